This is an optimization exercise on Yosys and OpenROAD, whose aim is small area, a short achievable clock period and few clock cycles per item, not a production implementation. RTL that was checked went through simulation tests only; none was proved equivalent to the original. The runs stand in the order in which they began. Some may have run side by side, so a run need not build on the results above it, and the first need not be the original design. The series may have gaps, and a smaller design here may also do less where the tests do not look. The RTL of runs 2, 6 and 8 was laid out without a check of its function. No activity file was given, so power comes from the tool's default toggle rates.

File: flow/config.mk
export PLATFORM = sky130hd
export DESIGN_NAME = xoroshiro_range_generator_top
export DESIGN_NICKNAME = xoroshiro_range_generator_top
export VERILOG_FILES = /design/flow/design.v
export SDC_FILE = /design/flow/constraint.sdc
export NUM_CORES = 4
export LEC_CHECK = 0
export CAP_MARGIN = 20
export CORE_MARGIN = 2
export CORE_UTILIZATION = 40
export SETUP_SLACK_MARGIN = 0.25
export SLEW_MARGIN = 20
File: flow/constraint.sdc
create_clock -name core_clock -period 6.0 [get_ports {clk}]
set_input_delay 1.2000 -clock core_clock [delete_from_list [all_inputs] [get_ports {clk}]]
set_output_delay 1.2000 -clock core_clock [all_outputs]
set_load 0.01 [all_outputs]
File: flow/design.v
package xrg_pkg;
  localparam int unsigned WORD_W = 64;
  localparam logic [WORD_W-1:0] ALL_ONES = '1;
  localparam int unsigned ROT_A   = 55;
  localparam int unsigned SHIFT_B = 14;
  localparam int unsigned ROT_C   = 36;
  localparam logic [WORD_W-1:0] SEED0_RESET = WORD_W'(1);
  localparam logic [WORD_W-1:0] SEED1_RESET = WORD_W'(0);
  localparam int unsigned CFG_IDX_W = 1;
  localparam logic [CFG_IDX_W-1:0] CFG_SEED0 = 1'b0;
  localparam logic [CFG_IDX_W-1:0] CFG_SEED1 = 1'b1;
  localparam logic [1:0] REQ_RAW  = 2'd0;
  localparam logic [1:0] REQ_UPTO = 2'd1;
  localparam logic [1:0] REQ_SPAN = 2'd2;
  localparam int unsigned QDEPTH  = 2;
  localparam int unsigned QPTR_W  = (QDEPTH > 1) ? $clog2(QDEPTH) : 1;
  localparam int unsigned QCNT_W  = $clog2(QDEPTH + 1);
  localparam int unsigned DIV_STEPS = WORD_W;
  localparam int unsigned DCNT_W    = $clog2(DIV_STEPS);
  typedef enum logic {
    OP_PASS = 1'b0,
    OP_MOD  = 1'b1
  } xrg_op_t;
  typedef struct packed {
    logic [1:0]        req_type;
    logic [WORD_W-1:0] bound_low;
    logic [WORD_W-1:0] bound_high;
  } xrg_req_t;
  typedef struct packed {
    logic [WORD_W-1:0] value;
    logic              range_error;
  } xrg_rsp_t;
  typedef struct packed {
    xrg_op_t           op;
    logic [WORD_W-1:0] operand;
    logic [WORD_W-1:0] bound;
    logic [WORD_W-1:0] offset;
    logic              err;
  } xrg_job_t;
  localparam int unsigned JOB_W = 1 + 3 * WORD_W + 1;
  function automatic logic [WORD_W-1:0] rotl(input logic [WORD_W-1:0] v,
                                             input int unsigned amt);
    rotl = (v << amt) | (v >> (WORD_W - amt));
  endfunction
endpackage
import xrg_pkg::*;
module xrg_front
(
  input  logic                 clk,
  input  logic                 rst,
  input  logic                 req_valid,
  output logic                 req_stall,
  input  xrg_pkg::xrg_req_t             req,
  input  logic                 cfg_valid,
  input  logic [xrg_pkg::CFG_IDX_W-1:0] cfg_index,
  input  logic [xrg_pkg::WORD_W-1:0]    cfg_data,
  input  logic                 q_full,
  output logic                 q_push,
  output xrg_pkg::xrg_job_t             q_job
);
  logic [WORD_W-1:0] gen0;
  logic [WORD_W-1:0] gen1;
  logic [WORD_W-1:0] gen0_next;
  logic [WORD_W-1:0] gen1_next;
  logic [WORD_W-1:0] raw_sum;
  logic [WORD_W-1:0] mix;
  logic [WORD_W:0]   span;
  logic              adv;
  assign raw_sum   = gen0 + gen1;
  assign mix       = gen0 ^ gen1;
  assign gen0_next = ((gen0 << ROT_A) | (gen0 >> (WORD_W-ROT_A))) ^ mix ^ (mix << SHIFT_B);
  assign gen1_next = ((mix << ROT_C) | (mix >> (WORD_W-ROT_C)));
  assign span = {1'b0, req.bound_high} - {1'b0, req.bound_low};
  assign req_stall = q_full;
  assign q_push    = req_valid && !q_full;
  always_comb begin
    adv           = 1'b0;
    q_job.op      = OP_PASS;
    q_job.operand = '0;
    q_job.bound   = req.bound_high;
    q_job.offset  = '0;
    q_job.err     = 1'b0;
    case (req.req_type)
      REQ_RAW: begin
        adv           = 1'b1;
        q_job.operand = raw_sum;
      end
      REQ_UPTO: begin
        if (req.bound_high == ALL_ONES) begin
          adv           = 1'b1;
          q_job.operand = raw_sum;
        end else if (req.bound_high != '0) begin
          adv           = 1'b1;
          q_job.op      = OP_MOD;
          q_job.operand = raw_sum;
        end
      end
      REQ_SPAN: begin
        if (span[WORD_W]) begin
          q_job.err = 1'b1;
        end else if (req.bound_high == ALL_ONES) begin
          adv           = 1'b1;
          q_job.operand = raw_sum;
        end else if (span[WORD_W-1:0] == '0) begin
          q_job.operand = req.bound_low;
        end else begin
          adv           = 1'b1;
          q_job.op      = OP_MOD;
          q_job.operand = raw_sum;
          q_job.bound   = span[WORD_W-1:0];
          q_job.offset  = req.bound_low;
        end
      end
      default: begin
      end
    endcase
  end
  always_ff @(posedge clk) begin
    if (rst) begin
      gen0 <= SEED0_RESET;
      gen1 <= SEED1_RESET;
    end else if (cfg_valid) begin
      case (cfg_index)
        CFG_SEED0: gen0 <= cfg_data;
        CFG_SEED1: gen1 <= cfg_data;
        default: begin
        end
      endcase
    end else if (q_push && adv) begin
      gen0 <= gen0_next;
      gen1 <= gen1_next;
    end
  end
endmodule
import xrg_pkg::*;
module xrg_queue
(
  input  logic     clk,
  input  logic     rst,
  input  logic     push,
  input  xrg_pkg::xrg_job_t push_job,
  output logic     full,
  input  logic     pop,
  output xrg_pkg::xrg_job_t pop_job,
  output logic     empty
);
  logic [JOB_W-1:0] slots [QDEPTH];
  logic [QPTR_W-1:0] wptr;
  logic [QPTR_W-1:0] rptr;
  logic [QCNT_W-1:0] count;
  assign full    = (count == QCNT_W'(QDEPTH));
  assign empty   = (count == '0);
  assign pop_job = slots[rptr];
  always_ff @(posedge clk) begin
    if (push) begin
      slots[wptr] <= push_job;
    end
  end
  always_ff @(posedge clk) begin
    if (rst) begin
      wptr  <= '0;
      rptr  <= '0;
      count <= '0;
    end else begin
      if (push) begin
        wptr <= (wptr == QPTR_W'(QDEPTH - 1)) ? '0 : wptr + 1'b1;
      end
      if (pop) begin
        rptr <= (rptr == QPTR_W'(QDEPTH - 1)) ? '0 : rptr + 1'b1;
      end
      case ({push, pop})
        2'b10:   count <= count + 1'b1;
        2'b01:   count <= count - 1'b1;
        default: count <= count;
      endcase
    end
  end
endmodule
import xrg_pkg::*;
module xrg_back
(
  input  logic     clk,
  input  logic     rst,
  input  logic     q_empty,
  input  xrg_pkg::xrg_job_t q_job,
  output logic     q_pop,
  output logic     rsp_valid,
  input  logic     rsp_stall,
  output xrg_pkg::xrg_rsp_t rsp
);
  typedef enum logic [1:0] {
    S_IDLE,
    S_DIV,
    S_DONE
  } state_t;
  localparam logic [DCNT_W-1:0] CNT_LAST = DCNT_W'(DIV_STEPS - 1);
  state_t            state;
  logic [DCNT_W-1:0] cnt;
  logic [WORD_W-1:0] dvd;
  logic [WORD_W-1:0] rem;
  logic [WORD_W-1:0] bnd;
  logic [WORD_W-1:0] off;
  logic [WORD_W:0]   shifted;
  logic [WORD_W:0]   reduced;
  logic [WORD_W-1:0] rem_next;
  logic              take;
  logic              out_free;
  logic              rsp_load;
  assign shifted  = {rem, dvd[WORD_W-1]};
  assign take     = shifted > {1'b0, bnd};
  assign reduced  = shifted + {1'b1, ~bnd};
  assign rem_next = take ? reduced[WORD_W-1:0] : shifted[WORD_W-1:0];
  assign out_free = !rsp_valid || !rsp_stall;
  assign q_pop    = !q_empty && (state == S_IDLE) && (q_job.op == OP_MOD || out_free);
  assign rsp_load = (state == S_IDLE && q_pop && q_job.op == OP_PASS) ||
                    (state == S_DONE && out_free);
  always_ff @(posedge clk) begin
    if (rst) begin
      state     <= S_IDLE;
      cnt       <= '0;
      rsp_valid <= 1'b0;
    end else begin
      if (rsp_load) begin
        rsp_valid <= 1'b1;
      end else if (!rsp_stall) begin
        rsp_valid <= 1'b0;
      end
      case (state)
        S_IDLE: begin
          if (q_pop) begin
            if (q_job.op == OP_MOD) begin
              dvd   <= q_job.operand;
              rem   <= '0;
              bnd   <= q_job.bound;
              off   <= q_job.offset;
              cnt   <= '0;
              state <= S_DIV;
            end else begin
              rsp.value       <= q_job.operand;
              rsp.range_error <= q_job.err;
            end
          end
        end
        S_DIV: begin
          rem <= rem_next;
          dvd <= dvd << 1;
          cnt <= cnt + 1'b1;
          if (cnt == CNT_LAST) begin
            state <= S_DONE;
          end
        end
        S_DONE: begin
          if (out_free) begin
            rsp.value       <= rem + off;
            rsp.range_error <= 1'b0;
            state           <= S_IDLE;
          end
        end
        default: state <= S_IDLE;
      endcase
    end
  end
endmodule
import xrg_pkg::*;
module xoroshiro_range_generator_top
(
  input  logic                 clk,
  input  logic                 rst,
  input  logic                 req_valid,
  output logic                 req_stall,
  input  xrg_pkg::xrg_req_t             req,
  output logic                 rsp_valid,
  input  logic                 rsp_stall,
  output xrg_pkg::xrg_rsp_t             rsp,
  input  logic                 cfg_valid,
  output logic                 cfg_ready,
  input  logic [xrg_pkg::CFG_IDX_W-1:0] cfg_index,
  input  logic [xrg_pkg::WORD_W-1:0]    cfg_data
);
  logic     q_full;
  logic     q_empty;
  logic     q_push;
  logic     q_pop;
  xrg_pkg::xrg_job_t push_job;
  xrg_pkg::xrg_job_t pop_job;
  assign cfg_ready = 1'b1;
  xrg_front u_front (
    .clk       (clk),
    .rst       (rst),
    .req_valid (req_valid),
    .req_stall (req_stall),
    .req       (req),
    .cfg_valid (cfg_valid),
    .cfg_index (cfg_index),
    .cfg_data  (cfg_data),
    .q_full    (q_full),
    .q_push    (q_push),
    .q_job     (push_job)
  );
  xrg_queue u_queue (
    .clk      (clk),
    .rst      (rst),
    .push     (q_push),
    .push_job (push_job),
    .full     (q_full),
    .pop      (q_pop),
    .pop_job  (pop_job),
    .empty    (q_empty)
  );
  xrg_back u_back (
    .clk       (clk),
    .rst       (rst),
    .q_empty   (q_empty),
    .q_job     (pop_job),
    .q_pop     (q_pop),
    .rsp_valid (rsp_valid),
    .rsp_stall (rsp_stall),
    .rsp       (rsp)
  );
endmodule
File: flow/run.sh
#!/bin/bash
# synth_recipe.tcl (not shown) runs the flow's synth.tcl, then flattens the netlist and writes it again
# the make line also repeats each setting of config.mk as NAME=value (left out here)
make -C /OpenROAD-flow-scripts/flow DESIGN_CONFIG=/design/flow/config.mk WORK_HOME=/design/flow/orfs CLKGATE_MAP_FILE= SYNTH_SCRIPT=/design/flow/synth_recipe.tcl finish
==> results of run 1 <==
==> where the power goes <==
group	leakage (uW)	internal, uW	switching (uW)
combinational	0.0153	3180	4660
clock	0.00150	3420	2510
sequential	0.00783	7750	591
==> worst max-delay path, cell delays in order <==
cell and delay [ns]:
clkdlybuf4s50_1 0.59, inv_1 0.20, ha_4 0.33, buf_4 0.12, nand2_1 0.06, nor2_1 0.18
nand3_1 0.18, or4_4 0.58, o21ai_4 0.16, o31ai_4 0.11, buf_4 0.17, a2111oi_2 0.38
a311oi_2 0.15, nor4b_2 0.32, nand3_1 0.12, buf_4 0.17, buf_4 0.16, o31ai_4 0.31
buf_12 0.21, o21ai_4 0.10, buf_12 0.22, o211a_1 0.23
==> logic make-up (layout without fill, tap and decap cells) <==
logic type                 count (synthesis)  in the layout
AOI/OAI and AO/OA                       1495           1495
and+or+nand+nor                         1195           1195
DFF                                      851            851
buffers and inverters                    522           1138
muxes                                    338            338
xor gates and xnor gates                 335            335
adders and majority gates                265            265
other                                      1              3
==> placed cells by master (no fill, tap or decap), types with 206 or more instances in the layout <==
| cell type | Yosys | final |
|---|---|---|
| clkdlybuf4s50_1 | 0 | 262 |
| buf_4 | 1 | 462 |
| a21oi_1 | 494 | 490 |
| edfxtp_1 | 709 | 709 |
| o21ai_0 | 238 | 237 |
| ha_1 | 261 | 257 |
| nand2_1 | 281 | 277 |
| inv_1 | 207 | 206 |
| nor2_1 | 379 | 372 |
| xnor2_1 | 207 | 207 |
==> stage by stage <==
step | total power (uW) | utilization (%) | std cells
final | 22100 | 49.1 | 7282
after global routing | 23100 | 49.0 | 7280
after CTS | 22100 | 48.9 | 7277
after detailed placement | 16100 | 46.3 | 7100
after global placement | 16000 | 46.3 | 7100
after floorplan | 13200 | - | 5002
==> layout make-up <==
cell class | count | area, um2 | area share [%]
antenna | 2 | 5.00 | 0.00799
clock buffer | 116 | 2430 | 3.89
clock inverter | 54 | 657 | 1.05
inverter | 209 | 785 | 1.25
multi-input combinational | 3629 | 25800 | 41.2
sequential | 851 | 24100 | 38.5
tap | 1662 | 2080 | 3.32
timing repair buffer | 759 | 6740 | 10.8
==> cell usage after synthesis, types with 33 or more instances <==
cell type	instances
mux2i_1	141
nor2b_1	34
clkbuf_1	246
o2bb2ai_1	97
xnor2_1	207
nand2b_1	77
a31oi_1	33
o211a_1	55
dfxtp_1	142
mux2_2	197
buf_2	37
a21o_1	170
o21ai_0	238
nand4_1	81
nor4_1	42
o211ai_1	95
inv_1	207
o221ai_1	52
xor2_1	128
a21oi_1	494
nand2_1	281
nor3_1	115
nand3_1	61
o21bai_1	52
nor2_1	379
ha_1	261
edfxtp_1	709
==> state kept, by name (all words and copies together) (netlist names), 2 cells and up, named ones only <==
| name | flops |
|---|---|
| u_back.off | 64 |
| u_queue.slots | 388 |
| u_front.gen1 | 64 |
| u_front.gen0 | 64 |
| u_back.state | 2 |
| u_back.rem | 64 |
| u_back.bnd | 64 |
| u_back.rsp | 65 |
| u_back.dvd | 64 |
| u_queue.count | 2 |
| u_back.cnt | 6 |
==> path summary, 6_finish.rpt <==
check,to,slack (ns),cells past startpoint,startpoint
setup reg to reg,u_back.rem[62],0.75,16,u_back.dvd[63]
setup / recovery,u_front.gen0[18],0.28,22,req[80]
hold / removal,u_front.gen0[63],0.49,2,u_front.gen0[63]
hold reg to reg,u_front.gen0[63],0.49,2,u_front.gen0[63]
==> metal layers <==
layer	GRT usage (%)	part of all wire, %
met5	0	0.013
met4	14.2	5.5
met3	4.32	7.3
met2	43.7	45
met1	37.2	42
==> repair_timing <==
action | 4_1_cts | 5_1_grt
gates resized for setup | 31 | 29
setup buffers | 5 | 2
gates cloned | 2 | 1
endpoints found under the setup margin | 512 | 460
pin swaps | 8 | 10
==> results_dict.tcl, run 1 <==
set metrics [dict create \
    vias 42924 \
    synth-xor-area-share_pct 5.69 \
    die_area_um2 132000 \
    final_area_um2 62600 \
    avgSynthCellArea_um2 10.3 \
    synth_adder_area_share_pct 6.49 \
    post-place-ws_ns -0.958 \
    status "timing/DRC/antenna clean" \
    grt_overflow 0 \
    end_kind "flop" \
    drtIter0Drc 4293 \
    placementRows 131 \
    ys_types 83 \
    ctsHtreeMaxLevel 3 \
    yosys_warnings 3 \
    synth_area_leader_cell "edfxtp_1" \
    grt_antenna_before_repair 5 \
    ys_ff_latch 851 \
    setup_viol 0 \
    clk_pin_slew_worst_paths_ns 0.06 \
    cts_root_buf "clkbuf_16" \
    synth_nets 5467 \
    leakagePower_uw 0.0246 \
    wl_um 188000 \
    synthTopCellsByArea "edfxtp_1 (41%), ha_1 (6.3%), dfxtp_1 (5.5%)" \
    drv_cap 0 \
    cts_buffers 93 \
    fmax_ghz 0.175 \
    period_needed_ns 5.72 \
    tightest_slew_ns 0.982 \
    start_util_pct 40.4 \
    drv_slew 0 \
    min_path_type "reg -> reg" \
    setup_slack_ns 0.282 \
    synth_mux_area_share_pct 7.04 \
    async_reset_ff_share_pct 0 \
    synthSimpleGateAreaFrac_pct 11.1 \
    die_w_um 363 \
    final_nets 6008 \
    yosysTopAreaCellShare_pct 41.3 \
    post_dp_cell_area_um2 59100 \
    ys.flop_type "edfxtp_1" \
    critPathKind "in -> reg" \
    irDropWorstVdd_mv 0.293 \
    hpwl_um 143000 \
    cp_max_fo 36 \
    max_slew_margin_pct 34.5 \
    gp_congestion 0.969 \
    clock-sinks 851 \
    fin_tns_setup_ns 0 \
    core_um2 128000 \
    period_share_pct 95.3 \
    cts_tree "done" \
    track_usage_pct 27.8 \
    io_pins 268 \
    clock_path_buffers 3 \
    grt_pass1_wl_um 271000 \
    cp.required_ns 6.60 \
    crit_path_start_kind "primary input" \
    syn_area_um2 51600 \
    drtAntennaViolNets 0 \
    routed_via_density 5.89 \
    first_pass_iters 6 \
    routedWlPerCell_um 25.9 \
    grt_pass1_vias 41579 \
    drc 0 \
    hold_violations 0 \
    worstSkewPairLatency_ns 0.72 \
    synth_comb_area_leader "compound AO/OA/AOI/OAI gates" \
    rsz0062_at_grt "yes" \
    die_y_um 363 \
    grt_max_degree 144 \
    io_buffer_count 266 \
    fill_cells 11742 \
    layout-drive-gt1-share_pct 16.2 \
    clock-skew-final_ns 0.0311 \
    synth-edff-count 709 \
    postCtsHoldBufs 0 \
    hold_ws_ns 0.487 \
    arrival_ns 6.32 \
    cellPowerDensity_nw_per_um2 353 \
    netlist_instances 5002 \
    area_growth_pct 21.5 \
    ys_seq_area_share_pct 46.8 \
    synth_compound_area_share_pct 19.0 \
]
Testbench counts, summed over its fixed seeds: cycles 87,806, items 1,600.
==> run 2, diff against run 1 <==
==> flow/design.v (replaced) <==
package xrg_pkg;
  localparam int unsigned WORD_W = 64;
  localparam logic [WORD_W-1:0] ALL_ONES = '1;
  localparam int unsigned ROT_A   = 55;
  localparam int unsigned SHIFT_B = 14;
  localparam int unsigned ROT_C   = 36;
  localparam logic [WORD_W-1:0] SEED0_RESET = WORD_W'(1);
  localparam logic [WORD_W-1:0] SEED1_RESET = WORD_W'(0);
  localparam int unsigned CFG_IDX_W = 1;
  localparam logic [CFG_IDX_W-1:0] CFG_SEED0 = 1'b0;
  localparam logic [CFG_IDX_W-1:0] CFG_SEED1 = 1'b1;
  localparam logic [1:0] REQ_RAW  = 2'd0;
  localparam logic [1:0] REQ_UPTO = 2'd1;
  localparam logic [1:0] REQ_SPAN = 2'd2;
  localparam int unsigned QDEPTH  = 2;
  localparam int unsigned QPTR_W  = (QDEPTH > 1) ? $clog2(QDEPTH) : 1;
  localparam int unsigned QCNT_W  = $clog2(QDEPTH + 1);
  localparam int unsigned DIV_STEPS = WORD_W;
  localparam int unsigned DCNT_W    = $clog2(DIV_STEPS);
  typedef enum logic {
    OP_PASS = 1'b0,
    OP_MOD  = 1'b1
  } xrg_op_t;
  typedef struct packed {
    logic [1:0]        req_type;
    logic [WORD_W-1:0] bound_low;
    logic [WORD_W-1:0] bound_high;
  } xrg_req_t;
  typedef struct packed {
    logic [WORD_W-1:0] value;
    logic              range_error;
  } xrg_rsp_t;
  typedef struct packed {
    xrg_op_t           op;
    logic [WORD_W-1:0] operand;
    logic [WORD_W-1:0] bound;
    logic [WORD_W-1:0] offset;
    logic              err;
  } xrg_job_t;
  localparam int unsigned JOB_W = 1 + 3 * WORD_W + 1;
  function automatic logic [WORD_W-1:0] rotl(input logic [WORD_W-1:0] v,
                                             input int unsigned amt);
    rotl = (v << amt) | (v >> (WORD_W - amt));
  endfunction
endpackage
import xrg_pkg::*;
module xrg_front
(
  input  logic                          clk,
  input  logic                          rst,
  input  logic                          adv,
  input  logic                          cfg_valid,
  input  logic [xrg_pkg::CFG_IDX_W-1:0] cfg_index,
  input  logic [xrg_pkg::WORD_W-1:0]    cfg_data,
  output logic [xrg_pkg::WORD_W-1:0]    raw
);
  logic [WORD_W-1:0] gen0;
  logic [WORD_W-1:0] gen1;
  logic [WORD_W-1:0] mix;
  logic [WORD_W-1:0] gen0_next;
  logic [WORD_W-1:0] gen1_next;
  assign raw       = gen0 + gen1;
  assign mix       = gen0 ^ gen1;
  assign gen0_next = ((gen0 << ROT_A) | (gen0 >> (WORD_W-ROT_A))) ^ mix ^ (mix << SHIFT_B);
  assign gen1_next = ((mix << ROT_C) | (mix >> (WORD_W-ROT_C)));
  always_ff @(posedge clk) begin
    if (rst) begin
      gen0 <= SEED0_RESET;
      gen1 <= SEED1_RESET;
    end else begin
      if (cfg_valid && cfg_index == CFG_SEED0) gen0 <= cfg_data;
      else if (adv)                            gen0 <= gen0_next;
      if (cfg_valid && cfg_index == CFG_SEED1) gen1 <= cfg_data;
      else if (adv)                            gen1 <= gen1_next;
    end
  end
endmodule
import xrg_pkg::*;
module xrg_back
(
  input  logic                       clk,
  input  logic                       rst,
  input  logic                       req_valid,
  output logic                       req_stall,
  input  xrg_pkg::xrg_req_t          req,
  input  logic                       cfg_valid,
  input  logic [xrg_pkg::WORD_W-1:0] raw,
  output logic                       adv,
  output logic                       rsp_valid,
  input  logic                       rsp_stall,
  output xrg_pkg::xrg_rsp_t          rsp
);
  logic       st_a;       
  logic       st_b;       
  logic       st_div;     
  logic       st_fin;     
  logic       first;      
  logic [5:0] cnt;        
  logic [1:0] kind;
  logic       hi_ones;
  logic       hi_zero;
  logic       lo_eq_hi;
  logic       pend;       
  logic       span_lt;
  logic       err;
  logic [63:0] r;
  logic [64:0] b1;
  logic [64:0] b3;
  logic [63:0] nlo;       
  logic take;
  logic out_free;
  assign take     = req_valid && !req_stall;
  assign out_free = !rsp_valid || !rsp_stall;
  assign rsp      = {r, err};
  logic [64:0] s1;
  logic [64:0] s2;
  logic [64:0] s3;
  logic        c1;
  logic        c2;
  logic        c3;
  logic [63:0] r_div;
  assign s1 = {1'b0, r} + {1'b0, ~b1[63:0]};
  assign s2 = {1'b0, r} + {1'b0, ~{b1[62:0], 1'b1}};
  assign s3 = {1'b0, r} + {1'b0, ~b3[63:0]};
  assign c1 = s1[64] && !b1[64];
  assign c2 = s2[64] && !b1[64] && !b1[63];
  assign c3 = s3[64] && !b3[64];
  always_comb begin
    if (c3)      r_div = s3[63:0];
    else if (c2) r_div = s2[63:0];
    else if (c1) r_div = s1[63:0];
    else         r_div = r;
  end
  logic [63:0] px;
  logic [63:0] py;
  logic [64:0] ps;
  assign px = first ? {1'b0, b1[64:2]} : b1[63:0];
  assign py = first ? {b1[64:2], 1'b1} : nlo;
  assign ps = {1'b0, px} + {1'b0, py} + 65'd1;
  logic [63:0] nb;
  logic [31:0] pv;        
  logic [4:0]  klo;
  logic        k32;
  logic [5:0]  k;
  logic [64:0] bn;
  assign nb = b1[63:0];
  always_comb begin
    for (int i = 0; i < 32; i++) begin
      if (i == 0) pv[31] = nb[63];
      else        pv[31 - i] = nb[64 - 2*i] | nb[63 - 2*i];
    end
  end
  assign k32 = (nb[63:1] == 63'd0);
  logic [15:0] z2;
  logic [15:0] n2;
  logic [7:0]  z4;
  logic [15:0] n4;
  logic [3:0]  z8;
  logic [11:0] n8;
  logic [1:0]  z16;
  logic [7:0]  n16;
  always_comb begin
    for (int g = 0; g < 16; g++) begin
      z2[g] = !(pv[2*g+1] || pv[2*g]);
      n2[g] = !pv[2*g+1];
    end
    for (int g = 0; g < 8; g++) begin
      z4[g] = z2[2*g+1] && z2[2*g];
      n4[2*g +: 2] = z2[2*g+1] ? {1'b1, n2[2*g]} : {1'b0, n2[2*g+1]};
    end
    for (int g = 0; g < 4; g++) begin
      z8[g] = z4[2*g+1] && z4[2*g];
      n8[3*g +: 3] = z4[2*g+1] ? {1'b1, n4[2*(2*g) +: 2]} : {1'b0, n4[2*(2*g+1) +: 2]};
    end
    for (int g = 0; g < 2; g++) begin
      z16[g] = z8[2*g+1] && z8[2*g];
      n16[4*g +: 4] = z8[2*g+1] ? {1'b1, n8[3*(2*g) +: 3]} : {1'b0, n8[3*(2*g+1) +: 3]};
    end
    klo = z16[1] ? {1'b1, n16[3:0]} : {1'b0, n16[7:4]};
  end
  assign k = k32 ? 6'd32 : {1'b0, klo};
  logic [64:0] sh0;
  logic [64:0] sh1;
  logic [64:0] sh2;
  logic [64:0] sh3;
  logic [64:0] sh4;
  assign sh0 = {1'b0, nb};
  assign sh1 = klo[4] ? {sh0[32:0], {32{1'b1}}} : sh0;
  assign sh2 = klo[3] ? {sh1[48:0], {16{1'b1}}} : sh1;
  assign sh3 = klo[2] ? {sh2[56:0], {8{1'b1}}}  : sh2;
  assign sh4 = klo[1] ? {sh3[60:0], {4{1'b1}}}  : sh3;
  assign bn  = k32 ? {65{1'b1}} : (klo[0] ? {sh4[62:0], {2{1'b1}}} : sh4);
  logic a_go;             
  logic a_upto_div;
  logic a_done;           
  logic a_zero;           
  logic b_div;
  logic div_last;
  logic span_ge;
  assign span_ge    = ps[64];
  assign a_go       = st_a && out_free;
  assign a_upto_div = (kind == REQ_UPTO) && !hi_ones && !hi_zero;
  assign a_done     = (kind == REQ_RAW) || (kind == 2'd3) ||
                      ((kind == REQ_UPTO) && (hi_ones || hi_zero));
  assign a_zero     = (kind == 2'd3) || ((kind == REQ_UPTO) && !hi_ones && hi_zero);
  assign b_div      = !span_lt && !hi_ones && !lo_eq_hi;
  assign div_last   = (cnt == 6'd0);
  always_comb begin
    adv = 1'b0;
    if (st_a && pend) begin
      case (kind)
        REQ_RAW:  adv = 1'b1;
        REQ_UPTO: adv = hi_ones || !hi_zero;
        REQ_SPAN: adv = span_ge && (hi_ones || !lo_eq_hi);
        default:  adv = 1'b0;
      endcase
    end
  end
  logic       n_a;
  logic       n_b;
  logic       n_div;
  logic       n_fin;
  logic [5:0] n_cnt;
  always_comb begin
    n_a   = st_a && !out_free;
    n_b   = 1'b0;
    n_div = 1'b0;
    n_fin = 1'b0;
    n_cnt = cnt;
    if (a_go) begin
      if (kind == REQ_SPAN) begin
        n_b = 1'b1;
      end else if (a_upto_div) begin
        n_div = 1'b1;
        n_cnt = k;
      end
    end
    if (st_b) begin
      if (!span_lt && !hi_ones) begin
        if (lo_eq_hi) begin
          n_fin = 1'b1;
        end else begin
          n_div = 1'b1;
          n_cnt = k;
        end
      end
    end
    if (st_div) begin
      n_cnt = cnt - 6'd1;
      if (!div_last)              n_div = 1'b1;
      else if (kind == REQ_SPAN)  n_fin = 1'b1;
    end
    if (take) begin
      n_a = 1'b1;
    end
  end
  always_ff @(posedge clk) begin
    if (rst) begin
      st_a      <= 1'b0;
      st_b      <= 1'b0;
      st_div    <= 1'b0;
      st_fin    <= 1'b0;
      rsp_valid <= 1'b0;
      req_stall <= 1'b0;
    end else begin
      st_a   <= n_a;
      st_b   <= n_b;
      st_div <= n_div;
      st_fin <= n_fin;
      req_stall <= n_a || n_b || (n_div && !(n_cnt == 6'd0 && (take ? req.req_type : kind) != REQ_SPAN));
      if ((a_go && a_done) || (st_b && !b_div && !lo_eq_hi) || (st_b && hi_ones) ||
          (st_div && div_last && kind != REQ_SPAN) || st_fin) begin
        rsp_valid <= 1'b1;
      end else if (!rsp_stall) begin
        rsp_valid <= 1'b0;
      end
    end
  end
  always_ff @(posedge clk) begin
    cnt   <= n_cnt;
    first <= 1'b0;
    if (st_a) pend <= 1'b0;
    if (a_go) begin
      r   <= a_zero ? 64'd0 : b3[63:0];
      err <= 1'b0;
    end else if (st_b) begin
      if (span_lt) begin
        r   <= 64'd0;
        err <= 1'b1;
      end else if (!hi_ones && lo_eq_hi) begin
        r   <= 64'd0;
      end
    end else if (st_div) begin
      r <= r_div;
    end else if (st_fin) begin
      r <= s1[63:0];
    end
    if (a_go) begin
      if (kind == REQ_SPAN) begin
        b1      <= {1'b0, ps[63:0]};
        span_lt <= !ps[64];
      end else begin
        b1    <= bn;
        b3    <= {65{1'b1}};
        first <= 1'b1;
      end
    end
    if (st_b) begin
      if (lo_eq_hi) begin
        b1 <= {1'b0, nlo};
      end else begin
        b1    <= bn;
        b3    <= {65{1'b1}};
        first <= 1'b1;
      end
    end
    if (st_div) begin
      if (div_last) b1 <= {1'b0, nlo};
      else          b1 <= {2'b00, b1[64:2]};
      if (first)    b3 <= ps;
      else          b3 <= {2'b00, b3[64:2]};
    end
    if (take) begin
      b3       <= {1'b0, raw};
      b1       <= {1'b0, req.bound_high};
      nlo      <= ~req.bound_low;
      kind     <= req.req_type;
      hi_ones  <= (req.bound_high == ALL_ONES);
      hi_zero  <= (req.bound_high == '0);
      lo_eq_hi <= (req.bound_high == req.bound_low);
      pend     <= !cfg_valid;
    end
  end
endmodule
import xrg_pkg::*;
module xoroshiro_range_generator_top
(
  input  logic                 clk,
  input  logic                 rst,
  input  logic                 req_valid,
  output logic                 req_stall,
  input  xrg_pkg::xrg_req_t             req,
  output logic                 rsp_valid,
  input  logic                 rsp_stall,
  output xrg_pkg::xrg_rsp_t             rsp,
  input  logic                 cfg_valid,
  output logic                 cfg_ready,
  input  logic [xrg_pkg::CFG_IDX_W-1:0] cfg_index,
  input  logic [xrg_pkg::WORD_W-1:0]    cfg_data
);
  logic                      adv;
  logic [xrg_pkg::WORD_W-1:0] raw;
  assign cfg_ready = 1'b1;
  xrg_front u_front (
    .clk       (clk),
    .rst       (rst),
    .adv       (adv),
    .cfg_valid (cfg_valid),
    .cfg_index (cfg_index),
    .cfg_data  (cfg_data),
    .raw       (raw)
  );
  xrg_back u_back (
    .clk       (clk),
    .rst       (rst),
    .req_valid (req_valid),
    .req_stall (req_stall),
    .req       (req),
    .cfg_valid (cfg_valid),
    .raw       (raw),
    .adv       (adv),
    .rsp_valid (rsp_valid),
    .rsp_stall (rsp_stall),
    .rsp       (rsp)
  );
endmodule
==> run 2 against run 1 <==
Against the previous run: global-route usage rose by 13 points; register-to-register slack lost 0.17 ns; worst hold slack got worse by 0.00095 ns; cell count up 6.2%; critical path type is now reg -> reg; largest cell class unchanged; largest power group is now combinational logic.
==> results_dict.tcl, run 2 <==
set metrics [dict create \
    gp_congestion 1.08 \
    drc 0 \
    hold_violations 0 \
    track_usage_pct 40.9 \
    syn_area_um2 45200 \
    io_buffer_count 266 \
    fill_cells 11485 \
    cp_common_cell "o21ai_0" \
    synth_common_cells "nand2_1 (676), a21oi_1 (625), o21ai_0 (593), nor2_1 (441), clkbuf_1 (377)" \
    grt_max_degree 124 \
    synth_nets 6709 \
    grt_overflow 0 \
    worstSkewPairLatency_ns 0.70 \
    ys.flop_type "dfxtp_1" \
    drtIter0Drc 6580 \
    die_y_um 340 \
    cp_top_family "compound AO/OA/AOI/OAI gates" \
    final_common_cell "nand2_1" \
    cts_buffers 53 \
    critPathBufInv 2 \
    ys_seq_area_share_pct 22.4 \
    post_cts_resized 0 \
    drtAntennaViolNets 0 \
    cts_root_buf "clkbuf_16" \
    cellPowerDensity_nw_per_um2 510 \
    final_cell_mix "nand2_1 (674), a21oi_1 (623), o21ai_0 (592)" \
    synth_most_common_cell "nand2_1" \
    first_pass_iters 6 \
    largest_registers "u_back.b1 x65, u_back.b3 x65" \
    yosysTopAreaCellShare_pct 13.1 \
    rr_worst_depth 14 \
    hpwl_um 197000 \
    irDropWorstVdd_mv 0.235 \
    grt_pass1_vias 47094 \
    worst-path-stages 14 \
    max_stage_delay_ns 0.65 \
    die_area_um2 116000 \
    yosys_warnings 2 \
    fmax_ghz 0.184 \
    layout-drive-gt1-share_pct 4.94 \
    cts_setup_buffers 0 \
    crit_path_top_delay_cell "o21a_4" \
    cp_max_fo 48 \
    ctsHtreeMaxLevel 2 \
    io_pins 268 \
    period_share_pct 90.3 \
    clock-sinks 407 \
    synth-edff-count 197 \
    clock_path_buffers 3 \
    final_nets 6713 \
    critPathKind "reg -> reg" \
    setup_viol 0 \
    routed_via_density 6.60 \
    grt_antenna_before_repair 13 \
    max_slew_margin_pct 19.9 \
    clk_pin_slew_worst_paths_ns 0.06 \
    postCtsHoldBufs 0 \
    avgSynthCellArea_um2 7.31 \
    ys_ff_latch 407 \
    rrSetupSlack_ns 0.58 \
    wl_um 248000 \
    synth_area_leader_cell "edfxtp_1" \
    start_util_pct 40.3 \
    period_needed_ns 5.42 \
    leakagePower_uw 0.0203 \
    placementRows 123 \
    area_growth_pct 13.1 \
    die_w_um 340 \
    routedWlPerCell_um 32.0 \
    cts_tree "done" \
    clock-skew-final_ns 0.0497 \
    min_path_type "reg -> reg" \
    post_dp_cell_area_um2 49200 \
    hold_depth 2 \
    grt_pass1_wl_um 344000 \
    rsz0062_at_grt "no" \
    crit_chain "inv_1, o21ai_0, ha_1, a21oi_1, o21ai_0, a221o_1, o21ai_0, a21boi_0, o21ai_1, o21a_1, o21a_4, buf_12, mux2i_1, a211oi_1" \
    drv_slew 0 \
    arrival_ns 5.94 \
    status "timing/DRC/antenna clean" \
    synthTopCellsByArea "edfxtp_1 (13%), dfxtp_1 (9.3%), ha_1 (8.9%)" \
    core_um2 112000 \
    async_reset_ff_share_pct 0 \
    crit_path_start_kind "flop" \
    ys_types 108 \
    netlist_instances 6181 \
    end_kind "flop" \
    final_area_um2 51100 \
    vias 50996 \
    cp.required_ns 6.52 \
    fin_tns_setup_ns 0 \
    drv_cap 0 \
    tightest_slew_ns 1.20 \
]
## run 2: cell count changes in the layout (fill, tap and decap cells not counted), moves of 67 or more
| cell | delta |
|---|---|
| a21oi_1 | +133 |
| buf_4 | -342 |
| dfxtp_1 | +67 |
| edfxtp_1 | -512 |
| inv_1 | +141 |
| mux2_2 | -191 |
| nand2_1 | +397 |
| nor4_1 | +78 |
| o21ai_0 | +355 |
| o22ai_1 | +71 |
| o2bb2ai_1 | -96 |
| xnor2_1 | +86 |
## run 2: report_power, final
part           internal, uW  leakage, uW  total (uW)  switching [uW]
sequential             3680      0.00364        4640             960
clock                  2010     0.000898        3530            1520
combinational          6230       0.0158       17900           11600
## run 2: logic make-up (layout without fill, tap and decap cells)
| kind of cell | count (synthesis) | after routing | synth area share, % |
|---|---|---|---|
| mux | 101 | 101 | 2.26 |
| flops | 407 | 407 | 22.4 |
| xor+xnor | 475 | 475 | 9.21 |
| simple gates | 1824 | 1824 | 18.5 |
| other cells | 1 | 4 | 0.00830 |
| buf+inv | 803 | 851 | 7.00 |
| compound gates | 2242 | 2242 | 31.4 |
| fa+ha+maj | 328 | 328 | 9.17 |
## run 2: per-layer routing
metal | routed length, um | track usage [%] | share of wire (%) | vias up
li1 | - | - | - | 22767
met1 | 93400 | 49.2 | 38 | 24418
met2 | 107000 | 63.0 | 43 | 3008
met3 | 22600 | 7.88 | 9.1 | 789
met4 | 24700 | 34.5 | 10 | 14
met5 | 102 | 0 | 0.041 | -
## run 2: cell type report
cell class | count | area [um2] | share of cell area [%]
multi-input combinational | 4971 | 32000 | 62.7
sequential | 407 | 10100 | 19.8
timing repair buffer | 402 | 3880 | 7.59
tap | 1500 | 1880 | 3.67
clock buffer | 62 | 1380 | 2.70
inverter | 350 | 1320 | 2.58
clock inverter | 37 | 445 | 0.872
antenna | 3 | 7.51 | 0.0147
## run 2: worst paths after layout
path | from | end
worst min-delay path | u_front.gen1[12] | u_front.gen1[12]
worst max-delay path | u_back.b1[15] | u_front.gen1[24]
worst max register to register | u_back.b1[15] | u_front.gen1[24]
worst min register to register | u_front.gen1[12] | u_front.gen1[12]
## run 2: worst min-delay path: cells and delay by family, from the launching register on
| kind | cells | cell delay (ns) |
|---|---|---|
| simple gates | 1 | 0.05 |
| compound gates | 1 | 0.07 |
| flops | 1 | 0.31 |
## run 2: per-stage QoR
stage / total power, uW / util [%] / setup slack [ns] / std cells / hold WS (ns)
3_5_place_dp: 21900 / 43.9 / 0.876 / 7629 / 0.474
3_3_place_gp: 21900 / 43.9 / 0.681 / 7629 / 0.469
4_1_cts: 25400 / 45.5 / 0.871 / 7728 / 0.485
2_1_floorplan: 15500 / - / 0.827 / 6181 / 0.438
5_1_grt: 27200 / 45.5 / 0.390 / 7731 / 0.496
6_report: 26000 / 45.5 / 0.579 / 7732 / 0.486
==> run 3, diff against run 2 <==
--- a/flow/design.v
+++ b/flow/design.v
@@ -61,3 +61,4 @@
   logic [WORD_W-1:0] gen1_next;
-  assign raw       = gen0 + gen1;
+  logic raw_co;
+  xrg_add #(.W(WORD_W)) u_raw (.a(gen0), .b(gen1), .ci(1'b0), .s(raw), .co(raw_co));
   assign mix       = gen0 ^ gen1;
@@ -77,2 +78,42 @@
 endmodule
+module xrg_add #(
+  parameter int W = 64
+) (
+  input  logic [W-1:0] a,
+  input  logic [W-1:0] b,
+  input  logic         ci,
+  output logic [W-1:0] s,
+  output logic         co
+);
+  localparam int L = $clog2(W);
+  logic [W-1:0] p;
+  logic [W-1:0] g;
+  logic [W-1:0] gp;
+  logic [W-1:0] pp;
+  always_comb begin
+    p = a ^ b;
+    g = a & b;
+    gp = g;
+    pp = p;
+    gp[0] = g[0] | (p[0] & ci);
+    for (int l = 0; l < L; l++) begin
+      for (int j = 0; j < W; j++) begin
+        if (((j + 1) % (2 << l)) == 0) begin
+          gp[j] = gp[j] | (pp[j] & gp[j - (1 << l)]);
+          pp[j] = pp[j] & pp[j - (1 << l)];
+        end
+      end
+    end
+    for (int l = L - 2; l >= 0; l--) begin
+      for (int j = 0; j < W; j++) begin
+        if ((((j + 1) % (2 << l)) == (1 << l)) && (j >= (2 << l))) begin
+          gp[j] = gp[j] | (pp[j] & gp[j - (1 << l)]);
+          pp[j] = pp[j] & pp[j - (1 << l)];
+        end
+      end
+    end
+    s  = p ^ {gp[W-2:0], ci};
+    co = gp[W-1];
+  end
+endmodule
 import xrg_pkg::*;
@@ -93,3 +134,2 @@
   logic       st_a;       
-  logic       st_b;       
   logic       st_div;     
@@ -102,4 +142,4 @@
   logic       lo_eq_hi;
-  logic       pend;       
   logic       span_lt;
+  logic       pend;       
   logic       err;
@@ -114,5 +154,13 @@
   assign rsp      = {r, err};
-  logic [64:0] s1;
-  logic [64:0] s2;
-  logic [64:0] s3;
+  logic [63:0] diff;
+  logic        diff_co;
+  xrg_add #(.W(64)) u_diff (
+    .a (req.bound_high), .b (~req.bound_low), .ci (1'b1), .s (diff), .co (diff_co)
+  );
+  logic [63:0] s1;
+  logic [63:0] s2;
+  logic [63:0] s3;
+  logic        k1;
+  logic        k2;
+  logic        k3;
   logic        c1;
@@ -121,20 +169,19 @@
   logic [63:0] r_div;
-  assign s1 = {1'b0, r} + {1'b0, ~b1[63:0]};
-  assign s2 = {1'b0, r} + {1'b0, ~{b1[62:0], 1'b1}};
-  assign s3 = {1'b0, r} + {1'b0, ~b3[63:0]};
-  assign c1 = s1[64] && !b1[64];
-  assign c2 = s2[64] && !b1[64] && !b1[63];
-  assign c3 = s3[64] && !b3[64];
+  xrg_add #(.W(64)) u_s1 (.a (r), .b (~b1[63:0]),           .ci (1'b0), .s (s1), .co (k1));
+  xrg_add #(.W(64)) u_s2 (.a (r), .b (~{b1[62:0], 1'b1}),   .ci (1'b0), .s (s2), .co (k2));
+  xrg_add #(.W(64)) u_s3 (.a (r), .b (~b3[63:0]),           .ci (1'b0), .s (s3), .co (k3));
+  assign c1 = k1 && !b1[64];
+  assign c2 = k2 && !b1[64] && !b1[63];
+  assign c3 = k3 && !b3[64];
   always_comb begin
-    if (c3)      r_div = s3[63:0];
-    else if (c2) r_div = s2[63:0];
-    else if (c1) r_div = s1[63:0];
+    if (c3)      r_div = s3;
+    else if (c2) r_div = s2;
+    else if (c1) r_div = s1;
     else         r_div = r;
   end
-  logic [63:0] px;
-  logic [63:0] py;
-  logic [64:0] ps;
-  assign px = first ? {1'b0, b1[64:2]} : b1[63:0];
-  assign py = first ? {b1[64:2], 1'b1} : nlo;
-  assign ps = {1'b0, px} + {1'b0, py} + 65'd1;
+  logic [63:0] ps;
+  logic        ps_co;
+  xrg_add #(.W(64)) u_b3 (
+    .a ({1'b0, b1[64:2]}), .b ({b1[64:2], 1'b1}), .ci (1'b1), .s (ps), .co (ps_co)
+  );
   logic [63:0] nb;
@@ -192,17 +239,22 @@
   assign bn  = k32 ? {65{1'b1}} : (klo[0] ? {sh4[62:0], {2{1'b1}}} : sh4);
+  logic is_raw;
+  logic is_upto;
+  logic is_span;
   logic a_go;             
-  logic a_upto_div;
+  logic a_div;            
+  logic a_fin;            
   logic a_done;           
   logic a_zero;           
-  logic b_div;
   logic div_last;
-  logic span_ge;
-  assign span_ge    = ps[64];
-  assign a_go       = st_a && out_free;
-  assign a_upto_div = (kind == REQ_UPTO) && !hi_ones && !hi_zero;
-  assign a_done     = (kind == REQ_RAW) || (kind == 2'd3) ||
-                      ((kind == REQ_UPTO) && (hi_ones || hi_zero));
-  assign a_zero     = (kind == 2'd3) || ((kind == REQ_UPTO) && !hi_ones && hi_zero);
-  assign b_div      = !span_lt && !hi_ones && !lo_eq_hi;
-  assign div_last   = (cnt == 6'd0);
+  assign is_raw   = (kind == REQ_RAW);
+  assign is_upto  = (kind == REQ_UPTO);
+  assign is_span  = (kind == REQ_SPAN);
+  assign a_go     = st_a && out_free;
+  assign a_div    = (is_upto && !hi_ones && !hi_zero) ||
+                    (is_span && !span_lt && !hi_ones && !lo_eq_hi);
+  assign a_fin    = is_span && !span_lt && !hi_ones && lo_eq_hi;
+  assign a_done   = !a_div && !a_fin;
+  assign a_zero   = (kind == 2'd3) || (is_upto && !hi_ones && hi_zero) ||
+                    (is_span && (span_lt || (!hi_ones && lo_eq_hi)));
+  assign div_last = (cnt == 6'd0);
   always_comb begin
@@ -213,3 +265,3 @@
         REQ_UPTO: adv = hi_ones || !hi_zero;
-        REQ_SPAN: adv = span_ge && (hi_ones || !lo_eq_hi);
+        REQ_SPAN: adv = !span_lt && (hi_ones || !lo_eq_hi);
         default:  adv = 1'b0;
@@ -219,3 +271,2 @@
   logic       n_a;
-  logic       n_b;
   logic       n_div;
@@ -223,5 +274,5 @@
   logic [5:0] n_cnt;
+  logic [1:0] n_kind;
   always_comb begin
     n_a   = st_a && !out_free;
-    n_b   = 1'b0;
     n_div = 1'b0;
@@ -230,18 +281,5 @@
     if (a_go) begin
-      if (kind == REQ_SPAN) begin
-        n_b = 1'b1;
-      end else if (a_upto_div) begin
-        n_div = 1'b1;
-        n_cnt = k;
-      end
-    end
-    if (st_b) begin
-      if (!span_lt && !hi_ones) begin
-        if (lo_eq_hi) begin
-          n_fin = 1'b1;
-        end else begin
-          n_div = 1'b1;
-          n_cnt = k;
-        end
-      end
+      n_div = a_div;
+      n_fin = a_fin;
+      n_cnt = k;
     end
@@ -249,4 +287,4 @@
       n_cnt = cnt - 6'd1;
-      if (!div_last)              n_div = 1'b1;
-      else if (kind == REQ_SPAN)  n_fin = 1'b1;
+      if (!div_last)    n_div = 1'b1;
+      else if (is_span) n_fin = 1'b1;
     end
@@ -255,2 +293,3 @@
     end
+    n_kind = take ? req.req_type : kind;
   end
@@ -259,3 +298,2 @@
       st_a      <= 1'b0;
-      st_b      <= 1'b0;
       st_div    <= 1'b0;
@@ -266,8 +304,6 @@
       st_a   <= n_a;
-      st_b   <= n_b;
       st_div <= n_div;
       st_fin <= n_fin;
-      req_stall <= n_a || n_b || (n_div && !(n_cnt == 6'd0 && (take ? req.req_type : kind) != REQ_SPAN));
-      if ((a_go && a_done) || (st_b && !b_div && !lo_eq_hi) || (st_b && hi_ones) ||
-          (st_div && div_last && kind != REQ_SPAN) || st_fin) begin
+      req_stall <= n_a || (n_div && !(n_cnt == 6'd0 && n_kind != REQ_SPAN));
+      if ((a_go && a_done) || (st_div && div_last && !is_span) || st_fin) begin
         rsp_valid <= 1'b1;
@@ -282,29 +318,12 @@
     if (st_a) pend <= 1'b0;
-    if (a_go) begin
-      r   <= a_zero ? 64'd0 : b3[63:0];
-      err <= 1'b0;
-    end else if (st_b) begin
-      if (span_lt) begin
-        r   <= 64'd0;
-        err <= 1'b1;
-      end else if (!hi_ones && lo_eq_hi) begin
-        r   <= 64'd0;
-      end
-    end else if (st_div) begin
+    if (st_div) begin
       r <= r_div;
     end else if (st_fin) begin
-      r <= s1[63:0];
+      r <= s1;
+    end else if (a_go) begin
+      r   <= a_zero ? 64'd0 : b3[63:0];
+      err <= is_span && span_lt;
     end
     if (a_go) begin
-      if (kind == REQ_SPAN) begin
-        b1      <= {1'b0, ps[63:0]};
-        span_lt <= !ps[64];
-      end else begin
-        b1    <= bn;
-        b3    <= {65{1'b1}};
-        first <= 1'b1;
-      end
-    end
-    if (st_b) begin
-      if (lo_eq_hi) begin
+      if (a_fin) begin
         b1 <= {1'b0, nlo};
@@ -319,3 +338,3 @@
       else          b1 <= {2'b00, b1[64:2]};
-      if (first)    b3 <= ps;
+      if (first)    b3 <= {ps_co, ps};
       else          b3 <= {2'b00, b3[64:2]};
@@ -324,3 +343,3 @@
       b3       <= {1'b0, raw};
-      b1       <= {1'b0, req.bound_high};
+      b1       <= {1'b0, (req.req_type == REQ_SPAN) ? diff : req.bound_high};
       nlo      <= ~req.bound_low;
@@ -330,2 +349,3 @@
       lo_eq_hi <= (req.bound_high == req.bound_low);
+      span_lt  <= !diff_co;
       pend     <= !cfg_valid;
--- a/flow/config.mk
+++ b/flow/config.mk
@@ -9,4 +9,4 @@
 export CORE_MARGIN = 2
-export CORE_UTILIZATION = 40
-export SETUP_SLACK_MARGIN = 0.25
+export CORE_UTILIZATION = 55
+export SETUP_SLACK_MARGIN = 1.0
 export SLEW_MARGIN = 20
==> run 3 against run 2 <==
Against the previous run: clock skew is 0.025 ns lower; worst hold slack better by 0.0049 ns; combinational power down 48%; routed wire length down 31%; sequential power shrank 14%; maximum frequency increased by 10%; synthesized cell count fell by 23%; first-iteration DRC count decreased by 20%; sequential share of layout area is 2.6 points higher; largest power group unchanged.
==> results_dict.tcl, run 3 <==
set metrics [dict create \
    layout-drive-gt1-share_pct 7.46 \
    grt_antenna_before_repair 14 \
    clock-skew-final_ns 0.0248 \
    cp_max_fo 5 \
    min_path_type "reg -> reg" \
    drtAntennaViolNets 0 \
    p_sw_share_pct 45.5 \
    routed_via_density 6.73 \
    area_growth_pct 14.9 \
    p_sw_uw 7560 \
    post-route-util_pct 63.6 \
    die_w_um 280 \
    fill_cells 6579 \
    crit_chain "ha_1, fa_1, a21oi_2, o211ai_1, a211oi_2, buf_4, nor4_1, or3_4, a31o_2, a21boi_0, inv_1, a21o_1, a21o_1, fa_1, nor2_1, a21oi_1" \
    p_seq_share_pct 23.9 \
    ys_ff_latch 406 \
    cellPowerDensity_nw_per_um2 346 \
    p_comb_share_pct 55.8 \
    post_dp_cell_area_um2 45900 \
    crit_path_top_delay_cell "fa_1" \
    yosys_warnings 4 \
    cts_buffers 52 \
    syn_area_um2 41800 \
    io_buffer_count 266 \
    synthTopCellsByArea "edfxtp_1 (19%), ha_1 (12%), fa_1 (9.1%)" \
    netlist_instances 4758 \
    placementRows 101 \
    setup_viol 0 \
    async_reset_ff_share_pct 0 \
    power.share.clock_pct 20.3 \
    irDropWorstVdd_mv 0.241 \
    grt_overflow 0 \
    worstSkewPairLatency_ns 0.67 \
    synth_area_leader_cell "edfxtp_1" \
    die_area_um2 78300 \
    fin_tns_setup_ns 0 \
    largest_registers "u_back.b1 x65, u_back.b3 x65" \
    gp_congestion 1.03 \
    cts_root_buf "clkbuf_16" \
    critPathKind "reg -> reg" \
    final_nets 5758 \
    synth_common_cells "nand2_1 (537), ha_1 (411), nor2_1 (371), a21oi_1 (334), inv_1 (324)" \
    tightest_slew_ns 1.13 \
    grt_pass1_wl_um 250000 \
    power.internal_uw 9040 \
    wl_um 172000 \
    ys.flop_type "edfxtp_1" \
    vias 40246 \
    final_cell_mix "nand2_1 (534), ha_1 (411), nor2_1 (366)" \
    max_slew_margin_pct 24.2 \
    track_usage_pct 42.9 \
    period_needed_ns 4.92 \
    clock-sinks 406 \
    ctsHtreeMaxLevel 2 \
    status "timing/DRC/antenna clean" \
    avgSynthCellArea_um2 8.79 \
    leakagePower_uw 0.0205 \
    core_um2 75600 \
    grt_pass1_vias 37243 \
    end_kind "flop" \
    clock_path_buffers 3 \
    power_uw 16600 \
    arrival_ns 5.29 \
    ys_seq_area_share_pct 25.7 \
    grt_max_degree 94 \
    io_pins 268 \
    crit_path_start_kind "flop" \
    setup_slack_ns 1.08 \
    clk_pin_slew_worst_paths_ns 0.06 \
    drtIter0Drc 5265 \
    yosysTopAreaCellShare_pct 18.8 \
    routedWlPerCell_um 28.7 \
    hpwl_um 134000 \
    drv_cap 0 \
    die_y_um 280 \
    drv_slew 0 \
    rsz0062_at_grt "no" \
    first_pass_iters 8 \
    post-place-ws_ns 0.273 \
    cp.required_ns 6.37 \
    cts_tree "done" \
    period_share_pct 82.0 \
    critPathBufInv 2 \
    cp_top_family "compound AO/OA/AOI/OAI gates" \
    max_stage_delay_ns 0.58 \
    final_area_um2 48000 \
    drc 0 \
    synth-edff-count 262 \
    synth_most_common_cell "nand2_1" \
    start_util_pct 55.4 \
    final_common_cell "nand2_1" \
    hold_violations 0 \
    fmax_ghz 0.203 \
    synth_nets 5559 \
    ys_types 90 \
]
run 3: tightest hold or removal path, stage by stage, from the launching register on:
cell      delay (ns)
dfxtp_1         0.31
nand2_1         0.06
a311oi_1        0.08
run 3: power groups by stage:
stage | Combinational (uW) | Sequential, uW | Clock (uW)
after floorplan | 5850 | 3880 | 0
after global placement | 8770 | 3970 | 0
after detailed placement | 8850 | 3970 | 0
after CTS | 8920 | 3920 | 3370
after global routing | 9970 | 3970 | 3470
final | 9270 | 3970 | 3370
run 3: final cells by class:
type | instances | area [um2] | share of cell area [%]
multi-input combinational | 3733 | 29000 | 60.4
sequential | 406 | 10800 | 22.4
timing repair buffer | 439 | 4040 | 8.40
clock buffer | 72 | 1460 | 3.03
inverter | 325 | 1230 | 2.57
tap | 978 | 1220 | 2.55
clock inverter | 25 | 319 | 0.664
antenna | 3 | 7.51 | 0.0156
run 3: per-stage QoR:
| step | hold WS, ns | cells |
|---|---|---|
| 4_1_cts | 0.489 | 5966 |
| 2_1_floorplan | 0.455 | 4758 |
| 5_1_grt | 0.499 | 5979 |
| 3_3_place_gp | 0.475 | 5865 |
| 3_5_place_dp | 0.478 | 5865 |
| 6_report | 0.491 | 5981 |
run 3: final timing paths:
check                                      start                to  slack (ns)  cells past startpoint
worst min-delay path            u_front.gen1[13]  u_front.gen1[13]        0.49                      2
worst max-delay path             u_front.gen0[0]     u_back.b3[46]        1.08                     16
worst max register to register   u_front.gen0[0]     u_back.b3[46]        1.08                     16
worst min register to register  u_front.gen1[13]  u_front.gen1[13]        0.49                      2
run 3: logic make-up after synthesis:
group / Yosys count / share of synthesized area, %
and+or+nand+nor: 1221 / 12.8
DFF: 406 / 25.7
muxes: 208 / 5.17
other: 1 / 0.00897
adders and majority gates: 601 / 21.4
AOI/OAI and AO/OA: 1397 / 22.9
xor gates and xnor gates: 304 / 6.37
buffers and inverters: 620 / 5.75
run 3: what timing repair did:
action                                  CTS  global route
gates resized for setup                   8            34
hold buffers                              0             0
pin swaps                                 4            10
setup buffers                             3            11
endpoints found under the setup margin   63           126
gates cloned                              1             0
run 3: metal layers:
| metal | up-vias | share of wire (%) | global-route usage [%] |
|---|---|---|---|
| met5 | - | 0.076 | 0 |
| met4 | 14 | 5.4 | 18.0 |
| met3 | 511 | 14 | 14.2 |
| met2 | 2590 | 41 | 61.1 |
| met1 | 19323 | 40 | 59.4 |
| li1 | 17808 | - | - |
Testbench counts for the RTL of run 3, summed over its fixed seeds: cycles 25,818, items 1,600.
==> run 4, diff against run 3 <==
--- a/flow/config.mk
+++ b/flow/config.mk
@@ -9,4 +9,4 @@
 export CORE_MARGIN = 2
-export CORE_UTILIZATION = 55
-export SETUP_SLACK_MARGIN = 1.0
+export CORE_UTILIZATION = 40
+export SETUP_SLACK_MARGIN = 1.5
 export SLEW_MARGIN = 20
==> run 4 against run 3 <==
Against the previous run: still clean; non-clock buffer count is 82 higher; combinational power up 5.0%; clock power is 3% higher.
==> results_dict.tcl, run 4 <==
set metrics [dict create \
    final_nets 5841 \
    hold_ws_ns 0.491 \
    io_pins 268 \
    post-place-cells 6259 \
    leakagePower_uw 0.0213 \
    grt_pass1_vias 38057 \
    hold_violations 0 \
    gp_congestion 1.00 \
    start_util_pct 40.4 \
    fin_tns_setup_ns 0 \
    cp.required_ns 6.37 \
    setup_slack_ns 1.39 \
    track_usage_pct 30.6 \
    grt_antenna_before_repair 2 \
    cellPowerDensity_nw_per_um2 340 \
    synth_nets 5559 \
    irDropWorstVdd_mv 0.241 \
    cts_buffers 53 \
    cts_root_buf "clkbuf_16" \
    status "timing/DRC/antenna clean" \
    drv_slew 0 \
    yosys_warnings 4 \
    period_needed_ns 4.61 \
    max_slew_margin_pct 21.0 \
    placementRows 118 \
    synth_most_common_cell "nand2_1" \
    antenna_cells 0 \
    final_common_cell "nand2_1" \
    setup_viol 0 \
    clk_pin_slew_worst_paths_ns 0.06 \
    final_cell_mix "nand2_1 (534), ha_1 (393), nor2_1 (361)" \
    avgSynthCellArea_um2 8.79 \
    critPathKind "reg -> reg" \
    yosysTopAreaCellShare_pct 18.8 \
    area_growth_pct 20.6 \
    period_share_pct 76.9 \
    end_kind "flop" \
    drtAntennaViolNets 0 \
    cp_max_fo 8 \
    cp_common_cell "buf_4" \
    arrival_ns 4.98 \
    async_reset_ff_share_pct 0 \
    synth_common_cells "nand2_1 (537), ha_1 (411), nor2_1 (371), a21oi_1 (334), inv_1 (324)" \
    die_w_um 327 \
    ys.flop_type "edfxtp_1" \
    fmax_ghz 0.217 \
    postCtsHoldBufs 0 \
    drtIter0Drc 4673 \
    grt_overflow 0 \
    routed_via_density 6.21 \
    layout-drive-gt1-share_pct 11.8 \
    ys_types 90 \
    io_buffer_count 266 \
    syn_area_um2 41800 \
    grt_pass1_wl_um 248000 \
    crit_path_top_delay_cell "a311o_2" \
    worstSkewPairLatency_ns 0.66 \
    die_area_um2 107000 \
    crit_chain "inv_1, ha_2, nand3_1, nor2_2, nand3_1, a311o_2, a2111oi_4, buf_4, o211ai_1, buf_4, a2111oi_4, buf_4, nor3_4, buf_6, buf_4, o21a_4, o22ai_4, buf_6, buf_12, clkbuf_16" \
    cts_tree "done" \
    clock-skew-final_ns 0.0213 \
    cp_top_family "compound AO/OA/AOI/OAI gates" \
    hpwl_um 128000 \
    fin_cells 6459 \
    clock-sinks 406 \
    synthTopCellsByArea "edfxtp_1 (19%), ha_1 (12%), fa_1 (9.1%)" \
    synth-edff-count 262 \
    post-place-ws_ns 0.258 \
    power.share.clock_pct 20.2 \
    drv_cap 0 \
    critPathBufInv 9 \
    p_sw_share_pct 44.4 \
    tightest_slew_ns 1.17 \
    crit_path_start_kind "flop" \
    p_sw_uw 7610 \
    grt_max_degree 98 \
    p_seq_share_pct 23.1 \
    ctsHtreeMaxLevel 2 \
    max_stage_delay_ns 0.45 \
    first_pass_iters 6 \
    routedWlPerCell_um 26.8 \
    netlist_instances 4758 \
    die_y_um 327 \
    synth_area_leader_cell "edfxtp_1" \
    min_path_type "reg -> reg" \
    vias 40079 \
    drc 0 \
    power.internal_uw 9530 \
    core_um2 104000 \
    largest_registers "u_back.b1 x65, u_back.b3 x65" \
    clock_path_buffers 3 \
    ys_seq_area_share_pct 25.7 \
    wl_um 173000 \
    ys_ff_latch 406 \
    rsz0062_at_grt "yes" \
    p_comb_share_pct 56.7 \
]
[run 4: cell counts after synthesis]
Identical to the previous run, type by type.
[run 4: logic make-up after synthesis]
family / after synthesis / synth area share, %
flops: 406 / 25.7
simple gates: 1221 / 12.8
buf+inv: 620 / 5.75
fa+ha+maj: 601 / 21.4
mux: 208 / 5.17
other cells: 1 / 0.00897
compound gates: 1397 / 22.9
xor+xnor: 304 / 6.37
[run 4: final timing paths]
check,slack [ns],cells after the start,start,to
max,1.39,20,u_back.b1[13],u_back.r[41]
min reg2reg,0.49,2,u_front.gen1[55],u_front.gen1[55]
max reg2reg,1.39,20,u_back.b1[13],u_back.r[41]
min,0.49,2,u_front.gen1[55],u_front.gen1[55]
[run 4: metal layers]
layer	vias to the layer above	share of wire, %	GRT usage (%)
li1	17990	-	-
met1	19612	41	41.8
met2	2098	44	46.7
met3	375	11	6.93
met4	4	4.6	12.4
met5	-	0.14	0
[run 4: worst register-to-register path, delay by kind of cell, from the launching register on]
kind / cells / cell delay (ns)
and+or+nand+nor: 4 / 0.45
AOI/OAI and AO/OA: 6 / 1.52
adders and majority gates: 1 / 0.43
buffers and inverters: 9 / 1.53
DFF: 1 / 0.38
[run 4: area by class of cell]
| cell class | instances | area (um2) |
|---|---|---|
| fillers | 9856 | 53200 |
| multi-input cells | 3733 | 29900 |
| flip-flops and latches | 406 | 10800 |
| repair buffers | 521 | 5010 |
| well taps | 1380 | 1730 |
| clock buffers | 76 | 1580 |
| inverters | 325 | 1250 |
| clock inverters | 18 | 230 |
[run 4: power by group through the flow]
stage | clock network (uW) | logic (uW) | registers [uW]
2_1_floorplan | 0 | 5860 | 3880
3_3_place_gp | 0 | 8610 | 4010
3_5_place_dp | 0 | 8700 | 4010
4_1_cts | 3480 | 9110 | 3940
5_1_grt | 3570 | 10500 | 3970
6_report | 3460 | 9730 | 3950
[run 4: through the flow]
step,area (um2),power (uW),util (%)
detailed placement,46500,12700,44.8
global placement,46500,12600,44.8
CTS,49200,16500,47.5
floorplan,41900,9740,-
finish,50500,17100,48.7
global route,50500,18100,48.7
[run 4: what timing repair did]
action                                  4_1_cts  5_1_grt
endpoints found under the setup margin      211      191
setup buffers                                45       47
pin swaps                                    72       92
cloned                                        3       11
gates resized for setup                     122      162
==> run 5, diff against run 4 <==
--- a/flow/design.v
+++ b/flow/design.v
@@ -136,4 +136,3 @@
   logic       st_fin;     
-  logic       first;      
-  logic [5:0] cnt;        
+  logic [4:0] cnt;        
   logic [1:0] kind;
@@ -146,4 +145,4 @@
   logic [63:0] r;
-  logic [64:0] b1;
-  logic [64:0] b3;
+  logic [63:0] b1;
+  logic [63:0] rawq;      
   logic [63:0] nlo;       
@@ -169,8 +168,21 @@
   logic [63:0] r_div;
-  xrg_add #(.W(64)) u_s1 (.a (r), .b (~b1[63:0]),           .ci (1'b0), .s (s1), .co (k1));
+  logic [66:0] t3x;
+  logic [66:0] t3y;
+  logic [66:0] t3z;
+  logic [66:0] t3s;
+  logic [66:0] t3c;
+  logic [66:0] t3;
+  logic        t3_co;
+  xrg_add #(.W(64)) u_s1 (.a (r), .b (~b1),                 .ci (1'b0), .s (s1), .co (k1));
   xrg_add #(.W(64)) u_s2 (.a (r), .b (~{b1[62:0], 1'b1}),   .ci (1'b0), .s (s2), .co (k2));
-  xrg_add #(.W(64)) u_s3 (.a (r), .b (~b3[63:0]),           .ci (1'b0), .s (s3), .co (k3));
-  assign c1 = k1 && !b1[64];
-  assign c2 = k2 && !b1[64] && !b1[63];
-  assign c3 = k3 && !b3[64];
+  assign t3x = {3'b000, r};
+  assign t3y = {3'b111, ~b1};
+  assign t3z = {2'b11, ~b1, 1'b0};
+  assign t3s = t3x ^ t3y ^ t3z;
+  assign t3c = {(t3x[65:0] & t3y[65:0]) | (t3x[65:0] & t3z[65:0]) | (t3y[65:0] & t3z[65:0]), 1'b0};
+  xrg_add #(.W(67)) u_s3 (.a (t3s), .b (t3c), .ci (1'b0), .s (t3), .co (t3_co));
+  assign s3 = t3[63:0];
+  assign c1 = k1;
+  assign c2 = k2 && !b1[63];
+  assign c3 = !t3[66];
   always_comb begin
@@ -181,21 +193,10 @@
   end
-  logic [63:0] ps;
-  logic        ps_co;
-  xrg_add #(.W(64)) u_b3 (
-    .a ({1'b0, b1[64:2]}), .b ({b1[64:2], 1'b1}), .ci (1'b1), .s (ps), .co (ps_co)
-  );
-  logic [63:0] nb;
   logic [31:0] pv;        
-  logic [4:0]  klo;
-  logic        k32;
-  logic [5:0]  k;
-  logic [64:0] bn;
-  assign nb = b1[63:0];
+  logic [4:0]  k;
+  logic [63:0] bn;
   always_comb begin
     for (int i = 0; i < 32; i++) begin
-      if (i == 0) pv[31] = nb[63];
-      else        pv[31 - i] = nb[64 - 2*i] | nb[63 - 2*i];
+      pv[31 - i] = b1[63 - 2*i] | b1[62 - 2*i];
     end
   end
-  assign k32 = (nb[63:1] == 63'd0);
   logic [15:0] z2;
@@ -225,16 +226,13 @@
     end
-    klo = z16[1] ? {1'b1, n16[3:0]} : {1'b0, n16[7:4]};
+    k = z16[1] ? {1'b1, n16[3:0]} : {1'b0, n16[7:4]};
   end
-  assign k = k32 ? 6'd32 : {1'b0, klo};
-  logic [64:0] sh0;
-  logic [64:0] sh1;
-  logic [64:0] sh2;
-  logic [64:0] sh3;
-  logic [64:0] sh4;
-  assign sh0 = {1'b0, nb};
-  assign sh1 = klo[4] ? {sh0[32:0], {32{1'b1}}} : sh0;
-  assign sh2 = klo[3] ? {sh1[48:0], {16{1'b1}}} : sh1;
-  assign sh3 = klo[2] ? {sh2[56:0], {8{1'b1}}}  : sh2;
-  assign sh4 = klo[1] ? {sh3[60:0], {4{1'b1}}}  : sh3;
-  assign bn  = k32 ? {65{1'b1}} : (klo[0] ? {sh4[62:0], {2{1'b1}}} : sh4);
+  logic [63:0] sh1;
+  logic [63:0] sh2;
+  logic [63:0] sh3;
+  logic [63:0] sh4;
+  assign sh1 = k[4] ? {b1[31:0],  {32{1'b1}}} : b1;
+  assign sh2 = k[3] ? {sh1[47:0], {16{1'b1}}} : sh1;
+  assign sh3 = k[2] ? {sh2[55:0], {8{1'b1}}}  : sh2;
+  assign sh4 = k[1] ? {sh3[59:0], {4{1'b1}}}  : sh3;
+  assign bn  = k[0] ? {sh4[61:0], {2{1'b1}}}  : sh4;
   logic is_raw;
@@ -258,3 +256,3 @@
                     (is_span && (span_lt || (!hi_ones && lo_eq_hi)));
-  assign div_last = (cnt == 6'd0);
+  assign div_last = (cnt == 5'd0);
   always_comb begin
@@ -273,3 +271,3 @@
   logic       n_fin;
-  logic [5:0] n_cnt;
+  logic [4:0] n_cnt;
   logic [1:0] n_kind;
@@ -286,3 +284,3 @@
     if (st_div) begin
-      n_cnt = cnt - 6'd1;
+      n_cnt = cnt - 5'd1;
       if (!div_last)    n_div = 1'b1;
@@ -306,3 +304,3 @@
       st_fin <= n_fin;
-      req_stall <= n_a || (n_div && !(n_cnt == 6'd0 && n_kind != REQ_SPAN));
+      req_stall <= n_a || (n_div && !(n_cnt == 5'd0 && n_kind != REQ_SPAN));
       if ((a_go && a_done) || (st_div && div_last && !is_span) || st_fin) begin
@@ -315,4 +313,3 @@
   always_ff @(posedge clk) begin
-    cnt   <= n_cnt;
-    first <= 1'b0;
+    cnt <= n_cnt;
     if (st_a) pend <= 1'b0;
@@ -323,23 +320,14 @@
     end else if (a_go) begin
-      r   <= a_zero ? 64'd0 : b3[63:0];
+      r   <= a_zero ? 64'd0 : rawq;
       err <= is_span && span_lt;
     end
-    if (a_go) begin
-      if (a_fin) begin
-        b1 <= {1'b0, nlo};
-      end else begin
-        b1    <= bn;
-        b3    <= {65{1'b1}};
-        first <= 1'b1;
-      end
-    end
-    if (st_div) begin
-      if (div_last) b1 <= {1'b0, nlo};
-      else          b1 <= {2'b00, b1[64:2]};
-      if (first)    b3 <= {ps_co, ps};
-      else          b3 <= {2'b00, b3[64:2]};
+    if (take) begin
+      b1 <= (req.req_type == REQ_SPAN) ? diff : req.bound_high;
+    end else if (a_go) begin
+      b1 <= a_fin ? nlo : bn;
+    end else if (st_div) begin
+      b1 <= div_last ? nlo : {2'b00, b1[63:2]};
     end
     if (take) begin
-      b3       <= {1'b0, raw};
-      b1       <= {1'b0, (req.req_type == REQ_SPAN) ? diff : req.bound_high};
+      rawq     <= raw;
       nlo      <= ~req.bound_low;
--- a/flow/config.mk
+++ b/flow/config.mk
@@ -9,4 +9,4 @@
 export CORE_MARGIN = 2
-export CORE_UTILIZATION = 40
-export SETUP_SLACK_MARGIN = 1.5
+export CORE_UTILIZATION = 50
+export SETUP_SLACK_MARGIN = 1.8
 export SLEW_MARGIN = 20
==> run 5 against run 4 <==
Against the previous run: still clean; clock skew fell by 0.0024 ns; flip-flop and latch count fell by 4; final area fell by 7.0%; core utilization rose by 14 points; worst hold slack got worse by 0.0056 ns; maximum frequency rose by 1.2%; die area fell by 28%; largest cell class unchanged.
==> results_dict.tcl, run 5 <==
set metrics [dict create \
    status "timing/DRC/antenna clean" \
    clock-skew-final_ns 0.0189 \
    rrSetupSlack_ns 1.44 \
    cts_tree "done" \
    synth_area_leader_cell "edfxtp_1" \
    ys.flop_type "edfxtp_1" \
    yosysTopAreaCellShare_pct 20.9 \
    gp_congestion 1.06 \
    max_slew_margin_pct 29.3 \
    tightest_slew_ns 1.05 \
    critPathKind "reg -> reg" \
    cp.required_ns 6.43 \
    wl_um 160000 \
    crit_path_top_delay_cell "fa_1" \
    final_nets 5231 \
    io_pins 268 \
    grt_overflow 0 \
    max_stage_delay_ns 0.56 \
    postCtsHoldBufs 0 \
    cts_root_buf "clkbuf_16" \
    ys_seq_area_share_pct 28.3 \
    fin_tns_setup_ns 0 \
    p_comb_share_pct 63.0 \
    power.internal_uw 10700 \
    placementRows 100 \
    crit_path_start_kind "flop" \
    hold_start "u_front.gen1[55]" \
    setup_viol 0 \
    final_area_um2 46900 \
    p_seq_share_pct 20.2 \
    power.share.clock_pct 16.8 \
    final_cell_mix "nand2_1 (435), nor2_1 (299), a21oi_1 (288)" \
    arrival_ns 4.99 \
    min_path_type "reg -> reg" \
    grt_pass1_vias 33740 \
    grt_pass1_wl_um 229000 \
    post-route-util_pct 62.9 \
    track_usage_pct 40.0 \
    fmax_ghz 0.219 \
    clk_pin_slew_worst_paths_ns 0.06 \
    grt_antenna_before_repair 2 \
    hold_violations 0 \
    ys_types 86 \
    final_common_cell "nand2_1" \
    worst-path-stages 17 \
    cp_common_cell "buf_4" \
    netlist_instances 4123 \
    leakagePower_uw 0.0193 \
    routedWlPerCell_um 29.1 \
    clock-sinks 402 \
    cts_buffers 51 \
    vias 35953 \
    period_needed_ns 4.56 \
    first_pass_iters 7 \
    crit_chain "clkinvlp_4, buf_6, fa_1, ha_1, a21o_1, a21o_1, or3_4, a21oi_2, o21ai_1, buf_4, a21oi_4, inv_2, buf_4, buf_4, fa_2, o22ai_1, a221oi_1" \
    routed_via_density 6.53 \
    die_y_um 278 \
    synth_common_cells "nand2_1 (444), a21oi_1 (323), ha_1 (317), nor2_1 (307), inv_1 (296)" \
    avgSynthCellArea_um2 9.14 \
    async_reset_ff_share_pct 0 \
    p_sw_uw 9250 \
    synth_most_common_cell "nand2_1" \
    start_util_pct 50.5 \
    synthTopCellsByArea "edfxtp_1 (21%), fa_1 (12%), ha_1 (11%)" \
    drv_cap 0 \
    hpwl_um 121000 \
    rr_worst_depth 17 \
    yosys_warnings 5 \
    critPathBufInv 6 \
    cp_max_fo 3 \
    min_to "u_front.gen1[55]" \
    grt_max_degree 89 \
    die_area_um2 77600 \
    synth_nets 4861 \
    period_share_pct 76.0 \
    post_dp_cell_area_um2 41900 \
    layout-drive-gt1-share_pct 17.2 \
    ctsHtreeMaxLevel 2 \
    cp_top_family "adder cells" \
    drc 0 \
    irDropWorstVdd_mv 0.304 \
    hold_depth 2 \
    cellPowerDensity_nw_per_um2 425 \
    fill_cells 6380 \
    syn_area_um2 37700 \
    die_w_um 278 \
    crit-reg2reg-launch "u_back.b1[41]" \
    synth-edff-count 262 \
    core_um2 74600 \
    drtIter0Drc 4810 \
    p_sw_share_pct 46.3 \
    io_buffer_count 266 \
    end_kind "flop" \
    area_growth_pct 24.6 \
    worstSkewPairLatency_ns 0.62 \
    ys_ff_latch 402 \
    clock_path_buffers 3 \
    drv_slew 0 \
    timing.rr.end "u_back.r[56]" \
    rsz0062_at_grt "yes" \
    drtAntennaViolNets 0 \
]
-- run 5: cell count changes after synthesis, moves of 64 or more --
| cell | before | now |
|---|---|---|
| mux2i_1 | 181 | 93 |
| nand2_1 | 537 | 444 |
| o221ai_1 | 103 | 19 |
| ha_1 | 411 | 317 |
| nor2_1 | 371 | 307 |
| o21ai_0 | 237 | 114 |
| a21o_1 | 191 | 115 |
-- run 5: layout make-up --
class | instances | area, um2 | share of cell area (%)
multi-input combinational | 3181 | 26900 | 57.2
clock buffer | 66 | 1450 | 3.08
clock inverter | 27 | 339 | 0.722
inverter | 296 | 1250 | 2.67
tap | 969 | 1210 | 2.58
timing repair buffer | 561 | 5150 | 11.0
antenna | 3 | 7.51 | 0.0160
sequential | 402 | 10700 | 22.7
-- run 5: tightest hold or removal path: cells and delay by family (launching register included) --
| family | cells | cell delay [ns] |
|---|---|---|
| DFF | 1 | 0.31 |
| AOI/OAI and AO/OA | 1 | 0.07 |
| and+or+nand+nor | 1 | 0.05 |
-- run 5: power groups by stage --
stage / sequential, uW / combinational, uW / clock (uW)
2_1_floorplan: 3940 / 6980 / 0
3_3_place_gp: 4070 / 10400 / 0
3_5_place_dp: 4060 / 10400 / 0
4_1_cts: 4010 / 11500 / 3370
5_1_grt: 4060 / 13500 / 3470
6_report: 4040 / 12600 / 3350
-- run 5: logic make-up after synthesis --
logic type               after synthesis  synth area share, %
adder cells (fa/ha/maj)              538                 22.3
buffers and inverters                540                 5.48
other                                  1              0.00995
AO/OA/AOI/OAI                       1229                 22.5
flip-flops                           402                 28.3
multiplexers                         104                 2.80
XOR/XNOR                             271                 6.30
AND/OR/NAND/NOR                     1038                 12.3
-- run 5: metrics by stage --
step                hold WS [ns]  instances  setup slack [ns]  power [uW]
global placement           0.475       5237            0.0222       14400
finish                     0.486       5505              1.44       20000
CTS                        0.488       5429              1.55       18800
detailed placement         0.478       5237            0.0231       14500
global route               0.507       5503              1.41       21000
floorplan                  0.463       4123              1.52       10900
-- run 5: how the worst max path moves through the flow --
stage | start | to | slack (ns)
after global placement | req[27] | u_back.b1[62] | 0.02
after CTS | u_back.b1[41] | u_back.r[58] | 1.55
final | u_back.b1[41] | u_back.r[56] | 1.44
after global routing | u_back.b1[28] | u_back.r[51] | 1.41
after floorplan | u_back.b1[12] | u_back.r[10] | 1.52
after detailed placement | req[26] | u_back.b1[62] | 0.02
-- run 5: timing repair --
item / in CTS / in global routing
gates resized for setup: 260 / 278
gates cloned: 2 / 4
setup buffers: 97 / 69
pin swaps: 89 / 98
endpoints found under the setup margin: 191 / 172
-- run 5: routing by layer --
metal	vias up	global-route usage [%]	share of wire, %	wire [um]
li1	15982	-	-	-
met1	17485	56.6	41	66100
met2	2099	57.5	42	66600
met3	383	10.2	12	18600
met4	4	18.0	5.5	8880
met5	-	0	0.047	76
Testbench counts for the RTL of run 5, summed over its fixed seeds: cycles 25,157, items 1,600.
==> run 6, diff against run 5 <==
--- a/flow/design.v
+++ b/flow/design.v
@@ -139,4 +139,2 @@
   logic       hi_ones;
-  logic       hi_zero;
-  logic       lo_eq_hi;
   logic       span_lt;
@@ -153,6 +151,9 @@
   assign rsp      = {r, err};
+  logic        take_span;
   logic [63:0] diff;
   logic        diff_co;
+  assign take_span = (req.req_type == REQ_SPAN);
   xrg_add #(.W(64)) u_diff (
-    .a (req.bound_high), .b (~req.bound_low), .ci (1'b1), .s (diff), .co (diff_co)
+    .a (req.bound_high), .b (~req.bound_low & {64{take_span}}), .ci (take_span),
+    .s (diff), .co (diff_co)
   );
@@ -228,2 +229,4 @@
   end
+  logic b_zero;
+  assign b_zero = z16[1] && z16[0];
   logic [63:0] sh1;
@@ -250,8 +253,8 @@
   assign a_go     = st_a && out_free;
-  assign a_div    = (is_upto && !hi_ones && !hi_zero) ||
-                    (is_span && !span_lt && !hi_ones && !lo_eq_hi);
-  assign a_fin    = is_span && !span_lt && !hi_ones && lo_eq_hi;
+  assign a_div    = (is_upto && !hi_ones && !b_zero) ||
+                    (is_span && !span_lt && !hi_ones && !b_zero);
+  assign a_fin    = is_span && !span_lt && !hi_ones && b_zero;
   assign a_done   = !a_div && !a_fin;
-  assign a_zero   = (kind == 2'd3) || (is_upto && !hi_ones && hi_zero) ||
-                    (is_span && (span_lt || (!hi_ones && lo_eq_hi)));
+  assign a_zero   = (kind == 2'd3) || (is_upto && !hi_ones && b_zero) ||
+                    (is_span && (span_lt || (!hi_ones && b_zero)));
   assign div_last = (cnt == 5'd0);
@@ -262,4 +265,4 @@
         REQ_RAW:  adv = 1'b1;
-        REQ_UPTO: adv = hi_ones || !hi_zero;
-        REQ_SPAN: adv = !span_lt && (hi_ones || !lo_eq_hi);
+        REQ_UPTO: adv = hi_ones || !b_zero;
+        REQ_SPAN: adv = !span_lt && (hi_ones || !b_zero);
         default:  adv = 1'b0;
@@ -324,3 +327,3 @@
     if (take) begin
-      b1 <= (req.req_type == REQ_SPAN) ? diff : req.bound_high;
+      b1 <= diff;
     end else if (a_go) begin
@@ -335,4 +338,2 @@
       hi_ones  <= (req.bound_high == ALL_ONES);
-      hi_zero  <= (req.bound_high == '0);
-      lo_eq_hi <= (req.bound_high == req.bound_low);
       span_lt  <= !diff_co;
--- a/flow/config.mk
+++ b/flow/config.mk
@@ -10,3 +10,3 @@
 export CORE_UTILIZATION = 50
-export SETUP_SLACK_MARGIN = 1.8
+export SETUP_SLACK_MARGIN = 1.7
 export SLEW_MARGIN = 20
==> run 6 against run 5 <==
Against the previous run: flip-flop and latch count decreased by 2; still clean; register-to-register slack got worse by 0.10 ns; worst hold slack improved by 0.0049 ns; non-clock buffer count down 4; sequential share of layout area grew 0.052 points; largest power group unchanged; die area is 0.94% lower.
==> results_dict.tcl, run 6 <==
set metrics [dict create \
    netlist_instances 4132 \
    wl_um 158000 \
    ys.flop_type "edfxtp_1" \
    clock_path_buffers 3 \
    post-place-cells 5254 \
    multi_input_area_um2 26400 \
    post-route-util_pct 62.8 \
    gp_congestion 1.03 \
    drc 0 \
    clock-sinks 400 \
    critPathBufInv 2 \
    die_w_um 277 \
    cp_common_cell "a31o_4" \
    post_dp_cell_area_um2 41600 \
    vias 35679 \
    cp.required_ns 6.35 \
    fmax_ghz 0.199 \
    hold_violations 0 \
    ctsHtreeMaxLevel 2 \
    rr_worst_depth 17 \
    synthTopCellsByArea "edfxtp_1 (21%), fa_1 (12%), ha_1 (11%)" \
    rrSetupSlack_ns 1.34 \
    async_reset_ff_share_pct 0 \
    worstSkewPairLatency_ns 0.65 \
    crit_start "req[128]" \
    yosys_warnings 5 \
    setup_viol 0 \
    track_usage_pct 40.0 \
    grt_overflow 0 \
    synth_nets 4869 \
    postCtsHoldBufs 0 \
    die_area_um2 76800 \
    io_buffer_count 266 \
    tightest_slew_ns 1.14 \
    cp_max_fo 4 \
    timing.rr.end "u_back.r[55]" \
    ys_ff_latch 400 \
    critPathCapture "u_back.b1[63]" \
    drv_cap 0 \
    synth_compound_area_share_pct 22.4 \
    end_kind "flop" \
    clock-skew-final_ns 0.0393 \
    period_share_pct 83.7 \
    crit_path_start_kind "primary input" \
    leakagePower_uw 0.0196 \
    ys_seq_area_share_pct 28.4 \
    irDropWorstVdd_mv 0.262 \
    crit-reg2reg-launch "u_back.b1[30]" \
    avgSynthCellArea_um2 9.03 \
    final_cell_mix "nand2_1 (448), nor2_1 (422), a21oi_1 (321)" \
    first_pass_iters 9 \
    drtIter0Drc 4831 \
    fill_cells 6434 \
    synth_area_leader_cell "edfxtp_1" \
    min_path_type "reg -> reg" \
    fin_cells 5499 \
    area_growth_pct 24.8 \
    arrival_ns 5.37 \
    critPathKind "in -> reg" \
    synth-xor-area-share_pct 6.34 \
    synth_mux_area_share_pct 1.64 \
    cts_buffers 49 \
    drv_slew 0 \
    status "timing/DRC/antenna clean" \
    grt_antenna_before_repair 4 \
    yosysTopAreaCellShare_pct 20.9 \
    synth_adder_area_share_pct 22.5 \
    syn_area_um2 37300 \
    cts_tree "done" \
    ys_types 92 \
    placementRows 100 \
    start_util_pct 50.3 \
    worst-path-stages 19 \
    io_pins 268 \
    synth_comb_area_leader "adder cells" \
    crit_chain "buf_6, nand2b_4, inv_4, fa_2, fa_2, a21o_1, a21o_2, a31o_4, a211oi_4, o31ai_4, a31o_4, a31o_4, a221o_2, a211o_4, a31o_4, fa_2, xor2_1, nand2_1, o31ai_2" \
    clk_pin_slew_worst_paths_ns 0.06 \
    routed_via_density 6.49 \
    synth-edff-count 260 \
    hold_ws_ns 0.490 \
    synth_most_common_cell "nand2_1" \
    layout-drive-gt1-share_pct 16.8 \
    power_uw 20300 \
    grt_pass1_wl_um 228000 \
    final_nets 5226 \
    final_area_um2 46600 \
    final_common_cell "nand2_1" \
    crit_path_top_delay_cell "a221o_2" \
    hpwl_um 117000 \
    max_stage_delay_ns 0.41 \
    synth_common_cells "nand2_1 (456), nor2_1 (429), a21oi_1 (344), ha_1 (315), inv_1 (272)" \
    cellPowerDensity_nw_per_um2 435 \
    cp_top_family "compound AO/OA/AOI/OAI gates" \
    routedWlPerCell_um 28.8 \
    cts_root_buf "clkbuf_16" \
    die_y_um 277 \
    core_um2 74200 \
    rsz0062_at_grt "yes" \
    grt_max_degree 149 \
    seqCellArea_um2 10600 \
    drtAntennaViolNets 0 \
    grt_pass1_vias 33719 \
    synthSimpleGateAreaFrac_pct 13.1 \
    period_needed_ns 5.02 \
    max_slew_margin_pct 23.7 \
]
run 6: changes by cell type after synthesis, moves of 20 or more:
cell,delta
a22oi_1,+32
o22ai_1,-33
a21oi_1,+21
a211oi_1,-50
inv_1,-24
a21o_1,+41
clkbuf_1,-20
nor4_1,-22
nor2_1,+122
o21ai_0,+21
buf_2,+29
mux2i_1,-59
run 6: power by group:
part / internal, uW / switching [uW] / total (uW) / leakage [uW]
clock: 1750 / 1400 / 3150 / 0.000801
combinational: 5440 / 7600 / 13000 / 0.0151
sequential: 3500 / 559 / 4060 / 0.00368
run 6: cells by family (layout without fill, tap and decap cells):
family | count (synthesis) | after routing
xor gates and xnor gates | 270 | 270
AOI/OAI and AO/OA | 1208 | 1208
muxes | 58 | 58
adders and majority gates | 537 | 537
DFF | 400 | 400
other | 1 | 2
buffers and inverters | 525 | 920
and+or+nand+nor | 1133 | 1135
run 6: worst min-delay path by stage:
stage                      from               end  slack, ns  cells after the start
4_1_cts        u_front.gen1[23]  u_front.gen1[23]       0.49                      2
3_5_place_dp   u_front.gen1[61]  u_front.gen1[61]       0.48                      2
5_1_grt        u_front.gen1[37]  u_front.gen1[37]       0.50                      2
6_report       u_front.gen1[23]  u_front.gen1[23]       0.49                      2
3_3_place_gp   u_front.gen1[61]  u_front.gen1[61]       0.48                      2
2_1_floorplan     u_back.cnt[0]     u_back.cnt[0]       0.45                      1
run 6: timing repair:
item	CTS	global route
setup buffers	75	55
pin swaps	117	87
gates cloned	17	6
gates resized for setup	259	141
endpoints found under the setup margin	296	297
run 6: worst reg2reg max path: stages (launching register included):
cell	delay, ns
edfxtp_1	0.54
clkinvlp_4	0.17
buf_6	0.17
fa_1	0.59
ha_4	0.22
a21o_1	0.15
a21o_1	0.20
a221oi_4	0.27
o21ai_2	0.10
a221oi_2	0.31
o21ai_4	0.13
a31o_4	0.24
a221o_1	0.34
a31o_2	0.28
fa_2	0.33
xor2_1	0.14
nor2_1	0.07
a221oi_2	0.26
run 6: metrics by stage:
stage | TNS (ns) | setup slack (ns)
after floorplan | 0 | 0.289
after global placement | -0.817 | -0.146
after detailed placement | -1.35 | -0.210
after CTS | 0 | 0.965
after global routing | 0 | 0.903
final | 0 | 0.980
run 6: metal layers:
metal	routed length [um]	up-vias	GRT usage, %
li1	-	15700	-
met1	64900	17391	57.0
met2	66400	2184	58.3
met3	19200	400	9.37
met4	7950	4	16.3
met5	24	-	0
run 6: layout make-up:
type	count	area share (%)
Timing Repair Buffer	557	12.1
Clock buffer	60	2.83
Inverter	272	2.43
Antenna cell	1	0.00537
Multi-Input combinational cell	3209	56.6
Clock inverter	31	0.685
Tap cell	969	2.60
Sequential cell	400	22.8
==> run 7, diff against run 6 <==
--- a/flow/design.v
+++ b/flow/design.v
@@ -139,2 +139,4 @@
   logic       hi_ones;
+  logic       hi_zero;
+  logic       lo_eq_hi;
   logic       span_lt;
@@ -151,9 +153,6 @@
   assign rsp      = {r, err};
-  logic        take_span;
   logic [63:0] diff;
   logic        diff_co;
-  assign take_span = (req.req_type == REQ_SPAN);
   xrg_add #(.W(64)) u_diff (
-    .a (req.bound_high), .b (~req.bound_low & {64{take_span}}), .ci (take_span),
-    .s (diff), .co (diff_co)
+    .a (req.bound_high), .b (~req.bound_low), .ci (1'b1), .s (diff), .co (diff_co)
   );
@@ -229,4 +228,2 @@
   end
-  logic b_zero;
-  assign b_zero = z16[1] && z16[0];
   logic [63:0] sh1;
@@ -253,8 +250,8 @@
   assign a_go     = st_a && out_free;
-  assign a_div    = (is_upto && !hi_ones && !b_zero) ||
-                    (is_span && !span_lt && !hi_ones && !b_zero);
-  assign a_fin    = is_span && !span_lt && !hi_ones && b_zero;
+  assign a_div    = (is_upto && !hi_ones && !hi_zero) ||
+                    (is_span && !span_lt && !hi_ones && !lo_eq_hi);
+  assign a_fin    = is_span && !span_lt && !hi_ones && lo_eq_hi;
   assign a_done   = !a_div && !a_fin;
-  assign a_zero   = (kind == 2'd3) || (is_upto && !hi_ones && b_zero) ||
-                    (is_span && (span_lt || (!hi_ones && b_zero)));
+  assign a_zero   = (kind == 2'd3) || (is_upto && !hi_ones && hi_zero) ||
+                    (is_span && (span_lt || (!hi_ones && lo_eq_hi)));
   assign div_last = (cnt == 5'd0);
@@ -265,4 +262,4 @@
         REQ_RAW:  adv = 1'b1;
-        REQ_UPTO: adv = hi_ones || !b_zero;
-        REQ_SPAN: adv = !span_lt && (hi_ones || !b_zero);
+        REQ_UPTO: adv = hi_ones || !hi_zero;
+        REQ_SPAN: adv = !span_lt && (hi_ones || !lo_eq_hi);
         default:  adv = 1'b0;
@@ -327,3 +324,3 @@
     if (take) begin
-      b1 <= diff;
+      b1 <= (req.req_type == REQ_SPAN) ? diff : req.bound_high;
     end else if (a_go) begin
@@ -338,2 +335,4 @@
       hi_ones  <= (req.bound_high == ALL_ONES);
+      hi_zero  <= (req.bound_high == '0);
+      lo_eq_hi <= (req.bound_high == req.bound_low);
       span_lt  <= !diff_co;
--- a/flow/config.mk
+++ b/flow/config.mk
@@ -10,3 +10,3 @@
 export CORE_UTILIZATION = 50
-export SETUP_SLACK_MARGIN = 1.7
+export SETUP_SLACK_MARGIN = 1.5
 export SLEW_MARGIN = 20
==> run 7 against run 6 <==
Against the previous run: sequential power is 1% lower; worst hold slack worse by 0.00071 ns; first-iteration DRC count down 7.0%; routed wire length is 0.91% lower; critical path type unchanged.
==> results_dict.tcl, run 7 <==
set metrics [dict create \
    max_slew_margin_pct 20.4 \
    post_dp_cell_area_um2 41800 \
    postCtsHoldBufs 0 \
    irDropWorstVdd_mv 0.267 \
    hpwl_um 121000 \
    core_um2 74600 \
    netlist_instances 4123 \
    io_buffer_count 266 \
    crit_path_start_kind "primary input" \
    worstSkewPairLatency_ns 0.65 \
    first_pass_iters 7 \
    cp.required_ns 6.37 \
    period_needed_ns 4.59 \
    synthTopCellsByArea "edfxtp_1 (21%), fa_1 (12%), ha_1 (11%)" \
    final_common_cell "nand2_1" \
    end_kind "flop" \
    routed_via_density 6.60 \
    area_growth_pct 20.1 \
    drv_cap 0 \
    die_w_um 278 \
    synth_area_leader_cell "edfxtp_1" \
    ctsHtreeMaxLevel 2 \
    ys_seq_area_share_pct 28.3 \
    min_path_type "reg -> reg" \
    grt_max_degree 98 \
    ys.flop_type "edfxtp_1" \
    rsz0062_at_grt "yes" \
    grt_antenna_before_repair 4 \
    clock_path_buffers 3 \
    cts_root_buf "clkbuf_16" \
    layout-drive-gt1-share_pct 11.9 \
    final_cell_mix "nand2_1 (442), nor2_1 (304), a21oi_1 (298)" \
    die_y_um 278 \
    yosys_warnings 5 \
    ys_types 86 \
    drtAntennaViolNets 0 \
    drv_slew 0 \
    arrival_ns 4.95 \
    clock-sinks 402 \
    cts_buffers 51 \
    grt_overflow 0 \
    synth_common_cells "nand2_1 (444), a21oi_1 (323), ha_1 (317), nor2_1 (307), inv_1 (296)" \
    fin_tns_setup_ns 0 \
    synth_most_common_cell "nand2_1" \
    drc 0 \
    fill_cells 6516 \
    post-place-ws_ns 0.110 \
    status "timing/DRC/antenna clean" \
    grt_pass1_vias 33351 \
    tightest_slew_ns 1.18 \
    rr_worst_depth 17 \
    ys_ff_latch 402 \
    period_share_pct 76.4 \
    cellPowerDensity_nw_per_um2 423 \
    post-place-cells 5246 \
    wl_um 157000 \
    die_area_um2 77600 \
    drtIter0Drc 4493 \
    routedWlPerCell_um 29.0 \
    clk_pin_slew_worst_paths_ns 0.06 \
    fmax_ghz 0.218 \
    async_reset_ff_share_pct 0 \
    cts_tree "done" \
    gp_congestion 1.06 \
    io_pins 268 \
    vias 35742 \
    setup_slack_ns 1.41 \
    synth_nets 4861 \
    track_usage_pct 39.3 \
    clock-skew-final_ns 0.0337 \
    grt_pass1_wl_um 226000 \
    avgSynthCellArea_um2 9.14 \
    final_nets 5139 \
    synth-edff-count 262 \
    start_util_pct 50.5 \
    hold_depth 2 \
    hold_violations 0 \
    fin_cells 5415 \
    syn_area_um2 37700 \
    cp_max_fo 3 \
    placementRows 100 \
    leakagePower_uw 0.0184 \
    final_area_um2 45200 \
    yosysTopAreaCellShare_pct 20.9 \
    critPathKind "in -> reg" \
    setup_viol 0 \
]
==> run 7: routing by layer <==
metal / vias up / GRT usage, % / share of wire [%]
li1: 15795 / - / -
met1: 17411 / 57.2 / 42
met2: 2139 / 55.8 / 41
met3: 395 / 9.21 / 12
met4: 2 / 16.4 / 5.1
met5: - / 0 / 0.0083
==> run 7: path summary, 6_finish.rpt <==
kind,slack [ns],startpoint,to
max,1.41,req[86],u_back.b1[62]
min,0.49,u_front.gen1[17],u_front.gen1[17]
max reg2reg,1.49,u_back.b1[34],u_back.r[58]
min reg2reg,0.49,u_front.gen1[17],u_front.gen1[17]
==> run 7: cells by family (layout without fill, tap and decap cells) <==
| kind of cell | after synthesis | count (layout) | share of synthesized area, % |
|---|---|---|---|
| other | 1 | 3 | 0.00995 |
| adders and majority gates | 538 | 538 | 22.3 |
| buffers and inverters | 540 | 861 | 5.48 |
| DFF | 402 | 402 | 28.3 |
| AOI/OAI and AO/OA | 1229 | 1229 | 22.5 |
| muxes | 104 | 104 | 2.80 |
| xor gates and xnor gates | 271 | 271 | 6.30 |
| and+or+nand+nor | 1038 | 1038 | 12.3 |
==> run 7: what timing repair did <==
action,CTS,global route
pin swaps,19,55
setup endpoints to repair,149,155
resized for setup,102,111
setup buffers,27,42
endpoints found under the hold margin,0,0
cloned,1,1
==> run 7: power by group <==
part           total (uW)  leakage, uW  internal [uW]  switching [uW]
clock                3420     0.000893           2020            1410
combinational       11700       0.0138           4700            6980
sequential           4020      0.00371           3510             506
==> run 7: critical path, stage by stage <==
cell and delay [ns]:
clkdlybuf4s50_1 0.54, inv_1 0.08, ha_1 0.29, nand4_1 0.12
buf_4 0.17, nor3_4 0.26, o2bb2ai_2 0.18, a2111oi_4 0.10
nand2b_4 0.20, o2111ai_4 0.27, a21oi_4 0.11, o21a_4 0.25
o21a_1 0.18, fa_2 0.52, nor2_1 0.04, a21oi_1 0.12
nor2_1 0.05, a31oi_1 0.16, o21ai_1 0.08
==> run 7: layout make-up <==
type / instances / area [um2] / area share (%)
Tap cell: 969 / 1210 / 2.68
Antenna cell: 2 / 5.00 / 0.0111
Sequential cell: 402 / 10700 / 23.6
Clock buffer: 64 / 1400 / 3.09
Inverter: 296 / 1190 / 2.63
Clock inverter: 32 / 440 / 0.973
Multi-Input combinational cell: 3181 / 26000 / 57.4
Timing Repair Buffer: 469 / 4360 / 9.63
==> run 7: through the flow <==
step                hold slack, ns  utilization (%)  power, uW
floorplan                    0.463                -      10900
global placement             0.476             56.1      14500
detailed placement           0.475             56.1      14500
CTS                          0.488             59.4      18300
global route                 0.515             60.7      20200
finish                       0.490             60.7      19100
Testbench counts for the RTL of run 7, summed over its fixed seeds: cycles 25,157, items 1,600.
==> run 8, diff against run 7 <==
--- a/flow/design.v
+++ b/flow/design.v
@@ -139,4 +139,2 @@
   logic       hi_ones;
-  logic       hi_zero;
-  logic       lo_eq_hi;
   logic       span_lt;
@@ -228,2 +226,4 @@
   end
+  logic b_zero;
+  assign b_zero = z16[1] && z16[0];
   logic [63:0] sh1;
@@ -250,8 +250,8 @@
   assign a_go     = st_a && out_free;
-  assign a_div    = (is_upto && !hi_ones && !hi_zero) ||
-                    (is_span && !span_lt && !hi_ones && !lo_eq_hi);
-  assign a_fin    = is_span && !span_lt && !hi_ones && lo_eq_hi;
+  assign a_div    = (is_upto && !hi_ones && !b_zero) ||
+                    (is_span && !span_lt && !hi_ones && !b_zero);
+  assign a_fin    = is_span && !span_lt && !hi_ones && b_zero;
   assign a_done   = !a_div && !a_fin;
-  assign a_zero   = (kind == 2'd3) || (is_upto && !hi_ones && hi_zero) ||
-                    (is_span && (span_lt || (!hi_ones && lo_eq_hi)));
+  assign a_zero   = (kind == 2'd3) || (is_upto && !hi_ones && b_zero) ||
+                    (is_span && (span_lt || (!hi_ones && b_zero)));
   assign div_last = (cnt == 5'd0);
@@ -262,4 +262,4 @@
         REQ_RAW:  adv = 1'b1;
-        REQ_UPTO: adv = hi_ones || !hi_zero;
-        REQ_SPAN: adv = !span_lt && (hi_ones || !lo_eq_hi);
+        REQ_UPTO: adv = hi_ones || !b_zero;
+        REQ_SPAN: adv = !span_lt && (hi_ones || !b_zero);
         default:  adv = 1'b0;
@@ -335,4 +335,2 @@
       hi_ones  <= (req.bound_high == ALL_ONES);
-      hi_zero  <= (req.bound_high == '0);
-      lo_eq_hi <= (req.bound_high == req.bound_low);
       span_lt  <= !diff_co;
==> run 8 against run 7 <==
Against the previous run: critical endpoint is now u_back.b1[43]; highest routed layer unchanged; flip-flop and latch count fell by 2; first-iteration DRC count grew 1.2%; combinational power shrank about 10%; final area up 0.87%.
==> results_dict.tcl, run 8 <==
set metrics [dict create \
    grt_max_degree 102 \
    ys.flop_type "edfxtp_1" \
    die_y_um 280 \
    gp_congestion 1.01 \
    clock-sinks 400 \
    ys_seq_area_share_pct 27.8 \
    min_path_type "reg -> reg" \
    drtAntennaViolNets 0 \
    drv_slew 0 \
    cts_root_buf "clkbuf_16" \
    m1WireLength_um 63500 \
    critPathBufInv 1 \
    ys_types 81 \
    worstSkewPairLatency_ns 0.64 \
    period_share_pct 75.7 \
    synth_common_cells "nor2_1 (381), nand2_1 (335), ha_1 (316), inv_1 (305), edfxtp_1 (260)" \
    max_slew_margin_pct 22.8 \
    synth_nets 4886 \
    synth-edff-count 260 \
    yosysTopAreaCellShare_pct 20.5 \
    setup_viol 0 \
    power.share.clock_pct 18.3 \
    synth_most_common_cell "nor2_1" \
    grt_pass1_vias 33116 \
    max_stage_delay_ns 0.74 \
    end_kind "flop" \
    synthTopCellsByArea "edfxtp_1 (20%), fa_1 (12%), ha_1 (10%)" \
    ctsHtreeMaxLevel 2 \
    dr_wl_met2_um 67300 \
    crit_chain "or4_4, or4_1, buf_4, nor2_4, a221oi_1, mux2i_1, mux2i_1, mux2_2, a222oi_1, o21ai_1" \
    routed.top_layer "met5" \
    arrival_ns 4.91 \
    final_nets 5177 \
    cts_buffers 50 \
    area_growth_pct 19.6 \
    antenna_cells 0 \
    leakagePower_uw 0.0192 \
    io_pins 268 \
    dr_wl_met3_um 16600 \
    grt_overflow 0 \
    hpwl_um 119000 \
    drv_cap 0 \
    ys_ff_latch 400 \
    avgSynthCellArea_um2 9.19 \
    cp_common_cell "mux2i_1" \
    grt_pass1_wl_um 226000 \
    period_needed_ns 4.54 \
    first_pass_iters 7 \
    p_sw_share_pct 46.0 \
    track_usage_pct 39.1 \
    critPathKind "reg -> reg" \
    hold_violations 0 \
    p_seq_share_pct 22.1 \
    power_uw 17700 \
    p_sw_uw 8130 \
    netlist_instances 4149 \
    async_reset_ff_share_pct 0 \
    fin_tns_setup_ns 0 \
    placementRows 101 \
    clk_pin_slew_worst_paths_ns 0.06 \
    syn_area_um2 38100 \
    synth_area_leader_cell "edfxtp_1" \
    crit_path_start_kind "flop" \
    power.internal_uw 9550 \
    layout-drive-gt1-share_pct 12.4 \
    postCtsHoldBufs 0 \
    crit_path_top_delay_cell "or4_4" \
    status "timing/DRC/antenna clean" \
    cp.required_ns 6.37 \
    final_common_cell "nor2_1" \
    wl_um 157000 \
    cts_tree "done" \
    vias 35479 \
    fmax_ghz 0.220 \
    rsz0062_at_grt "yes" \
    cp_max_fo 32 \
    final_cell_mix "nor2_1 (374), nand2_1 (329), ha_1 (296)" \
    routedWlPerCell_um 28.8 \
    fill_cells 6741 \
    grt_antenna_before_repair 3 \
    io_buffer_count 266 \
    die_area_um2 78500 \
    cp_top_family "simple AND/OR/NAND/NOR gates" \
    routed_via_density 6.50 \
    cellPowerDensity_nw_per_um2 387 \
    core_um2 75700 \
    yosys_warnings 5 \
    start_util_pct 50.4 \
    die_w_um 280 \
    p_comb_share_pct 59.6 \
    irDropWorstVdd_mv 0.204 \
    clock-skew-final_ns 0.0433 \
    drtIter0Drc 4545 \
    tightest_slew_ns 1.16 \
    hold_ws_ns 0.512 \
    drc 0 \
    clock_path_buffers 3 \
]
run 8: cell types whose count changed in the layout (fill, tap and decap cells not counted), sizes merged, moves of 19 or more:
cell	previous run	this run
a211oi	94	174
a21oi	324	258
a311oi	115	48
buf	203	234
mux2	11	39
mux2i	93	141
nand2	444	335
nor2	308	381
nor3	39	75
o21ai	131	166
o2bb2ai	20	1
xnor2	191	117
xor2	80	153
run 8: repair_timing:
action	in CTS	in global routing
endpoints found under the setup margin	177	165
pin swaps	15	61
setup buffers	59	56
resized for setup	71	117
hold endpoints to repair	0	0
gates cloned	0	1
run 8: final timing paths:
check,end,cells after the start,from,slack [ns]
worst max-delay path,u_back.b1[43],10,u_back.b1[60],1.46
worst min-delay path,u_back.cnt[0],1,u_back.cnt[0],0.51
worst max register to register,u_back.b1[43],10,u_back.b1[60],1.46
worst min register to register,u_back.cnt[0],1,u_back.cnt[0],0.51
run 8: kinds of logic after synthesis:
| logic type | share of synthesized area [%] |
|---|---|
| muxes | 4.85 |
| adders and majority gates | 22.0 |
| and+or+nand+nor | 11.8 |
| DFF | 27.8 |
| AOI/OAI and AO/OA | 21.5 |
| buffers and inverters | 5.88 |
| other | 0.00983 |
| xor gates and xnor gates | 6.20 |
run 8: area by class of cell:
class                      instances  area, um2  area share [%]
clock inverter                    27        342           0.748
tap                              978       1220            2.68
multi-input combinational       3183      26200            57.4
inverter                         306       1290            2.82
clock buffer                      64       1350            2.95
timing repair buffer             499       4620            10.1
sequential                       400      10600            23.3
run 8: stage by stage:
step | instances | setup WS, ns | area (um2) | utilization (%)
2_1_floorplan | 4149 | 1.24 | 38300 | -
3_3_place_gp | 5249 | 0.644 | 42100 | 55.6
3_5_place_dp | 5249 | 0.616 | 42100 | 55.6
4_1_cts | 5399 | 1.47 | 44600 | 58.9
5_1_grt | 5457 | 1.40 | 45600 | 60.3
6_report | 5457 | 1.46 | 45600 | 60.3
run 8: power groups by stage:
| stage | Combinational (uW) | Sequential, uW | Clock (uW) |
|---|---|---|---|
| floorplan | 6290 | 3790 | 0 |
| global placement | 9190 | 4020 | 0 |
| detailed placement | 9230 | 4020 | 0 |
| CTS | 9790 | 3890 | 3240 |
| global route | 11400 | 3920 | 3340 |
| finish | 10500 | 3910 | 3230 |
run 8: layer usage:
metal,track usage (%),vias to the layer above
met1,52.8,17291
li1,-,15812
met3,9.69,405
met4,19.8,4
met2,58.3,1967
met5,0,-
==> run 9, diff against run 8 <==
--- a/flow/design.v
+++ b/flow/design.v
@@ -143,5 +143,5 @@
   logic [63:0] r;
-  logic [63:0] b1;
+  logic [63:0] nb1;       
   logic [63:0] rawq;      
-  logic [63:0] nlo;       
+  logic [63:0] lo;        
   logic take;
@@ -151,6 +151,6 @@
   assign rsp      = {r, err};
-  logic [63:0] diff;
-  logic        diff_co;
+  logic [63:0] ndiff;
+  logic        ndiff_co;
   xrg_add #(.W(64)) u_diff (
-    .a (req.bound_high), .b (~req.bound_low), .ci (1'b1), .s (diff), .co (diff_co)
+    .a (req.bound_low), .b (~req.bound_high), .ci (1'b0), .s (ndiff), .co (ndiff_co)
   );
@@ -173,7 +173,7 @@
   logic        t3_co;
-  xrg_add #(.W(64)) u_s1 (.a (r), .b (~b1),                 .ci (1'b0), .s (s1), .co (k1));
-  xrg_add #(.W(64)) u_s2 (.a (r), .b (~{b1[62:0], 1'b1}),   .ci (1'b0), .s (s2), .co (k2));
+  xrg_add #(.W(64)) u_s1 (.a (r), .b (nb1),                .ci (1'b0), .s (s1), .co (k1));
+  xrg_add #(.W(64)) u_s2 (.a (r), .b ({nb1[62:0], 1'b0}),  .ci (1'b0), .s (s2), .co (k2));
   assign t3x = {3'b000, r};
-  assign t3y = {3'b111, ~b1};
-  assign t3z = {2'b11, ~b1, 1'b0};
+  assign t3y = {3'b111, nb1};
+  assign t3z = {2'b11, nb1, 1'b0};
   assign t3s = t3x ^ t3y ^ t3z;
@@ -183,3 +183,3 @@
   assign c1 = k1;
-  assign c2 = k2 && !b1[63];
+  assign c2 = k2 && nb1[63];
   assign c3 = !t3[66];
@@ -193,6 +193,6 @@
   logic [4:0]  k;
-  logic [63:0] bn;
+  logic [63:0] bn;        
   always_comb begin
     for (int i = 0; i < 32; i++) begin
-      pv[31 - i] = b1[63 - 2*i] | b1[62 - 2*i];
+      pv[31 - i] = !(nb1[63 - 2*i] && nb1[62 - 2*i]);
     end
@@ -232,7 +232,7 @@
   logic [63:0] sh4;
-  assign sh1 = k[4] ? {b1[31:0],  {32{1'b1}}} : b1;
-  assign sh2 = k[3] ? {sh1[47:0], {16{1'b1}}} : sh1;
-  assign sh3 = k[2] ? {sh2[55:0], {8{1'b1}}}  : sh2;
-  assign sh4 = k[1] ? {sh3[59:0], {4{1'b1}}}  : sh3;
-  assign bn  = k[0] ? {sh4[61:0], {2{1'b1}}}  : sh4;
+  assign sh1 = k[4] ? {nb1[31:0], 32'd0} : nb1;
+  assign sh2 = k[3] ? {sh1[47:0], 16'd0} : sh1;
+  assign sh3 = k[2] ? {sh2[55:0], 8'd0}  : sh2;
+  assign sh4 = k[1] ? {sh3[59:0], 4'd0}  : sh3;
+  assign bn  = k[0] ? {sh4[61:0], 2'd0}  : sh4;
   logic is_raw;
@@ -324,7 +324,7 @@
     if (take) begin
-      b1 <= (req.req_type == REQ_SPAN) ? diff : req.bound_high;
+      nb1 <= (req.req_type == REQ_SPAN) ? ndiff : ~req.bound_high;
     end else if (a_go) begin
-      b1 <= a_fin ? nlo : bn;
+      nb1 <= a_fin ? lo : bn;
     end else if (st_div) begin
-      b1 <= div_last ? nlo : {2'b00, b1[63:2]};
+      nb1 <= div_last ? lo : {2'b11, nb1[63:2]};
     end
@@ -332,6 +332,6 @@
       rawq     <= raw;
-      nlo      <= ~req.bound_low;
+      lo       <= req.bound_low;
       kind     <= req.req_type;
       hi_ones  <= (req.bound_high == ALL_ONES);
-      span_lt  <= !diff_co;
+      span_lt  <= ndiff_co;
       pend     <= !cfg_valid;
==> run 9 against run 8 <==
Against the previous run: cell count shrank 4.2%; first-iteration DRC count is 16% lower; die area is 2.5% lower; synthesized cell count shrank 4.9%; combinational power shrank 11%; sequential power increased by 2%; power fell by 5.5%; still clean; highest routed layer is now met4; clock skew shrank 0.013 ns.
==> results_dict.tcl, run 9 <==
set metrics [dict create \
    status "timing/DRC/antenna clean" \
    netlist_instances 3947 \
    placementRows 100 \
    gp_congestion 0.967 \
    max_slew_margin_pct 23.6 \
    fmax_ghz 0.221 \
    clk_pin_slew_worst_paths_ns 0.06 \
    synth_compound_area_share_pct 22.2 \
    critPathKind "reg -> reg" \
    ys.flop_type "edfxtp_1" \
    ys_ff_latch 400 \
    routedWlPerCell_um 26.6 \
    worstSkewPairLatency_ns 0.64 \
    setup_viol 0 \
    antenna_cells 0 \
    final_nets 4956 \
    synth_mux_area_share_pct 3.55 \
    crit_path_start_kind "flop" \
    synth_most_common_cell "nand2_1" \
    die_w_um 277 \
    vias 33848 \
    grt_antenna_before_repair 3 \
    period_needed_ns 4.53 \
    hold_ws_ns 0.490 \
    synth-xor-area-share_pct 6.36 \
    min_to "u_front.gen1[11]" \
    hpwl_um 102000 \
    rsz0062_at_grt "yes" \
    hold_start "u_front.gen1[11]" \
    first_pass_iters 7 \
    power.share.clock_pct 20.1 \
    track_usage_pct 35.0 \
    die_area_um2 76600 \
    arrival_ns 4.89 \
    wl_um 139000 \
    post-route-util_pct 60.6 \
    final_common_cell "nand2_1" \
    routed_via_density 6.47 \
    crit-reg2reg-launch "u_back.nb1[18]" \
    io_buffer_count 266 \
    ys_types 82 \
    synth_common_cells "nand2_1 (460), ha_1 (316), edfxtp_1 (260), a21oi_1 (241), nor2_1 (230)" \
    cts_tree "done" \
    grt_pass1_vias 31848 \
    final_cell_mix "nand2_1 (450), ha_1 (282), edfxtp_1 (260)" \
    hold_depth 2 \
    clock-skew-final_ns 0.0300 \
    synth_adder_area_share_pct 22.5 \
    synth_nets 4684 \
    grt_max_degree 113 \
    clock-sinks 400 \
    avgSynthCellArea_um2 9.42 \
    layout-drive-gt1-share_pct 12.4 \
    leakagePower_uw 0.0188 \
    p_sw_share_pct 43.3 \
    p_comb_share_pct 56.0 \
    rr_worst_depth 17 \
    timing.rr.end "u_back.r[55]" \
    cts_buffers 50 \
    postCtsHoldBufs 0 \
    cp_max_fo 5 \
    cellPowerDensity_nw_per_um2 372 \
    yosys_warnings 5 \
    area_growth_pct 20.7 \
    p_seq_share_pct 23.9 \
    cp.required_ns 6.36 \
    period_share_pct 75.4 \
    io_pins 268 \
    fin_tns_setup_ns 0 \
    yosysTopAreaCellShare_pct 21.0 \
    power.internal_uw 9490 \
    cts_root_buf "clkbuf_16" \
    syn_area_um2 37200 \
    core_um2 74100 \
    clock_path_buffers 3 \
    tightest_slew_ns 1.14 \
    ctsHtreeMaxLevel 2 \
    synth-edff-count 260 \
    die_y_um 277 \
    irDropWorstVdd_mv 0.259 \
    drc 0 \
    synthTopCellsByArea "edfxtp_1 (21%), fa_1 (12%), ha_1 (11%)" \
    synthSimpleGateAreaFrac_pct 11.9 \
    p_sw_uw 7230 \
    grt_pass1_wl_um 204000 \
    drv_cap 0 \
    drtAntennaViolNets 0 \
    ys_seq_area_share_pct 28.5 \
    min_path_type "reg -> reg" \
    grt_overflow 0 \
    hold_violations 0 \
    start_util_pct 50.2 \
    synth_comb_area_leader "adder cells" \
    end_kind "flop" \
    rrSetupSlack_ns 1.47 \
    synth_area_leader_cell "edfxtp_1" \
    async_reset_ff_share_pct 0 \
    drv_slew 0 \
    drtIter0Drc 3835 \
]
==> run 9: changes by cell type after synthesis, moves of 36 or more <==
cell	delta
nor2_1	-151
nand2_1	+125
o22ai_1	-46
a221o_1	+36
a311oi_1	+67
a221oi_1	+38
and3_1	+42
nor3_1	-51
a211oi_1	-82
inv_1	-101
a21o_1	+37
==> run 9: stage by stage <==
step / instances / total power (uW) / setup WS (ns) / cell area [um2]
after floorplan: 3947 / 9580 / 1.48 / 37300
final: 5230 / 16700 / 1.47 / 44900
after detailed placement: 5016 / 12200 / 0.384 / 40900
after global routing: 5230 / 17700 / 1.35 / 44900
after global placement: 5016 / 12200 / 0.452 / 40900
after CTS: 5183 / 16000 / 1.44 / 43800
==> run 9: power groups by stage <==
stage / clock network [uW] / registers (uW) / logic [uW]
after floorplan: 0 / 3940 / 5640
after global routing: 3480 / 4020 / 10200
after global placement: 0 / 4150 / 8000
after CTS: 3400 / 4000 / 8650
final: 3360 / 3990 / 9370
after detailed placement: 0 / 4160 / 8060
==> run 9: worst max path at each step <==
| stage | slack [ns] | depth (start not counted) | to | start |
|---|---|---|---|---|
| CTS | 1.44 | 16 | u_back.r[63] | u_back.nb1[19] |
| floorplan | 1.48 | 13 | u_back.r[10] | u_back.nb1[20] |
| detailed placement | 0.38 | 19 | u_back.nb1[63] | req[0] |
| global route | 1.35 | 18 | u_back.r[55] | u_back.nb1[18] |
| finish | 1.47 | 17 | u_back.r[55] | u_back.nb1[18] |
| global placement | 0.45 | 17 | u_back.nb1[63] | req[17] |
==> run 9: worst max-delay path: stages (launching register included) <==
cell,delay (ns)
edfxtp_1,0.52
fa_1,0.63
ha_4,0.23
a21oi_4,0.15
o21ai_4,0.09
a221oi_4,0.37
o21ai_2,0.14
a221oi_4,0.35
a21oi_4,0.15
o21ai_4,0.25
buf_6,0.13
nand2_2,0.06
a21o_1,0.17
a21o_1,0.17
fa_2,0.38
xnor2_2,0.20
and3_4,0.21
a211oi_2,0.04
==> run 9: repair_timing <==
item	4_1_cts	5_1_grt
gates resized for setup	115	177
pin swaps	33	79
cloned	0	3
setup buffers	73	44
setup endpoints to repair	308	229
endpoints found under the hold margin	0	0
==> run 9: layer usage <==
layer	track usage (%)	vias to the layer above	wire length, um
met1	50.0	16677	59300
met4	11.9	0	4910
met3	4.74	270	12000
li1	-	15214	-
met2	54.6	1687	62800
met5	0	-	0
==> run 9: cell type report <==
type / instances / area [um2]
timing repair buffer: 475 / 4430
tap: 969 / 1210
fill: 6484 / 29200
clock buffer: 63 / 1360
clock inverter: 31 / 460
sequential: 400 / 10600
inverter: 206 / 783
multi-input combinational: 3086 / 26000
==> run 9: kinds of logic after synthesis <==
kind of cell	Yosys count
multiplexers	130
other	1
AO/OA/AOI/OAI	1161
AND/OR/NAND/NOR	984
flip-flops	400
buffers and inverters	464
adder cells (fa/ha/maj)	537
XOR/XNOR	270
Testbench counts for the RTL of run 9, summed over its fixed seeds: cycles 25,157, items 1,600.
==> run 10, diff against run 9 <==
--- a/flow/config.mk
+++ b/flow/config.mk
@@ -7,3 +7,3 @@
 export LEC_CHECK = 0
-export CAP_MARGIN = 20
+export CAP_MARGIN = 5
 export CORE_MARGIN = 2
@@ -11,2 +11,2 @@
 export SETUP_SLACK_MARGIN = 1.5
-export SLEW_MARGIN = 20
+export SLEW_MARGIN = 5
==> run 10 against run 9 <==
Against the previous run: still clean; die area did not move; synthesized cell count did not move; cell count did not move; sequential share of layout area did not move; synthesized area did not move; global-route usage did not move; combinational power barely moved; sequential power barely moved; register-to-register slack barely moved; non-clock buffer count did not move; flip-flop and latch count did not move; critical endpoint unchanged; largest power group unchanged.
==> results_dict.tcl, run 10 <==
set metrics [dict create \
    arrival_ns 4.89 \
    hold_ws_ns 0.490 \
    cts_tree "done" \
    drtAntennaViolNets 0 \
    rsz0062_at_grt "yes" \
    netlist_instances 3947 \
    irDropWorstVdd_mv 0.259 \
    grt_overflow 0 \
    drc 0 \
    ys_ff_latch 400 \
    crit_path_start_kind "flop" \
    grt_pass1_wl_um 204000 \
    wl_um 139000 \
    ys.flop_type "edfxtp_1" \
    end_kind "flop" \
    avgSynthCellArea_um2 9.42 \
    vias 33848 \
    synthTopCellsByArea "edfxtp_1 (21%), fa_1 (12%), ha_1 (11%)" \
    fill_cells 6484 \
    yosysTopAreaCellShare_pct 21.0 \
    synth_most_common_cell "nand2_1" \
    crit_chain "fa_1, ha_4, a21oi_4, o21ai_4, a221oi_4, o21ai_2, a221oi_4, a21oi_4, o21ai_4, buf_6, nand2_2, a21o_1, a21o_1, fa_2, xnor2_2, and3_4, a211oi_2" \
    antenna_cells 0 \
    first_pass_iters 7 \
    hold_violations 0 \
    setup_slack_ns 1.47 \
    hold_start "u_front.gen1[11]" \
    drv_cap 0 \
    hpwl_um 102000 \
    leakagePower_uw 0.0188 \
    drv_slew 0 \
    start_util_pct 50.2 \
    crit_start "u_back.nb1[18]" \
    post-route-util_pct 60.6 \
    synth_common_cells "nand2_1 (460), ha_1 (316), edfxtp_1 (260), a21oi_1 (241), nor2_1 (230)" \
    area_growth_pct 20.7 \
    cp_max_fo 5 \
    hold_depth 2 \
    grt_antenna_before_repair 3 \
    cts_root_buf "clkbuf_16" \
    placementRows 100 \
    async_reset_ff_share_pct 0 \
    ctsHtreeMaxLevel 2 \
    worstSkewPairLatency_ns 0.64 \
    clk_pin_slew_worst_paths_ns 0.06 \
    critPathKind "reg -> reg" \
    die_w_um 277 \
    syn_area_um2 37200 \
    die_area_um2 76600 \
    grt_max_degree 113 \
    fin_cells 5230 \
    max_slew_margin_pct 23.6 \
    crit_path_top_delay_cell "fa_1" \
    io_buffer_count 266 \
    synth_area_leader_cell "edfxtp_1" \
    final_common_cell "nand2_1" \
    critPathBufInv 1 \
    rr_worst_depth 17 \
    clock-sinks 400 \
    grt_pass1_vias 31848 \
    clock-skew-final_ns 0.0300 \
    io_pins 268 \
    ys_types 82 \
    status "timing/DRC/antenna clean" \
    drtIter0Drc 3835 \
    tightest_slew_ns 1.14 \
    fmax_ghz 0.221 \
    ys_seq_area_share_pct 28.5 \
    core_um2 74100 \
    fin_tns_setup_ns 0 \
    final_cell_mix "nand2_1 (450), ha_1 (282), edfxtp_1 (260)" \
    post-place-cells 5016 \
    crit-reg2reg-launch "u_back.nb1[18]" \
    min_path_type "reg -> reg" \
    track_usage_pct 35.0 \
    clock_path_buffers 3 \
    worst-path-stages 17 \
    period_share_pct 75.4 \
    cellPowerDensity_nw_per_um2 372 \
    synth-edff-count 260 \
    max_stage_delay_ns 0.63 \
    cts_buffers 50 \
    post-place-ws_ns 0.384 \
    yosys_warnings 5 \
    routed_via_density 6.47 \
    final_nets 4956 \
    cp_top_family "compound AO/OA/AOI/OAI gates" \
    layout-drive-gt1-share_pct 12.4 \
    period_needed_ns 4.53 \
    gp_congestion 0.967 \
    setup_viol 0 \
    synth_nets 4684 \
    die_y_um 277 \
    routedWlPerCell_um 26.6 \
    cp.required_ns 6.36 \
]
run 10: path summary, 6_finish.rpt:
| check | slack, ns | endpoint |
|---|---|---|
| max | 1.47 | u_back.r[55] |
| max reg2reg | 1.47 | u_back.r[55] |
| min reg2reg | 0.49 | u_front.gen1[11] |
| min | 0.49 | u_front.gen1[11] |
run 10: power breakdown:
| part | switching [uW] | total [uW] | internal [uW] |
|---|---|---|---|
| sequential | 558 | 3990 | 3430 |
| combinational | 5290 | 9370 | 4070 |
| clock | 1380 | 3360 | 1980 |
run 10: logic make-up (layout without fill, tap and decap cells):
group                    after synthesis  after routing  share of synthesized area, %
AO/OA/AOI/OAI                       1161           1161                          22.2
AND/OR/NAND/NOR                      984            987                          11.9
adder cells (fa/ha/maj)              537            537                          22.5
buffers and inverters                464            775                          4.93
flip-flops                           400            400                          28.5
XOR/XNOR                             270            270                          6.36
multiplexers                         130            130                          3.55
other                                  1              1                        0.0101
run 10: routing by layer:
metal  vias to the layer above  wire [um]  global-route usage [%]
li1                      15214          -                       -
met1                     16677      59300                    50.0
met2                      1687      62800                    54.6
met3                       270      12000                    4.74
met4                         0       4910                    11.9
met5                         -          0                       0
run 10: final cells by class:
type	count	area [um2]	share of cell area [%]
multi-input combinational	3086	26000	58.0
tap	969	1210	2.70
inverter	206	783	1.74
timing repair buffer	475	4430	9.87
clock inverter	31	460	1.03
sequential	400	10600	23.6
clock buffer	63	1360	3.03
run 10: what timing repair did:
action,4_1_cts,5_1_grt
pin swaps,33,79
gates resized for setup,115,177
hold buffers,0,0
setup buffers,73,44
cloned,0,3
setup endpoints to repair,308,229
run 10: tightest hold or removal path: cells and delay by family (launching register included):
family | cells | cell delay, ns
flops | 1 | 0.31
simple gates | 1 | 0.05
compound gates | 1 | 0.07
run 10: metrics by stage:
stage	cell area (um2)	power, uW
floorplan	37300	9580
global placement	40900	12200
detailed placement	40900	12200
CTS	43800	16000
global route	44900	17700
finish	44900	16700
==> run 11, diff against run 10 <==
--- a/flow/config.mk
+++ b/flow/config.mk
@@ -7,6 +7,6 @@
 export LEC_CHECK = 0
-export CAP_MARGIN = 5
+export CAP_MARGIN = 20
 export CORE_MARGIN = 2
-export CORE_UTILIZATION = 50
-export SETUP_SLACK_MARGIN = 1.5
-export SLEW_MARGIN = 5
+export CORE_UTILIZATION = 42
+export SETUP_SLACK_MARGIN = 1.6
+export SLEW_MARGIN = 20
==> run 11 against run 10 <==
Against the previous run: largest cell class unchanged; die area increased by 19%; clock power decreased by 1%; via count increased by 1.3%; synthesized cell count unchanged; clock skew increased by 0.0045 ns; critical path type unchanged; synthesized area unchanged; power increased by 2.7%; combinational power increased by 5.4%; critical endpoint is now u_back.r[23]; largest power group unchanged; clock-buffer cell count decreased by 9; flip-flop and latch count unchanged; still clean on timing, DRC and antenna.
==> results_dict.tcl, run 11 <==
set metrics [dict create \
    final_cell_mix "nand2_1 (452), ha_1 (276), edfxtp_1 (260)" \
    clock-sinks 400 \
    final_common_cell "nand2_1" \
    drtIter0Drc 3915 \
    vias 34292 \
    die_w_um 302 \
    status "timing/DRC/antenna clean" \
    core_um2 88100 \
    fmax_ghz 0.223 \
    drv_cap 0 \
    end_kind "flop" \
    yosysTopAreaCellShare_pct 21.0 \
    use_met3_pct 4.65 \
    synth_most_common_cell "nand2_1" \
    worstSkewPairLatency_ns 0.64 \
    layout-drive-gt1-share_pct 14.1 \
    rsz0062_at_grt "yes" \
    antenna_cells 0 \
    gp_congestion 0.961 \
    ys_ff_latch 400 \
    crit_path_start_kind "flop" \
    track_usage_pct 29.6 \
    min_path_type "reg -> reg" \
    grt.busiest_layer "met2" \
    fill_cells 8060 \
    syn_area_um2 37200 \
    grt_overflow 0 \
    drc 0 \
    grt_use_met1_pct 41.3 \
    hold_violations 0 \
    area_growth_pct 23.0 \
    synth_common_cells "nand2_1 (460), ha_1 (316), edfxtp_1 (260), a21oi_1 (241), nor2_1 (230)" \
    routed_via_density 6.26 \
    postCtsHoldBufs 0 \
    post_dp_cell_area_um2 41200 \
    drtAntennaViolNets 0 \
    wl_um 143000 \
    avgSynthCellArea_um2 9.42 \
    final_nets 5008 \
    synth-edff-count 260 \
    clock_path_buffers 3 \
    cp_max_fo 8 \
    first_pass_iters 9 \
    period_needed_ns 4.49 \
    grt_antenna_before_repair 4 \
    placementRows 109 \
    yosys_warnings 5 \
    irDropWorstVdd_mv 0.250 \
    max_slew_margin_pct 29.6 \
    ctsHtreeMaxLevel 2 \
    drv_slew 0 \
    netlist_instances 3947 \
    synthTopCellsByArea "edfxtp_1 (21%), fa_1 (12%), ha_1 (11%)" \
    die_y_um 302 \
    critPathKind "reg -> reg" \
    io_buffer_count 266 \
    setup_viol 0 \
    grt_max_degree 93 \
    cellPowerDensity_nw_per_um2 375 \
    ys_types 82 \
    clk_pin_slew_worst_paths_ns 0.06 \
    final_area_um2 45800 \
    cts_root_buf "clkbuf_16" \
    arrival_ns 4.81 \
    synth_nets 4684 \
    met2_usage_pct 46.8 \
    routedWlPerCell_um 26.2 \
    multi_input_area_um2 26200 \
    cts_tree "done" \
    synth_area_leader_cell "edfxtp_1" \
    cp.required_ns 6.32 \
    die_area_um2 90900 \
    cts_buffers 49 \
    ys_seq_area_share_pct 28.5 \
    seqCellArea_um2 10600 \
    tightest_slew_ns 1.05 \
    clock-skew-final_ns 0.0346 \
    grt_pass1_vias 32174 \
    leakagePower_uw 0.0189 \
    hpwl_um 103000 \
    ys.flop_type "edfxtp_1" \
    io_pins 268 \
    start_util_pct 42.2 \
    grt_pass1_wl_um 205000 \
    period_share_pct 74.8 \
    async_reset_ff_share_pct 0 \
    fin_tns_setup_ns 0 \
]
## run 11: cell counts after synthesis
No cell type changed its count.
## run 11: power by group
part	internal, uW	switching [uW]	total, uW	leakage, uW
combinational	4370	5510	9880	0.0144
clock	1940	1370	3310	0.000834
sequential	3430	543	3980	0.00367
## run 11: path summary, 6_finish.rpt
kind	cells after the start	to	slack, ns	from
worst max-delay path	19	u_back.r[23]	1.51	u_back.nb1[6]
worst min-delay path	2	u_front.gen1[57]	0.49	u_front.gen1[57]
worst max register to register	19	u_back.r[23]	1.51	u_back.nb1[6]
worst min register to register	2	u_front.gen1[57]	0.49	u_front.gen1[57]
## run 11: worst max-delay path: stages, from the launching register on
cell      delay (ns)
edfxtp_1        0.52
buf_4           0.20
buf_6           0.11
fa_2            0.59
ha_4            0.17
buf_6           0.10
inv_4           0.03
a211oi_4        0.26
a21oi_4         0.11
nor4_4          0.31
o21ai_2         0.15
a21oi_4         0.28
o21ai_4         0.14
buf_6           0.15
buf_6           0.11
o21ai_4         0.26
nor2_4          0.09
a21oi_4         0.22
buf_12          0.20
buf_16          0.17
## run 11: kinds of logic after synthesis
group	after synthesis	synth area share, %
adder cells (fa/ha/maj)	537	22.5
other	1	0.0101
AO/OA/AOI/OAI	1161	22.2
flip-flops	400	28.5
XOR/XNOR	270	6.36
buffers and inverters	464	4.93
multiplexers	130	3.55
AND/OR/NAND/NOR	984	11.9
## run 11: per-stage QoR
stage / util (%) / setup slack [ns] / hold WS (ns) / total power (uW) / instances
floorplan: - / 1.48 / 0.463 / 9590 / 3947
global placement: 46.8 / 0.506 / 0.476 / 12200 / 5211
detailed placement: 46.8 / 0.391 / 0.478 / 12200 / 5211
CTS: 50.2 / 1.45 / 0.491 / 16200 / 5390
global route: 51.9 / 1.36 / 0.507 / 18200 / 5477
finish: 51.9 / 1.51 / 0.491 / 17200 / 5477
## run 11: repair_timing
item | 4_1_cts | 5_1_grt
cloned | 1 | 13
setup buffers | 86 | 74
pin swaps | 54 | 71
resized for setup | 215 | 176
setup endpoints to repair | 242 | 214
## run 11: cell type report
cell class | instances | area share (%)
Clock buffer | 54 | 2.72
Clock inverter | 38 | 1.07
Inverter | 206 | 1.72
Multi-Input combinational cell | 3086 | 57.2
Sequential cell | 400 | 23.2
Tap cell | 1165 | 3.19
Timing Repair Buffer | 528 | 10.9
## run 11: metal layers
metal | part of all wire (%) | routed length (um)
met2 | 45 | 64800
met1 | 41 | 58800
met3 | 9.8 | 14100
met5 | 0.0091 | 13
met4 | 4.0 | 5750
==> run 12, diff against run 11 <==
--- a/flow/config.mk
+++ b/flow/config.mk
@@ -9,4 +9,5 @@
 export CORE_MARGIN = 2
-export CORE_UTILIZATION = 42
-export SETUP_SLACK_MARGIN = 1.6
+export CORE_UTILIZATION = 50
+export GPL_TIMING_DRIVEN = 0
+export SETUP_SLACK_MARGIN = 1.5
 export SLEW_MARGIN = 20
==> run 12 against run 11 <==
Against the previous run: setup slack lost 0.17 ns; power down 0.87%; critical path depth up 3; flip-flop and latch count did not move; combinational power about the same; worst hold slack worse by 0.0014 ns; synthesized cell count stayed put; critical endpoint is now u_back.r[1]; largest power group unchanged.
==> results_dict.tcl, run 12 <==
set metrics [dict create \
    status "timing/DRC/antenna clean" \
    synth_most_common_cell "nand2_1" \
    synth_common_cells "nand2_1 (460), ha_1 (316), edfxtp_1 (260), a21oi_1 (241), nor2_1 (230)" \
    cts_root_buf "clkbuf_16" \
    yosys_warnings 5 \
    drv_slew 0 \
    routed.top_layer "met5" \
    critPathKind "reg -> reg" \
    cts_tree "done" \
    drtAntennaViolNets 0 \
    cp_max_fo 7 \
    grt_pass1_wl_um 230000 \
    post-place-cells 5186 \
    drc 0 \
    end_kind "flop" \
    io_pins 268 \
    arrival_ns 5.00 \
    setup_slack_ns 1.34 \
    die_area_um2 76600 \
    irDropWorstVdd_mv 0.291 \
    hpwl_um 123000 \
    synth_area_leader_cell "edfxtp_1" \
    synth_nets 4684 \
    synthTopCellsByArea "edfxtp_1 (21%), fa_1 (12%), ha_1 (11%)" \
    area_growth_pct 24.4 \
    drv_cap 0 \
    multi_input_area_um2 26300 \
    wl_um 160000 \
    drtIter0Drc 4597 \
    fill_cells 6444 \
    hold_violations 0 \
    clock_path_buffers 3 \
    min_path_type "reg -> reg" \
    die_w_um 277 \
    leakagePower_uw 0.0194 \
    grt_max_degree 74 \
    period_needed_ns 4.66 \
    die_y_um 277 \
    cp.required_ns 6.33 \
    gp_congestion 1.03 \
    routed_via_density 6.57 \
    final_common_cell "nand2_1" \
    core_um2 74100 \
    post-place-ws_ns -1.10 \
    synth-edff-count 260 \
    grt_antenna_before_repair 4 \
    track_usage_pct 40.6 \
    max_slew_margin_pct 16.2 \
    p_comb_share_pct 59.2 \
    p_sw_uw 7600 \
    power_uw 17000 \
    ys_types 82 \
    dr_wl_met3_um 18100 \
    fin_cells 5499 \
    syn_area_um2 37200 \
    seqCellArea_um2 10600 \
    clock-skew-final_ns 0.0465 \
    netlist_instances 3947 \
    routedWlPerCell_um 29.2 \
    final_cell_mix "nand2_1 (452), ha_1 (274), edfxtp_1 (260)" \
    final_nets 5228 \
    power.internal_uw 9420 \
    fmax_ghz 0.214 \
    rsz0062_at_grt "yes" \
    clk_pin_slew_worst_paths_ns 0.06 \
    ys.flop_type "edfxtp_1" \
    power.share.clock_pct 17.5 \
    ys_seq_area_share_pct 28.5 \
    dr_wl_met2_um 66200 \
    period_share_pct 77.7 \
    m1WireLength_um 67100 \
    tightest_slew_ns 1.25 \
    p_sw_share_pct 44.7 \
    ys_ff_latch 400 \
    io_buffer_count 265 \
    placementRows 100 \
    grt_pass1_vias 34126 \
    ctsHtreeMaxLevel 2 \
    avgSynthCellArea_um2 9.42 \
    vias 36135 \
    cts_buffers 48 \
    crit_path_start_kind "flop" \
    p_seq_share_pct 23.3 \
    start_util_pct 50.2 \
    async_reset_ff_share_pct 0 \
    worstSkewPairLatency_ns 0.65 \
    grt_overflow 0 \
    hold_ws_ns 0.490 \
    fin_tns_setup_ns 0 \
    layout-drive-gt1-share_pct 15.2 \
    yosysTopAreaCellShare_pct 21.0 \
    setup_viol 0 \
    cellPowerDensity_nw_per_um2 368 \
    first_pass_iters 6 \
    postCtsHoldBufs 0 \
    clock-sinks 400 \
]
==> run 12: cell counts after synthesis <==
Identical to the previous run, type by type.
==> run 12: path summary, 6_finish.rpt <==
kind	startpoint	cells after the start	endpoint	slack (ns)
setup / recovery	u_back.nb1[3]	22	u_back.r[1]	1.34
hold / removal	u_front.gen1[21]	2	u_front.gen1[21]	0.49
setup reg to reg	u_back.nb1[3]	22	u_back.r[1]	1.34
hold reg to reg	u_front.gen1[21]	2	u_front.gen1[21]	0.49
==> run 12: critical path: stages (launching register included) <==
cell and delay [ns]:
edfxtp_1 0.42, buf_12 0.17, fa_1 0.50, ha_4 0.31, o211ai_1 0.10, buf_4 0.16, o21ai_4 0.20, a21oi_4 0.10
nor4_4 0.13, buf_4 0.18, o21ai_4 0.11, a21oi_4 0.29, o21ai_4 0.14, buf_6 0.15, o21ai_4 0.13, buf_12 0.16
nor2_4 0.05, clkbuf_16 0.18, buf_12 0.13, a21oi_4 0.16, clkbuf_16 0.18, buf_16 0.17, clkbuf_16 0.18
==> run 12: final cells by class <==
class	instances	share of cell area [%]
Inverter	206	1.68
Sequential cell	400	22.9
Timing Repair Buffer	494	9.94
Buffer	258	2.67
Multi-Input combinational cell	3083	56.8
Clock inverter	25	0.511
Antenna cell	1	0.00541
Tap cell	969	2.62
Clock buffer	63	2.86
==> run 12: kinds of logic (layout without fill, tap and decap cells) <==
kind of cell | Yosys count | count (layout) | synth area share, %
other | 1 | 2 | 0.0101
flip-flops | 400 | 400 | 28.5
adder cells (fa/ha/maj) | 537 | 537 | 22.5
buffers and inverters | 464 | 1046 | 4.93
AND/OR/NAND/NOR | 984 | 984 | 11.9
multiplexers | 130 | 130 | 3.55
XOR/XNOR | 270 | 270 | 6.36
AO/OA/AOI/OAI | 1161 | 1161 | 22.2
==> run 12: stage by stage <==
stage | utilization [%] | cell area, um2
final | 62.5 | 46300
after global routing | 62.5 | 46300
after CTS | 60.5 | 44800
after detailed placement | 55.7 | 41300
after global placement | 55.5 | 41100
after floorplan | - | 37300
==> run 12: layer usage <==
metal | vias to the layer above | track usage, %
li1 | 15771 | -
met1 | 17782 | 57.7
met2 | 2189 | 58.4
met3 | 389 | 9.76
met4 | 4 | 18.5
met5 | - | 0
==> run 12: power groups by stage <==
stage,registers (uW),clock network (uW),logic [uW]
4_1_cts,4000,2990,9130
3_3_place_gp,4370,0,7910
5_1_grt,3980,3080,10900
3_5_place_dp,4350,0,8010
2_1_floorplan,3940,0,5640
6_report,3970,2980,10100
==> run 12: what timing repair did <==
item	CTS	global route
setup buffers	137	82
gates resized for setup	261	285
cloned	2	2
pin swaps	53	93
endpoints found under the setup margin	285	206
==> run 13, diff against run 12 <==
--- a/flow/config.mk
+++ b/flow/config.mk
@@ -10,4 +10,3 @@
 export CORE_UTILIZATION = 50
-export GPL_TIMING_DRIVEN = 0
-export SETUP_SLACK_MARGIN = 1.5
+export SETUP_SLACK_MARGIN = 1.25
 export SLEW_MARGIN = 20
==> run 13 against run 12 <==
Against the previous run: still clean on timing, DRC and antenna; first-iteration DRC count is 23% lower; clock-buffer cell count is 4 higher; via count is 8.2% lower; synthesized area stayed put; critical path depth is 6 lower; worst hold slack worse by 0.0014 ns; clock skew is 0.014 ns higher; clock power is 15% higher; maximum frequency is 0.70% lower; core utilization is 3.2 points lower; final area is 5.2% lower; largest power group unchanged.
==> results_dict.tcl, run 13 <==
set metrics [dict create \
    ys_ff_latch 400 \
    die_area_um2 76600 \
    cts_buffers 51 \
    synth-edff-count 260 \
    clock_path_buffers 3 \
    grt_pass1_wl_um 202000 \
    ys.flop_type "edfxtp_1" \
    synth_common_cells "nand2_1 (460), ha_1 (316), edfxtp_1 (260), a21oi_1 (241), nor2_1 (230)" \
    grt_antenna_before_repair 1 \
    postCtsHoldBufs 0 \
    layout-drive-gt1-share_pct 9.11 \
    netlist_instances 3947 \
    wl_um 136000 \
    final_nets 4919 \
    end_kind "flop" \
    ys_types 82 \
    avgSynthCellArea_um2 9.42 \
    grt_overflow 0 \
    cp_max_fo 11 \
    multi_input_area_um2 25300 \
    routed_via_density 6.39 \
    leakagePower_uw 0.0183 \
    yosys_warnings 5 \
    status "timing/DRC/antenna clean" \
    crit_path_start_kind "flop" \
    drtAntennaViolNets 0 \
    period_needed_ns 4.70 \
    synthTopCellsByArea "edfxtp_1 (21%), fa_1 (12%), ha_1 (11%)" \
    worstSkewPairLatency_ns 0.67 \
    first_pass_iters 6 \
    hpwl_um 101000 \
    core_um2 74100 \
    placementRows 100 \
    ys_seq_area_share_pct 28.5 \
    synth_nets 4684 \
    setup_slack_ns 1.30 \
    irDropWorstVdd_mv 0.284 \
    min_path_type "reg -> reg" \
    fill_cells 6574 \
    final_cell_mix "nand2_1 (456), ha_1 (304), edfxtp_1 (260)" \
    cts_tree "done" \
    hold_violations 0 \
    gp_congestion 0.942 \
    arrival_ns 5.15 \
    seqCellArea_um2 10600 \
    fin_tns_setup_ns 0 \
    grt_max_degree 114 \
    tightest_slew_ns 1.16 \
    fmax_ghz 0.213 \
    vias 33169 \
    max_slew_margin_pct 22.5 \
    rsz0062_at_grt "yes" \
    die_y_um 277 \
    yosysTopAreaCellShare_pct 21.0 \
    async_reset_ff_share_pct 0 \
    syn_area_um2 37200 \
    final_common_cell "nand2_1" \
    io_pins 268 \
    drv_cap 0 \
    track_usage_pct 34.6 \
    cellPowerDensity_nw_per_um2 367 \
    cp.required_ns 6.46 \
    clock-skew-final_ns 0.0606 \
    start_util_pct 50.2 \
    post_dp_cell_area_um2 41000 \
    die_w_um 277 \
    synth_area_leader_cell "edfxtp_1" \
    synth_most_common_cell "nand2_1" \
    drtIter0Drc 3551 \
    clk_pin_slew_worst_paths_ns 0.06 \
    final_area_um2 43900 \
    post-place-ws_ns 0.341 \
    area_growth_pct 18.0 \
    antenna_cells 0 \
    setup_viol 0 \
    cts_root_buf "clkbuf_16" \
    drv_slew 0 \
    critPathKind "reg -> reg" \
    io_buffer_count 266 \
    routedWlPerCell_um 26.1 \
    clock-sinks 400 \
    ctsHtreeMaxLevel 2 \
    grt_pass1_vias 31644 \
    drc 0 \
    period_share_pct 78.3 \
]
run 13: worst max-delay path, cell delays in order (launching register included):
cell	delay (ns)
edfxtp_1	0.63
buf_4	0.37
ha_1	0.35
a21oi_2	0.25
o2111ai_4	0.19
a211oi_2	0.31
buf_4	0.19
o211ai_1	0.09
buf_4	0.20
a22o_4	0.25
or2_4	0.26
a21o_1	0.20
a221o_1	0.33
fa_1	0.41
xor2_1	0.16
mux2i_1	0.09
a211oi_1	0.25
run 13: final timing paths:
check | slack [ns] | startpoint | to | cells past startpoint
hold reg to reg | 0.49 | u_front.gen1[55] | u_front.gen1[55] | 2
setup / recovery | 1.30 | u_back.nb1[8] | u_back.r[63] | 16
hold / removal | 0.49 | u_front.gen1[55] | u_front.gen1[55] | 2
setup reg to reg | 1.30 | u_back.nb1[8] | u_back.r[63] | 16
run 13: repair_timing:
| item | in CTS | in global routing |
|---|---|---|
| resized for setup | 28 | 65 |
| pin swaps | 3 | 29 |
| hold endpoints to repair | 0 | 0 |
| setup buffers | 25 | 51 |
| endpoints found under the setup margin | 137 | 136 |
run 13: routing by layer:
layer	wire, um	vias up	global-route usage (%)
met5	0	-	0
met4	4870	0	11.7
met3	11500	238	5.40
met2	61500	1506	54.2
met1	57700	16295	48.7
li1	-	15130	-
run 13: stage by stage:
step | hold WS [ns] | util, % | cells | power, uW
6_report | 0.488 | 59.2 | 5193 | 16100
5_1_grt | 0.504 | 59.2 | 5193 | 17200
4_1_cts | 0.488 | 58.2 | 5142 | 15800
3_5_place_dp | 0.476 | 55.3 | 5022 | 12200
3_3_place_gp | 0.475 | 55.3 | 5022 | 12200
2_1_floorplan | 0.463 | - | 3947 | 9560
run 13: cell families after synthesis:
group,synth area share (%)
multiplexers,3.55
XOR/XNOR,6.36
AND/OR/NAND/NOR,11.9
buffers and inverters,4.93
adder cells (fa/ha/maj),22.5
flip-flops,28.5
other,0.0101
AO/OA/AOI/OAI,22.2
run 13: layout make-up:
class,instances,share of cell area [%]
clock inverters,28,0.853
multi-input cells,3083,57.7
well taps,969,2.76
flip-flops and latches,400,24.2
repair buffers,440,9.32
clock buffers,67,3.43
inverters,206,1.78
run 13: power by group:
part / internal [uW] / switching, uW / total [uW]
registers: 3430 / 582 / 4020
clock network: 2010 / 1410 / 3420
logic: 3750 / 4940 / 8680
total: 9190 / 6930 / 16100
==> run 14, diff against run 13 <==
--- a/flow/design.v
+++ b/flow/design.v
@@ -148,3 +148,5 @@
   logic out_free;
-  assign take     = req_valid && !req_stall;
+  logic stall_q;          
+  assign req_stall = stall_q && !(st_a && kind == REQ_RAW && out_free);
+  assign take      = req_valid && !req_stall;
   assign out_free = !rsp_valid || !rsp_stall;
@@ -258,6 +260,6 @@
   always_comb begin
-    adv = 1'b0;
+    adv = take && req.req_type == REQ_RAW && !cfg_valid;
     if (st_a && pend) begin
       case (kind)
-        REQ_RAW:  adv = 1'b1;
+        REQ_RAW:  adv = adv;
         REQ_UPTO: adv = hi_ones || !b_zero;
@@ -299,3 +301,3 @@
       rsp_valid <= 1'b0;
-      req_stall <= 1'b0;
+      stall_q   <= 1'b0;
     end else begin
@@ -304,3 +306,3 @@
       st_fin <= n_fin;
-      req_stall <= n_a || (n_div && !(n_cnt == 5'd0 && n_kind != REQ_SPAN));
+      stall_q   <= n_a || (n_div && !(n_cnt == 5'd0 && n_kind != REQ_SPAN));
       if ((a_go && a_done) || (st_div && div_last && !is_span) || st_fin) begin
--- a/flow/config.mk
+++ b/flow/config.mk
@@ -10,3 +10,3 @@
 export CORE_UTILIZATION = 50
-export SETUP_SLACK_MARGIN = 1.25
+export SETUP_SLACK_MARGIN = 1.5
 export SLEW_MARGIN = 20
==> run 14 against run 13 <==
Against the previous run: sequential power about the same; clock power fell by 7.3%; maximum frequency grew 3.1%; combinational power grew 6.1%; final area rose by 1.1%; cell count grew 0.29%; first-iteration DRC count rose by 12%; highest routed layer is now met5; global-route usage grew 1.2 points; still clean on timing, DRC and antenna; clock-buffer cell count shrank 3.
==> results_dict.tcl, run 14 <==
set metrics [dict create \
    routedWlPerCell_um 27.1 \
    postCtsHoldBufs 0 \
    io_pins 268 \
    hold_start "u_front.gen1[9]" \
    final_nets 4944 \
    setup_slack_ns 1.45 \
    synth_compound_area_share_pct 22.6 \
    max_slew_margin_pct 27.2 \
    yosysTopAreaCellShare_pct 21.1 \
    layout-drive-gt1-share_pct 11.6 \
    max_stage_delay_ns 0.76 \
    cts_root_buf "clkbuf_16" \
    drc 0 \
    critPathKind "reg -> reg" \
    track_usage_pct 35.7 \
    min_path_type "reg -> reg" \
    syn_area_um2 36900 \
    clock-sinks 400 \
    synth_mux_area_share_pct 3.18 \
    grt_max_degree 122 \
    synth-edff-count 260 \
    cts_buffers 50 \
    io_buffer_count 266 \
    cellPowerDensity_nw_per_um2 369 \
    grt_pass1_wl_um 203000 \
    die_w_um 276 \
    wl_um 141000 \
    rsz0062_at_grt "yes" \
    cts_tree "done" \
    drtAntennaViolNets 0 \
    area_growth_pct 20.1 \
    synth_most_common_cell "nand2_1" \
    fmax_ghz 0.220 \
    tightest_slew_ns 1.09 \
    hold_depth 2 \
    ys_types 83 \
    period_needed_ns 4.55 \
    cp.required_ns 6.53 \
    vias 33838 \
    async_reset_ff_share_pct 0 \
    crit_path_start_kind "flop" \
    critPathBufInv 2 \
    post-place-cells 4994 \
    final_common_cell "nand2_1" \
    drtIter0Drc 3987 \
    core_um2 73100 \
    clk_pin_slew_worst_paths_ns 0.06 \
    crit_chain "buf_4, nand4_2, or4_1, or4_4, nor3_4, o32a_4, buf_4, nand2_1, a311oi_1" \
    routed.top_layer "met5" \
    post-place-ws_ns 0.460 \
    synthTopCellsByArea "edfxtp_1 (21%), fa_1 (12%), ha_1 (11%)" \
    m1WireLength_um 57200 \
    dr_wl_met3_um 14500 \
    crit_path_top_delay_cell "or4_1" \
    yosys_warnings 5 \
    final_cell_mix "nand2_1 (436), ha_1 (305), clkdlybuf4s50_1 (263)" \
    routed_via_density 6.50 \
    grt_antenna_before_repair 4 \
    dr_wl_met2_um 62500 \
    fin_cells 5208 \
    status "timing/DRC/antenna clean" \
    synth_comb_area_leader "adder cells" \
    hold_violations 0 \
    die_y_um 276 \
    leakagePower_uw 0.0185 \
    first_pass_iters 18 \
    timing.rr.end "u_front.gen1[50]" \
    rrSetupSlack_ns 1.45 \
    cp_common_cell "buf_4" \
    period_share_pct 75.9 \
    start_util_pct 50.5 \
    gp_congestion 0.979 \
    drv_cap 0 \
    min_to "u_front.gen1[9]" \
    ctsHtreeMaxLevel 2 \
    irDropWorstVdd_mv 0.263 \
    synthSimpleGateAreaFrac_pct 11.3 \
    cp_max_fo 36 \
    ys_ff_latch 400 \
    die_area_um2 76000 \
    drv_slew 0 \
    synth_nets 4647 \
    rr_worst_depth 9 \
    crit-reg2reg-launch "u_back.nb1[25]" \
    synth_adder_area_share_pct 22.7 \
    avgSynthCellArea_um2 9.44 \
    synth_area_leader_cell "edfxtp_1" \
    netlist_instances 3910 \
    grt_overflow 0 \
    synth_common_cells "nand2_1 (442), ha_1 (316), edfxtp_1 (260), a21oi_1 (257), nor2_1 (250)" \
    synth-xor-area-share_pct 6.41 \
    setup_viol 0 \
    grt_pass1_vias 31333 \
    end_kind "flop" \
    clock-skew-final_ns 0.0242 \
    placementRows 99 \
    worstSkewPairLatency_ns 0.64 \
    fin_tns_setup_ns 0 \
    hpwl_um 104000 \
    clock_path_buffers 3 \
    ys.flop_type "edfxtp_1" \
    arrival_ns 5.08 \
    cp_top_family "simple AND/OR/NAND/NOR gates" \
    ys_seq_area_share_pct 28.7 \
]
[run 14: kinds of logic after synthesis]
kind of cell | Yosys count
XOR/XNOR | 270
adder cells (fa/ha/maj) | 537
flip-flops | 400
buffers and inverters | 472
multiplexers | 116
AND/OR/NAND/NOR | 936
AO/OA/AOI/OAI | 1178
other | 1
[run 14: cell type report]
class	count	area [um2]
multi-input combinational	3040	25400
inverter	221	837
timing repair buffer	494	4660
clock buffer	64	1360
antenna	1	2.50
fill	6421	28700
clock inverter	29	305
tap	959	1200
sequential	400	10600
[run 14: metal layers]
layer	vias up	track usage [%]
met5	-	0
met2	1753	55.0
met1	16601	49.1
met3	321	7.79
met4	2	13.9
li1	15161	-
[run 14: how the worst max path moves through the flow]
stage                     slack (ns)                to      startpoint  cells past startpoint
after floorplan                 1.34      u_back.r[10]  u_back.nb1[22]                     11
after global placement          0.46    u_back.nb1[47]          req[0]                     22
after detailed placement        0.46    u_back.nb1[47]          req[0]                     22
after CTS                       1.44      u_back.r[62]  u_back.nb1[31]                     12
after global routing            1.37      u_back.r[63]  u_back.nb1[18]                     15
final                           1.45  u_front.gen1[50]  u_back.nb1[25]                      9
[run 14: repair_timing]
item,in CTS,in global routing
endpoints found under the setup margin,263,183
endpoints found under the hold margin,0,0
setup buffers,56,59
cloned,0,4
resized for setup,50,127
pin swaps,21,50
[run 14: worst min-delay path, stage by stage, from the launching register on]
cell and delay, ns:
dfxtp_1 0.31, nand2_1 0.05, a311oi_1 0.07
[run 14: power by group]
part | switching, uW | internal (uW) | total [uW]
Clock | 1350 | 1820 | 3170
Combinational | 5240 | 3970 | 9210
Sequential | 566 | 3430 | 3990
Total | 7150 | 9220 | 16400
[run 14: metrics by stage]
| step | total power [uW] | util, % | instance area, um2 | hold slack, ns |
|---|---|---|---|---|
| floorplan | 9560 | - | 37000 | 0.459 |
| global placement | 12200 | 56.0 | 40900 | 0.472 |
| detailed placement | 12300 | 56.0 | 40900 | 0.478 |
| CTS | 15700 | 59.1 | 43200 | 0.487 |
| global route | 17400 | 60.7 | 44300 | 0.505 |
| finish | 16400 | 60.7 | 44400 | 0.485 |
Testbench counts for the RTL of run 14, summed over its fixed seeds: cycles 24,907, items 1,600.

static timing again, ports no longer ideal:
How much do the figures lean on ideal ports? The routed layouts below were timed once more, with nothing changed but the port constraints.
Step 1 assumes that a clkbuf_16 drives the clock port and a buf_2 every other input.
Step 2 moves the port delays by t, midway between the first and last clock arrival at a register: inputs arrive t later, outputs are due t later. That takes back most of the time a late clock gives input paths.
Three values: ideal, step 1, step 2; two values: the first two.
run | t (ns) | setup slack, ns | latest minus earliest clock arrival (ns) | slew at the worst register clock pin (ns) | cell pins on the clock port's net
run 1 | 0.780 | 0.282 / 0.337 / -0.443 | 0.031 / 0.031 | 0.07 / 0.07 | 1
run 2 | 0.754 | 0.579 / 0.579 / 0.579 | 0.049 / 0.050 | 0.07 / 0.07 | 1
run 3 | 0.727 | 1.080 / 1.080 / 0.609 | 0.026 / 0.026 | 0.07 / 0.07 | 1
run 4 | 0.716 | 1.386 / 1.386 / 0.897 | 0.022 / 0.022 | 0.07 / 0.07 | 1
run 5 | 0.679 | 1.441 / 1.441 / 1.210 | 0.019 / 0.019 | 0.07 / 0.07 | 1
run 6 | 0.699 | 0.980 / 1.008 / 0.309 | 0.039 / 0.040 | 0.08 / 0.08 | 1
run 7 | 0.704 | 1.415 / 1.466 / 0.762 | 0.043 / 0.043 | 0.07 / 0.07 | 1
run 8 | 0.691 | 1.457 / 1.457 / 1.038 | 0.043 / 0.043 | 0.07 / 0.07 | 1
run 9 | 0.701 | 1.474 / 1.474 / 0.901 | 0.030 / 0.030 | 0.07 / 0.07 | 1
run 10 | 0.701 | 1.474 / 1.474 / 0.901 | 0.030 / 0.030 | 0.07 / 0.07 | 1
run 11 | 0.690 | 1.509 / 1.509 / 0.951 | 0.034 / 0.034 | 0.07 / 0.07 | 1
run 12 | 0.696 | 1.338 / 1.338 / 0.873 | 0.047 / 0.047 | 0.07 / 0.07 | 1
run 13 | 0.706 | 1.305 / 1.305 / 0.736 | 0.063 / 0.063 | 0.07 / 0.07 | 1
run 14 | 0.694 | 1.447 / 1.447 / 0.914 | 0.024 / 0.024 | 0.07 / 0.07 | 1
With both steps, setup timing fails in run 1, where it was met with ideal ports. The setup slack of run 1, which loses most, moves by +0.055 ns with the drivers and by -0.725 ns with both steps.
